This is an optimization exercise on Yosys and OpenROAD, whose aim is small area, not a production implementation. RTL that was checked went through simulation tests only; none was proved equivalent to the original. Runs are listed by start time; runs that overlapped did not see each other's results, and the first one shown may already differ from the original design. The series may have gaps, and a smaller design here may also do less where the tests do not look. The RTL of runs 3 to 5 and 8 to 12 was laid out without a check of its function.

`run.sh`:
```
#!/bin/bash
# synth_recipe.tcl (not shown) runs the flow's synth.tcl, then flattens the netlist and writes it again
# the make line also repeats each setting of config.mk as NAME=value (left out here)
make -C /OpenROAD-flow-scripts/flow DESIGN_CONFIG=/design/flow/config.mk WORK_HOME=/design/flow/orfs CLKGATE_MAP_FILE= SYNTH_SCRIPT=/design/flow/synth_recipe.tcl finish
```
`config.mk`:
```
export PLATFORM = sky130hd
export DESIGN_NAME = km_top
export DESIGN_NICKNAME = km_top
export VERILOG_FILES = /design/flow/design.v
export SDC_FILE = /design/flow/constraint.sdc
export NUM_CORES = 4
export LEC_CHECK = 0
export CAP_MARGIN = 20
export CORE_MARGIN = 2
export CORE_UTILIZATION = 40
export SLEW_MARGIN = 20
export SYNTH_HIERARCHICAL = 1
export SYNTH_MINIMUM_KEEP_SIZE = 0
```
`constraint.sdc`:
```
create_clock -name core_clock -period 7.0 [get_ports {clk}]
set_input_delay 1.4000 -clock core_clock [delete_from_list [all_inputs] [get_ports {clk}]]
set_output_delay 1.4000 -clock core_clock [all_outputs]
set_load 0.01 [all_outputs]
```
`design.v`:
```
`timescale 1ns/1ps
module km_centroid_regs (
  input  logic                                     clk,
  input  logic                                     rst,
  input  logic                                     i_cent_wr,
  input  logic [2-1:0]                     i_cent_idx,
  input  logic [3*8-1:0]           i_cent_point,
  output logic [3*3*8-1:0] o_cents
);
  localparam int PW = 3*8;
  localparam logic [PW-1:0] CENT0_RST = {3{8'(0)}};
  localparam logic [PW-1:0] CENT1_RST = {3{8'(1)}};
  localparam logic [PW-1:0] CENT2_RST = {3{8'(2)}};
  logic [PW-1:0] wdata;
  assign wdata = i_cent_point & {PW{~rst}};
  always_ff @(posedge clk) begin
    if (rst || (i_cent_wr && i_cent_idx == 2'd0)) o_cents[0*PW +: PW] <= wdata | (CENT0_RST & {PW{rst}});
    if (rst || (i_cent_wr && i_cent_idx == 2'd1)) o_cents[1*PW +: PW] <= wdata | (CENT1_RST & {PW{rst}});
    if (rst || (i_cent_wr && i_cent_idx == 2'd2)) o_cents[2*PW +: PW] <= wdata | (CENT2_RST & {PW{rst}});
  end
endmodule
`timescale 1ns/1ps
module km_distance (
  input  logic                                     clk,
  input  logic [3*8-1:0]           i_point,
  input  logic [3*3*8-1:0] i_cents,
  output logic [3*18-1:0]          o_dists
);
  localparam int DW = 8;
  localparam int PW = 3*8;
  localparam int SW = 18;
  logic [PW-1:0]                 point_n;
  logic [3*PW-1:0]       absdiff_d;
  logic [3*PW-1:0]       absdiff;
  assign point_n = ~i_point;
  for (genvar c = 0; c < 3; c++) begin : g_cent
    for (genvar d = 0; d < 3; d++) begin : g_dim
      km_absdiff u_absdiff (
        .i_c   (i_cents[c*PW + d*DW +: DW]),
        .i_pn  (point_n[d*DW +: DW]),
        .o_abs (absdiff_d[c*PW + d*DW +: DW])
      );
    end
    km_sqsum u_sqsum (
      .i_v    (absdiff[c*PW +: PW]),
      .o_dist (o_dists[c*SW +: SW])
    );
  end
  always_ff @(posedge clk) absdiff <= absdiff_d;
endmodule
module km_absdiff (
  input  logic [7:0] i_c,
  input  logic [7:0] i_pn,
  output logic [7:0] o_abs
);
  wire s0;
  wire c0;
  km_ha u0 (.a(i_c[0]), .b(i_pn[0]), .s(s0), .co(c0));
  wire s1;
  wire c1;
  km_fa u1 (.a(i_c[1]), .b(i_pn[1]), .c(c0), .s(s1), .co(c1));
  wire s2;
  wire c2;
  km_fa u2 (.a(i_c[2]), .b(i_pn[2]), .c(c1), .s(s2), .co(c2));
  wire s3;
  wire c3;
  km_fa u3 (.a(i_c[3]), .b(i_pn[3]), .c(c2), .s(s3), .co(c3));
  wire s4;
  wire c4;
  km_fa u4 (.a(i_c[4]), .b(i_pn[4]), .c(c3), .s(s4), .co(c4));
  wire s5;
  wire c5;
  km_fa u5 (.a(i_c[5]), .b(i_pn[5]), .c(c4), .s(s5), .co(c5));
  wire s6;
  wire c6;
  km_fa u6 (.a(i_c[6]), .b(i_pn[6]), .c(c5), .s(s6), .co(c6));
  wire s7;
  wire c7;
  km_fa u7 (.a(i_c[7]), .b(i_pn[7]), .c(c6), .s(s7), .co(c7));
  wire [7:0] t = {s7, s6, s5, s4, s3, s2, s1, s0};
  wire gt = c7;
  wire [7:0] run;
  assign run[0] = 1'b1;
  for (genvar k = 1; k < 8; k++) begin : g_run
    assign run[k] = run[k-1] & t[k-1];
  end
  assign o_abs = t ^ (~{8{gt}} | run);
endmodule
module km_sqsum (
  input  logic [23:0] i_v,
  output logic [18-1:0] o_dist
);
  wire n0 = i_v[0] & i_v[1];
  wire n1 = i_v[0] & i_v[2];
  wire n2 = i_v[0] & i_v[3];
  wire n3 = i_v[0] & i_v[4];
  wire n4 = i_v[0] & i_v[5];
  wire n5 = i_v[0] & i_v[6];
  wire n6 = i_v[0] & i_v[7];
  wire n7 = i_v[1] & i_v[2];
  wire n8 = i_v[1] & i_v[3];
  wire n9 = i_v[1] & i_v[4];
  wire n10 = i_v[1] & i_v[5];
  wire n11 = i_v[1] & i_v[6];
  wire n12 = i_v[1] & i_v[7];
  wire n13 = i_v[2] & i_v[3];
  wire n14 = i_v[2] & i_v[4];
  wire n15 = i_v[2] & i_v[5];
  wire n16 = i_v[2] & i_v[6];
  wire n17 = i_v[2] & i_v[7];
  wire n18 = i_v[3] & i_v[4];
  wire n19 = i_v[3] & i_v[5];
  wire n20 = i_v[3] & i_v[6];
  wire n21 = i_v[3] & i_v[7];
  wire n22 = i_v[4] & i_v[5];
  wire n23 = i_v[4] & i_v[6];
  wire n24 = i_v[4] & i_v[7];
  wire n25 = i_v[5] & i_v[6];
  wire n26 = i_v[5] & i_v[7];
  wire n27 = i_v[6] & i_v[7];
  wire n28 = i_v[8] & i_v[9];
  wire n29 = i_v[8] & i_v[10];
  wire n30 = i_v[8] & i_v[11];
  wire n31 = i_v[8] & i_v[12];
  wire n32 = i_v[8] & i_v[13];
  wire n33 = i_v[8] & i_v[14];
  wire n34 = i_v[8] & i_v[15];
  wire n35 = i_v[9] & i_v[10];
  wire n36 = i_v[9] & i_v[11];
  wire n37 = i_v[9] & i_v[12];
  wire n38 = i_v[9] & i_v[13];
  wire n39 = i_v[9] & i_v[14];
  wire n40 = i_v[9] & i_v[15];
  wire n41 = i_v[10] & i_v[11];
  wire n42 = i_v[10] & i_v[12];
  wire n43 = i_v[10] & i_v[13];
  wire n44 = i_v[10] & i_v[14];
  wire n45 = i_v[10] & i_v[15];
  wire n46 = i_v[11] & i_v[12];
  wire n47 = i_v[11] & i_v[13];
  wire n48 = i_v[11] & i_v[14];
  wire n49 = i_v[11] & i_v[15];
  wire n50 = i_v[12] & i_v[13];
  wire n51 = i_v[12] & i_v[14];
  wire n52 = i_v[12] & i_v[15];
  wire n53 = i_v[13] & i_v[14];
  wire n54 = i_v[13] & i_v[15];
  wire n55 = i_v[14] & i_v[15];
  wire n56 = i_v[16] & i_v[17];
  wire n57 = i_v[16] & i_v[18];
  wire n58 = i_v[16] & i_v[19];
  wire n59 = i_v[16] & i_v[20];
  wire n60 = i_v[16] & i_v[21];
  wire n61 = i_v[16] & i_v[22];
  wire n62 = i_v[16] & i_v[23];
  wire n63 = i_v[17] & i_v[18];
  wire n64 = i_v[17] & i_v[19];
  wire n65 = i_v[17] & i_v[20];
  wire n66 = i_v[17] & i_v[21];
  wire n67 = i_v[17] & i_v[22];
  wire n68 = i_v[17] & i_v[23];
  wire n69 = i_v[18] & i_v[19];
  wire n70 = i_v[18] & i_v[20];
  wire n71 = i_v[18] & i_v[21];
  wire n72 = i_v[18] & i_v[22];
  wire n73 = i_v[18] & i_v[23];
  wire n74 = i_v[19] & i_v[20];
  wire n75 = i_v[19] & i_v[21];
  wire n76 = i_v[19] & i_v[22];
  wire n77 = i_v[19] & i_v[23];
  wire n78 = i_v[20] & i_v[21];
  wire n79 = i_v[20] & i_v[22];
  wire n80 = i_v[20] & i_v[23];
  wire n81 = i_v[21] & i_v[22];
  wire n82 = i_v[21] & i_v[23];
  wire n83 = i_v[22] & i_v[23];
  wire s84;
  wire c84;
  km_fa u84 (.a(i_v[4]), .b(i_v[12]), .c(i_v[20]), .s(s84), .co(c84));
  wire s85;
  wire c85;
  km_fa u85 (.a(i_v[3]), .b(i_v[11]), .c(i_v[19]), .s(s85), .co(c85));
  wire s86;
  wire c86;
  km_ha u86 (.a(n4), .b(n9), .s(s86), .co(c86));
  wire s87;
  wire c87;
  km_fa u87 (.a(n5), .b(n10), .c(n14), .s(s87), .co(c87));
  wire s88;
  wire c88;
  km_fa u88 (.a(n6), .b(n11), .c(n15), .s(s88), .co(c88));
  wire s89;
  wire c89;
  km_fa u89 (.a(n18), .b(n34), .c(n39), .s(s89), .co(c89));
  wire s90;
  wire c90;
  km_ha u90 (.a(n43), .b(n46), .s(s90), .co(c90));
  wire s91;
  wire c91;
  km_fa u91 (.a(n12), .b(n16), .c(n19), .s(s91), .co(c91));
  wire s92;
  wire c92;
  km_fa u92 (.a(n40), .b(n44), .c(n47), .s(s92), .co(c92));
  wire s93;
  wire c93;
  km_fa u93 (.a(i_v[5]), .b(i_v[13]), .c(i_v[21]), .s(s93), .co(c93));
  wire s94;
  wire c94;
  km_fa u94 (.a(n17), .b(n20), .c(n22), .s(s94), .co(c94));
  wire s95;
  wire c95;
  km_ha u95 (.a(n45), .b(n48), .s(s95), .co(c95));
  wire s96;
  wire c96;
  km_fa u96 (.a(i_v[2]), .b(i_v[10]), .c(i_v[18]), .s(s96), .co(c96));
  wire s97;
  wire c97;
  km_ha u97 (.a(n2), .b(n7), .s(s97), .co(c97));
  wire s98;
  wire c98;
  km_fa u98 (.a(n3), .b(n8), .c(n31), .s(s98), .co(c98));
  wire s99;
  wire c99;
  km_fa u99 (.a(n13), .b(n32), .c(n37), .s(s99), .co(c99));
  wire s100;
  wire c100;
  km_fa u100 (.a(n41), .b(n60), .c(n65), .s(s100), .co(c100));
  wire s101;
  wire c101;
  km_fa u101 (.a(n33), .b(n38), .c(n42), .s(s101), .co(c101));
  wire s102;
  wire c102;
  km_fa u102 (.a(n61), .b(n66), .c(n70), .s(s102), .co(c102));
  wire s103;
  wire c103;
  km_ha u103 (.a(c86), .b(c85), .s(s103), .co(c103));
  wire s104;
  wire c104;
  km_fa u104 (.a(n62), .b(n67), .c(n71), .s(s104), .co(c104));
  wire s105;
  wire c105;
  km_fa u105 (.a(n74), .b(s90), .c(s84), .s(s105), .co(c105));
  wire s106;
  wire c106;
  km_fa u106 (.a(c87), .b(s88), .c(s89), .s(s106), .co(c106));
  wire s107;
  wire c107;
  km_fa u107 (.a(n68), .b(n72), .c(n75), .s(s107), .co(c107));
  wire s108;
  wire c108;
  km_fa u108 (.a(c90), .b(c84), .c(c88), .s(s108), .co(c108));
  wire s109;
  wire c109;
  km_fa u109 (.a(c89), .b(s91), .c(s92), .s(s109), .co(c109));
  wire s110;
  wire c110;
  km_fa u110 (.a(n50), .b(n73), .c(n76), .s(s110), .co(c110));
  wire s111;
  wire c111;
  km_fa u111 (.a(n78), .b(s95), .c(s93), .s(s111), .co(c111));
  wire s112;
  wire c112;
  km_fa u112 (.a(c91), .b(c92), .c(s94), .s(s112), .co(c112));
  wire s113;
  wire c113;
  km_fa u113 (.a(n21), .b(n23), .c(n49), .s(s113), .co(c113));
  wire s114;
  wire c114;
  km_fa u114 (.a(n51), .b(n77), .c(n79), .s(s114), .co(c114));
  wire s115;
  wire c115;
  km_fa u115 (.a(c95), .b(c93), .c(c94), .s(s115), .co(c115));
  wire s116;
  wire c116;
  km_fa u116 (.a(i_v[6]), .b(i_v[14]), .c(i_v[22]), .s(s116), .co(c116));
  wire s117;
  wire c117;
  km_fa u117 (.a(n24), .b(n25), .c(n52), .s(s117), .co(c117));
  wire s118;
  wire c118;
  km_fa u118 (.a(n53), .b(n80), .c(n81), .s(s118), .co(c118));
  wire s119;
  wire c119;
  km_fa u119 (.a(i_v[1]), .b(i_v[9]), .c(i_v[17]), .s(s119), .co(c119));
  wire s120;
  wire c120;
  km_fa u120 (.a(n30), .b(n35), .c(n58), .s(s120), .co(c120));
  wire s121;
  wire c121;
  km_fa u121 (.a(n36), .b(n59), .c(n64), .s(s121), .co(c121));
  wire s122;
  wire c122;
  km_ha u122 (.a(c97), .b(c96), .s(s122), .co(c122));
  wire s123;
  wire c123;
  km_fa u123 (.a(n69), .b(s86), .c(s85), .s(s123), .co(c123));
  wire s124;
  wire c124;
  km_fa u124 (.a(c98), .b(s99), .c(s100), .s(s124), .co(c124));
  wire s125;
  wire c125;
  km_fa u125 (.a(c99), .b(c100), .c(s87), .s(s125), .co(c125));
  wire s126;
  wire c126;
  km_fa u126 (.a(s101), .b(s102), .c(s103), .s(s126), .co(c126));
  wire s127;
  wire c127;
  km_fa u127 (.a(c101), .b(c102), .c(c103), .s(s127), .co(c127));
  wire s128;
  wire c128;
  km_fa u128 (.a(s104), .b(s105), .c(s106), .s(s128), .co(c128));
  wire s129;
  wire c129;
  km_fa u129 (.a(c104), .b(s107), .c(c105), .s(s129), .co(c129));
  wire s130;
  wire c130;
  km_fa u130 (.a(s108), .b(c106), .c(s109), .s(s130), .co(c130));
  wire s131;
  wire c131;
  km_fa u131 (.a(c107), .b(s110), .c(c108), .s(s131), .co(c131));
  wire s132;
  wire c132;
  km_fa u132 (.a(s111), .b(c109), .c(s112), .s(s132), .co(c132));
  wire s133;
  wire c133;
  km_fa u133 (.a(c110), .b(s113), .c(s114), .s(s133), .co(c133));
  wire s134;
  wire c134;
  km_fa u134 (.a(c111), .b(s115), .c(c112), .s(s134), .co(c134));
  wire s135;
  wire c135;
  km_fa u135 (.a(s116), .b(c113), .c(c114), .s(s135), .co(c135));
  wire s136;
  wire c136;
  km_fa u136 (.a(s117), .b(s118), .c(c115), .s(s136), .co(c136));
  wire s137;
  wire c137;
  km_fa u137 (.a(n26), .b(n54), .c(n82), .s(s137), .co(c137));
  wire s138;
  wire c138;
  km_fa u138 (.a(c116), .b(c117), .c(c118), .s(s138), .co(c138));
  wire s139;
  wire c139;
  km_fa u139 (.a(i_v[7]), .b(i_v[15]), .c(i_v[23]), .s(s139), .co(c139));
  wire s140;
  wire c140;
  km_fa u140 (.a(n27), .b(n55), .c(n83), .s(s140), .co(c140));
  wire s141;
  wire c141;
  km_ha u141 (.a(n0), .b(n28), .s(s141), .co(c141));
  wire s142;
  wire c142;
  km_fa u142 (.a(n1), .b(n29), .c(n57), .s(s142), .co(c142));
  wire s143;
  wire c143;
  km_fa u143 (.a(n63), .b(s97), .c(s96), .s(s143), .co(c143));
  wire s144;
  wire c144;
  km_fa u144 (.a(c120), .b(s98), .c(s121), .s(s144), .co(c144));
  wire s145;
  wire c145;
  km_fa u145 (.a(c121), .b(c122), .c(s123), .s(s145), .co(c145));
  wire s146;
  wire c146;
  km_fa u146 (.a(c123), .b(c124), .c(s125), .s(s146), .co(c146));
  wire s147;
  wire c147;
  km_fa u147 (.a(c125), .b(s127), .c(c126), .s(s147), .co(c147));
  wire s148;
  wire c148;
  km_fa u148 (.a(c127), .b(s129), .c(c128), .s(s148), .co(c148));
  wire s149;
  wire c149;
  km_fa u149 (.a(c129), .b(s131), .c(c130), .s(s149), .co(c149));
  wire s150;
  wire c150;
  km_fa u150 (.a(s133), .b(c131), .c(c132), .s(s150), .co(c150));
  wire s151;
  wire c151;
  km_fa u151 (.a(s135), .b(c133), .c(s136), .s(s151), .co(c151));
  wire s152;
  wire c152;
  km_fa u152 (.a(s137), .b(c135), .c(s138), .s(s152), .co(c152));
  wire s153;
  wire c153;
  km_fa u153 (.a(s139), .b(c137), .c(s140), .s(s153), .co(c153));
  wire s154;
  wire c154;
  km_ha u154 (.a(i_v[0]), .b(i_v[8]), .s(s154), .co(c154));
  wire s155;
  wire c155;
  km_ha u155 (.a(n56), .b(s141), .s(s155), .co(c155));
  wire s156;
  wire c156;
  km_fa u156 (.a(c141), .b(c119), .c(s142), .s(s156), .co(c156));
  wire s157;
  wire c157;
  km_fa u157 (.a(c142), .b(s120), .c(s143), .s(s157), .co(c157));
  wire s158;
  wire c158;
  km_fa u158 (.a(s122), .b(c143), .c(s144), .s(s158), .co(c158));
  wire s159;
  wire c159;
  km_fa u159 (.a(c144), .b(s124), .c(s145), .s(s159), .co(c159));
  wire s160;
  wire c160;
  km_fa u160 (.a(s126), .b(c145), .c(s146), .s(s160), .co(c160));
  wire s161;
  wire c161;
  km_fa u161 (.a(c146), .b(s147), .c(s128), .s(s161), .co(c161));
  wire s162;
  wire c162;
  km_fa u162 (.a(c147), .b(s130), .c(s148), .s(s162), .co(c162));
  wire s163;
  wire c163;
  km_fa u163 (.a(s132), .b(c148), .c(s149), .s(s163), .co(c163));
  wire s164;
  wire c164;
  km_fa u164 (.a(s134), .b(c149), .c(s150), .s(s164), .co(c164));
  wire s165;
  wire c165;
  km_fa u165 (.a(c134), .b(c150), .c(s151), .s(s165), .co(c165));
  wire s166;
  wire c166;
  km_fa u166 (.a(c136), .b(s152), .c(c151), .s(s166), .co(c166));
  wire s167;
  wire c167;
  km_fa u167 (.a(c138), .b(s153), .c(c152), .s(s167), .co(c167));
  wire s168;
  wire c168;
  km_fa u168 (.a(c139), .b(c140), .c(c153), .s(s168), .co(c168));
  wire c169;
  km_ha u169 (.a(i_v[16]), .b(s154), .s(o_dist[0]), .co(c169));
  wire c170;
  km_ha u170 (.a(c154), .b(c169), .s(o_dist[1]), .co(c170));
  wire c171;
  km_fa u171 (.a(s119), .b(s155), .c(c170), .s(o_dist[2]), .co(c171));
  wire c172;
  km_fa u172 (.a(c155), .b(s156), .c(c171), .s(o_dist[3]), .co(c172));
  wire s173;
  wire c173;
  km_ha u173 (.a(s157), .b(c156), .s(s173), .co(c173));
  wire s174;
  wire c174;
  km_ha u174 (.a(s158), .b(c157), .s(s174), .co(c174));
  wire s175;
  wire c175;
  km_ha u175 (.a(s159), .b(c158), .s(s175), .co(c175));
  wire s176;
  wire c176;
  km_ha u176 (.a(s160), .b(c159), .s(s176), .co(c176));
  wire s177;
  wire c177;
  km_ha u177 (.a(s161), .b(c160), .s(s177), .co(c177));
  wire s178;
  wire c178;
  km_ha u178 (.a(s162), .b(c161), .s(s178), .co(c178));
  wire s179;
  wire c179;
  km_ha u179 (.a(s163), .b(c162), .s(s179), .co(c179));
  wire s180;
  wire c180;
  km_ha u180 (.a(s164), .b(c163), .s(s180), .co(c180));
  wire s181;
  wire c181;
  km_ha u181 (.a(s165), .b(c164), .s(s181), .co(c181));
  wire s182;
  wire c182;
  km_ha u182 (.a(s166), .b(c165), .s(s182), .co(c182));
  wire s183;
  wire c183;
  km_ha u183 (.a(s167), .b(c166), .s(s183), .co(c183));
  wire s184;
  wire c184;
  km_ha u184 (.a(s168), .b(c167), .s(s184), .co(c184));
  wire n185 = c173 | (s173 & c172);
  wire n186 = c174 | (s174 & n185);
  wire n187 = s174 & s173;
  wire n188 = c176 | (s176 & c175);
  wire n189 = s176 & s175;
  wire n190 = c178 | (s178 & c177);
  wire n191 = s178 & s177;
  wire n192 = c180 | (s180 & c179);
  wire n193 = s180 & s179;
  wire n194 = c182 | (s182 & c181);
  wire n195 = s182 & s181;
  wire n196 = c184 | (s184 & c183);
  wire n197 = s184 & s183;
  wire n198 = 1'b0 | (1'b0 & 1'b0);
  wire n199 = 1'b0 & c168;
  wire n200 = c175 | (s175 & n186);
  wire n201 = s175 & n187;
  wire n202 = n188 | (n189 & n186);
  wire n203 = n189 & n187;
  wire n204 = c179 | (s179 & n190);
  wire n205 = s179 & n191;
  wire n206 = n192 | (n193 & n190);
  wire n207 = n193 & n191;
  wire n208 = c183 | (s183 & n194);
  wire n209 = s183 & n195;
  wire n210 = n196 | (n197 & n194);
  wire n211 = n197 & n195;
  wire n212 = c177 | (s177 & n202);
  wire n213 = s177 & n203;
  wire n214 = n190 | (n191 & n202);
  wire n215 = n191 & n203;
  wire n216 = n204 | (n205 & n202);
  wire n217 = n205 & n203;
  wire n218 = n206 | (n207 & n202);
  wire n219 = n207 & n203;
  wire n220 = 1'b0 | (c168 & n210);
  wire n221 = c168 & n211;
  wire n222 = n198 | (n199 & n210);
  wire n223 = n199 & n211;
  wire n224 = c181 | (s181 & n218);
  wire n225 = s181 & n219;
  wire n226 = n194 | (n195 & n218);
  wire n227 = n195 & n219;
  wire n228 = n208 | (n209 & n218);
  wire n229 = n209 & n219;
  wire n230 = n210 | (n211 & n218);
  wire n231 = n211 & n219;
  wire n232 = n220 | (n221 & n218);
  wire n233 = n221 & n219;
  wire n234 = n222 | (n223 & n218);
  wire n235 = n223 & n219;
  assign o_dist[4] = s173 ^ c172;
  assign o_dist[5] = s174 ^ n185;
  assign o_dist[6] = s175 ^ n186;
  assign o_dist[7] = s176 ^ n200;
  assign o_dist[8] = s177 ^ n202;
  assign o_dist[9] = s178 ^ n212;
  assign o_dist[10] = s179 ^ n214;
  assign o_dist[11] = s180 ^ n216;
  assign o_dist[12] = s181 ^ n218;
  assign o_dist[13] = s182 ^ n224;
  assign o_dist[14] = s183 ^ n226;
  assign o_dist[15] = s184 ^ n228;
  assign o_dist[16] = c168 ^ n230;
  assign o_dist[17] = 1'b0 ^ n232;
endmodule
module km_sum_add (
  input  logic [15:0] i_q,
  input  logic [7:0]  i_p,
  input  logic        i_hit,
  output logic [15:0] o_s
);
  wire n0 = i_p[0] & i_hit;
  wire n1 = i_p[1] & i_hit;
  wire n2 = i_p[2] & i_hit;
  wire n3 = i_p[3] & i_hit;
  wire n4 = i_p[4] & i_hit;
  wire n5 = i_p[5] & i_hit;
  wire n6 = i_p[6] & i_hit;
  wire n7 = i_p[7] & i_hit;
  wire c8;
  km_ha u8 (.a(i_q[0]), .b(n0), .s(o_s[0]), .co(c8));
  wire c9;
  km_fa u9 (.a(i_q[1]), .b(n1), .c(c8), .s(o_s[1]), .co(c9));
  wire c10;
  km_fa u10 (.a(i_q[2]), .b(n2), .c(c9), .s(o_s[2]), .co(c10));
  wire c11;
  km_fa u11 (.a(i_q[3]), .b(n3), .c(c10), .s(o_s[3]), .co(c11));
  wire c12;
  km_fa u12 (.a(i_q[4]), .b(n4), .c(c11), .s(o_s[4]), .co(c12));
  wire c13;
  km_fa u13 (.a(i_q[5]), .b(n5), .c(c12), .s(o_s[5]), .co(c13));
  wire c14;
  km_fa u14 (.a(i_q[6]), .b(n6), .c(c13), .s(o_s[6]), .co(c14));
  wire c15;
  km_fa u15 (.a(i_q[7]), .b(n7), .c(c14), .s(o_s[7]), .co(c15));
  wire c16;
  km_ha u16 (.a(i_q[8]), .b(c15), .s(o_s[8]), .co(c16));
  wire c17;
  km_ha u17 (.a(i_q[9]), .b(c16), .s(o_s[9]), .co(c17));
  wire c18;
  km_ha u18 (.a(i_q[10]), .b(c17), .s(o_s[10]), .co(c18));
  wire c19;
  km_ha u19 (.a(i_q[11]), .b(c18), .s(o_s[11]), .co(c19));
  wire c20;
  km_ha u20 (.a(i_q[12]), .b(c19), .s(o_s[12]), .co(c20));
  wire c21;
  km_ha u21 (.a(i_q[13]), .b(c20), .s(o_s[13]), .co(c21));
  wire c22;
  km_ha u22 (.a(i_q[14]), .b(c21), .s(o_s[14]), .co(c22));
  assign o_s[15] = i_q[15] ^ c22;
endmodule
module km_cnt_inc (
  input  logic [8:0] i_q,
  input  logic       i_hit,
  output logic [8:0] o_q
);
  wire c0;
  km_ha u0 (.a(i_q[0]), .b(i_hit), .s(o_q[0]), .co(c0));
  wire c1;
  km_ha u1 (.a(i_q[1]), .b(c0), .s(o_q[1]), .co(c1));
  wire c2;
  km_ha u2 (.a(i_q[2]), .b(c1), .s(o_q[2]), .co(c2));
  wire c3;
  km_ha u3 (.a(i_q[3]), .b(c2), .s(o_q[3]), .co(c3));
  wire c4;
  km_ha u4 (.a(i_q[4]), .b(c3), .s(o_q[4]), .co(c4));
  wire c5;
  km_ha u5 (.a(i_q[5]), .b(c4), .s(o_q[5]), .co(c5));
  wire c6;
  km_ha u6 (.a(i_q[6]), .b(c5), .s(o_q[6]), .co(c6));
  wire c7;
  km_ha u7 (.a(i_q[7]), .b(c6), .s(o_q[7]), .co(c7));
  assign o_q[8] = i_q[8] ^ c7;
endmodule
module km_fa (input logic a, input logic b, input logic c, output logic s, output logic co);
  assign s  = a ^ b ^ c;
  assign co = (a & b) | (a & c) | (b & c);
endmodule
module km_ha (input logic a, input logic b, output logic s, output logic co);
  assign s  = a ^ b;
  assign co = a & b;
endmodule
`timescale 1ns/1ps
module km_argmin (
  input  logic [3*18-1:0] i_dists,
  output logic [2-1:0]            o_idx,
  output logic [18-1:0]           o_dist
);
  localparam int SW = 18;
  logic [SW-1:0] d0, d1, d2;
  assign d0 = i_dists[0*SW +: SW];
  assign d1 = i_dists[1*SW +: SW];
  assign d2 = i_dists[2*SW +: SW];
  function automatic logic less(input logic [SW-1:0] a, input logic [SW-1:0] b);
    logic br;
    br = 1'b0;
    for (int i = 0; i < SW; i++) begin
      br = (~a[i] & b[i]) | (~a[i] & br) | (b[i] & br);
    end
    less = br;
  endfunction
  logic lt01, lt02, lt12, sel0, sel1, sel2;
  assign lt01 = less(d0, d1);
  assign lt02 = less(d0, d2);
  assign lt12 = less(d1, d2);
  assign sel0 = lt01 & lt02;
  assign sel1 = ~lt01 & lt12;
  assign sel2 = ~sel0 & ~sel1;
  assign o_idx  = {sel2, sel1};
  assign o_dist = ({SW{sel0}} & d0) | ({SW{sel1}} & d1) | ({SW{sel2}} & d2);
endmodule
`timescale 1ns/1ps
module km_delay_line #(
  parameter int WIDTH = 1,
  parameter int DEPTH = 6
) (
  input  logic             clk,
  input  logic [WIDTH-1:0] i_data,
  output logic [WIDTH-1:0] o_data
);
  logic [(DEPTH-1)*WIDTH-1:0] stages;
  always_ff @(posedge clk) begin
    {o_data, stages} <= {stages, i_data};
  end
endmodule
`timescale 1ns/1ps
module km_accumulator (
  input  logic                           clk,
  input  logic                           rst,
  input  logic                           i_clear,
  input  logic                           i_acc_valid,
  input  logic [2-1:0]           i_acc_idx,
  input  logic [3*8-1:0] i_acc_point,
  input  logic                           i_rd_en,
  input  logic [2-1:0]           i_rd_idx,
  output logic                           o_rd_valid,
  output logic [3*16-1:0]  o_rd_sum,
  output logic [9-1:0]         o_rd_count
);
  localparam int DW = 8;
  localparam int UW = 16;
  localparam int VW = 3*16;
  localparam int NW = 9;
  logic [3*VW-1:0] sums, sums_d;
  logic [3*NW-1:0] counts, counts_d;
  logic                           up_clear;
  logic                           up_valid;
  logic [2-1:0]           up_idx;
  logic [3*8-1:0] up_point;
  always_ff @(posedge clk) begin
    up_clear <= rst | i_clear;
    up_valid <= i_acc_valid;
    up_idx   <= i_acc_idx;
    up_point <= i_acc_point;
  end
  for (genvar c = 0; c < 3; c++) begin : g_cent
    logic hit;
    assign hit = up_valid & (up_idx == c);
    for (genvar d = 0; d < 3; d++) begin : g_dim
      km_sum_add u_add (
        .i_q   (sums[c*VW + d*UW +: UW]),
        .i_p   (up_point[d*DW +: DW]),
        .i_hit (hit),
        .o_s   (sums_d[c*VW + d*UW +: UW])
      );
    end
    km_cnt_inc u_inc (
      .i_q   (counts[c*NW +: NW]),
      .i_hit (hit),
      .o_q   (counts_d[c*NW +: NW])
    );
  end
  always_ff @(posedge clk) begin
    sums   <= up_clear ? '0 : sums_d;
    counts <= up_clear ? '0 : counts_d;
  end
  logic [2-1:0] rd_idx;
  always_ff @(posedge clk) begin
    if (rst) begin
      o_rd_valid <= 1'b0;
    end else begin
      o_rd_valid <= i_rd_en;
    end
    rd_idx <= i_rd_idx;
  end
  always_comb begin
    case (rd_idx)
      2'd0: begin o_rd_sum = sums[0*VW +: VW]; o_rd_count = counts[0*NW +: NW]; end
      2'd1: begin o_rd_sum = sums[1*VW +: VW]; o_rd_count = counts[1*NW +: NW]; end
      2'd2: begin o_rd_sum = sums[2*VW +: VW]; o_rd_count = counts[2*NW +: NW]; end
      default: begin o_rd_sum = '0; o_rd_count = '0; end
    endcase
  end
endmodule
`timescale 1ns/1ps
module km_top (
  input  logic             clk,
  input  logic             rst,
  input  logic             i_cent_wr,
  input  logic [2-1:0]            i_cent_idx,
  input  logic [3*8-1:0]  i_cent_point,
  input  logic             i_valid,
  input  logic [3*8-1:0]  i_point,
  input  logic             i_clear,
  input  logic             i_rd_en,
  input  logic [2-1:0]            i_rd_idx,
  output logic             o_assign_valid,
  output logic [2-1:0]            o_assign_idx,
  output logic [18-1:0]           o_assign_dist,
  output logic [3*8-1:0]  o_assign_point,
  output logic             o_rd_valid,
  output logic [3*16-1:0]  o_rd_sum,
  output logic [9-1:0]          o_rd_count
);
  localparam int PW = 3*8;
  localparam int RW = 2 + 18;
  logic [3*PW-1:0]         cents;
  logic [3*18-1:0] dists;
  logic [2-1:0]            win_idx;
  logic [18-1:0]           win_dist;
  km_centroid_regs u_cent_regs (
    .clk          (clk),
    .rst          (rst),
    .i_cent_wr    (i_cent_wr),
    .i_cent_idx   (i_cent_idx),
    .i_cent_point (i_cent_point),
    .o_cents      (cents)
  );
  km_distance u_distance (
    .clk     (clk),
    .i_point (i_point),
    .i_cents (cents),
    .o_dists (dists)
  );
  km_argmin u_argmin (
    .i_dists (dists),
    .o_idx   (win_idx),
    .o_dist  (win_dist)
  );
  km_delay_line #(
    .WIDTH (RW),
    .DEPTH (6 - 1)
  ) u_result_dly (
    .clk    (clk),
    .i_data ({win_idx, win_dist}),
    .o_data ({o_assign_idx, o_assign_dist})
  );
  km_delay_line #(
    .WIDTH (PW),
    .DEPTH (6)
  ) u_point_dly (
    .clk    (clk),
    .i_data (i_point),
    .o_data (o_assign_point)
  );
  logic [6-2:0] valid_sr;
  always_ff @(posedge clk) begin
    if (rst) {o_assign_valid, valid_sr} <= '0;
    else     {o_assign_valid, valid_sr} <= {valid_sr, i_valid};
  end
  km_accumulator u_accumulator (
    .clk         (clk),
    .rst         (rst),
    .i_clear     (i_clear),
    .i_acc_valid (o_assign_valid),
    .i_acc_idx   (o_assign_idx),
    .i_acc_point (o_assign_point),
    .i_rd_en     (i_rd_en),
    .i_rd_idx    (i_rd_idx),
    .o_rd_valid  (o_rd_valid),
    .o_rd_sum    (o_rd_sum),
    .o_rd_count  (o_rd_count)
  );
endmodule
```
==> results of run 1 <==
-- metal layers --
metal	routed length, um	part of all wire	GRT usage
met5	0	0	0
met4	2260	0.032	0.0718
met3	3290	0.047	0.0328
met2	34100	0.48	0.309
met1	30800	0.44	0.236
-- cells in the mapped netlist, types with 41 or more instances --
master	number	area, um^2
inv_1	90	338
edfxtp_1	72	2160
ha_1	189	2360
and2_1	327	2050
fa_1	360	7210
nor2b_1	219	1370
o2bb2ai_1	57	499
nand2_1	64	240
xor2_1	69	604
nor2_1	41	154
mux2i_1	57	571
dfxtp_1	524	10500
-- what timing repair did --
item	4_1_cts	5_1_grt
hold buffers	0	0
setup endpoints to repair	0	19
setup buffers	0	2
resized for setup	0	45
-- cell type report --
type                    count  area, um^2
diodes                      1        2.50
clock buffers              84        1840
clock inverters            36         442
fillers                  6661       40100
inverters                  91         342
multi-input cells        1658       17300
flip-flops and latches    596       12700
well taps                 978        1220
repair buffers            186        1820
-- cells by family after synthesis --
group,synth area share
AO/OA/AOI/OAI,0.0517
XOR/XNOR,0.0284
adder cells (fa/ha/maj),0.318
buffers and inverters,0.0232
flip-flops,0.415
multiplexers,0.0187
AND/OR/NAND/NOR,0.145
-- layout by cell type (no fill, tap or decap), types with 7 or more instances in the layout --
master             n
a21o_1            12
inv_1             90
edfxtp_1          72
clkinv_2          12
maj3_1             7
mux2i_1           57
o2bb2ai_1         57
a21oi_1           16
nor2b_1          219
o22ai_1           13
clkbuf_8           8
fa_1             360
o21ai_1           28
buf_4             24
dfxtp_1          493
dfxtp_2           29
nand3_1           24
nand2b_1          13
and2_1           327
xor2_1            69
nand2_1           64
xnor2_1           28
nor2_1            39
ha_1             187
or2_2              7
clkbuf_16         68
clkdlybuf4s50_1  159
nand4_2            9
a221oi_2          14
-- registers in the layout, summed over array words and instances, names as in the netlist, 2 cells and up --
register / flops
u_accumulator.counts: 27
u_result_dly.stages: 80
u_accumulator.rd_idx: 2
u_accumulator.sums: 144
u_accumulator.up_idx: 2
u_distance.absdiff: 72
valid_sr: 5
u_accumulator.up_point: 24
u_point_dly.o_data: 24
u_result_dly.o_data: 20
u_point_dly.stages: 120
u_cent_regs.o_cents: 72
-- per-module statistics from Yosys, one instance, submodules excluded, excerpt --
module	cell area (um^2)	cells inside	times used	flip-flops and latches
km_top	158	12	1	6
km_argmin	1380	209	1	0
km_distance	1530	96	1	72
km_cnt_inc	8.76	1	3	0
km_sqsum	845	129	3	0
km_sum_add	58.8	9	9	0
km_accumulator	6480	531	1	202
km_fa	20.0	1	360	0
km_centroid_regs	2400	110	1	72
km_ha	12.5	1	174	0
km_absdiff	131	21	9	0
-- worst max path at each step --
stage                                       to  slack (ps)                      startpoint  cells past startpoint
6_report        u_result_dly.stages[6]$_DFF_P_         170  u_distance.absdiff[56]$_DFF_P_                     22
4_1_cts         u_result_dly.stages[5]$_DFF_P_          40  u_distance.absdiff[53]$_DFF_P_                     24
3_3_place_gp   u_result_dly.stages[16]$_DFF_P_         180   u_distance.absdiff[1]$_DFF_P_                     24
5_1_grt         u_result_dly.stages[6]$_DFF_P_         -10  u_distance.absdiff[52]$_DFF_P_                     24
3_5_place_dp    u_result_dly.stages[5]$_DFF_P_          50  u_distance.absdiff[53]$_DFF_P_                     24
2_1_floorplan  u_result_dly.stages[10]$_DFF_P_         470  u_distance.absdiff[55]$_DFF_P_                     26
-- per-stage QoR --
stage	setup TNS (ps)	hold WS (ps)
final	0	321
after global routing	-12.0	326
after CTS	0	323
after detailed placement	0	312
after global placement	0	310
after floorplan	0	310
==> flow_summary.yaml, run 1 <==
status:
  outcome: "complete, no violations"
sta:
  setup_viol: 0
  period_share: 0.975
  drv_slew: 0
  clock_skew_ps: 21.4
  final_hold_viol_count: 0
  timing.final.crit_period_ps: 6830
  worst_slew_pin_slew_ps: 932
  max_slew_margin: 0.379
  max_freq_ghz: 0.146
  setup_ws_ps: 172
route:
  routed_via_density: 4.90
  dr.pass1.iters: 5
  wl_per_cell_um: 19.4
  vias: 17773
  drc: 0
  detail-route-antenna-nets: 0
  wirelength_um: 70500
  drt-initial-drc-count: 965
clock_tree:
  cts_sinks: 596
  cts_inserted_buffers: 66
  cts_tree: "built"
  cts-root-buf: "clkbuf_16"
  cts_buffer_depth: 3
  insertion_delay_ps: 610
  htree_levels: 3
  clk_pin_slew_ps: 60
worst_setup_path:
  cp.arrival_ps: 7320
  worstRegToRegCells: 22
  worst_path_dominant_cell_family: "adder cells"
  r2r_end: "u_result_dly.stages[6]$_DFF_P_"
  worst_path_max_delay_cell: "fa_1"
  max_stage_delay_ps: 510
  setup.worst_path.end_class: "register"
  crit_fanout: 18
  critical_path_required_ps: 7500
  cp.buffers_inverters: 2
  r2r_start: "u_distance.absdiff[56]$_DFF_P_"
  crit_path_frequent_cell: "fa_1"
  crit_type: "reg2reg"
  cp_cell_sequence: "and2_1 -> fa_1 -> fa_1 -> fa_1 -> fa_1 -> fa_1 -> ha_4 -> a21o_1 -> nor3b_1 -> nor2_1 -> or3b_1 -> xor2_1 -> inv_1 -> o211ai_1 -> nand3_2 -> o31ai_4 -> a21oi_2 -> maj3_2 -> o32a_1 -> o211a_1 -> buf_12 -> a221oi_1"
  cp-start-kind: "register"
  r2r_slack_ps: 170
floorplanning:
  die_h_um: 280
  core_region_area_um2: 75700
  die_area_um2: 78500
  io_pins: 161
  initial_core_util: 0.403
  placementRows: 101
  die_w_um: 280
synth:
  synth.distinct_cells: 70
  async_flop_share: 0
  netlist_area_um2: 30500
  synth_edf_count: 72
  syn_inst: 2396
  ys_warn_count: 13
  synth_area_per_cell_um2: 12.7
  ys_ff_latch: 596
  synth_nets: 3003
  yosys_most_used_dff: "dfxtp_1"
  ys_seq_area_frac: 0.415
cells_and_area:
  instances_no_fill: 3630
  fin_area_um2: 35600
  drive_gt1_frac: 0.0860
  fin_nets: 3206
  fin_util: 0.471
  area_delta_synth_final_pct: 16.8
global_route:
  antenna_found_initial: 2
  overflow: 0
  grt_max_degree: 92
  grt_pass1_wl_um: 111000
  groute.usage.overall: 0.184
  grt_pass1_vias: 19498
hold_path:
  hp-class: "reg2reg"
  min_path_cells: 0
  min_to: "u_point_dly.stages[97]$_DFF_P_"
  hold_start: "u_point_dly.stages[73]$_DFF_P_"
placement:
  pre_cts_ws_ps: 49.9
  place_area_um2: 33200
  hpwl_um: 55500
  gp_congestion: 0.925
  portBuffers: 160
  post-place-cells: 3507
flow_run:
  timing.max_cap.violations: 0
Power of run 1 is left out: the tool's default activity adds up to more than one toggle a clock period on the data nets, which glitch-free logic cannot reach.
==> inputs of run 2 (changes only) <==
--- a/config.mk
+++ b/config.mk
@@ -8,6 +8,7 @@
 export CAP_MARGIN = 20
 export CORE_MARGIN = 2
 export CORE_UTILIZATION = 40
+export CTS_BUF_LIST = sky130_fd_sc_hd__clkbuf_4
 export SLEW_MARGIN = 20
 export SYNTH_HIERARCHICAL = 1
 export SYNTH_MINIMUM_KEEP_SIZE = 0
==> run 2 against run 1 <==
Against the previous run: clock-buffer cell count up 141; critical path depth did not move; clock skew is 50 ps higher; routed wire length rose by 0.95%; largest cell class unchanged; worst setup slack better by 33 ps; first-iteration DRC count fell by 12%; synthesized area is the same; utilization is 0.22 points lower; non-clock buffer count unchanged; fmax rose by 0.49%.
==> flow_summary.yaml, run 2 <==
global_route:
  overflow: 0
  grt_pass1_vias: 20306
  antenna_found_initial: 5
  grt_pass1_wl_um: 112000
  grt_max_degree: 92
  groute.usage.overall: 0.187
placement:
  portBuffers: 160
  gp_congestion: 0.925
  pre_cts_ws_ps: 49.9
  hpwl_um: 55500
worst_setup_path:
  crit_type: "reg2reg"
  r2r_end: "u_result_dly.stages[6]$_DFF_P_"
  cp-start-kind: "register"
  crit_start: "u_distance.absdiff[56]$_DFF_P_"
  setup.worst_path.end_class: "register"
  critical_path_required_ps: 7830
  worstRegToRegCells: 22
  cp.arrival_ps: 7630
  cp-endpoint: "u_result_dly.stages[6]$_DFF_P_"
  r2r_start: "u_distance.absdiff[56]$_DFF_P_"
  r2r_slack_ps: 210
  crit_fanout: 18
synth:
  synth.distinct_cells: 70
  ys_ff_latch: 596
  ys_seq_area_frac: 0.415
  synth_nets: 3003
  yosys-top-cells-area: "dfxtp_1, fa_1, ha_1, edfxtp_1, and2_1"
  synth_commonest_cells: "dfxtp_1, fa_1, and2_1"
  yosys.cell_count.top_type: "dfxtp_1"
  netlist_area_um2: 30500
  async_flop_share: 0
  yosys_most_used_dff: "dfxtp_1"
  ys_warn_count: 13
  synth_edf_count: 72
  synth_area_per_cell_um2: 12.7
  synth_top_area_frac: 0.344
  syn_inst: 2396
  synth_area_leader_cell: "dfxtp_1"
status:
  outcome: "complete, no violations"
sta:
  final_hold_viol_count: 0
  timing.final.crit_period_ps: 6790
  setup_ws_ps: 205
  drv_slew: 0
  max_slew_margin: 0.384
  period_share: 0.971
  max_freq_ghz: 0.147
  worst_slew_pin_slew_ps: 924
  hold_slack_ps: 288
  setup_viol: 0
  clock_skew_ps: 71.2
route:
  dr.pass1.iters: 7
  routed_via_density: 4.85
  detail-route-antenna-nets: 0
  vias: 18392
  drc: 0
  wirelength_um: 71200
  wl_per_cell_um: 18.8
  drt-initial-drc-count: 851
floorplanning:
  initial_core_util: 0.403
  die_w_um: 280
  core_region_area_um2: 75700
  die_area_um2: 78500
  placementRows: 101
  die_h_um: 280
  io_pins: 161
clock_tree:
  htree_levels: 4
  cts_inserted_buffers: 158
  cts_buffer_depth: 3
  cts-root-buf: "clkbuf_4"
  cts_tree: "built"
  cts_sinks: 596
  clk_pin_slew_ps: 60
  insertion_delay_ps: 1000
hold_path:
  hp-class: "reg2reg"
  hold_start: "u_point_dly.stages[13]$_DFF_P_"
cells_and_area:
  final_common_cell: "dfxtp_1"
  largest_register_ffs: 144
  layout_common_cells: "dfxtp_1, fa_1, and2_1, clkbuf_4, nor2b_1"
  drive_gt1_frac: 0.130
  largest-register: "u_accumulator.sums"
  fin_nets: 3298
  fin_util: 0.468
  fill_cells: 6804
  area_delta_synth_final_pct: 16.2
flow_run:
  timing.max_cap.violations: 0
## run 2: worst min-delay path by stage
stage,slack [ps],cells past startpoint,to
2_1_floorplan,310,0,u_point_dly.o_data[0]$_DFF_P_
3_3_place_gp,310,0,u_point_dly.stages[117]$_DFF_P_
3_5_place_dp,310,0,u_point_dly.o_data[14]$_DFF_P_
4_1_cts,280,0,u_point_dly.stages[37]$_DFF_P_
5_1_grt,280,0,u_point_dly.stages[37]$_DFF_P_
6_report,290,0,u_point_dly.stages[37]$_DFF_P_
## run 2: logic make-up (layout without fill, tap and decap cells)
kind of cell | count (synthesis) | in the layout | share of synthesized area
other | 0 | 4 | 0
adder cells (fa/ha/maj) | 561 | 561 | 0.318
AND/OR/NAND/NOR | 740 | 740 | 0.145
AO/OA/AOI/OAI | 201 | 201 | 0.0517
buffers and inverters | 142 | 553 | 0.0232
multiplexers | 57 | 57 | 0.0187
flip-flops | 596 | 596 | 0.415
XOR/XNOR | 99 | 99 | 0.0284
## run 2: per-module statistics from Yosys, one instance, submodules excluded, a selection
module,cells inside,area (um^2),copies in the design
km_argmin,209,1380,1
km_accumulator,531,6480,1
km_ha,1,12.5,174
km_cnt_inc,1,8.76,3
km_sqsum,129,845,3
km_fa,1,20.0,360
km_absdiff,21,131,9
## run 2: critical path, stage by stage, from the launching register on
cell,delay (ps)
dfxtp_1,460
and2_1,200
fa_1,440
fa_1,470
fa_1,410
fa_1,510
fa_1,460
ha_4,280
a21o_1,190
nor3b_1,150
nor2_1,140
or3b_1,380
xor2_1,330
inv_1,180
o211ai_1,270
nand3_2,150
o31ai_4,290
a21oi_2,70
maj3_2,320
o32a_1,350
o211a_1,150
buf_12,170
a221oi_1,270
## run 2: area by class of cell
cell class	count	area [um^2]	area share
sequential	596	12700	0.358
clock inverter	51	404	0.0114
clock buffer	225	1690	0.0476
multi-input combinational	1658	17300	0.487
antenna	4	10.0	0.000282
timing repair buffer	186	1820	0.0512
inverter	91	342	0.00964
tap	978	1220	0.0345
## run 2: metal layers
metal  share of wire  track usage  vias up
li1                -            -     8630
met1            0.43        0.235     9160
met2            0.49        0.309      458
met3           0.054       0.0450      142
met5         0.00018            0        -
met4           0.034       0.0793        2
## run 2: timing repair
item,4_1_cts,5_1_grt
gates resized for setup,0,47
hold buffers,0,0
endpoints found under the setup margin,0,19
setup buffers,0,2
## run 2: through the flow
stage	instance area (um^2)	std cells	setup TNS, ps
6_report	35400	3789	0
5_1_grt	35400	3786	-25.3
4_1_cts	35300	3783	0
3_5_place_dp	33200	3507	0
3_3_place_gp	33200	3507	0
2_1_floorplan	30500	2396	0
Power of run 2 is left out for the same reason.
==> inputs of run 3 (changes only) <==
--- a/design.v
+++ b/design.v
@@ -710,22 +710,22 @@
     sums   <= up_clear ? '0 : sums_d;
     counts <= up_clear ? '0 : counts_d;
   end
-  logic [2-1:0] rd_idx;
+  logic [3-1:0] rd_sel;
   always_ff @(posedge clk) begin
     if (rst) begin
       o_rd_valid <= 1'b0;
     end else begin
       o_rd_valid <= i_rd_en;
     end
-    rd_idx <= i_rd_idx;
+    for (int c = 0; c < 3; c++) rd_sel[c] <= (i_rd_idx == c);
   end
   always_comb begin
-    case (rd_idx)
-      2'd0: begin o_rd_sum = sums[0*VW +: VW]; o_rd_count = counts[0*NW +: NW]; end
-      2'd1: begin o_rd_sum = sums[1*VW +: VW]; o_rd_count = counts[1*NW +: NW]; end
-      2'd2: begin o_rd_sum = sums[2*VW +: VW]; o_rd_count = counts[2*NW +: NW]; end
-      default: begin o_rd_sum = '0; o_rd_count = '0; end
-    endcase
+    o_rd_sum   = '0;
+    o_rd_count = '0;
+    for (int c = 0; c < 3; c++) begin
+      o_rd_sum   = o_rd_sum   | (sums[c*VW +: VW]   & {VW{rd_sel[c]}});
+      o_rd_count = o_rd_count | (counts[c*NW +: NW] & {NW{rd_sel[c]}});
+    end
   end
 endmodule
 `timescale 1ns/1ps
==> flow/run.sh (new file) <==
#!/bin/bash
# Own layout flow: the standard flow (standard.sh, unchanged synthesis and
# steps) with three settings changed through the environment:
#  - port buffers are the smallest buffer cell (every port is still buffered)
#  - clock tree synthesis inserts no dummy loads
#  - after global routing, cells off the critical paths are downsized
# Each tool's full output goes to the ORFS logs under orfs/logs/, and the
# output of the whole make run to standard.log in this folder.
set -euo pipefail
export BUFFER_PORTS_ARGS="-buffer_cell sky130_fd_sc_hd__buf_1"
export CTS_ARGS="-sink_clustering_enable -repair_clock_nets -dont_use_dummy_load"
export RECOVER_POWER=100
bash standard.sh > standard.log 2>&1
==> standard.sh (new file) <==
#!/bin/bash
# synth_recipe.tcl (not shown) runs the flow's synth.tcl, then flattens the netlist and writes it again
# the make line also repeats each setting of config.mk as NAME=value (left out here)
make -C /OpenROAD-flow-scripts/flow DESIGN_CONFIG=/design/flow/config.mk WORK_HOME=/design/flow/orfs CLKGATE_MAP_FILE= SYNTH_SCRIPT=/design/flow/synth_recipe.tcl "${@:-finish}"
--- a/config.mk
+++ b/config.mk
@@ -8,7 +8,6 @@
 export CAP_MARGIN = 20
 export CORE_MARGIN = 2
 export CORE_UTILIZATION = 40
-export CTS_BUF_LIST = sky130_fd_sc_hd__clkbuf_4
 export SLEW_MARGIN = 20
 export SYNTH_HIERARCHICAL = 1
 export SYNTH_MINIMUM_KEEP_SIZE = 0
removed: run.sh
==> run 3 against run 2 <==
Against the previous run: critical path type unchanged; largest cell class unchanged; via count fell by 3.8%; the layout now fails its checks (capacitance limit, slew limit); clock skew fell by 22 ps; clock-buffer cell count fell by 159; final area fell by 5.2%; critical path depth rose by 1; fmax rose by 0.31%; final cell count fell by 5.9%; worst setup slack improved by 21 ps; routed wire length fell by 2.9%; synthesized cell count barely moved; first-iteration DRC count rose by 26%.
==> flow_summary.yaml, run 3 <==
synth:
  synthMuxAreaShare: 0
  yosys.cell_count.top_type: "dfxtp_1"
  synth_area_leader_cell: "dfxtp_1"
  synth_xor_area_frac: 0.0287
  synth_nets: 3005
  synth_top_area_frac: 0.348
  synth_comb_area_leader: "adder cells"
  synth_adder_area_share: 0.321
  yosys-top-cells-area: "dfxtp_1, fa_1, ha_1, edfxtp_1, and2_1"
  ys_warn_count: 13
  synth-compound-area-share: 0.0545
  synth_area_per_cell_um2: 12.6
  synth_edf_count: 72
  ys_seq_area_frac: 0.420
  async_flop_share: 0
  synth.distinct_cells: 66
  synth-simple-area-share: 0.147
  synth_commonest_cells: "dfxtp_1, fa_1, and2_1"
  syn_inst: 2398
  yosys_most_used_dff: "dfxtp_1"
  ys_ff_latch: 597
  netlist_area_um2: 30200
sta:
  worst_slew_pin_slew_ps: 3770
  max_freq_ghz: 0.148
  clock_skew_ps: 49.7
  max_slew_margin: -1.51
  final_hold_viol_count: 0
  setup_viol: 0
  drv_slew: 298
  timing.final.crit_period_ps: 6770
  period_share: 0.968
status:
  outcome: "failed layout checks"
  so_faults: "capacitance limit, slew limit"
cells_and_area:
  layout_common_cells: "dfxtp_1, fa_1, and2_1, nor2b_1, ha_1"
  largest_register_ffs: 144
  instances_no_fill: 3565
  drive_gt1_frac: 0.0644
  largest-register: "u_accumulator.sums"
  fin_nets: 3202
  area_delta_synth_final_pct: 11.3
  final_common_cell: "dfxtp_1"
worst_setup_path:
  critical_path_required_ps: 7450
  r2r_end: "u_result_dly.stages[3]$_DFF_P_"
  cp-start-kind: "register"
  r2r_start: "u_distance.absdiff[33]$_DFF_P_"
  crit_start: "u_distance.absdiff[33]$_DFF_P_"
  cp.arrival_ps: 7230
  crit_type: "reg2reg"
  cp-endpoint: "u_result_dly.stages[3]$_DFF_P_"
  r2r_slack_ps: 230
  worstRegToRegCells: 23
  setup.worst_path.end_class: "register"
  crit_fanout: 17
global_route:
  antenna_found_initial: 4
  groute.usage.overall: 0.180
  grt_pass1_vias: 19107
  grt_max_degree: 88
  grt_pass1_wl_um: 108000
  overflow: 0
placement:
  hpwl_um: 54500
  gp_congestion: 0.876
  post-place-cells: 3496
  portBuffers: 160
clock_tree:
  cts_hold_buffers: 0
  htree_levels: 3
  clk_pin_slew_ps: 60
  cts_inserted_buffers: 66
  cts_buffer_depth: 3
  cts_sinks: 597
  insertion_delay_ps: 590
  cts_tree: "built"
  cts-root-buf: "clkbuf_16"
  post_cts.repair.setup_buffers: 0
hold_path:
  hp-class: "reg2reg"
route:
  wl_per_cell_um: 19.4
  met3RoutedLength_um: 3200
  dr.pass1.iters: 8
  wl_met1_um: 30500
  wirelength_um: 69100
  routed_via_density: 4.96
  drc: 0
  wl_met2_um: 33600
  vias: 17684
  drt-initial-drc-count: 1073
  top_layer_used: "met5"
  detail-route-antenna-nets: 0
flow_run:
  timing.max_cap.violations: 5
floorplanning:
  die_w_um: 279
  die_area_um2: 77700
  io_pins: 161
  placementRows: 100
  die_h_um: 279
  initial_core_util: 0.405
  core_region_area_um2: 74600
[run 3: cell count changes after synthesis, moves of 2 or more]
cell / change
buf_4: -3
a222oi_1: +57
clkbuf_1: +3
buf_2: -4
nor2b_1: +2
inv_1: +57
buf_6: +7
buf_12: -4
mux2i_1: -57
o2bb2ai_1: -57
[run 3: stage by stage]
| stage | util | setup TNS (ps) | hold slack [ps] | area, um^2 | setup slack (ps) |
|---|---|---|---|---|---|
| 2_1_floorplan | - | 0 | 310 | 30200 | 472 |
| 3_3_place_gp | 0.427 | 0 | 311 | 31800 | 160 |
| 3_5_place_dp | 0.427 | 0 | 312 | 31800 | 16.6 |
| 4_1_cts | 0.449 | 0 | 306 | 33500 | 18.3 |
| 5_1_grt | 0.451 | -35.3 | 314 | 33600 | -15.2 |
| 6_report | 0.451 | 0 | 302 | 33600 | 226 |
[run 3: worst max-delay path: stages, from the launching register on]
cell,delay (ps)
dfxtp_1,500
and2_1,200
fa_1,430
fa_1,460
fa_1,400
fa_1,510
fa_1,420
ha_1,360
a21o_1,200
a31o_1,210
a21o_1,200
a21o_1,180
ha_1,170
nor2_1,160
xnor2_2,160
inv_1,130
a221oi_1,490
o2111ai_1,200
o21ai_1,290
a21oi_1,170
o21ai_1,160
o21ai_2,90
buf_4,230
a221oi_1,320
[run 3: metal layers]
layer  vias up  global-route usage
met5         -                   0
met4         2              0.0560
met3        93              0.0316
met2       400               0.301
met1      8905               0.239
li1       8284                   -
[run 3: layout make-up]
cell class,instances,area (um^2)
diodes,3,7.51
fillers,6854,41000
repair buffers,179,726
well taps,969,1210
multi-input cells,1603,16800
flip-flops and latches,597,12700
inverters,148,556
clock buffers,66,1650
[run 3: cell families (layout without fill, tap and decap cells)]
logic type                 after synthesis  in the layout
DFF                                    597            597
adders and majority gates              561            561
xor gates and xnor gates                99             99
buffers and inverters                  198            393
other                                    0              3
AOI/OAI and AO/OA                      201            201
and+or+nand+nor                        742            742
[run 3: repair_timing]
| action | 4_1_cts | 5_1_grt |
|---|---|---|
| pin swaps | 0 | 1 |
| gates resized for setup | 3 | 47 |
| endpoints found under the hold margin | 0 | 0 |
| gates cloned | 0 | 0 |
| endpoints found under the setup margin | 3 | 18 |
[run 3: worst min-delay path by stage]
| stage | startpoint | to | depth (start not counted) |
|---|---|---|---|
| 2_1_floorplan | u_point_dly.stages[96]$_DFF_P_ | u_point_dly.o_data[0]$_DFF_P_ | 0 |
| 3_3_place_gp | u_point_dly.stages[110]$_DFF_P_ | u_point_dly.o_data[14]$_DFF_P_ | 0 |
| 3_5_place_dp | u_point_dly.stages[107]$_DFF_P_ | u_point_dly.o_data[11]$_DFF_P_ | 0 |
| 4_1_cts | u_result_dly.stages[34]$_DFF_P_ | u_result_dly.stages[54]$_DFF_P_ | 0 |
| 5_1_grt | u_result_dly.stages[53]$_DFF_P_ | u_result_dly.stages[73]$_DFF_P_ | 0 |
| 6_report | u_result_dly.stages[34]$_DFF_P_ | u_result_dly.stages[54]$_DFF_P_ | 0 |
[run 3: modules after synthesis (local to each module, per instance), excerpt]
module	copies in the design	cells inside	area, um^2
km_sum_add	9	9	58.8
km_fa	360	1	20.0
km_accumulator	1	533	6190
km_absdiff	9	21	131
km_distance	1	96	1530
km_centroid_regs	1	110	2400
Power of run 3 is left out for the same reason.
==> inputs of run 4 (changes only) <==
==> run.sh (new file) <==
#!/bin/bash
# synth_recipe.tcl (not shown) runs the flow's synth.tcl, then flattens the netlist and writes it again
# the make line also repeats each setting of config.mk as NAME=value (left out here)
make -C /OpenROAD-flow-scripts/flow DESIGN_CONFIG=/design/flow/config.mk WORK_HOME=/design/flow/orfs CLKGATE_MAP_FILE= SYNTH_SCRIPT=/design/flow/synth_recipe.tcl finish
removed: flow/run.sh
removed: standard.sh
==> run 4 against run 3 <==
Against the previous run: sequential share of layout area shrank 1.9 points; highest routed layer is now met4; die area did not move; global-route usage is essentially flat; via count increased by 0.68%; largest cell class unchanged; final cell count rose by 2.1%; clock skew is 22 ps lower; critical path type unchanged; clock-buffer cell count rose by 24; the run now finishes clean; critical path depth decreased by 1.
==> flow_summary.yaml, run 4 <==
status:
  outcome: "complete, no violations"
synth:
  yosys-top-cells-area: "dfxtp_1, fa_1, ha_1, edfxtp_1, and2_1"
  yosys_most_used_dff: "dfxtp_1"
  synth_nets: 3005
  synth_xor_area_frac: 0.0287
  synth_area_leader_cell: "dfxtp_1"
  ys_seq_area_frac: 0.420
  async_flop_share: 0
  synth.distinct_cells: 66
  synth_top_area_frac: 0.348
  ys_ff_latch: 597
  synth_comb_area_leader: "adder cells"
  synth_commonest_cells: "dfxtp_1, fa_1, and2_1"
  syn_inst: 2398
  synth-compound-area-share: 0.0545
  synthMuxAreaShare: 0
  synth_edf_count: 72
  netlist_area_um2: 30200
  synth-simple-area-share: 0.147
  ys_warn_count: 13
  synth_adder_area_share: 0.321
  synth_area_per_cell_um2: 12.6
  yosys.cell_count.top_type: "dfxtp_1"
worst_setup_path:
  r2r_end: "u_result_dly.stages[1]$_DFF_P_"
  r2r_slack_ps: 190
  cp-start-kind: "register"
  crit_type: "reg2reg"
  r2r_start: "u_distance.absdiff[24]$_DFF_P_"
  critical_path_required_ps: 7470
  worstRegToRegCells: 22
  cp.arrival_ps: 7280
  crit_fanout: 18
  setup.worst_path.end_class: "register"
placement:
  gp_congestion: 0.880
  hpwl_um: 54400
  pre_cts_ws_ps: -178
  portBuffers: 160
sta:
  max_freq_ghz: 0.147
  drv_slew: 0
  hold_slack_ps: 314
  worst_slew_pin_slew_ps: 997
  setup_viol: 0
  setup_ws_ps: 189
  max_slew_margin: 0.335
  clock_skew_ps: 27.2
  final_hold_viol_count: 0
  period_share: 0.973
  timing.final.crit_period_ps: 6810
clock_tree:
  cts-root-buf: "clkbuf_16"
  cts_tree: "built"
  cts_inserted_buffers: 66
  cts_sinks: 597
  clk_pin_slew_ps: 60
  htree_levels: 3
  cts_hold_buffers: 0
  cts_buffer_depth: 3
  insertion_delay_ps: 600
route:
  dr.pass1.iters: 8
  drc: 0
  detail-route-antenna-nets: 0
  wl_per_cell_um: 19.0
  routed_via_density: 4.89
  drt-initial-drc-count: 1079
  wirelength_um: 69200
  vias: 17805
global_route:
  overflow: 0
  groute.usage.overall: 0.180
  grt_pass1_wl_um: 108000
  grt_max_degree: 88
  grt_pass1_vias: 19280
  antenna_found_initial: 2
floorplanning:
  die_area_um2: 77700
  io_pins: 161
  core_region_area_um2: 74600
  die_w_um: 279
  die_h_um: 279
  initial_core_util: 0.405
  placementRows: 100
cells_and_area:
  layout_common_cells: "dfxtp_1, fa_1, and2_1, nor2b_1, ha_1"
  area_delta_synth_final_pct: 17.1
  final_common_cell: "dfxtp_1"
  largest-register: "u_accumulator.sums"
  fin_util: 0.474
  largest_register_ffs: 144
  drive_gt1_frac: 0.0847
  fin_nets: 3228
hold_path:
  hp-class: "reg2reg"
  min_path_cells: 0
  hold_start: "u_point_dly.stages[84]$_DFF_P_"
  min_to: "u_point_dly.stages[108]$_DFF_P_"
flow_run:
  timing.max_cap.violations: 0
-- run 4: cell count changes in the layout (fill, tap and decap cells not counted), sizes merged --
cell,change
buf,-122
bufinv,+2
clkbuf,+12
clkdlybuf4s50,+160
clkinv,+20
clkinvlp,+3
diode,-2
inv,+1
-- run 4: worst max-delay path by stage --
stage                              startpoint                               to  slack, ps
2_1_floorplan  u_distance.absdiff[55]$_DFF_P_  u_result_dly.stages[10]$_DFF_P_        470
3_5_place_dp   u_distance.absdiff[62]$_DFF_P_   u_result_dly.stages[1]$_DFF_P_       -180
5_1_grt        u_distance.absdiff[52]$_DFF_P_   u_result_dly.stages[1]$_DFF_P_        -20
4_1_cts        u_distance.absdiff[52]$_DFF_P_   u_result_dly.stages[2]$_DFF_P_         30
3_3_place_gp   u_distance.absdiff[28]$_DFF_P_   u_result_dly.stages[1]$_DFF_P_        -10
6_report       u_distance.absdiff[24]$_DFF_P_   u_result_dly.stages[1]$_DFF_P_        190
-- run 4: routing by layer --
layer	part of all wire	GRT usage	vias to the layer above	wire (um)
met3	0.044	0.0272	100	3050
met1	0.45	0.239	8919	30900
li1	-	-	8374	-
met2	0.48	0.301	412	33500
met4	0.025	0.0601	0	1760
met5	0	0	-	0
-- run 4: through the flow --
step,instances,setup TNS (ps),instance area (um^2)
6_report,3639,0,35400
5_1_grt,3639,-33.6,35400
4_1_cts,3636,0,35200
3_5_place_dp,3520,-1820,33000
3_3_place_gp,3520,-50.6,33000
2_1_floorplan,2398,0,30200
-- run 4: logic make-up after synthesis --
kind of cell / after synthesis
XOR/XNOR: 99
AO/OA/AOI/OAI: 201
buffers and inverters: 198
AND/OR/NAND/NOR: 742
flip-flops: 597
adder cells (fa/ha/maj): 561
-- run 4: area by class of cell --
class | count | area [um^2]
Clock inverter | 26 | 297
Fill cell | 6563 | 39200
Tap cell | 969 | 1210
Clock buffer | 90 | 1860
Multi-Input combinational cell | 1603 | 16800
Sequential cell | 597 | 12700
Antenna cell | 1 | 2.50
Timing Repair Buffer | 205 | 1960
Inverter | 148 | 556
-- run 4: worst max-delay path, stage by stage, from the launching register on --
cell and delay [ps]:
dfxtp_1 370, and2_1 200, fa_1 570, fa_1 440, fa_1 390, fa_1 530, fa_1 420, ha_1 360
a21o_1 210, a31o_1 210, a21o_1 200, a21o_1 180, ha_1 180, nor2_2 120, xnor2_2 160, nor2b_1 90
maj3_1 360, maj3_1 410, o31a_1 330, o32a_1 320, o211a_1 150, buf_12 170, a221oi_1 300
-- run 4: Yosys stat by module, one instance, submodules excluded, excerpt --
module	cells inside	area, um^2
km_ha	1	12.5
km_fa	1	20.0
km_sqsum	129	845
km_accumulator	533	6190
km_centroid_regs	110	2400
km_sum_add	9	58.8
km_absdiff	21	131
km_cnt_inc	1	8.76
km_argmin	209	1380
km_top	12	158
km_distance	96	1530
-- run 4: repair_timing --
item / 4_1_cts / 5_1_grt
resized for setup: 6 / 34
setup endpoints to repair: 16 / 19
pin swaps: 0 / 5
setup buffers: 0 / 2
Power of run 4 is left out for the same reason.
==> inputs of run 5 (changes only) <==
==> flow/run.sh (new file) <==
#!/bin/bash
# Own layout flow: the standard flow (standard.sh, unchanged synthesis and
# steps) with two settings changed through the environment:
#  - port buffers are the smallest buffer cell (every port is still buffered)
#  - clock tree synthesis inserts no dummy loads
# Each tool's full output goes to the ORFS logs under orfs/logs/, and the
# output of the whole make run to standard.log in this folder.
set -euo pipefail
export BUFFER_PORTS_ARGS="-buffer_cell sky130_fd_sc_hd__buf_1"
export CTS_ARGS="-sink_clustering_enable -repair_clock_nets -dont_use_dummy_load -buf_list {sky130_fd_sc_hd__clkbuf_4 sky130_fd_sc_hd__clkbuf_8} -sink_clustering_size 20 -sink_clustering_max_diameter 60"
bash standard.sh > standard.log 2>&1
==> standard.sh (new file) <==
#!/bin/bash
# synth_recipe.tcl (not shown) runs the flow's synth.tcl, then flattens the netlist and writes it again
# the make line also repeats each setting of config.mk as NAME=value (left out here)
make -C /OpenROAD-flow-scripts/flow DESIGN_CONFIG=/design/flow/config.mk WORK_HOME=/design/flow/orfs CLKGATE_MAP_FILE= SYNTH_SCRIPT=/design/flow/synth_recipe.tcl "${@:-finish}"
removed: run.sh
==> run 5 against run 4 <==
Against the previous run: still clean on timing, DRC and antenna; die area unchanged; non-clock buffer count decreased by 26; fmax increased by 1.3%; synthesized area unchanged; via count decreased by 1.5%; utilization decreased by 3.6 points; flip-flop and latch count unchanged.
==> flow_summary.yaml, run 5 <==
clock_tree:
  clk_pin_slew_ps: 110
  cts_tree: "built"
  cts_buffer_depth: 3
  cts-root-buf: "clkbuf_8"
  cts_sinks: 597
  htree_levels: 2
  insertion_delay_ps: 680
  cts_hold_buffers: 0
  cts_inserted_buffers: 49
hold_path:
  hp-class: "reg2reg"
  hold_start: "u_result_dly.o_data[18]$_DFF_P_"
synth:
  synth_commonest_cells: "dfxtp_1, fa_1, and2_1"
  syn_inst: 2398
  synth_top_area_frac: 0.348
  yosys-top-cells-area: "dfxtp_1, fa_1, ha_1, edfxtp_1, and2_1"
  ys_ff_latch: 597
  synth_area_leader_cell: "dfxtp_1"
  synth_area_per_cell_um2: 12.6
  synth_edf_count: 72
  ys_warn_count: 13
  ys_seq_area_frac: 0.420
  synth.distinct_cells: 66
  async_flop_share: 0
  yosys.cell_count.top_type: "dfxtp_1"
  yosys_most_used_dff: "dfxtp_1"
  netlist_area_um2: 30200
  synth_nets: 3005
route:
  vias: 17535
  routed_via_density: 4.94
  wl_per_cell_um: 19.3
  wirelength_um: 68400
  drc: 0
  dr.pass1.iters: 7
  detail-route-antenna-nets: 0
  drt-initial-drc-count: 1010
sta:
  tns_ps: 0
  rsz0062_at_grt: "false"
  final_hold_viol_count: 0
  setup_viol: 0
  max_freq_ghz: 0.149
  clock_skew_ps: 106
  worst_slew_pin_slew_ps: 1030
  timing.final.crit_period_ps: 6720
  drv_slew: 0
  period_share: 0.960
  max_slew_margin: 0.311
floorplanning:
  die_area_um2: 77700
  placementRows: 100
  die_w_um: 279
  core_region_area_um2: 74600
  die_h_um: 279
  io_pins: 161
  initial_core_util: 0.405
global_route:
  grt_pass1_vias: 18939
  antenna_found_initial: 5
  grt_pass1_wl_um: 107000
  groute.usage.overall: 0.178
  overflow: 0
  grt_max_degree: 88
placement:
  hpwl_um: 54500
  gp_congestion: 0.876
  portBuffers: 160
  post-place-cells: 3496
worst_setup_path:
  crit_start: "u_distance.absdiff[28]$_DFF_P_"
  cp-start-kind: "register"
  cp.arrival_ps: 7230
  crit_fanout: 18
  crit_type: "reg2reg"
  critical_path_required_ps: 7510
  setup.worst_path.end_class: "register"
  r2r_start: "u_distance.absdiff[28]$_DFF_P_"
cells_and_area:
  largest-register: "u_accumulator.sums"
  largest_register_ffs: 144
  fin_nets: 3185
  instances_no_fill: 3548
  drive_gt1_frac: 0.0648
  area_delta_synth_final_pct: 8.23
  final_common_cell: "dfxtp_1"
  layout_common_cells: "dfxtp_1, fa_1, and2_1, nor2b_1, ha_1"
status:
  outcome: "complete, no violations"
flow_run:
  timing.max_cap.violations: 0
run 5: cell counts after synthesis:
No cell type changed its count.
run 5: metrics by stage:
step                area [um^2]  hold WS [ps]   util  setup WS, ps
floorplan                 30200           310      -           472
global placement          31800           311  0.427           160
detailed placement        31800           312  0.427          16.6
CTS                       32500           241  0.436          19.9
global route              32700           239  0.438          17.6
finish                    32700           244  0.438           278
run 5: per-module statistics from Yosys (local to each module, per instance), a selection:
| module | flip-flops and latches | cells inside | area, um^2 | copies in the design |
|---|---|---|---|---|
| km_distance | 72 | 96 | 1530 | 1 |
| km_accumulator | 203 | 533 | 6190 | 1 |
| km_argmin | 0 | 209 | 1380 | 1 |
| km_absdiff | 0 | 21 | 131 | 9 |
| km_cnt_inc | 0 | 1 | 8.76 | 3 |
| km_fa | 0 | 1 | 20.0 | 360 |
| km_top | 6 | 12 | 158 | 1 |
| km_sqsum | 0 | 129 | 845 | 3 |
| km_sum_add | 0 | 9 | 58.8 | 9 |
| km_centroid_regs | 72 | 110 | 2400 | 1 |
| km_ha | 0 | 1 | 12.5 | 174 |
run 5: cells by family (layout without fill, tap and decap cells):
group	count (synthesis)	in the layout	synth area share
buf+inv	198	376	0.0294
fa+ha+maj	561	561	0.321
simple gates	742	742	0.147
other cells	0	3	0
flops	597	597	0.420
compound gates	201	201	0.0545
xor+xnor	99	99	0.0287
run 5: final cells by class:
cell class              instances  area (um^2)
diodes                          3         7.51
clock buffers                  49          674
fillers                      6957        41900
inverters                     148          556
multi-input cells            1603        16800
flip-flops and latches        597        12700
well taps                     969         1210
repair buffers                179          748
run 5: worst max-delay path: stages (launching register included):
cell	delay, ps
dfxtp_2	390
and2_1	170
fa_1	560
fa_1	430
fa_1	400
fa_1	510
fa_1	420
ha_1	360
a21o_1	210
a31o_1	210
a21o_1	200
a21o_1	180
ha_1	180
nor2_2	120
xnor2_2	150
nor2b_1	80
maj3_1	380
maj3_1	420
o31a_1	310
o32a_1	310
o211a_1	130
buf_6	180
a221oi_1	270
run 5: repair_timing:
item,in CTS,in global routing
setup buffers,0,0
setup endpoints to repair,1,18
pin swaps,0,1
gates resized for setup,3,55
run 5: per-layer routing:
layer  track usage  vias to the layer above  routed length, um
li1              -                     8232                  -
met2         0.299                      374              33200
met1         0.237                     8834              30400
met5             0                        -                 13
met4        0.0499                        2               1670
met3        0.0286                       93               3120
run 5: final timing paths:
check	slack (ps)	to	cells after the start
max	280	u_result_dly.stages[3]$_DFF_P_	22
min	240	u_accumulator.up_idx[0]$_DFF_P_	0
max reg2reg	280	u_result_dly.stages[3]$_DFF_P_	22
min reg2reg	240	u_accumulator.up_idx[0]$_DFF_P_	0
Power of run 5 is left out for the same reason.
==> inputs of run 6 (changes only) <==
--- a/design.v
+++ b/design.v
@@ -84,96 +84,96 @@
   for (genvar k = 1; k < 8; k++) begin : g_run
     assign run[k] = run[k-1] & t[k-1];
   end
-  assign o_abs = t ^ (~{8{gt}} | run);
+  assign o_abs = ~(t ^ (~{8{gt}} | run));
 endmodule
 module km_sqsum (
   input  logic [23:0] i_v,
   output logic [18-1:0] o_dist
 );
-  wire n0 = i_v[0] & i_v[1];
-  wire n1 = i_v[0] & i_v[2];
-  wire n2 = i_v[0] & i_v[3];
-  wire n3 = i_v[0] & i_v[4];
-  wire n4 = i_v[0] & i_v[5];
-  wire n5 = i_v[0] & i_v[6];
-  wire n6 = i_v[0] & i_v[7];
-  wire n7 = i_v[1] & i_v[2];
-  wire n8 = i_v[1] & i_v[3];
-  wire n9 = i_v[1] & i_v[4];
-  wire n10 = i_v[1] & i_v[5];
-  wire n11 = i_v[1] & i_v[6];
-  wire n12 = i_v[1] & i_v[7];
-  wire n13 = i_v[2] & i_v[3];
-  wire n14 = i_v[2] & i_v[4];
-  wire n15 = i_v[2] & i_v[5];
-  wire n16 = i_v[2] & i_v[6];
-  wire n17 = i_v[2] & i_v[7];
-  wire n18 = i_v[3] & i_v[4];
-  wire n19 = i_v[3] & i_v[5];
-  wire n20 = i_v[3] & i_v[6];
-  wire n21 = i_v[3] & i_v[7];
-  wire n22 = i_v[4] & i_v[5];
-  wire n23 = i_v[4] & i_v[6];
-  wire n24 = i_v[4] & i_v[7];
-  wire n25 = i_v[5] & i_v[6];
-  wire n26 = i_v[5] & i_v[7];
-  wire n27 = i_v[6] & i_v[7];
-  wire n28 = i_v[8] & i_v[9];
-  wire n29 = i_v[8] & i_v[10];
-  wire n30 = i_v[8] & i_v[11];
-  wire n31 = i_v[8] & i_v[12];
-  wire n32 = i_v[8] & i_v[13];
-  wire n33 = i_v[8] & i_v[14];
-  wire n34 = i_v[8] & i_v[15];
-  wire n35 = i_v[9] & i_v[10];
-  wire n36 = i_v[9] & i_v[11];
-  wire n37 = i_v[9] & i_v[12];
-  wire n38 = i_v[9] & i_v[13];
-  wire n39 = i_v[9] & i_v[14];
-  wire n40 = i_v[9] & i_v[15];
-  wire n41 = i_v[10] & i_v[11];
-  wire n42 = i_v[10] & i_v[12];
-  wire n43 = i_v[10] & i_v[13];
-  wire n44 = i_v[10] & i_v[14];
-  wire n45 = i_v[10] & i_v[15];
-  wire n46 = i_v[11] & i_v[12];
-  wire n47 = i_v[11] & i_v[13];
-  wire n48 = i_v[11] & i_v[14];
-  wire n49 = i_v[11] & i_v[15];
-  wire n50 = i_v[12] & i_v[13];
-  wire n51 = i_v[12] & i_v[14];
-  wire n52 = i_v[12] & i_v[15];
-  wire n53 = i_v[13] & i_v[14];
-  wire n54 = i_v[13] & i_v[15];
-  wire n55 = i_v[14] & i_v[15];
-  wire n56 = i_v[16] & i_v[17];
-  wire n57 = i_v[16] & i_v[18];
-  wire n58 = i_v[16] & i_v[19];
-  wire n59 = i_v[16] & i_v[20];
-  wire n60 = i_v[16] & i_v[21];
-  wire n61 = i_v[16] & i_v[22];
-  wire n62 = i_v[16] & i_v[23];
-  wire n63 = i_v[17] & i_v[18];
-  wire n64 = i_v[17] & i_v[19];
-  wire n65 = i_v[17] & i_v[20];
-  wire n66 = i_v[17] & i_v[21];
-  wire n67 = i_v[17] & i_v[22];
-  wire n68 = i_v[17] & i_v[23];
-  wire n69 = i_v[18] & i_v[19];
-  wire n70 = i_v[18] & i_v[20];
-  wire n71 = i_v[18] & i_v[21];
-  wire n72 = i_v[18] & i_v[22];
-  wire n73 = i_v[18] & i_v[23];
-  wire n74 = i_v[19] & i_v[20];
-  wire n75 = i_v[19] & i_v[21];
-  wire n76 = i_v[19] & i_v[22];
-  wire n77 = i_v[19] & i_v[23];
-  wire n78 = i_v[20] & i_v[21];
-  wire n79 = i_v[20] & i_v[22];
-  wire n80 = i_v[20] & i_v[23];
-  wire n81 = i_v[21] & i_v[22];
-  wire n82 = i_v[21] & i_v[23];
-  wire n83 = i_v[22] & i_v[23];
+  wire n0 = ~(i_v[0] | i_v[1]);
+  wire n1 = ~(i_v[0] | i_v[2]);
+  wire n2 = ~(i_v[0] | i_v[3]);
+  wire n3 = ~(i_v[0] | i_v[4]);
+  wire n4 = ~(i_v[0] | i_v[5]);
+  wire n5 = ~(i_v[0] | i_v[6]);
+  wire n6 = ~(i_v[0] | i_v[7]);
+  wire n7 = ~(i_v[1] | i_v[2]);
+  wire n8 = ~(i_v[1] | i_v[3]);
+  wire n9 = ~(i_v[1] | i_v[4]);
+  wire n10 = ~(i_v[1] | i_v[5]);
+  wire n11 = ~(i_v[1] | i_v[6]);
+  wire n12 = ~(i_v[1] | i_v[7]);
+  wire n13 = ~(i_v[2] | i_v[3]);
+  wire n14 = ~(i_v[2] | i_v[4]);
+  wire n15 = ~(i_v[2] | i_v[5]);
+  wire n16 = ~(i_v[2] | i_v[6]);
+  wire n17 = ~(i_v[2] | i_v[7]);
+  wire n18 = ~(i_v[3] | i_v[4]);
+  wire n19 = ~(i_v[3] | i_v[5]);
+  wire n20 = ~(i_v[3] | i_v[6]);
+  wire n21 = ~(i_v[3] | i_v[7]);
+  wire n22 = ~(i_v[4] | i_v[5]);
+  wire n23 = ~(i_v[4] | i_v[6]);
+  wire n24 = ~(i_v[4] | i_v[7]);
+  wire n25 = ~(i_v[5] | i_v[6]);
+  wire n26 = ~(i_v[5] | i_v[7]);
+  wire n27 = ~(i_v[6] | i_v[7]);
+  wire n28 = ~(i_v[8] | i_v[9]);
+  wire n29 = ~(i_v[8] | i_v[10]);
+  wire n30 = ~(i_v[8] | i_v[11]);
+  wire n31 = ~(i_v[8] | i_v[12]);
+  wire n32 = ~(i_v[8] | i_v[13]);
+  wire n33 = ~(i_v[8] | i_v[14]);
+  wire n34 = ~(i_v[8] | i_v[15]);
+  wire n35 = ~(i_v[9] | i_v[10]);
+  wire n36 = ~(i_v[9] | i_v[11]);
+  wire n37 = ~(i_v[9] | i_v[12]);
+  wire n38 = ~(i_v[9] | i_v[13]);
+  wire n39 = ~(i_v[9] | i_v[14]);
+  wire n40 = ~(i_v[9] | i_v[15]);
+  wire n41 = ~(i_v[10] | i_v[11]);
+  wire n42 = ~(i_v[10] | i_v[12]);
+  wire n43 = ~(i_v[10] | i_v[13]);
+  wire n44 = ~(i_v[10] | i_v[14]);
+  wire n45 = ~(i_v[10] | i_v[15]);
+  wire n46 = ~(i_v[11] | i_v[12]);
+  wire n47 = ~(i_v[11] | i_v[13]);
+  wire n48 = ~(i_v[11] | i_v[14]);
+  wire n49 = ~(i_v[11] | i_v[15]);
+  wire n50 = ~(i_v[12] | i_v[13]);
+  wire n51 = ~(i_v[12] | i_v[14]);
+  wire n52 = ~(i_v[12] | i_v[15]);
+  wire n53 = ~(i_v[13] | i_v[14]);
+  wire n54 = ~(i_v[13] | i_v[15]);
+  wire n55 = ~(i_v[14] | i_v[15]);
+  wire n56 = ~(i_v[16] | i_v[17]);
+  wire n57 = ~(i_v[16] | i_v[18]);
+  wire n58 = ~(i_v[16] | i_v[19]);
+  wire n59 = ~(i_v[16] | i_v[20]);
+  wire n60 = ~(i_v[16] | i_v[21]);
+  wire n61 = ~(i_v[16] | i_v[22]);
+  wire n62 = ~(i_v[16] | i_v[23]);
+  wire n63 = ~(i_v[17] | i_v[18]);
+  wire n64 = ~(i_v[17] | i_v[19]);
+  wire n65 = ~(i_v[17] | i_v[20]);
+  wire n66 = ~(i_v[17] | i_v[21]);
+  wire n67 = ~(i_v[17] | i_v[22]);
+  wire n68 = ~(i_v[17] | i_v[23]);
+  wire n69 = ~(i_v[18] | i_v[19]);
+  wire n70 = ~(i_v[18] | i_v[20]);
+  wire n71 = ~(i_v[18] | i_v[21]);
+  wire n72 = ~(i_v[18] | i_v[22]);
+  wire n73 = ~(i_v[18] | i_v[23]);
+  wire n74 = ~(i_v[19] | i_v[20]);
+  wire n75 = ~(i_v[19] | i_v[21]);
+  wire n76 = ~(i_v[19] | i_v[22]);
+  wire n77 = ~(i_v[19] | i_v[23]);
+  wire n78 = ~(i_v[20] | i_v[21]);
+  wire n79 = ~(i_v[20] | i_v[22]);
+  wire n80 = ~(i_v[20] | i_v[23]);
+  wire n81 = ~(i_v[21] | i_v[22]);
+  wire n82 = ~(i_v[21] | i_v[23]);
+  wire n83 = ~(i_v[22] | i_v[23]);
   wire s84;
   wire c84;
   km_fa u84 (.a(i_v[4]), .b(i_v[12]), .c(i_v[20]), .s(s84), .co(c84));
@@ -233,311 +233,325 @@
   km_fa u102 (.a(n61), .b(n66), .c(n70), .s(s102), .co(c102));
   wire s103;
   wire c103;
-  km_ha u103 (.a(c86), .b(c85), .s(s103), .co(c103));
+  km_ha u103 (.a(c86), .b(s87), .s(s103), .co(c103));
   wire s104;
   wire c104;
   km_fa u104 (.a(n62), .b(n67), .c(n71), .s(s104), .co(c104));
   wire s105;
   wire c105;
-  km_fa u105 (.a(n74), .b(s90), .c(s84), .s(s105), .co(c105));
-  wire s106;
-  wire c106;
-  km_fa u106 (.a(c87), .b(s88), .c(s89), .s(s106), .co(c106));
+  km_fa u105 (.a(n74), .b(s90), .c(c87), .s(s105), .co(c105));
+  wire n106 = ~s84;
   wire s107;
   wire c107;
-  km_fa u107 (.a(n68), .b(n72), .c(n75), .s(s107), .co(c107));
+  km_fa u107 (.a(n106), .b(s88), .c(s89), .s(s107), .co(c107));
   wire s108;
   wire c108;
-  km_fa u108 (.a(c90), .b(c84), .c(c88), .s(s108), .co(c108));
+  km_fa u108 (.a(n68), .b(n72), .c(n75), .s(s108), .co(c108));
   wire s109;
   wire c109;
-  km_fa u109 (.a(c89), .b(s91), .c(s92), .s(s109), .co(c109));
-  wire s110;
-  wire c110;
-  km_fa u110 (.a(n50), .b(n73), .c(n76), .s(s110), .co(c110));
+  km_fa u109 (.a(c90), .b(c88), .c(c89), .s(s109), .co(c109));
+  wire n110 = ~c84;
   wire s111;
   wire c111;
-  km_fa u111 (.a(n78), .b(s95), .c(s93), .s(s111), .co(c111));
+  km_fa u111 (.a(n110), .b(s91), .c(s92), .s(s111), .co(c111));
   wire s112;
   wire c112;
-  km_fa u112 (.a(c91), .b(c92), .c(s94), .s(s112), .co(c112));
+  km_fa u112 (.a(n50), .b(n73), .c(n76), .s(s112), .co(c112));
   wire s113;
   wire c113;
-  km_fa u113 (.a(n21), .b(n23), .c(n49), .s(s113), .co(c113));
-  wire s114;
-  wire c114;
-  km_fa u114 (.a(n51), .b(n77), .c(n79), .s(s114), .co(c114));
+  km_fa u113 (.a(n78), .b(s95), .c(c91), .s(s113), .co(c113));
+  wire n114 = ~s93;
   wire s115;
   wire c115;
-  km_fa u115 (.a(c95), .b(c93), .c(c94), .s(s115), .co(c115));
+  km_fa u115 (.a(n114), .b(c92), .c(s94), .s(s115), .co(c115));
   wire s116;
   wire c116;
-  km_fa u116 (.a(i_v[6]), .b(i_v[14]), .c(i_v[22]), .s(s116), .co(c116));
+  km_fa u116 (.a(n21), .b(n23), .c(n49), .s(s116), .co(c116));
   wire s117;
   wire c117;
-  km_fa u117 (.a(n24), .b(n25), .c(n52), .s(s117), .co(c117));
-  wire s118;
-  wire c118;
-  km_fa u118 (.a(n53), .b(n80), .c(n81), .s(s118), .co(c118));
+  km_fa u117 (.a(n51), .b(n77), .c(n79), .s(s117), .co(c117));
+  wire n118 = ~c93;
   wire s119;
   wire c119;
-  km_fa u119 (.a(i_v[1]), .b(i_v[9]), .c(i_v[17]), .s(s119), .co(c119));
+  km_fa u119 (.a(c95), .b(n118), .c(c94), .s(s119), .co(c119));
   wire s120;
   wire c120;
-  km_fa u120 (.a(n30), .b(n35), .c(n58), .s(s120), .co(c120));
+  km_fa u120 (.a(i_v[6]), .b(i_v[14]), .c(i_v[22]), .s(s120), .co(c120));
   wire s121;
   wire c121;
-  km_fa u121 (.a(n36), .b(n59), .c(n64), .s(s121), .co(c121));
+  km_fa u121 (.a(n24), .b(n25), .c(n52), .s(s121), .co(c121));
   wire s122;
   wire c122;
-  km_ha u122 (.a(c97), .b(c96), .s(s122), .co(c122));
+  km_fa u122 (.a(n53), .b(n80), .c(n81), .s(s122), .co(c122));
   wire s123;
   wire c123;
-  km_fa u123 (.a(n69), .b(s86), .c(s85), .s(s123), .co(c123));
+  km_fa u123 (.a(i_v[1]), .b(i_v[9]), .c(i_v[17]), .s(s123), .co(c123));
   wire s124;
   wire c124;
-  km_fa u124 (.a(c98), .b(s99), .c(s100), .s(s124), .co(c124));
+  km_fa u124 (.a(n30), .b(n35), .c(n58), .s(s124), .co(c124));
   wire s125;
   wire c125;
-  km_fa u125 (.a(c99), .b(c100), .c(s87), .s(s125), .co(c125));
+  km_fa u125 (.a(n36), .b(n59), .c(n64), .s(s125), .co(c125));
   wire s126;
   wire c126;
-  km_fa u126 (.a(s101), .b(s102), .c(s103), .s(s126), .co(c126));
+  km_ha u126 (.a(c97), .b(s98), .s(s126), .co(c126));
   wire s127;
   wire c127;
-  km_fa u127 (.a(c101), .b(c102), .c(c103), .s(s127), .co(c127));
-  wire s128;
-  wire c128;
-  km_fa u128 (.a(s104), .b(s105), .c(s106), .s(s128), .co(c128));
+  km_fa u127 (.a(n69), .b(s86), .c(c98), .s(s127), .co(c127));
+  wire n128 = ~s85;
   wire s129;
   wire c129;
-  km_fa u129 (.a(c104), .b(s107), .c(c105), .s(s129), .co(c129));
+  km_fa u129 (.a(n128), .b(s99), .c(s100), .s(s129), .co(c129));
   wire s130;
   wire c130;
-  km_fa u130 (.a(s108), .b(c106), .c(s109), .s(s130), .co(c130));
-  wire s131;
-  wire c131;
-  km_fa u131 (.a(c107), .b(s110), .c(c108), .s(s131), .co(c131));
+  km_fa u130 (.a(c99), .b(c100), .c(s101), .s(s130), .co(c130));
+  wire n131 = ~c85;
   wire s132;
   wire c132;
-  km_fa u132 (.a(s111), .b(c109), .c(s112), .s(s132), .co(c132));
+  km_fa u132 (.a(n131), .b(s102), .c(s103), .s(s132), .co(c132));
   wire s133;
   wire c133;
-  km_fa u133 (.a(c110), .b(s113), .c(s114), .s(s133), .co(c133));
+  km_fa u133 (.a(c101), .b(c102), .c(s104), .s(s133), .co(c133));
   wire s134;
   wire c134;
-  km_fa u134 (.a(c111), .b(s115), .c(c112), .s(s134), .co(c134));
+  km_fa u134 (.a(c103), .b(s105), .c(s107), .s(s134), .co(c134));
   wire s135;
   wire c135;
-  km_fa u135 (.a(s116), .b(c113), .c(c114), .s(s135), .co(c135));
+  km_fa u135 (.a(c104), .b(s108), .c(c105), .s(s135), .co(c135));
   wire s136;
   wire c136;
-  km_fa u136 (.a(s117), .b(s118), .c(c115), .s(s136), .co(c136));
+  km_fa u136 (.a(s109), .b(c107), .c(s111), .s(s136), .co(c136));
   wire s137;
   wire c137;
-  km_fa u137 (.a(n26), .b(n54), .c(n82), .s(s137), .co(c137));
+  km_fa u137 (.a(c108), .b(s112), .c(c109), .s(s137), .co(c137));
   wire s138;
   wire c138;
-  km_fa u138 (.a(c116), .b(c117), .c(c118), .s(s138), .co(c138));
+  km_fa u138 (.a(s113), .b(c111), .c(s115), .s(s138), .co(c138));
   wire s139;
   wire c139;
-  km_fa u139 (.a(i_v[7]), .b(i_v[15]), .c(i_v[23]), .s(s139), .co(c139));
+  km_fa u139 (.a(c112), .b(s116), .c(s117), .s(s139), .co(c139));
   wire s140;
   wire c140;
-  km_fa u140 (.a(n27), .b(n55), .c(n83), .s(s140), .co(c140));
+  km_fa u140 (.a(c113), .b(s119), .c(c115), .s(s140), .co(c140));
   wire s141;
   wire c141;
-  km_ha u141 (.a(n0), .b(n28), .s(s141), .co(c141));
-  wire s142;
-  wire c142;
-  km_fa u142 (.a(n1), .b(n29), .c(n57), .s(s142), .co(c142));
+  km_fa u141 (.a(c116), .b(c117), .c(s121), .s(s141), .co(c141));
+  wire n142 = ~s120;
   wire s143;
   wire c143;
-  km_fa u143 (.a(n63), .b(s97), .c(s96), .s(s143), .co(c143));
+  km_fa u143 (.a(n142), .b(s122), .c(c119), .s(s143), .co(c143));
   wire s144;
   wire c144;
-  km_fa u144 (.a(c120), .b(s98), .c(s121), .s(s144), .co(c144));
-  wire s145;
-  wire c145;
-  km_fa u145 (.a(c121), .b(c122), .c(s123), .s(s145), .co(c145));
+  km_fa u144 (.a(n26), .b(n54), .c(n82), .s(s144), .co(c144));
+  wire n145 = ~c120;
   wire s146;
   wire c146;
-  km_fa u146 (.a(c123), .b(c124), .c(s125), .s(s146), .co(c146));
+  km_fa u146 (.a(n145), .b(c121), .c(c122), .s(s146), .co(c146));
   wire s147;
   wire c147;
-  km_fa u147 (.a(c125), .b(s127), .c(c126), .s(s147), .co(c147));
+  km_fa u147 (.a(i_v[7]), .b(i_v[15]), .c(i_v[23]), .s(s147), .co(c147));
   wire s148;
   wire c148;
-  km_fa u148 (.a(c127), .b(s129), .c(c128), .s(s148), .co(c148));
+  km_fa u148 (.a(n27), .b(n55), .c(n83), .s(s148), .co(c148));
   wire s149;
   wire c149;
-  km_fa u149 (.a(c129), .b(s131), .c(c130), .s(s149), .co(c149));
+  km_ha u149 (.a(n0), .b(n28), .s(s149), .co(c149));
   wire s150;
   wire c150;
-  km_fa u150 (.a(s133), .b(c131), .c(c132), .s(s150), .co(c150));
+  km_fa u150 (.a(n1), .b(n29), .c(n57), .s(s150), .co(c150));
   wire s151;
   wire c151;
-  km_fa u151 (.a(s135), .b(c133), .c(s136), .s(s151), .co(c151));
+  km_fa u151 (.a(n63), .b(s97), .c(s124), .s(s151), .co(c151));
   wire s152;
   wire c152;
-  km_fa u152 (.a(s137), .b(c135), .c(s138), .s(s152), .co(c152));
+  km_fa u152 (.a(c124), .b(s125), .c(s126), .s(s152), .co(c152));
   wire s153;
   wire c153;
-  km_fa u153 (.a(s139), .b(c137), .c(s140), .s(s153), .co(c153));
+  km_fa u153 (.a(c125), .b(c126), .c(s127), .s(s153), .co(c153));
   wire s154;
   wire c154;
-  km_ha u154 (.a(i_v[0]), .b(i_v[8]), .s(s154), .co(c154));
+  km_fa u154 (.a(c127), .b(c129), .c(s130), .s(s154), .co(c154));
   wire s155;
   wire c155;
-  km_ha u155 (.a(n56), .b(s141), .s(s155), .co(c155));
+  km_fa u155 (.a(c130), .b(s133), .c(c132), .s(s155), .co(c155));
   wire s156;
   wire c156;
-  km_fa u156 (.a(c141), .b(c119), .c(s142), .s(s156), .co(c156));
+  km_fa u156 (.a(c133), .b(s135), .c(c134), .s(s156), .co(c156));
   wire s157;
   wire c157;
-  km_fa u157 (.a(c142), .b(s120), .c(s143), .s(s157), .co(c157));
+  km_fa u157 (.a(c135), .b(s137), .c(c136), .s(s157), .co(c157));
   wire s158;
   wire c158;
-  km_fa u158 (.a(s122), .b(c143), .c(s144), .s(s158), .co(c158));
+  km_fa u158 (.a(s139), .b(c137), .c(c138), .s(s158), .co(c158));
   wire s159;
   wire c159;
-  km_fa u159 (.a(c144), .b(s124), .c(s145), .s(s159), .co(c159));
+  km_fa u159 (.a(c139), .b(s141), .c(s143), .s(s159), .co(c159));
   wire s160;
   wire c160;
-  km_fa u160 (.a(s126), .b(c145), .c(s146), .s(s160), .co(c160));
+  km_fa u160 (.a(s144), .b(s146), .c(c141), .s(s160), .co(c160));
   wire s161;
   wire c161;
-  km_fa u161 (.a(c146), .b(s147), .c(s128), .s(s161), .co(c161));
-  wire s162;
-  wire c162;
-  km_fa u162 (.a(c147), .b(s130), .c(s148), .s(s162), .co(c162));
-  wire s163;
-  wire c163;
-  km_fa u163 (.a(s132), .b(c148), .c(s149), .s(s163), .co(c163));
+  km_fa u161 (.a(c144), .b(s148), .c(c146), .s(s161), .co(c161));
+  wire n162 = i_v[0] ^ i_v[8];
+  wire n163 = ~(i_v[0] | i_v[8]);
   wire s164;
   wire c164;
-  km_fa u164 (.a(s134), .b(c149), .c(s150), .s(s164), .co(c164));
-  wire s165;
-  wire c165;
-  km_fa u165 (.a(c134), .b(c150), .c(s151), .s(s165), .co(c165));
+  km_ha u164 (.a(n56), .b(s149), .s(s164), .co(c164));
+  wire n165 = ~c123;
   wire s166;
   wire c166;
-  km_fa u166 (.a(c136), .b(s152), .c(c151), .s(s166), .co(c166));
-  wire s167;
-  wire c167;
-  km_fa u167 (.a(c138), .b(s153), .c(c152), .s(s167), .co(c167));
+  km_fa u166 (.a(c149), .b(n165), .c(s150), .s(s166), .co(c166));
+  wire n167 = ~s96;
   wire s168;
   wire c168;
-  km_fa u168 (.a(c139), .b(c140), .c(c153), .s(s168), .co(c168));
-  wire c169;
-  km_ha u169 (.a(i_v[16]), .b(s154), .s(o_dist[0]), .co(c169));
+  km_fa u168 (.a(n167), .b(c150), .c(s151), .s(s168), .co(c168));
+  wire n169 = ~c96;
+  wire s170;
   wire c170;
-  km_ha u170 (.a(c154), .b(c169), .s(o_dist[1]), .co(c170));
+  km_fa u170 (.a(n169), .b(c151), .c(s152), .s(s170), .co(c170));
+  wire s171;
   wire c171;
-  km_fa u171 (.a(s119), .b(s155), .c(c170), .s(o_dist[2]), .co(c171));
+  km_fa u171 (.a(s129), .b(c152), .c(s153), .s(s171), .co(c171));
+  wire s172;
   wire c172;
-  km_fa u172 (.a(c155), .b(s156), .c(c171), .s(o_dist[3]), .co(c172));
+  km_fa u172 (.a(s132), .b(c153), .c(s154), .s(s172), .co(c172));
   wire s173;
   wire c173;
-  km_ha u173 (.a(s157), .b(c156), .s(s173), .co(c173));
+  km_fa u173 (.a(c154), .b(s134), .c(s155), .s(s173), .co(c173));
   wire s174;
   wire c174;
-  km_ha u174 (.a(s158), .b(c157), .s(s174), .co(c174));
+  km_fa u174 (.a(s136), .b(c155), .c(s156), .s(s174), .co(c174));
   wire s175;
   wire c175;
-  km_ha u175 (.a(s159), .b(c158), .s(s175), .co(c175));
+  km_fa u175 (.a(s138), .b(c156), .c(s157), .s(s175), .co(c175));
   wire s176;
   wire c176;
-  km_ha u176 (.a(s160), .b(c159), .s(s176), .co(c176));
+  km_fa u176 (.a(s140), .b(c157), .c(s158), .s(s176), .co(c176));
   wire s177;
   wire c177;
-  km_ha u177 (.a(s161), .b(c160), .s(s177), .co(c177));
+  km_fa u177 (.a(c140), .b(c158), .c(s159), .s(s177), .co(c177));
   wire s178;
   wire c178;
-  km_ha u178 (.a(s162), .b(c161), .s(s178), .co(c178));
-  wire s179;
-  wire c179;
-  km_ha u179 (.a(s163), .b(c162), .s(s179), .co(c179));
+  km_fa u178 (.a(c143), .b(s160), .c(c159), .s(s178), .co(c178));
+  wire n179 = ~s147;
   wire s180;
   wire c180;
-  km_ha u180 (.a(s164), .b(c163), .s(s180), .co(c180));
-  wire s181;
-  wire c181;
-  km_ha u181 (.a(s165), .b(c164), .s(s181), .co(c181));
+  km_fa u180 (.a(n179), .b(s161), .c(c160), .s(s180), .co(c180));
+  wire n181 = ~c147;
   wire s182;
   wire c182;
-  km_ha u182 (.a(s166), .b(c165), .s(s182), .co(c182));
-  wire s183;
-  wire c183;
-  km_ha u183 (.a(s167), .b(c166), .s(s183), .co(c183));
-  wire s184;
-  wire c184;
-  km_ha u184 (.a(s168), .b(c167), .s(s184), .co(c184));
-  wire n185 = c173 | (s173 & c172);
-  wire n186 = c174 | (s174 & n185);
-  wire n187 = s174 & s173;
-  wire n188 = c176 | (s176 & c175);
-  wire n189 = s176 & s175;
-  wire n190 = c178 | (s178 & c177);
-  wire n191 = s178 & s177;
-  wire n192 = c180 | (s180 & c179);
-  wire n193 = s180 & s179;
-  wire n194 = c182 | (s182 & c181);
-  wire n195 = s182 & s181;
-  wire n196 = c184 | (s184 & c183);
-  wire n197 = s184 & s183;
-  wire n198 = 1'b0 | (1'b0 & 1'b0);
-  wire n199 = 1'b0 & c168;
-  wire n200 = c175 | (s175 & n186);
-  wire n201 = s175 & n187;
-  wire n202 = n188 | (n189 & n186);
-  wire n203 = n189 & n187;
-  wire n204 = c179 | (s179 & n190);
-  wire n205 = s179 & n191;
-  wire n206 = n192 | (n193 & n190);
-  wire n207 = n193 & n191;
-  wire n208 = c183 | (s183 & n194);
-  wire n209 = s183 & n195;
-  wire n210 = n196 | (n197 & n194);
-  wire n211 = n197 & n195;
-  wire n212 = c177 | (s177 & n202);
-  wire n213 = s177 & n203;
-  wire n214 = n190 | (n191 & n202);
-  wire n215 = n191 & n203;
-  wire n216 = n204 | (n205 & n202);
-  wire n217 = n205 & n203;
-  wire n218 = n206 | (n207 & n202);
-  wire n219 = n207 & n203;
-  wire n220 = 1'b0 | (c168 & n210);
-  wire n221 = c168 & n211;
-  wire n222 = n198 | (n199 & n210);
-  wire n223 = n199 & n211;
-  wire n224 = c181 | (s181 & n218);
-  wire n225 = s181 & n219;
-  wire n226 = n194 | (n195 & n218);
-  wire n227 = n195 & n219;
-  wire n228 = n208 | (n209 & n218);
-  wire n229 = n209 & n219;
-  wire n230 = n210 | (n211 & n218);
-  wire n231 = n211 & n219;
+  km_fa u182 (.a(n181), .b(c148), .c(c161), .s(s182), .co(c182));
+  wire n183 = ~i_v[16];
+  wire n184 = ~s123;
+  wire c185;
+  km_ha u185 (.a(n183), .b(n162), .s(o_dist[0]), .co(c185));
+  wire c186;
+  km_ha u186 (.a(n163), .b(c185), .s(o_dist[1]), .co(c186));
+  wire c187;
+  km_fa u187 (.a(n184), .b(s164), .c(c186), .s(o_dist[2]), .co(c187));
+  wire c188;
+  km_fa u188 (.a(c164), .b(s166), .c(c187), .s(o_dist[3]), .co(c188));
+  wire s189;
+  wire c189;
+  km_ha u189 (.a(s168), .b(c166), .s(s189), .co(c189));
+  wire s190;
+  wire c190;
+  km_ha u190 (.a(s170), .b(c168), .s(s190), .co(c190));
+  wire s191;
+  wire c191;
+  km_ha u191 (.a(s171), .b(c170), .s(s191), .co(c191));
+  wire s192;
+  wire c192;
+  km_ha u192 (.a(s172), .b(c171), .s(s192), .co(c192));
+  wire s193;
+  wire c193;
+  km_ha u193 (.a(s173), .b(c172), .s(s193), .co(c193));
+  wire s194;
+  wire c194;
+  km_ha u194 (.a(s174), .b(c173), .s(s194), .co(c194));
+  wire s195;
+  wire c195;
+  km_ha u195 (.a(s175), .b(c174), .s(s195), .co(c195));
+  wire s196;
+  wire c196;
+  km_ha u196 (.a(s176), .b(c175), .s(s196), .co(c196));
+  wire s197;
+  wire c197;
+  km_ha u197 (.a(s177), .b(c176), .s(s197), .co(c197));
+  wire s198;
+  wire c198;
+  km_ha u198 (.a(s178), .b(c177), .s(s198), .co(c198));
+  wire s199;
+  wire c199;
+  km_ha u199 (.a(s180), .b(c178), .s(s199), .co(c199));
+  wire s200;
+  wire c200;
+  km_ha u200 (.a(s182), .b(c180), .s(s200), .co(c200));
+  wire n201 = c189 | (s189 & c188);
+  wire n202 = c190 | (s190 & n201);
+  wire n203 = s190 & s189;
+  wire n204 = c192 | (s192 & c191);
+  wire n205 = s192 & s191;
+  wire n206 = c194 | (s194 & c193);
+  wire n207 = s194 & s193;
+  wire n208 = c196 | (s196 & c195);
+  wire n209 = s196 & s195;
+  wire n210 = c198 | (s198 & c197);
+  wire n211 = s198 & s197;
+  wire n212 = c200 | (s200 & c199);
+  wire n213 = s200 & s199;
+  wire n214 = 1'b0 | (1'b0 & 1'b0);
+  wire n215 = 1'b0 & c182;
+  wire n216 = c191 | (s191 & n202);
+  wire n217 = s191 & n203;
+  wire n218 = n204 | (n205 & n202);
+  wire n219 = n205 & n203;
+  wire n220 = c195 | (s195 & n206);
+  wire n221 = s195 & n207;
+  wire n222 = n208 | (n209 & n206);
+  wire n223 = n209 & n207;
+  wire n224 = c199 | (s199 & n210);
+  wire n225 = s199 & n211;
+  wire n226 = n212 | (n213 & n210);
+  wire n227 = n213 & n211;
+  wire n228 = c193 | (s193 & n218);
+  wire n229 = s193 & n219;
+  wire n230 = n206 | (n207 & n218);
+  wire n231 = n207 & n219;
   wire n232 = n220 | (n221 & n218);
   wire n233 = n221 & n219;
   wire n234 = n222 | (n223 & n218);
   wire n235 = n223 & n219;
-  assign o_dist[4] = s173 ^ c172;
-  assign o_dist[5] = s174 ^ n185;
-  assign o_dist[6] = s175 ^ n186;
-  assign o_dist[7] = s176 ^ n200;
-  assign o_dist[8] = s177 ^ n202;
-  assign o_dist[9] = s178 ^ n212;
-  assign o_dist[10] = s179 ^ n214;
-  assign o_dist[11] = s180 ^ n216;
-  assign o_dist[12] = s181 ^ n218;
-  assign o_dist[13] = s182 ^ n224;
-  assign o_dist[14] = s183 ^ n226;
-  assign o_dist[15] = s184 ^ n228;
-  assign o_dist[16] = c168 ^ n230;
-  assign o_dist[17] = 1'b0 ^ n232;
+  wire n236 = 1'b0 | (c182 & n226);
+  wire n237 = c182 & n227;
+  wire n238 = n214 | (n215 & n226);
+  wire n239 = n215 & n227;
+  wire n240 = c197 | (s197 & n234);
+  wire n241 = s197 & n235;
+  wire n242 = n210 | (n211 & n234);
+  wire n243 = n211 & n235;
+  wire n244 = n224 | (n225 & n234);
+  wire n245 = n225 & n235;
+  wire n246 = n226 | (n227 & n234);
+  wire n247 = n227 & n235;
+  wire n248 = n236 | (n237 & n234);
+  wire n249 = n237 & n235;
+  wire n250 = n238 | (n239 & n234);
+  wire n251 = n239 & n235;
+  assign o_dist[4] = s189 ^ c188;
+  assign o_dist[5] = s190 ^ n201;
+  assign o_dist[6] = s191 ^ n202;
+  assign o_dist[7] = s192 ^ n216;
+  assign o_dist[8] = s193 ^ n218;
+  assign o_dist[9] = s194 ^ n228;
+  assign o_dist[10] = s195 ^ n230;
+  assign o_dist[11] = s196 ^ n232;
+  assign o_dist[12] = s197 ^ n234;
+  assign o_dist[13] = s198 ^ n240;
+  assign o_dist[14] = s199 ^ n242;
+  assign o_dist[15] = s200 ^ n244;
+  assign o_dist[16] = c182 ^ n246;
+  assign o_dist[17] = 1'b0 ^ n248;
 endmodule
 module km_sum_add (
   input  logic [15:0] i_q,
--- a/config.mk
+++ b/config.mk
@@ -7,7 +7,8 @@
 export LEC_CHECK = 0
 export CAP_MARGIN = 20
 export CORE_MARGIN = 2
-export CORE_UTILIZATION = 40
+export CORE_UTILIZATION = 60
+export PLACE_DENSITY = 0.7
 export SLEW_MARGIN = 20
 export SYNTH_HIERARCHICAL = 1
 export SYNTH_MINIMUM_KEEP_SIZE = 0
==> run 6 against run 5 <==
Against the previous run: still clean on timing, DRC and antenna; clock-buffer cell count is 6 lower; sequential share of layout area grew 0.87 points; die area down 34%; flip-flop and latch count did not move; fmax up 0.42%; register-to-register slack better by 30 ps; non-clock buffer count grew 24; worst hold slack improved by 32 ps; critical path depth did not move; synthesized area is 1.2% lower.
==> flow_summary.yaml, run 6 <==
global_route:
  groute.usage.overall: 0.257
  grt_pass1_wl_um: 101000
  grt_max_degree: 97
  grt_pass1_vias: 18831
  antenna_found_initial: 5
  overflow: 0
worst_setup_path:
  r2r_slack_ps: 310
  critical_path_required_ps: 7480
  setup.worst_path.end_class: "register"
  cp.arrival_ps: 7180
  cp-start-kind: "register"
  crit_fanout: 18
  worstRegToRegCells: 22
  cp-endpoint: "u_result_dly.stages[13]$_DFF_P_"
  crit_start: "u_distance.absdiff[36]$_DFF_P_"
  r2r_start: "u_distance.absdiff[36]$_DFF_P_"
  r2r_end: "u_result_dly.stages[13]$_DFF_P_"
  crit_type: "reg2reg"
route:
  wl_met1_um: 28100
  drc: 0
  routed_via_density: 5.46
  detail-route-antenna-nets: 0
  top_layer_used: "met5"
  wl_per_cell_um: 19.4
  vias: 18021
  dr.pass1.iters: 6
  drt-initial-drc-count: 1309
  wl_met2_um: 30500
  wirelength_um: 63900
  met3RoutedLength_um: 3820
synth:
  ys_warn_count: 13
  synth.distinct_cells: 66
  yosys.cell_count.top_type: "dfxtp_1"
  synth_area_per_cell_um2: 12.1
  synth_area_leader_cell: "dfxtp_1"
  syn_inst: 2458
  synth_commonest_cells: "dfxtp_1, fa_1, nor2_1"
  netlist_area_um2: 29800
  async_flop_share: 0
  synth_edf_count: 72
  synth_nets: 3065
  yosys-top-cells-area: "dfxtp_1, fa_1, ha_1, edfxtp_1, nor2b_1"
  synth_top_area_frac: 0.352
  ys_seq_area_frac: 0.425
  yosys_most_used_dff: "dfxtp_1"
  ys_ff_latch: 597
placement:
  hpwl_um: 50800
  portBuffers: 160
  gp_congestion: 0.923
floorplanning:
  die_area_um2: 51500
  die_h_um: 227
  core_region_area_um2: 49100
  initial_core_util: 0.608
  io_pins: 161
  die_w_um: 227
  placementRows: 81
status:
  outcome: "complete, no violations"
sta:
  max_freq_ghz: 0.149
  worst_slew_pin_slew_ps: 1060
  drv_slew: 0
  clock_skew_ps: 115
  final_hold_viol_count: 0
  tns_ps: 0
  max_slew_margin: 0.294
  timing.final.crit_period_ps: 6690
  period_share: 0.956
  setup_viol: 0
cells_and_area:
  area_delta_synth_final_pct: 7.12
  largest-register: "u_accumulator.sums"
  drive_gt1_frac: 0.0664
  largest_register_ffs: 144
  final_common_cell: "dfxtp_1"
  fin_nets: 3245
  layout_common_cells: "dfxtp_1, fa_1, nor2_1, nor2b_1, inv_1"
clock_tree:
  cts-root-buf: "clkbuf_8"
  clk_pin_slew_ps: 110
  cts_tree: "built"
  cts_buffer_depth: 3
  cts_sinks: 597
  htree_levels: 2
  cts_inserted_buffers: 43
  insertion_delay_ps: 670
hold_path:
  hold_start: "u_point_dly.stages[0]$_DFF_P_"
  hp-class: "reg2reg"
flow_run:
  timing.max_cap.violations: 0
[run 6: cell families after synthesis]
group / after synthesis / synth area share
AND/OR/NAND/NOR: 742 / 0.127
flip-flops: 597 / 0.425
adder cells (fa/ha/maj): 561 / 0.325
buffers and inverters: 258 / 0.0385
AO/OA/AOI/OAI: 201 / 0.0552
XOR/XNOR: 99 / 0.0291
[run 6: layout make-up]
class,instances,area [um^2]
Antenna cell,2,5.00
Tap cell,664,831
Sequential cell,597,12700
Fill cell,3895,17100
Multi-Input combinational cell,1603,16100
Inverter,190,713
Timing Repair Buffer,203,948
Clock buffer,43,592
[run 6: per-stage QoR]
step                hold slack, ps  setup WS (ps)  area [um^2]  utilization  cells
floorplan                      310            372        29800            -   2458
global placement               310            104        31100        0.635   3252
detailed placement             312          -92.9        31100        0.635   3252
CTS                            272           13.0        31700        0.647   3295
global route                   270          -10.9        32000        0.651   3301
finish                         276            306        32000        0.651   3302
[run 6: worst max-delay path: stages, from the launching register on]
cell and delay [ps]:
dfxtp_1 570, fa_1 480, inv_1 90, fa_1 410, fa_1 400, fa_1 510
fa_1 420, ha_1 360, a21o_1 210, a31o_1 210, a21o_1 200, a21o_1 180
ha_1 170, nor2_1 110, xnor2_1 190, nor2b_1 100, maj3_1 360, maj3_1 410
o31a_1 320, o32a_1 320, o211a_1 130, buf_6 170, a221oi_2 230
[run 6: metal layers]
metal,up-vias,global-route usage
li1,8341,-
met1,9064,0.361
met2,527,0.418
met3,85,0.0445
met4,4,0.0658
met5,-,0
[run 6: modules after synthesis (local to each module, per instance), excerpt]
module            cells inside  copies in the design  flops+latches
km_centroid_regs           110                     1             72
km_sqsum                   150                     3              0
km_accumulator             533                     1            203
km_fa                        1                   360              0
km_top                      12                     1              6
km_argmin                  209                     1              0
[run 6: how the worst min path moves through the flow]
stage	to	depth (start not counted)	slack (ps)
2_1_floorplan	u_point_dly.o_data[0]$_DFF_P_	0	310
3_3_place_gp	u_result_dly.o_data[0]$_DFF_P_	0	310
3_5_place_dp	u_point_dly.stages[114]$_DFF_P_	0	310
4_1_cts	u_point_dly.stages[24]$_DFF_P_	0	270
5_1_grt	u_point_dly.stages[24]$_DFF_P_	0	270
6_report	u_point_dly.stages[24]$_DFF_P_	0	280
[run 6: what timing repair did]
item                       CTS  global route
setup buffers                0             4
setup endpoints to repair   16            19
hold buffers                 0             0
pin swaps                    0             6
gates resized for setup      2            51
Power of run 6 is left out for the same reason.
==> inputs of run 7 (changes only) <==
--- a/flow/run.sh
+++ b/flow/run.sh
@@ -7,5 +7,5 @@
 # output of the whole make run to standard.log in this folder.
 set -euo pipefail
 export BUFFER_PORTS_ARGS="-buffer_cell sky130_fd_sc_hd__buf_1"
-export CTS_ARGS="-sink_clustering_enable -repair_clock_nets -dont_use_dummy_load -buf_list {sky130_fd_sc_hd__clkbuf_4 sky130_fd_sc_hd__clkbuf_8} -sink_clustering_size 20 -sink_clustering_max_diameter 60"
+export CTS_ARGS="-sink_clustering_enable -repair_clock_nets -dont_use_dummy_load -buf_list sky130_fd_sc_hd__clkbuf_8 -sink_clustering_size 20 -sink_clustering_max_diameter 60"
 bash standard.sh > standard.log 2>&1
--- a/config.mk
+++ b/config.mk
@@ -7,8 +7,7 @@
 export LEC_CHECK = 0
 export CAP_MARGIN = 20
 export CORE_MARGIN = 2
-export CORE_UTILIZATION = 60
-export PLACE_DENSITY = 0.7
+export CORE_UTILIZATION = 40
 export SLEW_MARGIN = 20
 export SYNTH_HIERARCHICAL = 1
 export SYNTH_MINIMUM_KEEP_SIZE = 0
==> run 7 against run 6 <==
Against the previous run: sequential share of layout area shrank 0.57 points; synthesized cell count did not move; clock skew decreased by 3.1 ps; fmax fell by 0.58%; final area up 1.6%; flip-flop and latch count is the same; final cell count is 9.8% higher; routed wire length increased by 5.9%; first-iteration DRC count down 19%; synthesized area is the same; critical path type unchanged; worst setup slack worse by 39 ps; via count decreased by 0.32%.
==> flow_summary.yaml, run 7 <==
cells_and_area:
  final_common_cell: "dfxtp_1"
  drive_gt1_frac: 0.0721
  largest-register: "u_accumulator.sums"
  largest_register_ffs: 144
  fin_util: 0.438
  layout_common_cells: "dfxtp_1, fa_1, nor2_1, nor2b_1"
  area_delta_synth_final_pct: 8.84
  register_area_um2: 12700
  fin_nets: 3259
  fill_cells: 6938
  multi_input_area_um2: 16100
global_route:
  grt_max_degree: 94
  grt_pass1_vias: 19480
  groute.usage.overall: 0.180
  overflow: 0
  antenna_found_initial: 6
  grt_pass1_wl_um: 108000
route:
  wl_per_cell_um: 18.7
  detail-route-antenna-nets: 0
  drc: 0
  dr.pass1.iters: 6
  wirelength_um: 67700
  drt-initial-drc-count: 1065
  vias: 17963
  routed_via_density: 4.96
worst_setup_path:
  cp.buffers_inverters: 3
  critical_path_required_ps: 7540
  r2r_start: "u_distance.absdiff[33]$_DFF_P_"
  cp_cell_sequence: "nor2_1 -> fa_1 -> fa_1 -> fa_1 -> fa_1 -> fa_1 -> ha_1 -> a21o_1 -> a31o_1 -> a21o_1 -> a21o_1 -> ha_1 -> nor2_1 -> xnor2_1 -> inv_1 -> a221oi_1 -> o2111ai_1 -> o21ai_1 -> a21oi_1 -> o21ai_1 -> o21ai_4 -> buf_12 -> buf_4 -> a221oi_2"
  worst_path_dominant_cell_family: "adder cells"
  worst_path_max_delay_cell: "fa_1"
  cp-start-kind: "register"
  setup.worst_path.end_class: "register"
  max_stage_delay_ps: 510
  cp.arrival_ps: 7280
  crit_start: "u_distance.absdiff[33]$_DFF_P_"
  crit_type: "reg2reg"
  crit_fanout: 17
  crit_path_frequent_cell: "fa_1"
clock_tree:
  cts_inserted_buffers: 48
  cts_hold_buffers: 0
  cts_tree: "built"
  clk_pin_slew_ps: 120
  cts_sinks: 597
  insertion_delay_ps: 670
  htree_levels: 2
  cts_buffer_depth: 3
  cts-root-buf: "clkbuf_8"
synth:
  synth-simple-area-share: 0.127
  ys_warn_count: 13
  syn_inst: 2458
  ys_seq_area_frac: 0.425
  synthMuxAreaShare: 0
  ys_ff_latch: 597
  yosys_most_used_dff: "dfxtp_1"
  yosys.cell_count.top_type: "dfxtp_1"
  synth-compound-area-share: 0.0552
  synth_area_per_cell_um2: 12.1
  synth_commonest_cells: "dfxtp_1, fa_1, nor2_1"
  synth_nets: 3065
  synth_top_area_frac: 0.352
  synth_edf_count: 72
  yosys-top-cells-area: "dfxtp_1, fa_1, ha_1, edfxtp_1, nor2b_1"
  synth_comb_area_leader: "adder cells"
  netlist_area_um2: 29800
  async_flop_share: 0
  synth_adder_area_share: 0.325
  synth.distinct_cells: 66
  synth_xor_area_frac: 0.0291
  synth_area_leader_cell: "dfxtp_1"
floorplanning:
  placementRows: 100
  initial_core_util: 0.402
  core_region_area_um2: 74200
  die_h_um: 277
  die_area_um2: 76800
  die_w_um: 277
  io_pins: 161
placement:
  hpwl_um: 53900
  gp_congestion: 0.901
  portBuffers: 160
flow_run:
  timing.max_cap.violations: 0
sta:
  hold_slack_ps: 294
  drv_slew: 0
  timing.final.crit_period_ps: 6730
  final_hold_viol_count: 0
  worst_slew_pin_slew_ps: 1040
  period_share: 0.962
  tns_ps: 0
  clock_skew_ps: 112
  max_freq_ghz: 0.149
  max_slew_margin: 0.306
  setup_viol: 0
hold_path:
  hp-class: "reg2reg"
  hold_start: "u_result_dly.stages[17]$_DFF_P_"
status:
  outcome: "complete, no violations"
-- run 7: area by class of cell --
type                    count  area share
multi-input cells        1603       0.496
flip-flops and latches    597       0.393
well taps                 969      0.0373
repair buffers            212      0.0312
inverters                 190      0.0220
clock buffers              48      0.0203
diodes                      5    0.000385
-- run 7: path summary, 6_finish.rpt --
path	to	slack, ps	cells after the start
setup / recovery	u_result_dly.stages[15]$_DFF_P_	270	24
hold / removal	u_result_dly.stages[37]$_DFF_P_	290	0
hold reg to reg	u_result_dly.stages[37]$_DFF_P_	290	0
setup reg to reg	u_result_dly.stages[15]$_DFF_P_	270	24
-- run 7: timing repair --
action / CTS / global route
resized for setup: 2 / 60
pin swaps: 0 / 7
setup buffers: 0 / 6
cloned: 0 / 0
setup endpoints to repair: 16 / 19
-- run 7: cells by family after synthesis --
family          after synthesis
fa+ha+maj                   561
flops                       597
buf+inv                     258
xor+xnor                     99
compound gates              201
simple gates                742
-- run 7: through the flow --
step	std cells	instance area (um^2)	worst slack (ps)
2_1_floorplan	2458	29800	372
3_3_place_gp	3565	31600	51.1
3_5_place_dp	3565	31600	-138
4_1_cts	3613	32200	14.7
5_1_grt	3622	32500	-25.3
6_report	3624	32500	266
-- run 7: routing by layer --
metal / global-route usage / routed length (um)
met1: 0.235 / 29800
met2: 0.307 / 33200
met3: 0.0259 / 2630
met4: 0.0587 / 2040
met5: 0 / 0
-- run 7: per-module statistics from Yosys, one instance, submodules excluded, a selection --
module / flip-flops and latches / area (um^2)
km_accumulator: 203 / 6190
km_absdiff: 0 / 135
km_fa: 0 / 20.0
km_ha: 0 / 12.5
km_sum_add: 0 / 58.8
km_centroid_regs: 72 / 2400
km_top: 6 / 158
km_cnt_inc: 0 / 8.76
km_argmin: 0 / 1380
km_sqsum: 0 / 722
km_distance: 72 / 1530
Power of run 7 is left out for the same reason.
==> inputs of run 8 (changes only) <==
--- a/design.v
+++ b/design.v
@@ -451,12 +451,10 @@
   km_fa u187 (.a(n184), .b(s164), .c(c186), .s(o_dist[2]), .co(c187));
   wire c188;
   km_fa u188 (.a(c164), .b(s166), .c(c187), .s(o_dist[3]), .co(c188));
-  wire s189;
   wire c189;
-  km_ha u189 (.a(s168), .b(c166), .s(s189), .co(c189));
-  wire s190;
+  km_fa u189 (.a(c166), .b(s168), .c(c188), .s(o_dist[4]), .co(c189));
   wire c190;
-  km_ha u190 (.a(s170), .b(c168), .s(s190), .co(c190));
+  km_fa u190 (.a(c168), .b(s170), .c(c189), .s(o_dist[5]), .co(c190));
   wire s191;
   wire c191;
   km_ha u191 (.a(s171), .b(c170), .s(s191), .co(c191));
@@ -487,71 +485,59 @@
   wire s200;
   wire c200;
   km_ha u200 (.a(s182), .b(c180), .s(s200), .co(c200));
-  wire n201 = c189 | (s189 & c188);
-  wire n202 = c190 | (s190 & n201);
-  wire n203 = s190 & s189;
-  wire n204 = c192 | (s192 & c191);
-  wire n205 = s192 & s191;
-  wire n206 = c194 | (s194 & c193);
-  wire n207 = s194 & s193;
-  wire n208 = c196 | (s196 & c195);
-  wire n209 = s196 & s195;
-  wire n210 = c198 | (s198 & c197);
-  wire n211 = s198 & s197;
-  wire n212 = c200 | (s200 & c199);
-  wire n213 = s200 & s199;
-  wire n214 = 1'b0 | (1'b0 & 1'b0);
-  wire n215 = 1'b0 & c182;
-  wire n216 = c191 | (s191 & n202);
-  wire n217 = s191 & n203;
-  wire n218 = n204 | (n205 & n202);
-  wire n219 = n205 & n203;
-  wire n220 = c195 | (s195 & n206);
-  wire n221 = s195 & n207;
-  wire n222 = n208 | (n209 & n206);
-  wire n223 = n209 & n207;
-  wire n224 = c199 | (s199 & n210);
-  wire n225 = s199 & n211;
-  wire n226 = n212 | (n213 & n210);
-  wire n227 = n213 & n211;
-  wire n228 = c193 | (s193 & n218);
-  wire n229 = s193 & n219;
-  wire n230 = n206 | (n207 & n218);
-  wire n231 = n207 & n219;
-  wire n232 = n220 | (n221 & n218);
-  wire n233 = n221 & n219;
-  wire n234 = n222 | (n223 & n218);
-  wire n235 = n223 & n219;
-  wire n236 = 1'b0 | (c182 & n226);
-  wire n237 = c182 & n227;
-  wire n238 = n214 | (n215 & n226);
-  wire n239 = n215 & n227;
-  wire n240 = c197 | (s197 & n234);
-  wire n241 = s197 & n235;
-  wire n242 = n210 | (n211 & n234);
-  wire n243 = n211 & n235;
-  wire n244 = n224 | (n225 & n234);
-  wire n245 = n225 & n235;
-  wire n246 = n226 | (n227 & n234);
-  wire n247 = n227 & n235;
-  wire n248 = n236 | (n237 & n234);
-  wire n249 = n237 & n235;
-  wire n250 = n238 | (n239 & n234);
-  wire n251 = n239 & n235;
-  assign o_dist[4] = s189 ^ c188;
-  assign o_dist[5] = s190 ^ n201;
-  assign o_dist[6] = s191 ^ n202;
-  assign o_dist[7] = s192 ^ n216;
-  assign o_dist[8] = s193 ^ n218;
-  assign o_dist[9] = s194 ^ n228;
-  assign o_dist[10] = s195 ^ n230;
-  assign o_dist[11] = s196 ^ n232;
-  assign o_dist[12] = s197 ^ n234;
-  assign o_dist[13] = s198 ^ n240;
-  assign o_dist[14] = s199 ^ n242;
-  assign o_dist[15] = s200 ^ n244;
-  assign o_dist[16] = c182 ^ n246;
-  assign o_dist[17] = 1'b0 ^ n248;
+  wire n201 = c191 | (s191 & c190);
+  wire n202 = c192 | (s192 & n201);
+  wire n203 = s192 & s191;
+  wire n204 = c194 | (s194 & c193);
+  wire n205 = s194 & s193;
+  wire n206 = c196 | (s196 & c195);
+  wire n207 = s196 & s195;
+  wire n208 = c198 | (s198 & c197);
+  wire n209 = s198 & s197;
+  wire n210 = c200 | (s200 & c199);
+  wire n211 = s200 & s199;
+  wire n212 = 1'b0 | (1'b0 & 1'b0);
+  wire n213 = 1'b0 & c182;
+  wire n214 = c193 | (s193 & n202);
+  wire n215 = s193 & n203;
+  wire n216 = n204 | (n205 & n202);
+  wire n217 = n205 & n203;
+  wire n218 = c197 | (s197 & n206);
+  wire n219 = s197 & n207;
+  wire n220 = n208 | (n209 & n206);
+  wire n221 = n209 & n207;
+  wire n222 = 1'b0 | (c182 & n210);
+  wire n223 = c182 & n211;
+  wire n224 = n212 | (n213 & n210);
+  wire n225 = n213 & n211;
+  wire n226 = c195 | (s195 & n216);
+  wire n227 = s195 & n217;
+  wire n228 = n206 | (n207 & n216);
+  wire n229 = n207 & n217;
+  wire n230 = n218 | (n219 & n216);
+  wire n231 = n219 & n217;
+  wire n232 = n220 | (n221 & n216);
+  wire n233 = n221 & n217;
+  wire n234 = c199 | (s199 & n232);
+  wire n235 = s199 & n233;
+  wire n236 = n210 | (n211 & n232);
+  wire n237 = n211 & n233;
+  wire n238 = n222 | (n223 & n232);
+  wire n239 = n223 & n233;
+  wire n240 = n224 | (n225 & n232);
+  wire n241 = n225 & n233;
+  assign o_dist[6] = s191 ^ c190;
+  assign o_dist[7] = s192 ^ n201;
+  assign o_dist[8] = s193 ^ n202;
+  assign o_dist[9] = s194 ^ n214;
+  assign o_dist[10] = s195 ^ n216;
+  assign o_dist[11] = s196 ^ n226;
+  assign o_dist[12] = s197 ^ n228;
+  assign o_dist[13] = s198 ^ n230;
+  assign o_dist[14] = s199 ^ n232;
+  assign o_dist[15] = s200 ^ n234;
+  assign o_dist[16] = c182 ^ n236;
+  assign o_dist[17] = 1'b0 ^ n238;
 endmodule
 module km_sum_add (
   input  logic [15:0] i_q,
==> flow/run.sh (replaced) <==
#!/bin/bash
# Own layout flow: the standard flow (standard.sh, unchanged synthesis and
# steps) with two steps' settings changed through the environment:
#  - port buffers are the smallest buffer cell (every port is still buffered)
#  - clock tree synthesis inserts no dummy loads and builds the tree from
#    small clock buffers, clustering at most 20 sinks within 60 um
# Each tool's full output goes to the ORFS logs under orfs/logs/, and the
# output of the whole make run to standard.log in this folder.
set -euo pipefail
export BUFFER_PORTS_ARGS="-buffer_cell sky130_fd_sc_hd__buf_1"
export CTS_ARGS="-sink_clustering_enable -repair_clock_nets -dont_use_dummy_load -buf_list {sky130_fd_sc_hd__clkbuf_4 sky130_fd_sc_hd__clkbuf_8} -sink_clustering_size 20 -sink_clustering_max_diameter 60"
bash standard.sh > standard.log 2>&1
--- a/config.mk
+++ b/config.mk
@@ -7,7 +7,8 @@
 export LEC_CHECK = 0
 export CAP_MARGIN = 20
 export CORE_MARGIN = 2
-export CORE_UTILIZATION = 40
+export CORE_UTILIZATION = 60
+export PLACE_DENSITY = 0.7
 export SLEW_MARGIN = 20
 export SYNTH_HIERARCHICAL = 1
 export SYNTH_MINIMUM_KEEP_SIZE = 0
==> run 8 against run 7 <==
Against the previous run: still clean on timing, DRC and antenna; global-route usage up 7.3 points; final cell count is 9.2% lower; first-iteration DRC count increased by 14%; largest cell class unchanged.
==> flow_summary.yaml, run 8 <==
status:
  outcome: "complete, no violations"
floorplanning:
  die_w_um: 227
  placementRows: 81
  die_h_um: 227
  io_pins: 161
  die_area_um2: 51300
  initial_core_util: 0.607
  core_region_area_um2: 49000
placement:
  gp_congestion: 0.944
  place_area_um2: 31100
  portBuffers: 160
  pre_cts_ws_ps: -158
  hpwl_um: 50100
  post-place-cells: 3240
worst_setup_path:
  worst_path_max_delay_cell: "fa_1"
  cp.arrival_ps: 7350
  worst_path_dominant_cell_family: "adder cells"
  r2r_slack_ps: 180
  cp-start-kind: "register"
  cp_cell_sequence: "buf_4 -> nor2_1 -> fa_1 -> ha_1 -> fa_1 -> fa_1 -> fa_1 -> ha_1 -> or2_2 -> ha_1 -> o211ai_1 -> nand2_2 -> a31oi_2 -> o21bai_1 -> xor2_1 -> nor2b_1 -> maj3_1 -> maj3_1 -> o31a_1 -> o21ai_1 -> o21ai_4 -> buf_12 -> buf_12 -> a221oi_2"
  cp.buffers_inverters: 3
  r2r_end: "u_result_dly.stages[9]$_DFF_P_"
  r2r_start: "u_distance.absdiff[32]$_DFF_P_"
  crit_fanout: 11
  cp-endpoint: "u_result_dly.stages[9]$_DFF_P_"
  worstRegToRegCells: 24
  crit_start: "u_distance.absdiff[32]$_DFF_P_"
  critical_path_required_ps: 7530
  max_stage_delay_ps: 510
  crit_path_frequent_cell: "fa_1"
  cp.depth: 24
  setup.worst_path.end_class: "register"
  crit_type: "reg2reg"
route:
  vias: 17846
  drt-initial-drc-count: 1215
  wirelength_um: 62900
  routed_via_density: 5.43
  wl_per_cell_um: 19.1
  drc: 0
  detail-route-antenna-nets: 0
  dr.pass1.iters: 7
clock_tree:
  cts_hold_buffers: 0
  clk_pin_slew_ps: 110
  insertion_delay_ps: 650
  cts_inserted_buffers: 43
  cts_tree: "built"
  cts_sinks: 597
  cts-root-buf: "clkbuf_8"
  htree_levels: 2
  cts_buffer_depth: 3
synth:
  synth_commonest_cells: "dfxtp_1, fa_1, nor2_1"
  netlist_area_um2: 29700
  synth_area_leader_cell: "dfxtp_1"
  ys_seq_area_frac: 0.426
  synth.distinct_cells: 66
  yosys.cell_count.top_type: "dfxtp_1"
  syn_inst: 2440
  synth_area_per_cell_um2: 12.2
  ys_ff_latch: 597
  synth_nets: 3047
  yosys-top-cells-area: "dfxtp_1, fa_1, ha_1, edfxtp_1, nor2b_1"
  synth_top_area_frac: 0.354
  yosys_most_used_dff: "dfxtp_1"
  async_flop_share: 0
  ys_warn_count: 13
  synth_edf_count: 72
cells_and_area:
  largest-register: "u_accumulator.sums"
  final_common_cell: "dfxtp_1"
  fin_nets: 3233
  fin_area_um2: 31900
  instances_no_fill: 3289
  drive_gt1_frac: 0.0675
  layout_common_cells: "dfxtp_1, fa_1, nor2_1, nor2b_1, inv_1"
  fill_cells: 3766
  area_delta_synth_final_pct: 7.44
  largest_register_ffs: 144
sta:
  setup_ws_ps: 176
  hold_slack_ps: 259
  drv_slew: 0
  max_freq_ghz: 0.147
  timing.final.crit_period_ps: 6820
  worst_slew_pin_slew_ps: 1070
  max_slew_margin: 0.284
  clock_skew_ps: 115
  final_hold_viol_count: 0
  period_share: 0.975
  setup_viol: 0
global_route:
  grt_pass1_vias: 18501
  overflow: 0
  grt_max_degree: 97
  groute.usage.overall: 0.253
  antenna_found_initial: 4
  grt_pass1_wl_um: 99300
flow_run:
  timing.max_cap.violations: 0
hold_path:
  hp-class: "reg2reg"
run 8: per-stage QoR:
step | setup TNS, ps | util
5_1_grt | -133 | 0.652
4_1_cts | 0 | 0.648
6_report | 0 | 0.652
3_5_place_dp | -1380 | 0.635
3_3_place_gp | 0 | 0.635
2_1_floorplan | 0 | -
run 8: worst min path at each step:
stage	from	end	slack, ps	cells after the start
2_1_floorplan	u_point_dly.stages[96]$_DFF_P_	u_point_dly.o_data[0]$_DFF_P_	310	0
3_3_place_gp	u_point_dly.stages[19]$_DFF_P_	u_point_dly.stages[43]$_DFF_P_	310	0
3_5_place_dp	u_point_dly.stages[119]$_DFF_P_	u_point_dly.o_data[23]$_DFF_P_	310	0
4_1_cts	u_result_dly.stages[34]$_DFF_P_	u_result_dly.stages[54]$_DFF_P_	260	0
5_1_grt	u_result_dly.stages[34]$_DFF_P_	u_result_dly.stages[54]$_DFF_P_	260	0
6_report	u_result_dly.stages[34]$_DFF_P_	u_result_dly.stages[54]$_DFF_P_	260	0
run 8: cell families after synthesis:
family | after synthesis | synth area share
buf+inv | 264 | 0.0394
compound gates | 195 | 0.0546
xor+xnor | 90 | 0.0265
flops | 597 | 0.426
fa+ha+maj | 561 | 0.328
simple gates | 733 | 0.126
run 8: layout make-up:
| cell class | count | area (um^2) | share of cell area |
|---|---|---|---|
| Antenna cell | 1 | 2.50 | 0.0000783 |
| Clock buffer | 43 | 592 | 0.0185 |
| Inverter | 196 | 736 | 0.0230 |
| Multi-Input combinational cell | 1579 | 16100 | 0.503 |
| Sequential cell | 597 | 12700 | 0.398 |
| Tap cell | 664 | 831 | 0.0260 |
| Timing Repair Buffer | 209 | 1010 | 0.0318 |
run 8: worst register-to-register path, cell delays in order, from the launching register on:
cell and delay, ps:
dfxtp_1 360, buf_4 160, nor2_1 180, fa_1 460, ha_1 300, fa_1 510
fa_1 440, fa_1 410, ha_1 200, or2_2 270, ha_1 200, o211ai_1 180
nand2_2 130, a31oi_2 260, o21bai_1 110, xor2_1 290, nor2b_1 90, maj3_1 360
maj3_1 440, o31a_1 350, o21ai_1 370, o21ai_4 120, buf_12 170, buf_12 130
a221oi_2 250
run 8: per-layer routing:
metal  vias up  track usage  wire length, um
li1       8277            -                -
met1      8938        0.360            28400
met5         -            0               23
met4         4       0.0747             1620
met3       108       0.0398             3370
met2       519        0.403            29500
run 8: per-module statistics from Yosys, one instance, submodules excluded, excerpt:
module | cells inside | flip-flops and latches | copies in the design | area [um^2]
km_absdiff | 21 | 0 | 9 | 135
km_accumulator | 533 | 203 | 1 | 6190
km_centroid_regs | 110 | 72 | 1 | 2400
km_cnt_inc | 1 | 0 | 3 | 8.76
km_fa | 1 | 0 | 366 | 20.0
km_ha | 1 | 0 | 165 | 12.5
km_sqsum | 144 | 0 | 3 | 673
km_sum_add | 9 | 0 | 9 | 58.8
km_top | 12 | 6 | 1 | 158
run 8: what timing repair did:
action | 4_1_cts | 5_1_grt
endpoints found under the setup margin | 9 | 19
pin swaps | 0 | 9
gates resized for setup | 7 | 37
setup buffers | 0 | 4
Power of run 8 is left out for the same reason.
==> inputs of run 9 (changes only) <==
--- a/config.mk
+++ b/config.mk
@@ -7,8 +7,8 @@
 export LEC_CHECK = 0
 export CAP_MARGIN = 20
 export CORE_MARGIN = 2
-export CORE_UTILIZATION = 60
-export PLACE_DENSITY = 0.7
+export CORE_UTILIZATION = 75
+export PLACE_DENSITY = 0.85
 export SLEW_MARGIN = 20
 export SYNTH_HIERARCHICAL = 1
 export SYNTH_MINIMUM_KEEP_SIZE = 0
==> run 9 against run 8 <==
Against the previous run: sequential share of layout area rose by 0.41 points; flip-flop and latch count did not move; synthesized cell count did not move; worst setup slack improved by 85 ps; non-clock buffer count fell by 4; still clean on timing, DRC and antenna; register-to-register slack improved by 80 ps; critical endpoint is now u_result_dly.stages[5]$_DFF_P_; final area fell by 0.90%; routed wire length rose by 5.5%; global-route usage rose by 7.8 points.
==> flow_summary.yaml, run 9 <==
status:
  outcome: "complete, no violations"
placement:
  gp_congestion: 0.940
  hpwl_um: 51700
  portBuffers: 160
  pre_cts_ws_ps: -216
cells_and_area:
  fin_util: 0.813
  multi_input_area_um2: 16000
  register_area_um2: 12700
  area_delta_synth_final_pct: 6.46
  fin_nets: 3226
  largest_register_ffs: 144
  fill_cells: 2204
  largest-register: "u_accumulator.sums"
  layout_common_cells: "dfxtp_1, fa_1, nor2_1, nor2b_1, inv_1"
  final_common_cell: "dfxtp_1"
  drive_gt1_frac: 0.0676
worst_setup_path:
  setup.worst_path.end_class: "register"
  max_stage_delay_ps: 520
  critical_path_required_ps: 7550
  crit_fanout: 13
  worst_path_max_delay_cell: "fa_1"
  crit_path_frequent_cell: "fa_1"
  cp_cell_sequence: "nor2_1 -> fa_1 -> fa_1 -> fa_1 -> fa_1 -> fa_1 -> ha_1 -> or2_2 -> ha_1 -> or2_2 -> ha_1 -> nor2_1 -> xnor2_2 -> nor2b_1 -> a2111o_1 -> a2111o_1 -> o22ai_2 -> o21ai_2 -> o311a_1 -> o211a_1 -> buf_4 -> a221oi_2"
  crit_type: "reg2reg"
  cp-start-kind: "register"
  worst_path_dominant_cell_family: "adder cells"
  cp.buffers_inverters: 1
  cp.arrival_ps: 7290
global_route:
  grt_max_degree: 106
  grt_pass1_wl_um: 104000
  antenna_found_initial: 3
  overflow: 0
  groute.usage.overall: 0.331
  grt_pass1_vias: 19738
synth:
  ys_warn_count: 13
  synth.distinct_cells: 66
  syn_inst: 2440
  synth_edf_count: 72
  netlist_area_um2: 29700
  ys_seq_area_frac: 0.426
  yosys_most_used_dff: "dfxtp_1"
  synth_area_leader_cell: "dfxtp_1"
  synth_top_area_frac: 0.354
  synth_nets: 3047
  async_flop_share: 0
  synth_area_per_cell_um2: 12.2
  yosys.cell_count.top_type: "dfxtp_1"
  yosys-top-cells-area: "dfxtp_1, fa_1, ha_1, edfxtp_1, nor2b_1"
  synth_commonest_cells: "dfxtp_1, fa_1, nor2_1"
  ys_ff_latch: 597
route:
  drc: 0
  drt-initial-drc-count: 1500
  wl_per_cell_um: 21.2
  dr.pass1.iters: 9
  routed_via_density: 5.88
  wirelength_um: 66400
  detail-route-antenna-nets: 0
  vias: 18433
sta:
  period_share: 0.963
  clock_skew_ps: 72.5
  timing.final.crit_period_ps: 6740
  drv_slew: 0
  final_hold_viol_count: 0
  max_slew_margin: 0.238
  setup_viol: 0
  max_freq_ghz: 0.148
  worst_slew_pin_slew_ps: 1140
  setup_ws_ps: 261
floorplanning:
  die_area_um2: 41200
  die_w_um: 203
  initial_core_util: 0.764
  core_region_area_um2: 38900
  io_pins: 161
  placementRows: 72
  die_h_um: 203
clock_tree:
  cts_tree: "built"
  insertion_delay_ps: 640
  cts_hold_buffers: 0
  cts_sinks: 597
  cts-root-buf: "clkbuf_8"
  clk_pin_slew_ps: 110
  htree_levels: 2
  cts_buffer_depth: 3
  cts_inserted_buffers: 40
hold_path:
  hp-class: "reg2reg"
flow_run:
  timing.max_cap.violations: 0
run 9: cell type report:
class | instances | share of cell area
Multi-Input combinational cell | 1579 | 0.507
Sequential cell | 597 | 0.402
Timing Repair Buffer | 205 | 0.0301
Inverter | 196 | 0.0232
Tap cell | 518 | 0.0205
Clock buffer | 40 | 0.0174
Antenna cell | 2 | 0.000158
run 9: repair_timing:
item	4_1_cts	5_1_grt
resized for setup	7	41
setup buffers	0	2
endpoints found under the setup margin	17	19
gates cloned	0	0
pin swaps	0	5
run 9: worst register-to-register path: stages, from the launching register on:
cell and delay, ps:
dfxtp_2 380, nor2_1 180, fa_1 460, fa_1 520, fa_1 440, fa_1 450
fa_1 380, ha_1 200, or2_2 270, ha_1 200, or2_2 300, ha_1 210
nor2_1 190, xnor2_2 160, nor2b_1 170, a2111o_1 400, a2111o_1 370, o22ai_2 170
o21ai_2 120, o311a_1 380, o211a_1 260, buf_4 210, a221oi_2 250
run 9: routing by layer:
metal	share of wire	GRT usage	wire length, um
met5	0.00017	0	11
met4	0.028	0.108	1890
met3	0.070	0.0560	4650
met2	0.49	0.555	32700
met1	0.41	0.444	27200
run 9: through the flow:
| stage | TNS, ps | cells | hold WS, ps | area, um^2 |
|---|---|---|---|---|
| 2_1_floorplan | 0 | 2440 | 310 | 29700 |
| 3_3_place_gp | 0 | 3093 | 310 | 30900 |
| 3_5_place_dp | -2210 | 3093 | 312 | 30900 |
| 4_1_cts | 0 | 3133 | 298 | 31500 |
| 5_1_grt | -7.17 | 3135 | 309 | 31600 |
| 6_report | 0 | 3137 | 306 | 31700 |
run 9: worst paths after layout:
kind	start	endpoint	slack [ps]	cells after the start
max	u_distance.absdiff[40]$_DFF_P_	u_result_dly.stages[5]$_DFF_P_	260	22
min	u_point_dly.stages[23]$_DFF_P_	u_point_dly.stages[47]$_DFF_P_	310	0
max reg2reg	u_distance.absdiff[40]$_DFF_P_	u_result_dly.stages[5]$_DFF_P_	260	22
min reg2reg	u_point_dly.stages[23]$_DFF_P_	u_point_dly.stages[47]$_DFF_P_	310	0
run 9: cells by family (layout without fill, tap and decap cells):
| family | after synthesis | after routing | synth area share |
|---|---|---|---|
| adder cells (fa/ha/maj) | 561 | 561 | 0.328 |
| AO/OA/AOI/OAI | 195 | 195 | 0.0546 |
| flip-flops | 597 | 597 | 0.426 |
| AND/OR/NAND/NOR | 733 | 733 | 0.126 |
| other | 0 | 2 | 0 |
| XOR/XNOR | 90 | 90 | 0.0265 |
| buffers and inverters | 264 | 441 | 0.0394 |
run 9: modules after synthesis, one instance, submodules excluded, a selection:
module            flops+latches  times used  cells inside  cell area, um^2
km_accumulator              203           1           533             6190
km_argmin                     0           1           209             1380
km_centroid_regs             72           1           110             2400
km_cnt_inc                    0           3             1             8.76
km_distance                  72           1            96             1530
km_fa                         0         366             1             20.0
km_ha                         0         165             1             12.5
km_sqsum                      0           3           144              673
km_sum_add                    0           9             9             58.8
km_top                        6           1            12              158
Power of run 9 is left out for the same reason.
==> inputs of run 10 (changes only) <==
--- a/design.v
+++ b/design.v
@@ -5,39 +5,37 @@
   input  logic                                     i_cent_wr,
   input  logic [2-1:0]                     i_cent_idx,
   input  logic [3*8-1:0]           i_cent_point,
-  output logic [3*3*8-1:0] o_cents
+  output logic [3*3*8-1:0] o_cents_n
 );
   localparam int PW = 3*8;
   localparam logic [PW-1:0] CENT0_RST = {3{8'(0)}};
   localparam logic [PW-1:0] CENT1_RST = {3{8'(1)}};
   localparam logic [PW-1:0] CENT2_RST = {3{8'(2)}};
-  logic [PW-1:0] wdata;
-  assign wdata = i_cent_point & {PW{~rst}};
+  logic [PW-1:0] wdata_n;
+  assign wdata_n = ~i_cent_point | {PW{rst}};
   always_ff @(posedge clk) begin
-    if (rst || (i_cent_wr && i_cent_idx == 2'd0)) o_cents[0*PW +: PW] <= wdata | (CENT0_RST & {PW{rst}});
-    if (rst || (i_cent_wr && i_cent_idx == 2'd1)) o_cents[1*PW +: PW] <= wdata | (CENT1_RST & {PW{rst}});
-    if (rst || (i_cent_wr && i_cent_idx == 2'd2)) o_cents[2*PW +: PW] <= wdata | (CENT2_RST & {PW{rst}});
+    if (rst || (i_cent_wr && i_cent_idx == 2'd0)) o_cents_n[0*PW +: PW] <= wdata_n & ~(CENT0_RST & {PW{rst}});
+    if (rst || (i_cent_wr && i_cent_idx == 2'd1)) o_cents_n[1*PW +: PW] <= wdata_n & ~(CENT1_RST & {PW{rst}});
+    if (rst || (i_cent_wr && i_cent_idx == 2'd2)) o_cents_n[2*PW +: PW] <= wdata_n & ~(CENT2_RST & {PW{rst}});
   end
 endmodule
 `timescale 1ns/1ps
 module km_distance (
   input  logic                                     clk,
   input  logic [3*8-1:0]           i_point,
-  input  logic [3*3*8-1:0] i_cents,
+  input  logic [3*3*8-1:0] i_cents_n,
   output logic [3*18-1:0]          o_dists
 );
   localparam int DW = 8;
   localparam int PW = 3*8;
   localparam int SW = 18;
-  logic [PW-1:0]                 point_n;
   logic [3*PW-1:0]       absdiff_d;
   logic [3*PW-1:0]       absdiff;
-  assign point_n = ~i_point;
   for (genvar c = 0; c < 3; c++) begin : g_cent
     for (genvar d = 0; d < 3; d++) begin : g_dim
       km_absdiff u_absdiff (
-        .i_c   (i_cents[c*PW + d*DW +: DW]),
-        .i_pn  (point_n[d*DW +: DW]),
+        .i_a   (i_point[d*DW +: DW]),
+        .i_bn  (i_cents_n[c*PW + d*DW +: DW]),
         .o_abs (absdiff_d[c*PW + d*DW +: DW])
       );
     end
@@ -49,34 +47,34 @@
   always_ff @(posedge clk) absdiff <= absdiff_d;
 endmodule
 module km_absdiff (
-  input  logic [7:0] i_c,
-  input  logic [7:0] i_pn,
+  input  logic [7:0] i_a,
+  input  logic [7:0] i_bn,
   output logic [7:0] o_abs
 );
   wire s0;
   wire c0;
-  km_ha u0 (.a(i_c[0]), .b(i_pn[0]), .s(s0), .co(c0));
+  km_ha u0 (.a(i_a[0]), .b(i_bn[0]), .s(s0), .co(c0));
   wire s1;
   wire c1;
-  km_fa u1 (.a(i_c[1]), .b(i_pn[1]), .c(c0), .s(s1), .co(c1));
+  km_fa u1 (.a(i_a[1]), .b(i_bn[1]), .c(c0), .s(s1), .co(c1));
   wire s2;
   wire c2;
-  km_fa u2 (.a(i_c[2]), .b(i_pn[2]), .c(c1), .s(s2), .co(c2));
+  km_fa u2 (.a(i_a[2]), .b(i_bn[2]), .c(c1), .s(s2), .co(c2));
   wire s3;
   wire c3;
-  km_fa u3 (.a(i_c[3]), .b(i_pn[3]), .c(c2), .s(s3), .co(c3));
+  km_fa u3 (.a(i_a[3]), .b(i_bn[3]), .c(c2), .s(s3), .co(c3));
   wire s4;
   wire c4;
-  km_fa u4 (.a(i_c[4]), .b(i_pn[4]), .c(c3), .s(s4), .co(c4));
+  km_fa u4 (.a(i_a[4]), .b(i_bn[4]), .c(c3), .s(s4), .co(c4));
   wire s5;
   wire c5;
-  km_fa u5 (.a(i_c[5]), .b(i_pn[5]), .c(c4), .s(s5), .co(c5));
+  km_fa u5 (.a(i_a[5]), .b(i_bn[5]), .c(c4), .s(s5), .co(c5));
   wire s6;
   wire c6;
-  km_fa u6 (.a(i_c[6]), .b(i_pn[6]), .c(c5), .s(s6), .co(c6));
+  km_fa u6 (.a(i_a[6]), .b(i_bn[6]), .c(c5), .s(s6), .co(c6));
   wire s7;
   wire c7;
-  km_fa u7 (.a(i_c[7]), .b(i_pn[7]), .c(c6), .s(s7), .co(c7));
+  km_fa u7 (.a(i_a[7]), .b(i_bn[7]), .c(c6), .s(s7), .co(c7));
   wire [7:0] t = {s7, s6, s5, s4, s3, s2, s1, s0};
   wire gt = c7;
   wire [7:0] run;
@@ -750,7 +748,7 @@
 );
   localparam int PW = 3*8;
   localparam int RW = 2 + 18;
-  logic [3*PW-1:0]         cents;
+  logic [3*PW-1:0]         cents_n;
   logic [3*18-1:0] dists;
   logic [2-1:0]            win_idx;
   logic [18-1:0]           win_dist;
@@ -760,12 +758,12 @@
     .i_cent_wr    (i_cent_wr),
     .i_cent_idx   (i_cent_idx),
     .i_cent_point (i_cent_point),
-    .o_cents      (cents)
+    .o_cents_n    (cents_n)
   );
   km_distance u_distance (
     .clk     (clk),
     .i_point (i_point),
-    .i_cents (cents),
+    .i_cents_n (cents_n),
     .o_dists (dists)
   );
   km_argmin u_argmin (
--- a/config.mk
+++ b/config.mk
@@ -7,8 +7,8 @@
 export LEC_CHECK = 0
 export CAP_MARGIN = 20
 export CORE_MARGIN = 2
-export CORE_UTILIZATION = 75
-export PLACE_DENSITY = 0.85
+export CORE_UTILIZATION = 60
+export PLACE_DENSITY = 0.7
 export SLEW_MARGIN = 20
 export SYNTH_HIERARCHICAL = 1
 export SYNTH_MINIMUM_KEEP_SIZE = 0
==> run 10 against run 9 <==
Against the previous run: final area rose by 0.64%; clock-buffer cell count rose by 2; fmax down 0.47%; clock skew up 77 ps; flip-flop and latch count did not move.
==> flow_summary.yaml, run 10 <==
status:
  outcome: "complete, no violations"
global_route:
  grt_max_degree: 101
  grt_pass1_vias: 18751
  grt_pass1_wl_um: 101000
  antenna_found_initial: 1
  overflow: 0
  groute.usage.overall: 0.257
synth:
  syn_inst: 2416
  synth_top_area_frac: 0.355
  ys_ff_latch: 597
  netlist_area_um2: 29600
  ys_warn_count: 13
  synth_nets: 3023
  synth_commonest_cells: "dfxtp_1, fa_1, nor2_1"
  synth_area_leader_cell: "dfxtp_1"
  yosys-top-cells-area: "dfxtp_1, fa_1, ha_1, edfxtp_1, nor2b_1"
  synth_edf_count: 72
  synth.distinct_cells: 65
  yosys.cell_count.top_type: "dfxtp_1"
  yosys_most_used_dff: "dfxtp_1"
  async_flop_share: 0
  synth_area_per_cell_um2: 12.3
  ys_seq_area_frac: 0.428
route:
  wl_per_cell_um: 19.5
  vias: 17986
  routed_via_density: 5.50
  dr.pass1.iters: 9
  detail-route-antenna-nets: 0
  wirelength_um: 63700
  drt-initial-drc-count: 1445
  drc: 0
worst_setup_path:
  r2r_end: "u_result_dly.stages[2]$_DFF_P_"
  r2r_start: "u_distance.absdiff[8]$_DFF_P_"
  crit_fanout: 14
  r2r_slack_ps: 230
  crit_path_frequent_cell: "fa_1"
  max_stage_delay_ps: 570
  setup.worst_path.end_class: "register"
  critical_path_required_ps: 7500
  crit_type: "reg2reg"
  cp-start-kind: "register"
  cp.arrival_ps: 7270
  worstRegToRegCells: 26
  worst_path_max_delay_cell: "fa_1"
clock_tree:
  clk_pin_slew_ps: 110
  cts_sinks: 597
  cts_hold_buffers: 0
  cts_buffer_depth: 3
  cts-root-buf: "clkbuf_8"
  cts_tree: "built"
  cts_inserted_buffers: 42
  htree_levels: 2
  insertion_delay_ps: 680
cells_and_area:
  largest_register_ffs: 144
  largest-register: "u_accumulator.sums"
  fin_nets: 3217
  area_delta_synth_final_pct: 7.54
  fin_area_um2: 31900
  fill_cells: 3812
  drive_gt1_frac: 0.0755
  final_common_cell: "dfxtp_1"
  layout_common_cells: "dfxtp_1, fa_1, nor2_1, nor2b_1, ha_1"
  n_antenna_cell: 0
flow_run:
  timing.max_cap.violations: 0
sta:
  drv_slew: 0
  worst_slew_pin_slew_ps: 1060
  clock_skew_ps: 149
  setup_viol: 0
  max_freq_ghz: 0.148
  final_hold_viol_count: 0
  max_slew_margin: 0.293
  timing.final.crit_period_ps: 6770
  tns_ps: 0
  period_share: 0.967
floorplanning:
  die_h_um: 226
  core_region_area_um2: 48800
  initial_core_util: 0.606
  die_area_um2: 51200
  die_w_um: 226
  io_pins: 161
  placementRows: 81
placement:
  place_area_um2: 31000
  gp_congestion: 0.882
  hpwl_um: 50000
  portBuffers: 160
hold_path:
  min_to: "u_point_dly.stages[88]$_DFF_P_"
  min_path_cells: 0
  hold_start: "u_point_dly.stages[64]$_DFF_P_"
  hp-class: "reg2reg"
## run 10: cells by family (layout without fill, tap and decap cells)
| kind of cell | count (synthesis) | count (layout) | share of synthesized area |
|---|---|---|---|
| and+or+nand+nor | 733 | 733 | 0.125 |
| adders and majority gates | 561 | 561 | 0.329 |
| DFF | 597 | 597 | 0.428 |
| xor gates and xnor gates | 90 | 90 | 0.0266 |
| AOI/OAI and AO/OA | 195 | 195 | 0.0548 |
| buffers and inverters | 240 | 432 | 0.0363 |
## run 10: modules after synthesis (local to each module, per instance), a selection
module	area, um^2	cells inside
km_sum_add	58.8	9
km_centroid_regs	2390	110
km_ha	12.5	1
km_accumulator	6190	533
km_absdiff	135	21
km_fa	20.0	1
km_cnt_inc	8.76	1
km_argmin	1380	209
km_distance	1440	72
km_top	158	12
km_sqsum	673	144
## run 10: through the flow
| step | setup slack [ps] | utilization | std cells | hold WS [ps] |
|---|---|---|---|---|
| final | 229 | 0.652 | 3272 | 268 |
| after CTS | 13.3 | 0.647 | 3264 | 265 |
| after global routing | -14.0 | 0.652 | 3272 | 257 |
| after global placement | 158 | 0.635 | 3221 | 310 |
| after detailed placement | -102 | 0.635 | 3221 | 312 |
| after floorplan | 424 | - | 2416 | 310 |
## run 10: worst max-delay path by stage
stage	startpoint	to	slack, ps	depth (start not counted)
3_5_place_dp	u_distance.absdiff[9]$_DFF_P_	u_result_dly.stages[1]$_DFF_P_	-100	22
4_1_cts	u_distance.absdiff[8]$_DFF_P_	u_result_dly.stages[1]$_DFF_P_	10	21
3_3_place_gp	u_distance.absdiff[57]$_DFF_P_	u_result_dly.stages[16]$_DFF_P_	160	26
2_1_floorplan	u_distance.absdiff[8]$_DFF_P_	u_result_dly.stages[13]$_DFF_P_	420	29
5_1_grt	u_distance.absdiff[32]$_DFF_P_	u_result_dly.stages[1]$_DFF_P_	-10	28
6_report	u_distance.absdiff[8]$_DFF_P_	u_result_dly.stages[2]$_DFF_P_	230	26
## run 10: routing by layer
metal | global-route usage | vias up | share of wire
li1 | - | 8238 | -
met1 | 0.361 | 9101 | 0.45
met2 | 0.417 | 557 | 0.47
met3 | 0.0399 | 90 | 0.058
met4 | 0.0722 | 0 | 0.024
met5 | 0 | - | 0
## run 10: cell type report
| cell class | count | area, um^2 | share of cell area |
|---|---|---|---|
| Clock buffer | 42 | 578 | 0.0181 |
| Multi-Input combinational cell | 1579 | 16000 | 0.504 |
| Timing Repair Buffer | 218 | 1050 | 0.0330 |
| Sequential cell | 597 | 12700 | 0.399 |
| Tap cell | 664 | 831 | 0.0261 |
| Inverter | 172 | 646 | 0.0203 |
## run 10: worst max-delay path: cells and delay by family, from the launching register on
kind                     cells  cell delay (ps)
buffers and inverters        2              260
flip-flops                   1              420
AO/OA/AOI/OAI                8             1650
adder cells (fa/ha/maj)      9             3210
AND/OR/NAND/NOR              6              920
XOR/XNOR                     1              120
## run 10: repair_timing
| action | in CTS | in global routing |
|---|---|---|
| hold endpoints to repair | 0 | 0 |
| gates resized for setup | 6 | 43 |
| pin swaps | 1 | 10 |
| setup endpoints to repair | 17 | 19 |
| setup buffers | 1 | 8 |
| gates cloned | 0 | 0 |
Power of run 10 is left out for the same reason.
==> inputs of run 11 (changes only) <==
--- a/config.mk
+++ b/config.mk
@@ -8,6 +8,7 @@
 export CAP_MARGIN = 20
 export CORE_MARGIN = 2
 export CORE_UTILIZATION = 60
+export GPL_TIMING_DRIVEN = 0
 export PLACE_DENSITY = 0.7
 export SLEW_MARGIN = 20
 export SYNTH_HIERARCHICAL = 1
==> run 11 against run 10 <==
Against the previous run: routed wire length is 0.75% lower; non-clock buffer count is 38 higher; flip-flop and latch count stayed put; clock-buffer cell count is 1 higher; critical path type unchanged; final area is 1.7% higher; highest routed layer unchanged; global-route usage is 0.26 points lower; largest cell class unchanged; critical endpoint is now u_result_dly.stages[11]$_DFF_P_; first-iteration DRC count is 2.1% lower.
==> flow_summary.yaml, run 11 <==
status:
  outcome: "complete, no violations"
synth:
  synth_top_area_frac: 0.355
  synth.distinct_cells: 65
  yosys-top-cells-area: "dfxtp_1, fa_1, ha_1, edfxtp_1, nor2b_1"
  synth_area_leader_cell: "dfxtp_1"
  netlist_area_um2: 29600
  yosys_most_used_dff: "dfxtp_1"
  ys_seq_area_frac: 0.428
  yosys.cell_count.top_type: "dfxtp_1"
  ys_ff_latch: 597
  async_flop_share: 0
  synth_edf_count: 72
  ys_warn_count: 13
  syn_inst: 2416
  synth_area_per_cell_um2: 12.3
  synth_nets: 3023
  synth_commonest_cells: "dfxtp_1, fa_1, nor2_1"
flow_run:
  timing.max_cap.violations: 0
floorplanning:
  initial_core_util: 0.606
  die_area_um2: 51200
  io_pins: 161
  placementRows: 81
  die_h_um: 226
  die_w_um: 226
  core_region_area_um2: 48800
cells_and_area:
  instances_no_fill: 3312
  fin_area_um2: 32400
  area_delta_synth_final_pct: 9.39
  layout_common_cells: "dfxtp_1, fa_1, nor2_1, nor2b_1, ha_1"
  largest_register_ffs: 144
  largest-register: "u_accumulator.sums"
  final_common_cell: "dfxtp_1"
  multi_input_area_um2: 16200
  fill_cells: 3797
  drive_gt1_frac: 0.101
  register_area_um2: 12800
  fin_nets: 3256
sta:
  tns_ps: 0
  clock_skew_ps: 103
  setup_viol: 0
  drv_slew: 0
  final_hold_viol_count: 0
  worst_slew_pin_slew_ps: 1020
  setup_ws_ps: 202
  timing.final.crit_period_ps: 6800
  max_slew_margin: 0.320
  period_share: 0.971
  max_freq_ghz: 0.147
placement:
  portBuffers: 160
  pre_cts_ws_ps: -439
  post-place-cells: 3242
  hpwl_um: 49700
  gp_congestion: 0.896
  place_area_um2: 31100
global_route:
  grt_max_degree: 26
  overflow: 0
  grt_pass1_wl_um: 100000
  groute.usage.overall: 0.254
  grt_pass1_vias: 18724
  antenna_found_initial: 1
worst_setup_path:
  r2r_slack_ps: 200
  critical_path_required_ps: 7490
  worst_path_max_delay_cell: "fa_1"
  max_stage_delay_ps: 560
  r2r_end: "u_result_dly.stages[11]$_DFF_P_"
  crit_start: "u_distance.absdiff[32]$_DFF_P_"
  setup.worst_path.end_class: "register"
  worst_path_dominant_cell_family: "adder cells"
  cp.arrival_ps: 7290
  crit_path_frequent_cell: "fa_1"
  cp-start-kind: "register"
  cp_cell_sequence: "nor2_1 -> fa_1 -> fa_1 -> fa_1 -> fa_1 -> fa_1 -> ha_1 -> or2_2 -> ha_1 -> o211ai_1 -> nand2_2 -> a21oi_4 -> inv_1 -> ha_2 -> inv_1 -> maj3_1 -> maj3_2 -> o31a_1 -> o32a_1 -> buf_6 -> o211a_1 -> buf_6 -> buf_12 -> a221oi_4"
  crit_fanout: 10
  crit_type: "reg2reg"
  r2r_start: "u_distance.absdiff[32]$_DFF_P_"
  cp.buffers_inverters: 5
  worstRegToRegCells: 24
route:
  routed_via_density: 5.48
  drt-initial-drc-count: 1414
  vias: 18157
  detail-route-antenna-nets: 0
  wirelength_um: 63200
  drc: 0
  dr.pass1.iters: 9
  wl_per_cell_um: 19.1
hold_path:
  hold_start: "u_point_dly.stages[18]$_DFF_P_"
  min_path_cells: 0
  min_to: "u_point_dly.stages[42]$_DFF_P_"
  hp-class: "reg2reg"
clock_tree:
  cts_buffer_depth: 3
  cts_tree: "built"
  cts_inserted_buffers: 43
  htree_levels: 2
  insertion_delay_ps: 640
  clk_pin_slew_ps: 100
  cts-root-buf: "clkbuf_8"
  cts_sinks: 597
  cts_hold_buffers: 0
-- run 11: cell counts after synthesis --
No cell type changed its count.
-- run 11: logic make-up (layout without fill, tap and decap cells) --
group | count (synthesis) | count (layout) | synth area share
DFF | 597 | 597 | 0.428
and+or+nand+nor | 733 | 733 | 0.125
AOI/OAI and AO/OA | 195 | 195 | 0.0548
buffers and inverters | 240 | 471 | 0.0363
adders and majority gates | 561 | 561 | 0.329
xor gates and xnor gates | 90 | 90 | 0.0266
other | 0 | 1 | 0
-- run 11: worst max path at each step --
stage / to / depth (start not counted)
finish: u_result_dly.stages[11]$_DFF_P_ / 24
global route: u_result_dly.stages[11]$_DFF_P_ / 30
global placement: u_result_dly.stages[11]$_DFF_P_ / 29
CTS: u_result_dly.stages[12]$_DFF_P_ / 24
floorplan: u_result_dly.stages[13]$_DFF_P_ / 29
detailed placement: u_result_dly.stages[11]$_DFF_P_ / 29
-- run 11: area by class of cell --
type | instances | area share
buffer | 59 | 0.0124
antenna | 1 | 0.0000772
timing repair buffer | 197 | 0.0284
tap | 664 | 0.0256
sequential | 597 | 0.395
clock buffer | 43 | 0.0183
inverter | 172 | 0.0199
multi-input combinational | 1579 | 0.500
-- run 11: what timing repair did --
action | in CTS | in global routing
pin swaps | 1 | 31
resized for setup | 58 | 77
setup buffers | 3 | 32
endpoints found under the setup margin | 19 | 19
-- run 11: metrics by stage --
stage / hold WS [ps] / util
after global routing: 255 / 0.663
after global placement: 310 / 0.636
after detailed placement: 312 / 0.637
after floorplan: 310 / -
final: 259 / 0.663
after CTS: 257 / 0.651
-- run 11: layer usage --
layer,part of all wire,wire length [um],global-route usage
met5,0,0,0
met4,0.031,1940,0.0832
met3,0.057,3590,0.0406
met2,0.47,29800,0.410
met1,0.44,27900,0.354
-- run 11: worst reg2reg max path: stages (launching register included) --
cell      delay [ps]
dfxtp_4          420
nor2_1            90
fa_1             560
fa_1             440
fa_1             480
fa_1             420
fa_1             370
ha_1             190
or2_2            270
ha_1             190
o211ai_1         190
nand2_2          130
a21oi_4          200
inv_1             70
ha_2             380
inv_1            120
maj3_1           370
maj3_2           360
o31a_1           310
o32a_1           340
buf_6            120
o211a_1          110
buf_6            130
buf_12           150
a221oi_4         290
-- run 11: per-module statistics from Yosys, one instance, submodules excluded, excerpt --
module,flip-flops and latches,copies in the design,cell area [um^2]
km_accumulator,203,1,6190
km_centroid_regs,72,1,2390
km_distance,72,1,1440
km_argmin,0,1,1380
km_sqsum,0,3,673
km_top,6,1,158
km_absdiff,0,9,135
km_sum_add,0,9,58.8
km_fa,0,366,20.0
km_ha,0,165,12.5
km_cnt_inc,0,3,8.76
Power of run 11 is left out for the same reason.
==> inputs of run 12 (changes only) <==
--- a/config.mk
+++ b/config.mk
@@ -7,9 +7,8 @@
 export LEC_CHECK = 0
 export CAP_MARGIN = 20
 export CORE_MARGIN = 2
-export CORE_UTILIZATION = 60
-export GPL_TIMING_DRIVEN = 0
-export PLACE_DENSITY = 0.7
+export CORE_UTILIZATION = 75
+export PLACE_DENSITY = 0.85
 export SLEW_MARGIN = 20
 export SYNTH_HIERARCHICAL = 1
 export SYNTH_MINIMUM_KEEP_SIZE = 0
==> run 12 against run 11 <==
Against the previous run: flip-flop and latch count unchanged; synthesized area stayed put; final cell count fell by 6.0%; clock skew is 5.1 ps lower; synthesized cell count unchanged; first-iteration DRC count increased by 15%; die area down 20%; global-route usage increased by 7.5 points; register-to-register slack better by 60 ps; non-clock buffer count down 47; via count is 1.4% higher; largest cell class unchanged.
==> flow_summary.yaml, run 12 <==
status:
  outcome: "complete, no violations"
route:
  wirelength_um: 65300
  vias: 18415
  dr.pass1.iters: 6
  wl_per_cell_um: 21.0
  routed_via_density: 5.91
  drt-initial-drc-count: 1623
  detail-route-antenna-nets: 0
  drc: 0
global_route:
  grt_busiest_layer: "met2"
  use_met1: 0.426
  overflow: 0
  antenna_found_initial: 1
  use_met3: 0.0551
  grt_pass1_wl_um: 104000
  groute.usage.overall: 0.329
  grt_max_degree: 102
  grt_pass1_vias: 19807
  grtUsageMet2: 0.565
synth:
  synth_area_leader_cell: "dfxtp_1"
  netlist_area_um2: 29600
  ys_warn_count: 13
  yosys.cell_count.top_type: "dfxtp_1"
  ys_ff_latch: 597
  synth_commonest_cells: "dfxtp_1, fa_1, nor2_1"
  synth_edf_count: 72
  synth.distinct_cells: 65
  synth_nets: 3023
  ys_seq_area_frac: 0.428
  yosys_most_used_dff: "dfxtp_1"
  syn_inst: 2416
  yosys-top-cells-area: "dfxtp_1, fa_1, ha_1, edfxtp_1, nor2b_1"
  synth_top_area_frac: 0.355
  async_flop_share: 0
  synth_area_per_cell_um2: 12.3
clock_tree:
  insertion_delay_ps: 640
  cts_buffer_depth: 3
  cts_tree: "built"
  cts-root-buf: "clkbuf_8"
  htree_levels: 2
  clk_pin_slew_ps: 110
  cts_inserted_buffers: 39
  cts_sinks: 597
sta:
  worst_slew_pin_slew_ps: 1080
  max_slew_margin: 0.277
  drv_slew: 0
  setup_viol: 0
  tns_ps: 0
  max_freq_ghz: 0.148
  period_share: 0.962
  timing.final.crit_period_ps: 6740
  clock_skew_ps: 97.9
  final_hold_viol_count: 0
  setup_ws_ps: 263
cells_and_area:
  final_common_cell: "dfxtp_1"
  drive_gt1_frac: 0.0655
  largest-register: "u_accumulator.sums"
  n_antenna_cell: 0
  fill_cells: 2245
  fin_nets: 3205
  area_delta_synth_final_pct: 6.29
  layout_common_cells: "dfxtp_1, fa_1, nor2_1, nor2b_1, ha_1"
  register_area_um2: 12700
  multi_input_area_um2: 15900
  largest_register_ffs: 144
worst_setup_path:
  crit_fanout: 18
  critical_path_required_ps: 7530
  crit_type: "reg2reg"
  setup.worst_path.end_class: "register"
  cp.arrival_ps: 7270
  cp-endpoint: "u_result_dly.stages[0]$_DFF_P_"
  r2r_slack_ps: 260
  r2r_end: "u_result_dly.stages[0]$_DFF_P_"
  cp-start-kind: "register"
  r2r_start: "u_distance.absdiff[0]$_DFF_P_"
  crit_start: "u_distance.absdiff[0]$_DFF_P_"
  worstRegToRegCells: 22
floorplanning:
  die_h_um: 203
  core_region_area_um2: 38800
  io_pins: 161
  die_area_um2: 41100
  initial_core_util: 0.763
  die_w_um: 203
  placementRows: 72
placement:
  gp_congestion: 0.948
  pre_cts_ws_ps: -131
  hpwl_um: 51700
  portBuffers: 160
hold_path:
  hp-class: "reg2reg"
flow_run:
  timing.max_cap.violations: 0
run 12: cell count changes in the layout (fill, tap and decap cells not counted), moves of 11 or more:
cell	previous run	this run
dfxtp_1	479	498
clkbuf_1	14	0
nor2_1	284	297
buf_2	17	0
nor2_2	11	0
buf_6	12	0
dfxtp_4	26	4
run 12: cell families after synthesis:
group | after synthesis | synth area share
xor+xnor | 90 | 0.0266
flops | 597 | 0.428
compound gates | 195 | 0.0548
simple gates | 733 | 0.125
fa+ha+maj | 561 | 0.329
buf+inv | 240 | 0.0363
run 12: final cells by class:
| type | instances | area share |
|---|---|---|
| Multi-Input combinational cell | 1579 | 0.506 |
| Clock buffer | 39 | 0.0171 |
| Inverter | 172 | 0.0205 |
| Timing Repair Buffer | 209 | 0.0316 |
| Sequential cell | 597 | 0.404 |
| Tap cell | 518 | 0.0206 |
run 12: Yosys stat by module (local to each module, per instance), a selection:
module | times used | cells | flops+latches
km_ha | 165 | 1 | 0
km_distance | 1 | 72 | 72
km_argmin | 1 | 209 | 0
km_sum_add | 9 | 9 | 0
km_absdiff | 9 | 21 | 0
km_sqsum | 3 | 144 | 0
km_cnt_inc | 3 | 1 | 0
km_centroid_regs | 1 | 110 | 72
km_accumulator | 1 | 533 | 203
km_top | 1 | 12 | 6
km_fa | 366 | 1 | 0
run 12: metal layers:
layer	wire length (um)	vias up
li1	-	8234
met1	25900	9250
met2	32600	798
met3	4540	131
met4	2220	2
met5	13	-
run 12: worst min-delay path by stage:
| stage | startpoint | end | depth (start not counted) |
|---|---|---|---|
| floorplan | u_point_dly.stages[96]$_DFF_P_ | u_point_dly.o_data[0]$_DFF_P_ | 0 |
| global placement | u_result_dly.stages[33]$_DFF_P_ | u_result_dly.stages[53]$_DFF_P_ | 0 |
| detailed placement | u_point_dly.stages[119]$_DFF_P_ | u_point_dly.o_data[23]$_DFF_P_ | 0 |
| CTS | u_result_dly.stages[13]$_DFF_P_ | u_result_dly.stages[33]$_DFF_P_ | 0 |
| global route | u_result_dly.stages[13]$_DFF_P_ | u_result_dly.stages[33]$_DFF_P_ | 0 |
| finish | u_result_dly.stages[13]$_DFF_P_ | u_result_dly.stages[33]$_DFF_P_ | 0 |
run 12: worst max-delay path, stage by stage, from the launching register on:
cell and delay (ps):
dfxtp_4 420, nor2_1 80, fa_1 590, fa_1 460, fa_1 430, fa_1 400
fa_1 400, ha_1 200, or2_2 270, ha_1 200, o211ai_1 200, nand2_2 140
a31oi_1 290, o21bai_1 120, xor2_1 220, nor2b_1 190, maj3_1 370, maj3_1 430
o31a_1 320, o32a_1 320, o211a_1 160, buf_12 170, a221oi_1 310
run 12: repair_timing:
action                                  4_1_cts  5_1_grt
hold buffers                                  0        0
endpoints found under the setup margin        9       19
resized for setup                             1       35
setup buffers                                 0        1
pin swaps                                     0        2
gates cloned                                  0        0
run 12: per-stage QoR:
step                      area (um^2)  instances  utilization  hold slack, ps
after global placement          30800       3074        0.794             310
after detailed placement        30800       3074        0.794             312
after global routing            31500       3114        0.811             262
final                           31500       3114        0.811             275
after floorplan                 29600       2416            -             310
after CTS                       31400       3113        0.808             270
Power of run 12 is left out for the same reason.
==> inputs of run 13 (changes only) <==
--- a/design.v
+++ b/design.v
@@ -540,48 +540,39 @@
 module km_sum_add (
   input  logic [15:0] i_q,
   input  logic [7:0]  i_p,
-  input  logic        i_hit,
   output logic [15:0] o_s
 );
-  wire n0 = i_p[0] & i_hit;
-  wire n1 = i_p[1] & i_hit;
-  wire n2 = i_p[2] & i_hit;
-  wire n3 = i_p[3] & i_hit;
-  wire n4 = i_p[4] & i_hit;
-  wire n5 = i_p[5] & i_hit;
-  wire n6 = i_p[6] & i_hit;
-  wire n7 = i_p[7] & i_hit;
+  wire c0;
+  km_ha u0 (.a(i_q[0]), .b(i_p[0]), .s(o_s[0]), .co(c0));
+  wire c1;
+  km_fa u1 (.a(i_q[1]), .b(i_p[1]), .c(c0), .s(o_s[1]), .co(c1));
+  wire c2;
+  km_fa u2 (.a(i_q[2]), .b(i_p[2]), .c(c1), .s(o_s[2]), .co(c2));
+  wire c3;
+  km_fa u3 (.a(i_q[3]), .b(i_p[3]), .c(c2), .s(o_s[3]), .co(c3));
+  wire c4;
+  km_fa u4 (.a(i_q[4]), .b(i_p[4]), .c(c3), .s(o_s[4]), .co(c4));
+  wire c5;
+  km_fa u5 (.a(i_q[5]), .b(i_p[5]), .c(c4), .s(o_s[5]), .co(c5));
+  wire c6;
+  km_fa u6 (.a(i_q[6]), .b(i_p[6]), .c(c5), .s(o_s[6]), .co(c6));
+  wire c7;
+  km_fa u7 (.a(i_q[7]), .b(i_p[7]), .c(c6), .s(o_s[7]), .co(c7));
   wire c8;
-  km_ha u8 (.a(i_q[0]), .b(n0), .s(o_s[0]), .co(c8));
+  km_ha u8 (.a(i_q[8]), .b(c7), .s(o_s[8]), .co(c8));
   wire c9;
-  km_fa u9 (.a(i_q[1]), .b(n1), .c(c8), .s(o_s[1]), .co(c9));
+  km_ha u9 (.a(i_q[9]), .b(c8), .s(o_s[9]), .co(c9));
   wire c10;
-  km_fa u10 (.a(i_q[2]), .b(n2), .c(c9), .s(o_s[2]), .co(c10));
+  km_ha u10 (.a(i_q[10]), .b(c9), .s(o_s[10]), .co(c10));
   wire c11;
-  km_fa u11 (.a(i_q[3]), .b(n3), .c(c10), .s(o_s[3]), .co(c11));
+  km_ha u11 (.a(i_q[11]), .b(c10), .s(o_s[11]), .co(c11));
   wire c12;
-  km_fa u12 (.a(i_q[4]), .b(n4), .c(c11), .s(o_s[4]), .co(c12));
+  km_ha u12 (.a(i_q[12]), .b(c11), .s(o_s[12]), .co(c12));
   wire c13;
-  km_fa u13 (.a(i_q[5]), .b(n5), .c(c12), .s(o_s[5]), .co(c13));
+  km_ha u13 (.a(i_q[13]), .b(c12), .s(o_s[13]), .co(c13));
   wire c14;
-  km_fa u14 (.a(i_q[6]), .b(n6), .c(c13), .s(o_s[6]), .co(c14));
-  wire c15;
-  km_fa u15 (.a(i_q[7]), .b(n7), .c(c14), .s(o_s[7]), .co(c15));
-  wire c16;
-  km_ha u16 (.a(i_q[8]), .b(c15), .s(o_s[8]), .co(c16));
-  wire c17;
-  km_ha u17 (.a(i_q[9]), .b(c16), .s(o_s[9]), .co(c17));
-  wire c18;
-  km_ha u18 (.a(i_q[10]), .b(c17), .s(o_s[10]), .co(c18));
-  wire c19;
-  km_ha u19 (.a(i_q[11]), .b(c18), .s(o_s[11]), .co(c19));
-  wire c20;
-  km_ha u20 (.a(i_q[12]), .b(c19), .s(o_s[12]), .co(c20));
-  wire c21;
-  km_ha u21 (.a(i_q[13]), .b(c20), .s(o_s[13]), .co(c21));
-  wire c22;
-  km_ha u22 (.a(i_q[14]), .b(c21), .s(o_s[14]), .co(c22));
-  assign o_s[15] = i_q[15] ^ c22;
+  km_ha u14 (.a(i_q[14]), .b(c13), .s(o_s[14]), .co(c14));
+  assign o_s[15] = i_q[15] ^ c14;
 endmodule
 module km_cnt_inc (
   input  logic [8:0] i_q,
@@ -675,37 +666,39 @@
   localparam int UW = 16;
   localparam int VW = 3*16;
   localparam int NW = 9;
-  logic [3*VW-1:0] sums, sums_d;
+  logic [3*VW-1:0] sums;
   logic [3*NW-1:0] counts, counts_d;
   logic                           up_clear;
-  logic                           up_valid;
-  logic [2-1:0]           up_idx;
+  logic [3-1:0]           hit;        
   logic [3*8-1:0] up_point;
   always_ff @(posedge clk) begin
     up_clear <= rst | i_clear;
-    up_valid <= i_acc_valid;
-    up_idx   <= i_acc_idx;
+    for (int c = 0; c < 3; c++) hit[c] <= i_acc_valid && (i_acc_idx == c);
     up_point <= i_acc_point;
   end
+  logic [VW-1:0] sum_sel, sum_new;
+  always_comb begin
+    sum_sel = '0;
+    for (int c = 0; c < 3; c++) sum_sel = sum_sel | (sums[c*VW +: VW] & {VW{hit[c]}});
+  end
+  for (genvar d = 0; d < 3; d++) begin : g_dim
+    km_sum_add u_add (
+      .i_q (sum_sel[d*UW +: UW]),
+      .i_p (up_point[d*DW +: DW]),
+      .o_s (sum_new[d*UW +: UW])
+    );
+  end
   for (genvar c = 0; c < 3; c++) begin : g_cent
-    logic hit;
-    assign hit = up_valid & (up_idx == c);
-    for (genvar d = 0; d < 3; d++) begin : g_dim
-      km_sum_add u_add (
-        .i_q   (sums[c*VW + d*UW +: UW]),
-        .i_p   (up_point[d*DW +: DW]),
-        .i_hit (hit),
-        .o_s   (sums_d[c*VW + d*UW +: UW])
-      );
-    end
     km_cnt_inc u_inc (
       .i_q   (counts[c*NW +: NW]),
-      .i_hit (hit),
+      .i_hit (hit[c]),
       .o_q   (counts_d[c*NW +: NW])
     );
   end
   always_ff @(posedge clk) begin
-    sums   <= up_clear ? '0 : sums_d;
+    for (int c = 0; c < 3; c++) begin
+      if (up_clear || hit[c]) sums[c*VW +: VW] <= up_clear ? '0 : sum_new;
+    end
     counts <= up_clear ? '0 : counts_d;
   end
   logic [3-1:0] rd_sel;
==> flow/run.sh (replaced) <==
#!/bin/bash
# Own layout flow: the standard flow (standard.sh, unchanged synthesis and
# steps) with two steps' settings changed through the environment:
#  - port buffers are the smallest buffer cell (every port is still buffered)
#  - clock tree synthesis inserts no dummy loads and builds the tree from
#    small clock buffers, clustering at most 16 sinks within 50 um
# Each tool's full output goes to the ORFS logs under orfs/logs/, and the
# output of the whole make run to standard.log in this folder.
set -euo pipefail
export BUFFER_PORTS_ARGS="-buffer_cell sky130_fd_sc_hd__buf_1"
export CTS_ARGS="-sink_clustering_enable -repair_clock_nets -dont_use_dummy_load -buf_list {sky130_fd_sc_hd__clkbuf_4 sky130_fd_sc_hd__clkbuf_8} -sink_clustering_size 16 -sink_clustering_max_diameter 50"
bash standard.sh > standard.log 2>&1
==> run 13 against run 12 <==
Against the previous run: still clean; global-route usage is 0.72 points higher; register-to-register slack lost 20 ps; non-clock buffer count up 7; worst setup slack worse by 20 ps; flip-flop and latch count unchanged; final area decreased by 0.46%; synthesized cell count down 6.7%; highest routed layer is now met4.
==> flow_summary.yaml, run 13 <==
status:
  outcome: "complete, no violations"
sta:
  setup_viol: 0
  hold_slack_ps: 262
  clock_skew_ps: 97.9
  max_slew_margin: 0.358
  worst_slew_pin_slew_ps: 961
  timing.final.crit_period_ps: 6760
  max_freq_ghz: 0.148
  final_hold_viol_count: 0
  drv_slew: 0
  period_share: 0.965
worst_setup_path:
  cp-start-kind: "register"
  cp_cell_sequence: "buf_4 -> nor2_1 -> fa_1 -> fa_1 -> fa_1 -> fa_1 -> fa_1 -> ha_1 -> a21oi_1 -> nand2_1 -> a21oi_2 -> inv_1 -> ha_1 -> inv_1 -> maj3_1 -> maj3_1 -> o31a_1 -> o32a_1 -> o211a_4 -> buf_12 -> a221oi_1"
  cp.arrival_ps: 7270
  setup.worst_path.end_class: "register"
  cp.buffers_inverters: 4
  cp.depth: 21
  crit_fanout: 14
  crit_type: "reg2reg"
  crit_path_frequent_cell: "fa_1"
  worst_path_max_delay_cell: "fa_1"
  max_stage_delay_ps: 560
  worstRegToRegCells: 21
  worst_path_dominant_cell_family: "adder cells"
  critical_path_required_ps: 7520
cells_and_area:
  largest-register: "u_accumulator.sums"
  instances_no_fill: 2966
  drive_gt1_frac: 0.0842
  area_delta_synth_final_pct: 7.40
  largest_register_ffs: 144
  final_common_cell: "dfxtp_1"
  layout_common_cells: "dfxtp_1, fa_1, nor2_1, inv_1, edfxtp_1"
  fin_nets: 2967
  n_antenna_cell: 0
  fin_area_um2: 31300
clock_tree:
  htree_levels: 2
  cts_sinks: 597
  cts_tree: "built"
  cts-root-buf: "clkbuf_8"
  cts_buffer_depth: 3
  cts_hold_buffers: 0
  clk_pin_slew_ps: 90
  insertion_delay_ps: 660
  cts_inserted_buffers: 49
route:
  drc: 0
  vias: 18274
  routed_via_density: 6.16
  wirelength_um: 66500
  drt-initial-drc-count: 2416
  dr.pass1.iters: 9
  wl_per_cell_um: 22.4
  detail-route-antenna-nets: 0
floorplanning:
  io_pins: 161
  die_area_um2: 40500
  placementRows: 72
  die_h_um: 201
  core_region_area_um2: 38600
  die_w_um: 201
  initial_core_util: 0.757
hold_path:
  hp-class: "reg2reg"
  min_path_cells: 0
synth:
  yosys_most_used_dff: "dfxtp_1"
  synth_edf_count: 216
  yosys.cell_count.top_type: "dfxtp_1"
  synth_nets: 2772
  yosys-top-cells-area: "dfxtp_1, edfxtp_1, fa_1, ha_1, nor2_1"
  netlist_area_um2: 29200
  ys_warn_count: 13
  synth_area_leader_cell: "dfxtp_1"
  ys_ff_latch: 597
  ys_seq_area_frac: 0.484
  synth_top_area_frac: 0.261
  synth_commonest_cells: "dfxtp_1, fa_1, nor2_1"
  synth.distinct_cells: 66
  syn_inst: 2255
  synth_area_per_cell_um2: 12.9
  async_flop_share: 0
placement:
  place_area_um2: 30400
  hpwl_um: 50000
  portBuffers: 160
  post-place-cells: 2911
  gp_congestion: 0.973
global_route:
  grt_pass1_wl_um: 104000
  antenna_found_initial: 0
  grt_pass1_vias: 19339
  overflow: 0
  grt_max_degree: 79
  groute.usage.overall: 0.337
flow_run:
  timing.max_cap.violations: 0
run 13: cell types whose count changed after synthesis, moves of 42 or more:
cell	delta
and2_1	-72
ha_1	-48
nor2b_1	-99
dfxtp_1	-144
edfxtp_1	+144
inv_1	+48
fa_1	-42
a222oi_1	+48
run 13: cell type report:
cell class,count,area [um^2]
Clock buffer,49,674
Fill cell,2142,7220
Inverter,220,826
Multi-Input combinational cell,1366,14000
Sequential cell,597,14200
Tap cell,518,648
Timing Repair Buffer,216,1050
run 13: final timing paths:
kind / from / endpoint / slack (ps)
min: u_point_dly.stages[11]$_DFF_P_ / u_point_dly.stages[35]$_DFF_P_ / 260
max reg2reg: u_distance.absdiff[27]$_DFF_P_ / u_result_dly.stages[4]$_DFF_P_ / 240
max: u_distance.absdiff[27]$_DFF_P_ / u_result_dly.stages[4]$_DFF_P_ / 240
min reg2reg: u_point_dly.stages[11]$_DFF_P_ / u_point_dly.stages[35]$_DFF_P_ / 260
run 13: Yosys stat by module (local to each module, per instance), excerpt:
module | flops+latches | cells inside | times used | cell area, um^2
km_sum_add | 0 | 1 | 3 | 8.76
km_top | 6 | 12 | 1 | 158
km_fa | 0 | 1 | 324 | 20.0
km_sqsum | 0 | 144 | 3 | 673
km_centroid_regs | 72 | 110 | 1 | 2390
km_argmin | 0 | 209 | 1 | 1380
km_distance | 72 | 72 | 1 | 1440
km_accumulator | 203 | 540 | 1 | 7690
km_ha | 0 | 1 | 117 | 12.5
km_absdiff | 0 | 21 | 9 | 135
km_cnt_inc | 0 | 1 | 3 | 8.76
run 13: cells by family after synthesis:
| family | count (synthesis) | share of synthesized area |
|---|---|---|
| DFF | 597 | 0.484 |
| adders and majority gates | 471 | 0.285 |
| and+or+nand+nor | 568 | 0.0921 |
| buffers and inverters | 292 | 0.0423 |
| xor gates and xnor gates | 84 | 0.0252 |
| AOI/OAI and AO/OA | 243 | 0.0721 |
run 13: timing repair:
item,in CTS,in global routing
resized for setup,9,48
setup buffers,0,6
setup endpoints to repair,11,19
pin swaps,0,6
endpoints found under the hold margin,0,0
run 13: per-stage QoR:
stage          utilization  TNS (ps)  worst slack (ps)
5_1_grt              0.813      -372             -82.5
4_1_cts              0.807         0              1.47
2_1_floorplan            -         0               424
3_3_place_gp         0.789         0               114
3_5_place_dp         0.789      -791              -129
6_report             0.813         0               243
run 13: per-layer routing:
layer  GRT usage  routed length, um
met1       0.451              26000
met3      0.0850               6470
met4      0.0966               1780
met5           0                  0
met2       0.554              32300
Power of run 13 is left out for the same reason.
==> inputs of run 14 (changes only) <==
==> flow/run.sh (replaced) <==
#!/bin/bash
# Own layout flow: the standard flow (standard.sh, unchanged synthesis and
# steps) with two steps' settings changed through the environment:
#  - port buffers are the smallest buffer cell (every port is still buffered)
#  - clock tree synthesis inserts no dummy loads and builds the tree from
#    small clock buffers, clustering at most 20 sinks within 60 um
# Each tool's full output goes to the ORFS logs under orfs/logs/, and the
# output of the whole make run to standard.log in this folder.
set -euo pipefail
export BUFFER_PORTS_ARGS="-buffer_cell sky130_fd_sc_hd__buf_1"
export CTS_ARGS="-sink_clustering_enable -repair_clock_nets -dont_use_dummy_load -buf_list {sky130_fd_sc_hd__clkbuf_4 sky130_fd_sc_hd__clkbuf_8} -sink_clustering_size 20 -sink_clustering_max_diameter 60"
bash standard.sh > standard.log 2>&1
==> run 14 against run 13 <==
Against the previous run: global-route usage decreased by 0.39 points; fmax increased by 0.54%; worst setup slack improved by 36 ps; sequential share of layout area increased by 0.28 points; synthesized cell count unchanged.
==> flow_summary.yaml, run 14 <==
placement:
  portBuffers: 160
  post-place-cells: 2911
  hpwl_um: 50000
  gp_congestion: 0.973
clock_tree:
  insertion_delay_ps: 640
  cts_tree: "built"
  cts_inserted_buffers: 40
  clk_pin_slew_ps: 110
  cts-root-buf: "clkbuf_8"
  cts_buffer_depth: 3
  cts_sinks: 597
  cts_hold_buffers: 0
  htree_levels: 2
synth:
  synth_xor_area_frac: 0.0252
  yosys-top-cells-area: "dfxtp_1, edfxtp_1, fa_1, ha_1, nor2_1"
  yosys_most_used_dff: "dfxtp_1"
  synthMuxAreaShare: 0
  synth_area_per_cell_um2: 12.9
  syn_inst: 2255
  yosys.cell_count.top_type: "dfxtp_1"
  synth-compound-area-share: 0.0721
  synth-simple-area-share: 0.0921
  async_flop_share: 0
  ys_seq_area_frac: 0.484
  ys_ff_latch: 597
  synth_comb_area_leader: "adder cells"
  netlist_area_um2: 29200
  synth_edf_count: 216
  synth.distinct_cells: 66
  ys_warn_count: 13
  synth_nets: 2772
  synth_top_area_frac: 0.261
  synth_commonest_cells: "dfxtp_1, fa_1, nor2_1"
  synth_adder_area_share: 0.285
  synth_area_leader_cell: "dfxtp_1"
worst_setup_path:
  cp-start-kind: "register"
  critical_path_required_ps: 7530
  crit_start: "u_distance.absdiff[16]$_DFF_P_"
  crit_path_frequent_cell: "fa_1"
  max_stage_delay_ps: 470
  cp.arrival_ps: 7250
  crit_type: "reg2reg"
  setup.worst_path.end_class: "register"
  worst_path_max_delay_cell: "fa_1"
  crit_fanout: 14
  r2r_start: "u_distance.absdiff[16]$_DFF_P_"
route:
  wirelength_um: 65800
  routed_via_density: 6.18
  wl_met1_um: 25800
  dr.pass1.iters: 13
  wl_met2_um: 31800
  drt-initial-drc-count: 2090
  drc: 0
  met3RoutedLength_um: 6560
  wl_per_cell_um: 22.3
  top_layer_used: "met4"
  vias: 18267
  detail-route-antenna-nets: 0
global_route:
  grt_pass1_wl_um: 103000
  overflow: 0
  groute.usage.overall: 0.333
  grt_max_degree: 79
  antenna_found_initial: 2
  grt_pass1_vias: 19202
sta:
  drv_slew: 0
  setup_viol: 0
  timing.final.crit_period_ps: 6720
  worst_slew_pin_slew_ps: 980
  max_freq_ghz: 0.149
  max_slew_margin: 0.346
  clock_skew_ps: 112
  period_share: 0.960
  final_hold_viol_count: 0
cells_and_area:
  fill_cells: 2175
  instances_no_fill: 2955
  fin_nets: 2955
  final_common_cell: "dfxtp_1"
  layout_common_cells: "dfxtp_1, fa_1, nor2_1, inv_1, edfxtp_1"
  largest_register_ffs: 144
  drive_gt1_frac: 0.0755
  largest-register: "u_accumulator.sums"
  area_delta_synth_final_pct: 6.69
floorplanning:
  die_w_um: 201
  core_region_area_um2: 38600
  io_pins: 161
  die_h_um: 201
  placementRows: 72
  initial_core_util: 0.757
  die_area_um2: 40500
flow_run:
  timing.max_cap.violations: 0
hold_path:
  hp-class: "reg2reg"
  hold_start: "u_point_dly.stages[74]$_DFF_P_"
status:
  outcome: "complete, no violations"
-- run 14: cell counts after synthesis --
Identical to the previous run, type by type.
-- run 14: final cells by class --
type / count / area, um^2 / area share
clock buffer: 40 / 551 / 0.0177
multi-input combinational: 1367 / 13900 / 0.448
sequential: 597 / 14200 / 0.455
timing repair buffer: 212 / 1000 / 0.0322
inverter: 220 / 826 / 0.0265
antenna: 1 / 2.50 / 0.0000804
tap: 518 / 648 / 0.0208
-- run 14: kinds of logic (layout without fill, tap and decap cells) --
logic type,count (synthesis),after routing
compound gates,243,244
xor+xnor,84,84
fa+ha+maj,471,471
buf+inv,292,472
flops,597,597
other cells,0,1
simple gates,568,568
-- run 14: routing by layer --
layer | vias up | track usage
met5 | - | 0
met4 | 0 | 0.0924
met3 | 118 | 0.0735
met2 | 1055 | 0.553
met1 | 9122 | 0.449
li1 | 7972 | -
-- run 14: final timing paths --
check	endpoint	slack (ps)	cells past startpoint
worst min-delay path	u_point_dly.stages[98]$_DFF_P_	270	0
worst max-delay path	u_result_dly.stages[6]$_DFF_P_	280	26
worst min register to register	u_point_dly.stages[98]$_DFF_P_	270	0
worst max register to register	u_result_dly.stages[6]$_DFF_P_	280	26
-- run 14: repair_timing --
action,4_1_cts,5_1_grt
setup buffers,0,2
resized for setup,8,37
pin swaps,0,3
gates cloned,0,1
setup endpoints to repair,6,19
-- run 14: Yosys stat by module (local to each module, per instance), a selection --
module / cell area, um^2 / cells
km_sqsum: 673 / 144
km_distance: 1440 / 72
km_ha: 12.5 / 1
km_cnt_inc: 8.76 / 1
km_fa: 20.0 / 1
km_absdiff: 135 / 21
km_sum_add: 8.76 / 1
km_argmin: 1380 / 209
-- run 14: worst max-delay path: cells and delay by family, from the launching register on --
family                     cells  cell delay (ps)
xor gates and xnor gates       1              150
DFF                            1              380
AOI/OAI and AO/OA              8             1710
and+or+nand+nor                6             1140
adders and majority gates      9             3040
buffers and inverters          2              220
-- run 14: per-stage QoR --
step	area [um^2]	hold WS, ps	TNS [ps]	utilization	setup WS, ps
final	31100	275	0	0.807	279
after global placement	30400	309	0	0.789	114
after global routing	31100	285	-39.3	0.807	-19.4
after floorplan	29200	310	0	-	424
after CTS	31000	277	0	0.804	24.5
after detailed placement	30400	312	-791	0.789	-129
Power of run 14 is left out for the same reason.
==> inputs of run 15 (changes only) <==
--- a/flow/run.sh
+++ b/flow/run.sh
@@ -8,5 +8,6 @@
 # output of the whole make run to standard.log in this folder.
 set -euo pipefail
 export BUFFER_PORTS_ARGS="-buffer_cell sky130_fd_sc_hd__buf_1"
+export GPL_KEEP_OVERFLOW=0
 export CTS_ARGS="-sink_clustering_enable -repair_clock_nets -dont_use_dummy_load -buf_list {sky130_fd_sc_hd__clkbuf_4 sky130_fd_sc_hd__clkbuf_8} -sink_clustering_size 20 -sink_clustering_max_diameter 60"
 bash standard.sh > standard.log 2>&1
==> run 15 against run 14 <==
Against the previous run: clock skew decreased by 43 ps; synthesized area unchanged; critical path depth decreased by 5; first-iteration DRC count increased by 15%.
==> flow_summary.yaml, run 15 <==
status:
  outcome: "complete, no violations"
floorplanning:
  io_pins: 161
  die_area_um2: 40500
  die_w_um: 201
  die_h_um: 201
  placementRows: 72
  initial_core_util: 0.757
  core_region_area_um2: 38600
synth:
  yosys-top-cells-area: "dfxtp_1, edfxtp_1, fa_1, ha_1, nor2_1"
  synth_nets: 2772
  synth_commonest_cells: "dfxtp_1, fa_1, nor2_1"
  ys_warn_count: 13
  yosys.cell_count.top_type: "dfxtp_1"
  synth_edf_count: 216
  yosys_most_used_dff: "dfxtp_1"
  netlist_area_um2: 29200
  synth_area_leader_cell: "dfxtp_1"
  synth_top_area_frac: 0.261
  async_flop_share: 0
  synth.distinct_cells: 66
  syn_inst: 2255
  synth_area_per_cell_um2: 12.9
  ys_seq_area_frac: 0.484
  ys_ff_latch: 597
worst_setup_path:
  critical_path_required_ps: 7480
  worst_path_dominant_cell_family: "adder cells"
  cp.depth: 21
  crit_path_frequent_cell: "fa_1"
  crit_type: "reg2reg"
  cp.arrival_ps: 7220
  cp_cell_sequence: "nor2_1 -> fa_1 -> fa_1 -> fa_1 -> fa_1 -> fa_1 -> ha_1 -> or2_2 -> ha_1 -> o211ai_1 -> nand2_1 -> a21oi_2 -> inv_1 -> ha_1 -> inv_1 -> maj3_1 -> maj3_1 -> o31a_1 -> o32a_4 -> o211a_4 -> a221oi_1"
  cp-start-kind: "register"
  setup.worst_path.end_class: "register"
  cp.buffers_inverters: 2
  max_stage_delay_ps: 560
  worstRegToRegCells: 21
  worst_path_max_delay_cell: "fa_1"
  crit_fanout: 9
sta:
  drv_slew: 0
  timing.final.crit_period_ps: 6740
  max_freq_ghz: 0.148
  period_share: 0.962
  tns_ps: 0
  clock_skew_ps: 69.1
  setup_viol: 0
  worst_slew_pin_slew_ps: 843
  final_hold_viol_count: 0
  max_slew_margin: 0.438
  hold_slack_ps: 252
global_route:
  grt_max_degree: 58
  overflow: 0
  grt_pass1_vias: 19104
  antenna_found_initial: 1
  groute.usage.overall: 0.328
  grt_pass1_wl_um: 102000
clock_tree:
  cts_inserted_buffers: 39
  cts-root-buf: "clkbuf_8"
  htree_levels: 2
  cts_sinks: 597
  cts_tree: "built"
  cts_hold_buffers: 0
  clk_pin_slew_ps: 110
  insertion_delay_ps: 620
  cts_buffer_depth: 3
cells_and_area:
  fin_nets: 2913
  fin_util: 0.802
  area_delta_synth_final_pct: 6.03
  largest-register: "u_accumulator.sums"
  largest_register_ffs: 144
  final_common_cell: "dfxtp_1"
  drive_gt1_frac: 0.0656
  layout_common_cells: "dfxtp_1, fa_1, nor2_1, inv_1, edfxtp_1"
route:
  detail-route-antenna-nets: 0
  drc: 0
  drt-initial-drc-count: 2402
  wl_per_cell_um: 22.4
  dr.pass1.iters: 12
  wirelength_um: 65200
  routed_via_density: 6.17
  vias: 17971
hold_path:
  hp-class: "reg2reg"
  min_path_cells: 0
placement:
  portBuffers: 160
  hpwl_um: 48700
  gp_congestion: 0.930
flow_run:
  timing.max_cap.violations: 0
## run 15: cell counts after synthesis
No cell type changed its count.
## run 15: modules after synthesis, one instance, submodules excluded, excerpt
module / cell area [um^2] / flops+latches
km_accumulator: 7690 / 203
km_centroid_regs: 2390 / 72
km_distance: 1440 / 72
km_argmin: 1380 / 0
km_sqsum: 673 / 0
km_top: 158 / 6
km_absdiff: 135 / 0
km_fa: 20.0 / 0
km_ha: 12.5 / 0
km_cnt_inc: 8.76 / 0
km_sum_add: 8.76 / 0
## run 15: metrics by stage
step / instance area, um^2 / worst slack, ps / instances
global placement: 30000 / -406 / 2861
CTS: 30800 / 69.4 / 2905
detailed placement: 30200 / -515 / 2866
global route: 30900 / -38.4 / 2912
finish: 30900 / 264 / 2913
floorplan: 29200 / 424 / 2255
## run 15: timing repair
action / in CTS / in global routing
pin swaps: 0 / 4
gates cloned: 0 / 1
gates resized for setup: 31 / 31
setup buffers: 0 / 6
setup endpoints to repair: 19 / 19
## run 15: final cells by class
class                      count  area [um^2]
sequential                   597        14200
fill                        2250         7620
multi-input combinational   1367        14000
timing repair buffer         171          751
antenna                        1         2.50
clock buffer                  39          537
inverter                     220          826
tap                          518          648
## run 15: cell families after synthesis
group | count (synthesis) | synth area share
xor gates and xnor gates | 84 | 0.0252
adders and majority gates | 471 | 0.285
buffers and inverters | 292 | 0.0423
and+or+nand+nor | 568 | 0.0921
AOI/OAI and AO/OA | 243 | 0.0721
DFF | 597 | 0.484
## run 15: path summary, 6_finish.rpt
path / to / start / slack, ps
worst max-delay path: u_result_dly.stages[2]$_DFF_P_ / u_distance.absdiff[35]$_DFF_P_ / 260
worst min-delay path: u_point_dly.stages[72]$_DFF_P_ / u_point_dly.stages[48]$_DFF_P_ / 250
worst max register to register: u_result_dly.stages[2]$_DFF_P_ / u_distance.absdiff[35]$_DFF_P_ / 260
worst min register to register: u_point_dly.stages[72]$_DFF_P_ / u_point_dly.stages[48]$_DFF_P_ / 250
## run 15: per-layer routing
| layer | vias up | share of wire | track usage |
|---|---|---|---|
| met5 | - | 0 | 0 |
| met4 | 0 | 0.029 | 0.109 |
| met3 | 139 | 0.093 | 0.0739 |
| met2 | 945 | 0.48 | 0.531 |
| met1 | 8986 | 0.39 | 0.449 |
| li1 | 7901 | - | - |
## run 15: worst reg2reg max path: cells and delay by family (launching register included)
| kind | cells | cell delay [ps] |
|---|---|---|
| adder cells (fa/ha/maj) | 10 | 3760 |
| AO/OA/AOI/OAI | 6 | 1650 |
| AND/OR/NAND/NOR | 3 | 540 |
| flip-flops | 1 | 460 |
| buffers and inverters | 2 | 180 |
Power of run 15 is left out for the same reason.
==> inputs of run 16 (changes only) <==
--- a/flow/run.sh
+++ b/flow/run.sh
@@ -1,7 +1,9 @@
 #!/bin/bash
 # Own layout flow: the standard flow (standard.sh, unchanged synthesis and
-# steps) with two steps' settings changed through the environment:
+# steps) with three steps' settings changed through the environment:
 #  - port buffers are the smallest buffer cell (every port is still buffered)
+#  - timing-driven global placement does not keep the buffers its virtual
+#    repair inserts (GPL_KEEP_OVERFLOW=0)
 #  - clock tree synthesis inserts no dummy loads and builds the tree from
 #    small clock buffers, clustering at most 20 sinks within 60 um
 # Each tool's full output goes to the ORFS logs under orfs/logs/, and the
==> run 16 against run 15 <==
Against the previous run: still clean; global-route usage unchanged; register-to-register slack about the same; via count unchanged; utilization unchanged; critical path depth unchanged; flip-flop and latch count unchanged; non-clock buffer count unchanged; final area unchanged; highest routed layer unchanged.
==> flow_summary.yaml, run 16 <==
route:
  drt-initial-drc-count: 2402
  detail-route-antenna-nets: 0
  drc: 0
  dr.pass1.iters: 12
  vias: 17971
  wl_per_cell_um: 22.4
  routed_via_density: 6.17
  wirelength_um: 65200
worst_setup_path:
  max_stage_delay_ps: 560
  crit_start: "u_distance.absdiff[35]$_DFF_P_"
  worst_path_max_delay_cell: "fa_1"
  r2r_start: "u_distance.absdiff[35]$_DFF_P_"
  crit_path_frequent_cell: "fa_1"
  crit_fanout: 9
  cp.arrival_ps: 7220
  cp-start-kind: "register"
  cp_cell_sequence: "nor2_1 -> fa_1 -> fa_1 -> fa_1 -> fa_1 -> fa_1 -> ha_1 -> or2_2 -> ha_1 -> o211ai_1 -> nand2_1 -> a21oi_2 -> inv_1 -> ha_1 -> inv_1 -> maj3_1 -> maj3_1 -> o31a_1 -> o32a_4 -> o211a_4 -> a221oi_1"
  critical_path_required_ps: 7480
  setup.worst_path.end_class: "register"
  crit_type: "reg2reg"
sta:
  period_share: 0.962
  clock_skew_ps: 69.1
  final_hold_viol_count: 0
  timing.final.crit_period_ps: 6740
  worst_slew_pin_slew_ps: 843
  drv_slew: 0
  max_slew_margin: 0.438
  max_freq_ghz: 0.148
  setup_viol: 0
  setup_ws_ps: 264
clock_tree:
  cts_tree: "built"
  cts-root-buf: "clkbuf_8"
  cts_sinks: 597
  insertion_delay_ps: 620
  clk_pin_slew_ps: 110
  cts_buffer_depth: 3
  cts_inserted_buffers: 39
  cts_hold_buffers: 0
  htree_levels: 2
hold_path:
  hp-class: "reg2reg"
  hold_start: "u_point_dly.stages[48]$_DFF_P_"
synth:
  synth_area_per_cell_um2: 12.9
  yosys-top-cells-area: "dfxtp_1, edfxtp_1, fa_1, ha_1, nor2_1"
  async_flop_share: 0
  ys_warn_count: 13
  ys_seq_area_frac: 0.484
  yosys.cell_count.top_type: "dfxtp_1"
  synth_edf_count: 216
  netlist_area_um2: 29200
  syn_inst: 2255
  synth.distinct_cells: 66
  synth_top_area_frac: 0.261
  ys_ff_latch: 597
  yosys_most_used_dff: "dfxtp_1"
  synth_commonest_cells: "dfxtp_1, fa_1, nor2_1"
  synth_nets: 2772
  synth_area_leader_cell: "dfxtp_1"
cells_and_area:
  largest_register_ffs: 144
  register_area_um2: 14200
  largest-register: "u_accumulator.sums"
  fin_nets: 2913
  layout_common_cells: "dfxtp_1, fa_1, nor2_1, inv_1, edfxtp_1"
  fin_util: 0.802
  area_delta_synth_final_pct: 6.03
  fill_cells: 2250
  multi_input_area_um2: 14000
  drive_gt1_frac: 0.0656
  final_common_cell: "dfxtp_1"
  fin_area_um2: 30900
flow_run:
  timing.max_cap.violations: 0
global_route:
  overflow: 0
  grt_pass1_vias: 19104
  grt_pass1_wl_um: 102000
  antenna_found_initial: 1
  grt_max_degree: 58
  groute.usage.overall: 0.328
status:
  outcome: "complete, no violations"
floorplanning:
  initial_core_util: 0.757
  die_area_um2: 40500
  placementRows: 72
  core_region_area_um2: 38600
  io_pins: 161
  die_h_um: 201
  die_w_um: 201
placement:
  portBuffers: 160
  gp_congestion: 0.930
  pre_cts_ws_ps: -515
  place_area_um2: 30200
  hpwl_um: 48700
-- run 16: cell counts in the layout (fill, tap and decap cells not counted) --
Identical to the previous run, type by type.
-- run 16: final cells by class --
class,instances,share of cell area
Antenna cell,1,0.0000809
Clock buffer,39,0.0173
Inverter,220,0.0267
Multi-Input combinational cell,1367,0.452
Sequential cell,597,0.459
Tap cell,518,0.0209
Timing Repair Buffer,171,0.0243
-- run 16: path summary, 6_finish.rpt --
check	endpoint	slack [ps]	depth (start not counted)
worst max-delay path	u_result_dly.stages[2]$_DFF_P_	260	21
worst min register to register	u_point_dly.stages[72]$_DFF_P_	250	0
worst min-delay path	u_point_dly.stages[72]$_DFF_P_	250	0
worst max register to register	u_result_dly.stages[2]$_DFF_P_	260	21
-- run 16: kinds of logic after synthesis --
group	Yosys count	share of synthesized area
flip-flops	597	0.484
AND/OR/NAND/NOR	568	0.0921
adder cells (fa/ha/maj)	471	0.285
buffers and inverters	292	0.0423
AO/OA/AOI/OAI	243	0.0721
XOR/XNOR	84	0.0252
-- run 16: timing repair --
item / CTS / global route
setup buffers: 0 / 6
endpoints found under the setup margin: 19 / 19
resized for setup: 31 / 31
pin swaps: 0 / 4
hold endpoints to repair: 0 / 0
cloned: 0 / 1
-- run 16: layer usage --
layer,vias up,GRT usage,part of all wire
met5,-,0,0
met4,0,0.109,0.029
met3,139,0.0739,0.093
met2,945,0.531,0.48
met1,8986,0.449,0.39
li1,7901,-,-
-- run 16: modules after synthesis, one instance, submodules excluded, a selection --
module / area, um^2 / cells inside
km_absdiff: 135 / 21
km_accumulator: 7690 / 540
km_centroid_regs: 2390 / 110
km_fa: 20.0 / 1
km_sqsum: 673 / 144
km_sum_add: 8.76 / 1
-- run 16: worst max-delay path, delay by kind of cell, from the launching register on --
family,cells,cell delay (ps)
fa+ha+maj,10,3760
buf+inv,2,180
flops,1,460
simple gates,3,540
compound gates,6,1640
-- run 16: per-stage QoR --
stage	TNS, ps	std cells	hold WS, ps
floorplan	0	2255	310
finish	0	2913	252
CTS	0	2905	258
detailed placement	-8650	2866	312
global route	-93.6	2912	248
global placement	-6530	2861	310
Power of run 16 is left out for the same reason.

[what the ideal ports hide]
The results above use ideal ports. As a check the final layouts listed here were re-extracted and re-timed, cells and wires unchanged.
Step 1 (the two cells are an assumption about what drives the block):
set clk [get_ports {clk}]
set_driving_cell -lib_cell sky130_fd_sc_hd__clkbuf_16 $clk
set_driving_cell -lib_cell sky130_fd_sc_hd__buf_2 [delete_from_list [all_inputs] $clk]
Step 2 times the ports against the registers' clock, not the clock port: input delays grow and output delays shrink by t, the midpoint of the rising clock arrivals with the driver on.
a / b / c = ideal / step 1 / step 2; a / b = the first two.
| run | t (ns) | setup slack, ns | latest minus earliest clock arrival (ns) | worst slew at a driven data input, ns | pins driven straight from the clock port |
|---|---|---|---|---|---|
| run 1 | 0.669 | 0.172 / 0.172 / 0.172 | 0.023 / 0.023 | 0.06 | 1 |
| run 2 | 1.032 | 0.205 / 0.205 / 0.205 | 0.077 / 0.077 | 0.06 | 1 |
| run 3 | 0.624 | 0.226 / 0.226 / 0.226 | 0.058 / 0.058 | 0.09 | 1 |
| run 4 | 0.653 | 0.189 / 0.189 / 0.189 | 0.038 / 0.038 | 0.09 | 1 |
| run 5 | 0.681 | 0.278 / 0.278 / 0.278 | 0.111 / 0.112 | 0.08 | 1 |
| run 6 | 0.669 | 0.306 / 0.306 / 0.306 | 0.118 / 0.118 | 0.07 | 1 |
| run 7 | 0.679 | 0.266 / 0.266 / 0.266 | 0.126 / 0.126 | 0.09 | 1 |
| run 8 | 0.657 | 0.176 / 0.176 / 0.176 | 0.132 / 0.132 | 0.08 | 1 |
| run 9 | 0.662 | 0.261 / 0.261 / 0.261 | 0.083 / 0.083 | 0.07 | 1 |
| run 10 | 0.659 | 0.229 / 0.229 / 0.229 | 0.150 / 0.149 | 0.05 | 1 |
| run 11 | 0.644 | 0.202 / 0.202 / 0.202 | 0.110 / 0.110 | 0.06 | 1 |
| run 12 | 0.648 | 0.263 / 0.263 / 0.263 | 0.103 / 0.103 | 0.05 | 1 |
| run 13 | 0.667 | 0.243 / 0.243 / 0.243 | 0.100 / 0.100 | 0.04 | 1 |
| run 14 | 0.643 | 0.279 / 0.279 / 0.279 | 0.113 / 0.113 | 0.05 | 1 |
| run 15 | 0.637 | 0.264 / 0.264 / 0.264 | 0.081 / 0.081 | 0.04 | 1 |
| run 16 | 0.637 | 0.264 / 0.264 / 0.264 | 0.081 / 0.081 | 0.04 | 1 |
